Source: an optimization exercise on an open RTL-to-GDS flow (aim: small area, a short achievable clock period and few clock cycles per item). Production flows keep margins and buffers that such runs may drop. At most, simulation tests tie the RTL to the original design; equivalence was not proved. Order is by start time. A run may have started before the one above it ended, and the first run may already hold edits. Not every run is shown, and edits may drop behaviour that the tests do not exercise. Function not checked in runs 8 and 9: the RTL went through the layout flow alone.

File: flow/design.v
`timescale 1ns / 1ps
package scs_pkg;
   localparam int NUM_CLUSTERS_DEF = 10;
   localparam int MAX_CHANNELS_DEF = 15;
   localparam int REQ_DATA_W = 40;
   localparam int RSP_DATA_W = 40;
   localparam int CSR_DATA_W = 24;
   localparam int CSR_IDX_W  = 3;
   localparam logic [CSR_IDX_W-1:0] REG_OPEN_SCALE = 3'd0;
   localparam logic [CSR_IDX_W-1:0] REG_REFR_PROB  = 3'd1;
   localparam logic [CSR_IDX_W-1:0] REG_CLOSE_PROB = 3'd2;
   localparam logic [CSR_IDX_W-1:0] REG_REFR_NUM   = 3'd3;
   localparam logic [CSR_IDX_W-1:0] REG_CA_REST    = 3'd4;
   localparam logic [CSR_IDX_W-1:0] REG_CA_THRESH  = 3'd5;
   localparam logic [CSR_IDX_W-1:0] REG_LEAK       = 3'd6;
   localparam logic [CSR_IDX_W-1:0] REG_PUFF       = 3'd7;
   localparam logic [23:0] OPEN_SCALE_RST = 24'd16777;
   localparam logic [23:0] REFR_PROB_RST  = 24'd335544;
   localparam logic [23:0] CLOSE_PROB_RST = 24'd838861;
   localparam logic [3:0]  REFR_NUM_RST   = 4'd3;
   localparam logic [23:0] CA_REST_RST    = 24'd13107;
   localparam logic [23:0] CA_THRESH_RST  = 24'd32768;
   localparam logic [23:0] LEAK_RST       = 24'd16777;
   localparam logic [23:0] PUFF_RST       = 24'd655;
   localparam logic [5:0] DIV_STEPS = 6'd42;
   typedef enum logic [3:0] {
      ST_IDLE, ST_UPDATE, ST_LEAK, ST_SUM, ST_SQUARE, ST_CUBE,
      ST_DIV_LOAD, ST_DIV, ST_SCALE, ST_EMIT
   } state_type;
   typedef struct packed {
      logic capture;
      logic update;
      logic leak;
      logic sum;
      logic square;
      logic cube;
      logic div_load;
      logic div_step;
      logic scale;
      logic emit;
   } cmd_type;
   typedef struct packed {
      logic last_item;
      logic div_last;
      logic rsp_full;
   } sts_type;
endpackage
`timescale 1ns / 1ps
module scs_ctrl (
   input  logic              clock,
   input  logic              reset,
   input  logic              req_tvalid,
   output logic              req_tready,
   input  scs_pkg::sts_type  sts,
   output scs_pkg::cmd_type  cmd
);
   scs_pkg::state_type st_ff, st_in;
   logic emit_ff, emit_in;
   always_ff @(posedge clock) begin
      if (reset) begin
         st_ff   <= scs_pkg::ST_SQUARE;
         emit_ff <= 1'b0;
      end else begin
         st_ff   <= st_in;
         emit_ff <= emit_in;
      end
   end
   always_comb begin
      st_in      = st_ff;
      emit_in    = emit_ff;
      cmd        = '0;
      req_tready = 1'b0;
      unique case (st_ff)
         scs_pkg::ST_IDLE: begin
            req_tready  = 1'b1;
            cmd.capture = req_tvalid;
            if (req_tvalid) st_in = scs_pkg::ST_UPDATE;
         end
         scs_pkg::ST_UPDATE: begin
            cmd.update = 1'b1;
            if (sts.last_item) begin
               st_in   = scs_pkg::ST_LEAK;
               emit_in = 1'b1;
            end else begin
               st_in = scs_pkg::ST_IDLE;
            end
         end
         scs_pkg::ST_LEAK: begin
            cmd.leak = 1'b1;
            st_in    = scs_pkg::ST_SUM;
         end
         scs_pkg::ST_SUM: begin
            cmd.sum = 1'b1;
            st_in   = scs_pkg::ST_SQUARE;
         end
         scs_pkg::ST_SQUARE: begin
            cmd.square = 1'b1;
            st_in      = scs_pkg::ST_CUBE;
         end
         scs_pkg::ST_CUBE: begin
            cmd.cube = 1'b1;
            st_in    = scs_pkg::ST_DIV_LOAD;
         end
         scs_pkg::ST_DIV_LOAD: begin
            cmd.div_load = 1'b1;
            st_in        = scs_pkg::ST_DIV;
         end
         scs_pkg::ST_DIV: begin
            cmd.div_step = 1'b1;
            if (sts.div_last) st_in = scs_pkg::ST_SCALE;
         end
         scs_pkg::ST_SCALE: begin
            cmd.scale = 1'b1;
            st_in     = emit_ff ? scs_pkg::ST_EMIT : scs_pkg::ST_IDLE;
         end
         scs_pkg::ST_EMIT: begin
            if (!sts.rsp_full) begin
               cmd.emit = 1'b1;
               emit_in  = 1'b0;
               st_in    = scs_pkg::ST_IDLE;
            end
         end
         default: st_in = scs_pkg::ST_IDLE;
      endcase
   end
endmodule
`timescale 1ns / 1ps
module scs_dp #(
   parameter int NUM_CLUSTERS = scs_pkg::NUM_CLUSTERS_DEF,
   parameter int MAX_CHANNELS = scs_pkg::MAX_CHANNELS_DEF
) (
   input  logic                              clock,
   input  logic                              reset,
   input  logic [scs_pkg::REQ_DATA_W-1:0]    req_tdata,
   input  logic                              req_tlast,
   input  logic                              csr_we,
   input  logic [scs_pkg::CSR_IDX_W-1:0]     csr_index,
   input  logic [scs_pkg::CSR_DATA_W-1:0]    csr_wdata,
   output logic                              rsp_tvalid,
   input  logic                              rsp_tready,
   output logic [scs_pkg::RSP_DATA_W-1:0]    rsp_tdata,
   output logic                              rsp_tuser,
   input  scs_pkg::cmd_type                  cmd,
   output scs_pkg::sts_type                  sts
);
   localparam int IDX_W = (NUM_CLUSTERS > 1) ? $clog2(NUM_CLUSTERS) : 1;
   localparam logic [3:0] MAX_CH = 4'(MAX_CHANNELS);
   localparam logic [6:0] NUM_CL = 7'(NUM_CLUSTERS);
   logic [23:0] open_scale_ff, refr_prob_ff, close_prob_ff, ca_rest_ff;
   logic [23:0] ca_thresh_ff, leak_coeff_ff, puff_ff;
   logic [3:0]  refr_num_ff;
   always_ff @(posedge clock) begin
      if (reset) begin
         open_scale_ff <= scs_pkg::OPEN_SCALE_RST;
         refr_prob_ff  <= scs_pkg::REFR_PROB_RST;
         close_prob_ff <= scs_pkg::CLOSE_PROB_RST;
         refr_num_ff   <= scs_pkg::REFR_NUM_RST;
         ca_rest_ff    <= scs_pkg::CA_REST_RST;
         ca_thresh_ff  <= scs_pkg::CA_THRESH_RST;
         leak_coeff_ff <= scs_pkg::LEAK_RST;
         puff_ff       <= scs_pkg::PUFF_RST;
      end else if (csr_we) begin
         unique case (csr_index)
            scs_pkg::REG_OPEN_SCALE: open_scale_ff <= csr_wdata;
            scs_pkg::REG_REFR_PROB:  refr_prob_ff  <= csr_wdata;
            scs_pkg::REG_CLOSE_PROB: close_prob_ff <= csr_wdata;
            scs_pkg::REG_REFR_NUM:   refr_num_ff   <= csr_wdata[3:0];
            scs_pkg::REG_CA_REST:    ca_rest_ff    <= csr_wdata;
            scs_pkg::REG_CA_THRESH:  ca_thresh_ff  <= csr_wdata;
            scs_pkg::REG_LEAK:       leak_coeff_ff <= csr_wdata;
            scs_pkg::REG_PUFF:       puff_ff       <= csr_wdata;
            default: ;
         endcase
      end
   end
   logic [23:0] rnd_ff;
   logic [3:0]  draw_ff;
   logic [5:0]  idx_ff;
   logic        last_ff;
   always_ff @(posedge clock) begin
      if (cmd.capture) begin
         rnd_ff  <= req_tdata[23:0];
         draw_ff <= req_tdata[27:24];
         idx_ff  <= req_tdata[33:28];
         last_ff <= req_tlast;
      end
   end
   logic signed [4:0] cs_ff [NUM_CLUSTERS];
   logic [9:0]  total_ff;
   logic [23:0] prob_ff;
   logic [IDX_W-1:0] idx_w;
   logic        idx_ok;
   logic signed [4:0] old_s, new_s;
   logic [3:0]  draw_sat, refr_n;
   logic [9:0]  old_pos, new_pos;
   always_comb begin
      idx_ok   = {1'b0, idx_ff} < NUM_CL;
      idx_w    = idx_ff[IDX_W-1:0];
      old_s    = idx_ok ? cs_ff[idx_w] : 5'sd0;
      draw_sat = (draw_ff == 4'd0) ? 4'd1 : ((draw_ff > MAX_CH) ? MAX_CH : draw_ff);
      refr_n   = (refr_num_ff == 4'd0) ? 4'd1 : refr_num_ff;
      new_s    = old_s;
      if (old_s < 0) begin
         if (rnd_ff < refr_prob_ff) new_s = old_s + 5'sd1;
      end else if (old_s == 0) begin
         if (rnd_ff < prob_ff) new_s = signed'({1'b0, draw_sat});
      end else if (rnd_ff < close_prob_ff) begin
         new_s = (old_s == 5'sd1) ? signed'(5'd1 - {1'b0, refr_n}) : old_s - 5'sd1;
      end
      old_pos = (old_s > 0) ? {6'd0, old_s[3:0]} : 10'd0;
      new_pos = (new_s > 0) ? {6'd0, new_s[3:0]} : 10'd0;
   end
   always_ff @(posedge clock) begin
      if (reset) begin
         for (int i = 0; i < NUM_CLUSTERS; i++) cs_ff[i] <= 5'sd0;
         total_ff <= 10'd0;
      end else if (cmd.update && idx_ok) begin
         cs_ff[idx_w] <= new_s;
         total_ff     <= total_ff - old_pos + new_pos;
      end
   end
   logic [23:0] ca_ff;
   logic [47:0] leak_prod_ff;
   logic        leak_neg_ff;
   logic [33:0] puff_prod_ff;
   logic [24:0] diff, mag25;
   logic [24:0] leak_amt;
   logic signed [36:0] ca_sum;
   always_comb begin
      diff     = {1'b0, ca_ff} - {1'b0, ca_rest_ff};
      mag25    = diff[24] ? (25'd0 - diff) : diff;
      leak_amt = 25'((leak_prod_ff + 48'd8388608) >> 24);
      ca_sum   = signed'({13'd0, ca_ff}) + signed'({3'd0, puff_prod_ff});
      if (leak_neg_ff) ca_sum = ca_sum + signed'({12'd0, leak_amt});
      else             ca_sum = ca_sum - signed'({12'd0, leak_amt});
   end
   always_ff @(posedge clock) begin
      if (cmd.leak) begin
         leak_prod_ff <= mag25[23:0] * leak_coeff_ff;
         leak_neg_ff  <= diff[24];
         puff_prod_ff <= total_ff * puff_ff;
      end
   end
   logic [31:0] sq_ff;
   logic [39:0] c3_ff;
   logic [40:0] den_ff;
   logic [41:0] num_ff;
   logic [40:0] rem_ff;
   logic [24:0] q_ff;
   logic [5:0]  cnt_ff;
   logic [41:0] trial;
   logic        fits;
   logic [40:0] den_c;
   logic [24:0] ratio;
   logic [48:0] scaled;
   logic [47:0] sq_full;
   logic [55:0] cube_full;
   always_comb begin
      trial     = {rem_ff, num_ff[41]};
      fits      = trial >= {1'b0, den_ff};
      den_c     = 41'd65536 + {1'b0, c3_ff};
      ratio     = 25'd16777216 - q_ff;
      scaled    = open_scale_ff * ratio;
      sq_full   = {24'd0, ca_ff} * {24'd0, ca_ff};
      cube_full = {24'd0, sq_ff} * {32'd0, ca_ff};
   end
   always_ff @(posedge clock) begin
      if (cmd.square) sq_ff <= sq_full[47:16];
      if (cmd.cube)   c3_ff <= cube_full[55:16];
      if (cmd.div_load) begin
         den_ff <= den_c;
         num_ff <= 42'h100_0000_0000 + {1'b0, den_c} - 42'd1;
         rem_ff <= '0;
         q_ff   <= '0;
         cnt_ff <= scs_pkg::DIV_STEPS;
      end else if (cmd.div_step) begin
         rem_ff <= fits ? 41'(trial - {1'b0, den_ff}) : trial[40:0];
         num_ff <= {num_ff[40:0], 1'b0};
         q_ff   <= {q_ff[23:0], fits};
         cnt_ff <= cnt_ff - 6'd1;
      end
   end
   always_ff @(posedge clock) begin
      if (reset) begin
         prob_ff <= '0;
      end else if (cmd.scale) begin
         prob_ff <= scaled[47:24];
      end
   end
   logic        rsp_valid_ff;
   logic [9:0]  rsp_open_ff;
   logic [23:0] rsp_ca_ff;
   logic        rsp_spike_ff;
   logic        spike;
   assign spike = ca_ff >= ca_thresh_ff;
   always_ff @(posedge clock) begin
      if (reset) begin
         ca_ff <= scs_pkg::CA_REST_RST;
      end else if (cmd.sum) begin
         if (ca_sum < 0)                             ca_ff <= '0;
         else if (ca_sum > signed'(37'hFF_FFFF))     ca_ff <= 24'hFF_FFFF;
         else                                        ca_ff <= ca_sum[23:0];
      end else if (cmd.emit && spike) begin
         ca_ff <= ca_rest_ff;
      end
   end
   always_ff @(posedge clock) begin
      if (reset) begin
         rsp_valid_ff <= 1'b0;
      end else if (cmd.emit) begin
         rsp_valid_ff <= 1'b1;
      end else if (rsp_tready) begin
         rsp_valid_ff <= 1'b0;
      end
   end
   always_ff @(posedge clock) begin
      if (cmd.emit) begin
         rsp_open_ff  <= total_ff;
         rsp_ca_ff    <= spike ? ca_rest_ff : ca_ff;
         rsp_spike_ff <= spike;
      end
   end
   assign rsp_tvalid   = rsp_valid_ff;
   assign rsp_tdata    = {6'd0, rsp_ca_ff, rsp_open_ff};
   assign rsp_tuser    = rsp_spike_ff;
   assign sts.last_item = last_ff;
   assign sts.div_last  = cnt_ff == 6'd1;
   assign sts.rsp_full  = rsp_valid_ff && !rsp_tready;
endmodule
`timescale 1ns / 1ps
module stochastic_calcium_cluster_step #(
   parameter int NUM_CLUSTERS = scs_pkg::NUM_CLUSTERS_DEF,
   parameter int MAX_CHANNELS = scs_pkg::MAX_CHANNELS_DEF
) (
   input  logic                            clock,
   input  logic                            reset,
   input  logic                            req_tvalid,
   output logic                            req_tready,
   input  logic [scs_pkg::REQ_DATA_W-1:0]  req_tdata,
   input  logic                            req_tlast,
   output logic                            rsp_tvalid,
   input  logic                            rsp_tready,
   output logic [scs_pkg::RSP_DATA_W-1:0]  rsp_tdata,
   output logic                            rsp_tuser,
   input  logic                            csr_we,
   input  logic [scs_pkg::CSR_IDX_W-1:0]   csr_index,
   input  logic [scs_pkg::CSR_DATA_W-1:0]  csr_wdata
);
   scs_pkg::cmd_type cmd;
   scs_pkg::sts_type sts;
   scs_ctrl u_ctrl (
      .clock      (clock),
      .reset      (reset),
      .req_tvalid (req_tvalid),
      .req_tready (req_tready),
      .sts        (sts),
      .cmd        (cmd)
   );
   scs_dp #(
      .NUM_CLUSTERS (NUM_CLUSTERS),
      .MAX_CHANNELS (MAX_CHANNELS)
   ) u_dp (
      .clock      (clock),
      .reset      (reset),
      .req_tdata  (req_tdata),
      .req_tlast  (req_tlast),
      .csr_we     (csr_we),
      .csr_index  (csr_index),
      .csr_wdata  (csr_wdata),
      .rsp_tvalid (rsp_tvalid),
      .rsp_tready (rsp_tready),
      .rsp_tdata  (rsp_tdata),
      .rsp_tuser  (rsp_tuser),
      .cmd        (cmd),
      .sts        (sts)
   );
endmodule
File: flow/run.sh
#!/bin/bash
# synth_recipe.tcl (not shown) runs the flow's synth.tcl, then flattens the netlist and writes it again
# the make line also repeats each setting of config.mk as NAME=value (left out here)
make -C /OpenROAD-flow-scripts/flow DESIGN_CONFIG=/design/flow/config.mk WORK_HOME=/design/flow/orfs CLKGATE_MAP_FILE= SYNTH_SCRIPT=/design/flow/synth_recipe.tcl finish
File: flow/config.mk
export PLATFORM = sky130hd
export DESIGN_NAME = stochastic_calcium_cluster_step
export DESIGN_NICKNAME = stochastic_calcium_cluster_step
export VERILOG_FILES = /design/flow/design.v
export SDC_FILE = /design/flow/constraint.sdc
export NUM_CORES = 4
export LEC_CHECK = 0
export CAP_MARGIN = 20
export CORE_MARGIN = 2
export CORE_UTILIZATION = 40
export PLACE_DENSITY = 0.6
export SLEW_MARGIN = 20
File: flow/constraint.sdc
create_clock -name core_clock -period 11.0 [get_ports {clock}]
set_input_delay 2.2000 -clock core_clock [delete_from_list [all_inputs] [get_ports {clock}]]
set_output_delay 2.2000 -clock core_clock [all_outputs]
set_load 0.01 [all_outputs]
==> impl_metrics.yaml, run 1 <==
critical_path:
  startpoint_type: "flop"
  cp.required_ps: 11500
  crit_path_frequent_cell: "fa_1"
  path_depth: 41
  crit_path_top_delay_cell: "fa_1"
  regToRegSetupSlack_ps: 590
  critPathBufInv: 6
  r2r-start: "u_dp.ca_ff[0]"
  crit_path_max_fanout: 6
  slowest_delay_ps: 580
  worstSetupEndpoint: "u_dp.leak_prod_ff[46]"
  path_class: "reg2reg"
  reg2regPathDepth: 41
  r2r-end: "u_dp.leak_prod_ff[46]"
  crit_family: "adder cells"
  end_kind: "flop"
  critPathArrivalTime_ps: 10900
  critPathLaunch: "u_dp.ca_ff[0]"
drt:
  drt-total-wl_um: 316000
  detail_route.iter0.violations: 5463
  first_pass_iters: 5
  vias: 85543
  drc: 0
  vias_per_cell: 5.08
  detail-route-antenna-nets: 0
  post_drt_wl_per_cell_um: 18.8
floorplanning:
  io_pins: 116
  fp-row-count: 199
  design.core.area_mm2: 0.294
  initial_core_util: 0.402
  die_area_mm2: 0.300
  die_width_um: 548
  die_h_um: 548
final_layout:
  drive_gt1_frac: 0.0447
  regArea_mm2: 0.0172
  fin_cells: 16851
  final_util: 0.433
  syn2layout_area_growth_pct: 7.72
  nFillCells: 28880
  multi_input_area_mm2: 0.0896
  num-nets-final: 16183
timing:
  finalSetupTns_ps: 0
  slew_viol_final: 0
  fin_worst_skew_ps: 86.3
  period_share: 0.946
  layout_setup_ws_ps: 595
  relSlewSlack: 0.189
  hold_viol: 0
  fmax_mhz: 96.1
  worstMarginPinSlew_ps: 1200
  fin_crit_ps: 10410
  setup_viol: 0
place:
  port_buffers: 103
  dp.cells: 16689
  post-dp-hpwl_um: 243000
  place_congestion: 0.881
  dp_worst_setup_slack_ps: 192
yosys:
  synth.most_common_cell: "inv_1"
  synth_top_area_frac: 0.380
  syn_avg_cell_area_um2: 9.10
  synthTopCellsByArea: "fa_1 38%, ha_1 11%, edfxtp_1 9.3%"
  synthMuxAreaShare: 0.00839
  synth_enable_flop_cells: 365
  synthXorXnorAreaFrac: 0.0286
  async_reset_ff_frac: 0
  synth_common_cells: "2645 x inv_1, 2245 x fa_1, 2176 x nand2_1"
  ys_seq_area_frac: 0.145
  synth_area_mm2: 0.118
  synth_ff_type: "edfxtp_1"
  synth_comb_area_leader: "adder cells"
  netlist.top_cell.by_area: "fa_1"
  ys_seq_elements: 677
  yosysWarnings: 2
  synthAdderAreaFrac: 0.486
  yosys.area_share.simple: 0.162
  ys_types: 96
  syn-instance-count: 13013
  synth_compound_area_frac: 0.0661
worst_hold_path:
  worstHoldStart: "u_dp.prob_ff[19]"
  min_path_type: "reg2reg"
grt:
  grt_max_degree: 80
  grt_pass1_vias: 89731
  grt_usage: 0.216
  grt-ovfl-total: 0
  grt_antenna_before_repair: 12
  grt_first_pass_wirelength_um: 511000
cts:
  clock-root-buffer: "clkbuf_16"
  h-tree-depth: 3
  cts_buffer_depth: 3
  holdBufCountCts: 0
  cts.sinks: 677
  clkLatencyLatePin_ps: 760
  numCtsBuffers: 84
  cts.clk_slew.worst_paths_ps: 80
  tritoncts: "done"
job:
  maxCapViolCount: 0
status:
  outcome: "finished clean"
-- how the worst min path moves through the flow --
stage,endpoint,slack (ps),depth (start not counted)
after floorplan,u_dp.rsp_open_ff[1],410,0
after global placement,u_dp.prob_ff[12],440,2
after detailed placement,u_dp.prob_ff[11],440,2
after CTS,u_dp.prob_ff[11],450,2
after global routing,u_dp.ca_thresh_ff[12],470,2
final,u_dp.prob_ff[19],450,2
-- through the flow --
stage | hold WS, ps | instance area, um2
finish | 451 | 128000
global route | 468 | 128000
CTS | 454 | 127000
detailed placement | 445 | 124000
global placement | 440 | 124000
floorplan | 406 | 119000
-- worst register-to-register path: cells and delay by family, from the launching register on --
kind,cells,cell delay (ps)
DFF,1,320
AOI/OAI and AO/OA,13,2650
adders and majority gates,10,4450
xor gates and xnor gates,3,360
and+or+nand+nor,9,1960
buffers and inverters,6,420
-- flip-flops by register name (all words and copies together), names as in the netlist, 25 cells and up, named ones only --
register	count
u_dp.puff_prod_ff	34
u_dp.q_ff	25
u_dp.cs_ff	80
u_dp.num_ff	42
u_dp.c3_ff	40
u_dp.leak_prod_ff	25
u_dp.rem_ff	41
u_dp.sq_ff	32
u_dp.den_ff	41
-- placed cells by master (no fill, tap or decap), types with 114 or more instances in the layout --
| cell | netlist | routed |
|---|---|---|
| buf_4 | 6 | 247 |
| ha_1 | 1005 | 1005 |
| inv_1 | 2645 | 2644 |
| fa_1 | 2245 | 2245 |
| nand3_1 | 171 | 170 |
| o21ai_0 | 255 | 248 |
| edfxtp_1 | 365 | 365 |
| xnor2_1 | 262 | 228 |
| and2_1 | 943 | 943 |
| a21oi_1 | 415 | 413 |
| a21o_1 | 147 | 147 |
| dfxtp_1 | 312 | 287 |
| xor2_1 | 124 | 114 |
| nand2_1 | 2176 | 2175 |
| nor2_1 | 367 | 362 |
-- per-layer routing --
| layer | vias up | part of all wire | global-route usage |
|---|---|---|---|
| met1 | 43747 | 0.44 | 0.291 |
| met3 | 439 | 0.049 | 0.0234 |
| met5 | - | 0.000079 | 0 |
| met2 | 1978 | 0.47 | 0.361 |
| li1 | 39375 | - | - |
| met4 | 4 | 0.040 | 0.0729 |
-- timing repair --
item | CTS | global route
endpoints found under the setup margin | 0 | 14
resized for setup | 0 | 23
setup buffers | 0 | 4
hold endpoints to repair | 0 | 0
-- layout make-up --
| class | count | area share |
|---|---|---|
| clock inverters | 54 | 0.00559 |
| diodes | 1 | 0.0000196 |
| clock buffers | 103 | 0.0175 |
| multi-input cells | 9090 | 0.702 |
| repair buffers | 355 | 0.0231 |
| inverters | 2652 | 0.0780 |
| flip-flops and latches | 677 | 0.135 |
| well taps | 3919 | 0.0384 |
-- kinds of logic after synthesis --
logic type	after synthesis
DFF	677
and+or+nand+nor	4111
adders and majority gates	3250
AOI/OAI and AO/OA	1240
muxes	67
xor gates and xnor gates	386
buffers and inverters	3281
other	1
Testbench counts, summed over its fixed seeds: cycles 22,088, steps 320.
Power of run 1 is not shown: default switching activity piles up to over one toggle a cycle in this logic, so the estimate is an artifact.
==> inputs of run 2 (changes only) <==
==> flow/design.v (replaced) <==
`timescale 1ns / 1ps
package scs_pkg;
   localparam int NUM_CLUSTERS_DEF = 10;
   localparam int MAX_CHANNELS_DEF = 15;
   localparam int REQ_DATA_W = 40;
   localparam int RSP_DATA_W = 40;
   localparam int CSR_DATA_W = 24;
   localparam int CSR_IDX_W  = 3;
   localparam logic [CSR_IDX_W-1:0] REG_OPEN_SCALE = 3'd0;
   localparam logic [CSR_IDX_W-1:0] REG_REFR_PROB  = 3'd1;
   localparam logic [CSR_IDX_W-1:0] REG_CLOSE_PROB = 3'd2;
   localparam logic [CSR_IDX_W-1:0] REG_REFR_NUM   = 3'd3;
   localparam logic [CSR_IDX_W-1:0] REG_CA_REST    = 3'd4;
   localparam logic [CSR_IDX_W-1:0] REG_CA_THRESH  = 3'd5;
   localparam logic [CSR_IDX_W-1:0] REG_LEAK       = 3'd6;
   localparam logic [CSR_IDX_W-1:0] REG_PUFF       = 3'd7;
   localparam logic [23:0] OPEN_SCALE_RST = 24'd16777;
   localparam logic [23:0] REFR_PROB_RST  = 24'd335544;
   localparam logic [23:0] CLOSE_PROB_RST = 24'd838861;
   localparam logic [3:0]  REFR_NUM_RST   = 4'd3;
   localparam logic [23:0] CA_REST_RST    = 24'd13107;
   localparam logic [23:0] CA_THRESH_RST  = 24'd32768;
   localparam logic [23:0] LEAK_RST       = 24'd16777;
   localparam logic [23:0] PUFF_RST       = 24'd655;
   localparam logic [5:0] DIV_STEPS = 6'd42;
   typedef enum logic [3:0] {
      ST_IDLE, ST_UPDATE, ST_LEAK, ST_SUM, ST_SQUARE, ST_CUBE,
      ST_DIV_LOAD, ST_DIV, ST_SCALE, ST_EMIT
   } state_type;
   typedef struct packed {
      logic capture;
      logic update;
      logic leak;
      logic sum;
      logic square;
      logic cube;
      logic div_load;
      logic div_step;
      logic scale;
      logic emit;
   } cmd_type;
   typedef struct packed {
      logic last_item;
      logic div_last;
      logic rsp_full;
   } sts_type;
endpackage
`timescale 1ns / 1ps
module stochastic_calcium_cluster_step #(
   parameter int NUM_CLUSTERS = scs_pkg::NUM_CLUSTERS_DEF,
   parameter int MAX_CHANNELS = scs_pkg::MAX_CHANNELS_DEF
) (
   input  logic                            clock,
   input  logic                            reset,
   input  logic                            req_tvalid,
   output logic                            req_tready,
   input  logic [scs_pkg::REQ_DATA_W-1:0]  req_tdata,
   input  logic                            req_tlast,
   output logic                            rsp_tvalid,
   input  logic                            rsp_tready,
   output logic [scs_pkg::RSP_DATA_W-1:0]  rsp_tdata,
   output logic                            rsp_tuser,
   input  logic                            csr_we,
   input  logic [scs_pkg::CSR_IDX_W-1:0]   csr_index,
   input  logic [scs_pkg::CSR_DATA_W-1:0]  csr_wdata
);
   localparam int NC = 10;    
   localparam int NP = 2;     
   localparam logic [23:0] P_RST = 24'd133;    
   logic [23:0] os_q, refr_q, close_q, rest_q, thr_q, lk_q, puff_q;
   logic [3:0]  rnum_q;
   logic        base_ok;
   logic        cap_v, cap_ok, cap_last;
   logic [23:0] cap_r;
   logic [3:0]  cap_d, cap_i;
   logic [4:0]    cs [NC];
   logic [NC-1:0] pendc;
   logic [NP-1:0] pv;
   logic [3:0]    pidx [NP];
   logic [23:0]   pr [NP];
   logic [3:0]    pd [NP];
   logic [7:0]    tot_q;
   logic [23:0]   p_q;
   logic          p_ok;
   typedef enum logic [3:0] {
      S_IDLE, S_LK1, S_LK2, S_LK3, S_CA, S_SQ, S_CB, S_DV, S_SC, S_EW
   } st_t;
   st_t st;
   logic [23:0] ca_q, cn_q, mag_q, m_q;
   logic        neg_q, spk_q, bcalc_q, dv_first;
   logic [25:0] base_q;
   logic [40:0] x_q, r_q;
   logic [23:0] qf_q;
   logic [2:0]  cnt_q;
   logic [7:0]  tsn_q;
   logic        rsp_v;
   logic [7:0]  rsp_open;
   logic [23:0] rsp_ca;
   logic        rsp_spk;
   logic [4:0] s_old, s_new;
   logic       s_zero, s_neg;
   logic       blk_pend, to_pool, proceed, upd, launch;
   logic [3:0] draw_v, nref;
   always_comb begin
      s_old    = cs[cap_i < 4'(NC) ? cap_i : 4'd0];
      s_zero   = s_old == 5'd0;
      s_neg    = s_old[4];
      blk_pend = cap_ok & pendc[cap_i < 4'(NC) ? cap_i : 4'd0];
      to_pool  = cap_ok & s_zero & ~p_ok;
      proceed  = cap_v & ~blk_pend & ~(to_pool & (&pv))
                 & ~(cap_last & ~(p_ok & (st == S_IDLE)));
      upd      = proceed & cap_ok;
      launch   = proceed & cap_last;
      draw_v   = (cap_d == 4'd0) ? 4'd1 : cap_d;
      nref     = (rnum_q == 4'd0) ? 4'd1 : rnum_q;
      s_new    = s_old;
      if (s_neg) begin
         if (cap_r < refr_q) s_new = s_old + 5'd1;
      end else if (s_zero) begin
         if (p_ok && cap_r < p_q) s_new = {1'b0, draw_v};
      end else if (cap_r < close_q) begin
         s_new = (s_old == 5'd1) ? (5'd1 - {1'b0, nref}) : (s_old - 5'd1);
      end
   end
   assign req_tready = ~cap_v | proceed;
   always_ff @(posedge clock) begin
      if (reset) cap_v <= 1'b0;
      else if (req_tready) cap_v <= req_tvalid;
   end
   always_ff @(posedge clock) begin
      if (req_tready) begin
         cap_r    <= req_tdata[23:0];
         cap_d    <= req_tdata[27:24];
         cap_i    <= req_tdata[31:28];
         cap_ok   <= req_tdata[33:28] < 6'(NC);
         cap_last <= req_tlast;
      end
   end
   logic [NP-1:0] res_hit;
   logic [3:0]    res_dv [NP];
   always_comb begin
      for (int j = 0; j < NP; j++) begin
         res_hit[j] = p_ok & pv[j] & (pr[j] < p_q);
         res_dv[j]  = (pd[j] == 4'd0) ? 4'd1 : pd[j];
      end
   end
   logic [NP-1:0] slot;
   always_comb begin
      slot = '0;
      for (int j = NP - 1; j >= 0; j--) if (!pv[j]) begin
         slot    = '0;
         slot[j] = 1'b1;
      end
   end
   function automatic logic [3:0] pos4(input logic [4:0] v);
      pos4 = (!v[4] && v != 5'd0) ? v[3:0] : 4'd0;
   endfunction
   logic [7:0] tot_n;
   always_comb begin
      tot_n = tot_q;
      if (upd) tot_n = tot_n - 8'(pos4(s_old)) + 8'(pos4(s_new));
      for (int j = 0; j < NP; j++) if (res_hit[j]) tot_n = tot_n + 8'(res_dv[j]);
   end
   always_ff @(posedge clock) begin
      if (reset) begin
         for (int i = 0; i < NC; i++) cs[i] <= 5'd0;
         pendc <= '0;
         pv    <= '0;
         tot_q <= 8'd0;
      end else begin
         tot_q <= tot_n;
         for (int i = 0; i < NC; i++) begin
            if (upd && cap_i == 4'(i) && !to_pool) cs[i] <= s_new;
            for (int j = 0; j < NP; j++)
               if (res_hit[j] && pidx[j] == 4'(i)) cs[i] <= {1'b0, res_dv[j]};
         end
         if (p_ok) begin
            pv    <= '0;
            pendc <= '0;
         end else if (upd && to_pool) begin
            pv <= pv | slot;
            for (int i = 0; i < NC; i++) if (cap_i == 4'(i)) pendc[i] <= 1'b1;
         end
      end
   end
   always_ff @(posedge clock) begin
      for (int j = 0; j < NP; j++) begin
         if (upd && to_pool && slot[j]) begin
            pidx[j] <= cap_i;
            pr[j]   <= cap_r;
            pd[j]   <= cap_d;
         end
      end
   end
   always_ff @(posedge clock) begin
      if (reset) begin
         os_q    <= scs_pkg::OPEN_SCALE_RST;
         refr_q  <= scs_pkg::REFR_PROB_RST;
         close_q <= scs_pkg::CLOSE_PROB_RST;
         rnum_q  <= scs_pkg::REFR_NUM_RST;
         rest_q  <= scs_pkg::CA_REST_RST;
         thr_q   <= scs_pkg::CA_THRESH_RST;
         lk_q    <= scs_pkg::LEAK_RST;
         puff_q  <= scs_pkg::PUFF_RST;
      end else if (csr_we) begin
         case (csr_index)
            3'd0: os_q    <= csr_wdata;
            3'd1: refr_q  <= csr_wdata;
            3'd2: close_q <= csr_wdata;
            3'd3: rnum_q  <= csr_wdata[3:0];
            3'd4: rest_q  <= csr_wdata;
            3'd5: thr_q   <= csr_wdata;
            3'd6: lk_q    <= csr_wdata;
            default: puff_q <= csr_wdata;
         endcase
      end
   end
   logic [31:0] ma;
   logic [23:0] mb;
   logic [57:0] mc, mres;
   always_comb begin
      case (st)
         S_CA: begin
            ma = {24'd0, tsn_q};
            mb = puff_q;
            mc = {{32{base_q[25]}}, base_q};
         end
         S_SQ: begin
            ma = {8'd0, cn_q};
            mb = cn_q;
            mc = '0;
         end
         S_CB: begin
            ma = x_q[31:0];
            mb = cn_q;
            mc = 58'd1 << 32;
         end
         S_SC: begin
            ma = {8'd0, os_q};
            mb = ~qf_q;
            mc = '0;
         end
         default: begin
            ma = {8'd0, mag_q};
            mb = lk_q;
            mc = 58'd1 << 23;
         end
      endcase
      mres = ma * mb + mc;
   end
   logic [40:0] dv_r;
   logic [23:0] dv_q;
   logic [2:0]  dv_left;
   logic [41:0] dv_t;
   logic [42:0] dv_d;
   always_comb begin
      if (dv_first) begin
         if (|x_q[40:32]) begin
            dv_r = 41'(36'hF_FFFF_FFFF >> 4);   
            dv_left = 3'd2;
         end else if (|x_q[31:28]) begin
            dv_r = 41'((41'd1 << 28) - 41'd1);
            dv_left = 3'd3;
         end else if (|x_q[27:24]) begin
            dv_r = 41'((41'd1 << 24) - 41'd1);
            dv_left = 3'd4;
         end else if (|x_q[23:20]) begin
            dv_r = 41'((41'd1 << 20) - 41'd1);
            dv_left = 3'd5;
         end else begin
            dv_r = 41'((41'd1 << 16) - 41'd1);
            dv_left = 3'd6;
         end
         dv_q = '0;
      end else begin
         dv_r    = r_q;
         dv_q    = qf_q;
         dv_left = cnt_q;
      end
      for (int k = 0; k < 4; k++) begin
         dv_t = {dv_r, 1'b1};
         dv_d = {1'b0, dv_t} - {2'b0, x_q};
         if (!dv_d[42]) dv_r = dv_d[40:0];
         else           dv_r = dv_t[40:0];
         dv_q = {dv_q[22:0], ~dv_d[42]};
      end
   end
   logic        emit;
   logic [24:0] dca;
   logic        cl_neg, cl_over;
   assign emit    = (st == S_SC || st == S_EW) && (!rsp_v || rsp_tready);
   assign dca     = {1'b0, ca_q} - {1'b0, rest_q};
   assign cl_neg  = mres[57];
   assign cl_over = |mres[56:24];
   always_ff @(posedge clock) begin
      if (reset) begin
         st      <= S_IDLE;
         p_q     <= P_RST;
         p_ok    <= 1'b1;
         ca_q    <= scs_pkg::CA_REST_RST;
         base_q  <= 26'(scs_pkg::CA_REST_RST);
         base_ok <= 1'b1;
         bcalc_q <= 1'b0;
         dv_first <= 1'b0;
      end else begin
         if (csr_we && (csr_index == 3'd4 || csr_index == 3'd6)) base_ok <= 1'b0;
         bcalc_q  <= 1'b0;
         dv_first <= 1'b0;
         if (bcalc_q) begin
            base_q  <= neg_q ? 26'({2'b0, ca_q} + {2'b0, m_q}) : 26'({2'b0, ca_q} - {2'b0, m_q});
            base_ok <= 1'b1;
         end
         case (st)
            S_IDLE: if (launch) begin
               p_ok  <= 1'b0;
               tsn_q <= tot_n;
               st   <= base_ok ? S_CA : S_LK1;
            end
            S_LK1: begin
               neg_q <= dca[24];
               mag_q <= dca[24] ? 24'(-dca) : dca[23:0];
               st    <= S_LK2;
            end
            S_LK2: begin
               m_q     <= mres[47:24];
               bcalc_q <= 1'b1;
               st      <= S_LK3;
            end
            S_LK3: st <= S_CA;
            S_CA: begin
               cn_q  <= cl_neg ? 24'd0 : (cl_over ? 24'hFF_FFFF : mres[23:0]);
               st    <= S_SQ;
            end
            S_SQ: begin
               x_q   <= 41'(mres[47:16]);
               spk_q <= cn_q >= thr_q;
               ca_q  <= (cn_q >= thr_q) ? rest_q : cn_q;
               st    <= S_CB;
            end
            S_CB: begin
               x_q      <= mres[56:16];
               neg_q    <= dca[24];
               mag_q    <= dca[24] ? 24'(-dca) : dca[23:0];
               dv_first <= 1'b1;
               st       <= S_DV;
            end
            S_DV: begin
               if (dv_first) begin
                  m_q     <= mres[47:24];
                  bcalc_q <= 1'b1;
               end
               r_q   <= dv_r;
               qf_q  <= dv_q;
               cnt_q <= dv_left - 3'd1;
               if (dv_left == 3'd1) st <= S_SC;
            end
            S_SC: begin
               p_q  <= mres[47:24];
               p_ok <= 1'b1;
               st   <= emit ? S_IDLE : S_EW;
            end
            S_EW: if (emit) st <= S_IDLE;
            default: st <= S_IDLE;
         endcase
      end
   end
   always_ff @(posedge clock) begin
      if (reset)          rsp_v <= 1'b0;
      else if (emit)      rsp_v <= 1'b1;
      else if (rsp_tready) rsp_v <= 1'b0;
   end
   always_ff @(posedge clock) begin
      if (emit) begin
         rsp_open <= tsn_q;
         rsp_ca   <= ca_q;
         rsp_spk  <= spk_q;
      end
   end
   assign rsp_tvalid = rsp_v;
   assign rsp_tdata  = {6'd0, rsp_ca, 2'd0, rsp_open};
   assign rsp_tuser  = rsp_spk;
endmodule
==> run 2 against run 1 <==
  * The layout now fails its checks (setup timing)
  * Global-route usage grew 6.0 points
  * Design area fell by 34%
  * Non-clock buffer count grew 665
  * Flip-flop and latch count decreased by 29
  * Fmax down 18%
  * Via count decreased by 27%
  * Hold slack got worse by 6.0 ps
  * Clock skew increased by 7.5 ps
  * First-iteration DRC count up 6.8%
  * Wire length decreased by 21%
==> impl_metrics.yaml, run 2 <==
place:
  post-dp-hpwl_um: 201000
  port_buffers: 101
  dp_worst_setup_slack_ps: -2000
  place_congestion: 0.988
  placed_area_mm2: 0.0801
timing:
  hold_viol: 0
  relSlewSlack: 0.267
  fin_crit_ps: 12670
  layout_setup_ws_ps: -1670
  worstMarginPinSlew_ps: 1090
  setup_viol: 42
  fin_worst_skew_ps: 93.8
  hold_slack_ps: 445
  fmax_mhz: 78.9
  period_share: 1.15
  slew_viol_final: 0
  rsz0062_at_grt: "yes"
cts:
  tritoncts: "done"
  h-tree-depth: 3
  cts_buffer_depth: 3
  cts.sinks: 648
  cts.clk_slew.worst_paths_ps: 60
  numCtsBuffers: 76
  clock-root-buffer: "clkbuf_16"
  clkLatencyLatePin_ps: 710
final_layout:
  multi_input_area_mm2: 0.0499
  largest_register_ffs: 50
  top_register: "cs"
  final_common_cell: "nand2_1"
  drive_gt1_frac: 0.151
  num-nets-final: 10254
  mostFrequentLayoutCells: "1269 x nand2_1, 1034 x inv_1, 884 x buf_4"
  reg.largest.list: "cs x50, pr x48"
  final_util: 0.478
  regArea_mm2: 0.0162
  fin_area_mm2: 0.0839
  syn2layout_area_growth_pct: 19.1
  nFillCells: 16769
grt:
  grt_pass1_vias: 62753
  grt_max_degree: 80
  grt_first_pass_wirelength_um: 380000
  grt_antenna_before_repair: 8
  grt_usage: 0.276
  grt-ovfl-total: 0
floorplanning:
  die_width_um: 424
  die_area_mm2: 0.179
  initial_core_util: 0.401
  design.core.area_mm2: 0.176
  io_pins: 116
  fp-row-count: 154
  die_h_um: 424
yosys:
  async_reset_ff_frac: 0
  ys_types: 106
  ys_seq_elements: 648
  synthTopCellsByArea: "fa_1 21%, edfxtp_1 14%, ha_1 10%"
  syn_avg_cell_area_um2: 8.61
  synth_area_mm2: 0.0704
  synth_common_cells: "1270 x nand2_1, 1036 x inv_1, 727 x fa_1"
  synth.most_common_cell: "nand2_1"
  syn-instance-count: 8175
  synth_enable_flop_cells: 322
  ys_seq_area_frac: 0.230
  synth_ff_type: "dfxtp_1"
  netlist.top_cell.by_area: "fa_1"
  yosysWarnings: 6
  synth_top_area_frac: 0.207
critical_path:
  slowest_delay_ps: 450
  crit_path_top_delay_cell: "a2111o_1"
  crit_path_max_fanout: 8
  critPathBufInv: 11
  end_kind: "flop"
  critPathLaunch: "x_q[40]"
  critPathArrivalTime_ps: 13070
  r2r-start: "x_q[40]"
  cp.required_ps: 11400
  path_class: "reg2reg"
  crit_family: "compound AO/OA/AOI/OAI gates"
  startpoint_type: "flop"
drt:
  vias_per_cell: 5.54
  vias: 62571
  detail_route.iter0.violations: 5833
  detail-route-antenna-nets: 0
  drt-total-wl_um: 251000
  post_drt_wl_per_cell_um: 22.2
  drc: 0
  first_pass_iters: 7
worst_hold_path:
  worstHoldStart: "spk_q"
  min_path_type: "reg2reg"
status:
  outcome: "complete, but fails checks"
  so.violations: "setup timing"
job:
  maxCapViolCount: 0
run 2: cells by family after synthesis:
logic type	after synthesis	synth area share
other	1	0.0000532
XOR/XNOR	252	0.0313
AND/OR/NAND/NOR	2716	0.172
buffers and inverters	1447	0.0790
AO/OA/AOI/OAI	1639	0.151
multiplexers	165	0.0268
adder cells (fa/ha/maj)	1307	0.310
flip-flops	648	0.230
run 2: path summary, 6_finish.rpt:
kind / endpoint / slack [ps] / cells past startpoint
worst max-delay path: r_q[4] / -1670 / 58
worst min-delay path: rsp_spk / 450 / 0
worst max register to register: r_q[4] / -1670 / 58
worst min register to register: rsp_spk / 450 / 0
run 2: cell type report:
class,count,area share
diodes,7,0.000209
multi-input cells,6087,0.595
clock buffers,98,0.0249
clock inverters,44,0.00619
flip-flops and latches,648,0.193
repair buffers,1020,0.0986
inverters,1041,0.0468
well taps,2340,0.0349
run 2: worst reg2reg max path, delay by kind of cell (launching register included):
family,cells,cell delay (ps)
AND/OR/NAND/NOR,12,2320
flip-flops,1,400
AO/OA/AOI/OAI,28,6020
buffers and inverters,11,1570
multiplexers,3,980
adder cells (fa/ha/maj),4,1120
run 2: layer usage:
metal,share of wire,global-route usage
met1,0.43,0.378
met2,0.44,0.430
met3,0.082,0.0404
met4,0.051,0.127
met5,0.00010,0
run 2: repair_timing:
item,in CTS,in global routing
endpoints found under the setup margin,42,66
pin swaps,46,52
gates resized for setup,79,57
hold buffers,0,0
setup buffers,29,15
gates cloned,2,0
run 2: per-stage QoR:
| stage | setup TNS [ps] | instances |
|---|---|---|
| 6_report | -67870 | 11285 |
| 5_1_grt | -87610 | 11278 |
| 4_1_cts | -67300 | 11262 |
| 3_5_place_dp | -82800 | 11091 |
| 3_3_place_gp | -79820 | 11089 |
| 2_1_floorplan | -18770 | 8182 |
Testbench counts for the RTL of run 2, summed over its fixed seeds: cycles 3,604, steps 320.
Power of run 2 is left out for the same reason.
==> inputs of run 3 (changes only) <==
==> flow/design.v (replaced) <==
`timescale 1ns / 1ps
package scs_pkg;
   localparam int NUM_CLUSTERS_DEF = 10;
   localparam int MAX_CHANNELS_DEF = 15;
   localparam int REQ_DATA_W = 40;
   localparam int RSP_DATA_W = 40;
   localparam int CSR_DATA_W = 24;
   localparam int CSR_IDX_W  = 3;
   localparam logic [CSR_IDX_W-1:0] REG_OPEN_SCALE = 3'd0;
   localparam logic [CSR_IDX_W-1:0] REG_REFR_PROB  = 3'd1;
   localparam logic [CSR_IDX_W-1:0] REG_CLOSE_PROB = 3'd2;
   localparam logic [CSR_IDX_W-1:0] REG_REFR_NUM   = 3'd3;
   localparam logic [CSR_IDX_W-1:0] REG_CA_REST    = 3'd4;
   localparam logic [CSR_IDX_W-1:0] REG_CA_THRESH  = 3'd5;
   localparam logic [CSR_IDX_W-1:0] REG_LEAK       = 3'd6;
   localparam logic [CSR_IDX_W-1:0] REG_PUFF       = 3'd7;
   localparam logic [23:0] OPEN_SCALE_RST = 24'd16777;
   localparam logic [23:0] REFR_PROB_RST  = 24'd335544;
   localparam logic [23:0] CLOSE_PROB_RST = 24'd838861;
   localparam logic [3:0]  REFR_NUM_RST   = 4'd3;
   localparam logic [23:0] CA_REST_RST    = 24'd13107;
   localparam logic [23:0] CA_THRESH_RST  = 24'd32768;
   localparam logic [23:0] LEAK_RST       = 24'd16777;
   localparam logic [23:0] PUFF_RST       = 24'd655;
   localparam logic [5:0] DIV_STEPS = 6'd42;
   typedef enum logic [3:0] {
      ST_IDLE, ST_UPDATE, ST_LEAK, ST_SUM, ST_SQUARE, ST_CUBE,
      ST_DIV_LOAD, ST_DIV, ST_SCALE, ST_EMIT
   } state_type;
   typedef struct packed {
      logic capture;
      logic update;
      logic leak;
      logic sum;
      logic square;
      logic cube;
      logic div_load;
      logic div_step;
      logic scale;
      logic emit;
   } cmd_type;
   typedef struct packed {
      logic last_item;
      logic div_last;
      logic rsp_full;
   } sts_type;
endpackage
`timescale 1ns / 1ps
module stochastic_calcium_cluster_step #(
   parameter int NUM_CLUSTERS = scs_pkg::NUM_CLUSTERS_DEF,
   parameter int MAX_CHANNELS = scs_pkg::MAX_CHANNELS_DEF
) (
   input  logic                            clock,
   input  logic                            reset,
   input  logic                            req_tvalid,
   output logic                            req_tready,
   input  logic [scs_pkg::REQ_DATA_W-1:0]  req_tdata,
   input  logic                            req_tlast,
   output logic                            rsp_tvalid,
   input  logic                            rsp_tready,
   output logic [scs_pkg::RSP_DATA_W-1:0]  rsp_tdata,
   output logic                            rsp_tuser,
   input  logic                            csr_we,
   input  logic [scs_pkg::CSR_IDX_W-1:0]   csr_index,
   input  logic [scs_pkg::CSR_DATA_W-1:0]  csr_wdata
);
   localparam int NC = 10;    
   localparam int NP = 2;     
   localparam logic [23:0] P_RST = 24'd133;    
   localparam logic [25:0] BASE_RST = 26'(scs_pkg::CA_REST_RST) + (26'd1 << 25);
   logic [23:0] os_q, refr_q, close_q, rest_q, thr_q, lk_q, puff_q;
   logic [3:0]  rnum_q;
   always_ff @(posedge clock) begin
      if (reset) begin
         os_q    <= scs_pkg::OPEN_SCALE_RST;
         refr_q  <= scs_pkg::REFR_PROB_RST;
         close_q <= scs_pkg::CLOSE_PROB_RST;
         rnum_q  <= scs_pkg::REFR_NUM_RST;
         rest_q  <= scs_pkg::CA_REST_RST;
         thr_q   <= scs_pkg::CA_THRESH_RST;
         lk_q    <= scs_pkg::LEAK_RST;
         puff_q  <= scs_pkg::PUFF_RST;
      end else if (csr_we) begin
         case (csr_index)
            3'd0: os_q    <= csr_wdata;
            3'd1: refr_q  <= csr_wdata;
            3'd2: close_q <= csr_wdata;
            3'd3: rnum_q  <= csr_wdata[3:0];
            3'd4: rest_q  <= csr_wdata;
            3'd5: thr_q   <= csr_wdata;
            3'd6: lk_q    <= csr_wdata;
            default: puff_q <= csr_wdata;
         endcase
      end
   end
   logic [4:0]    cs [NC];
   logic [NC-1:0] pendc;
   logic [NP-1:0] pv;
   logic [3:0]    pidx [NP];
   logic [23:0]   pr [NP];
   logic [3:0]    pd [NP];
   logic [7:0]    tot_q;
   logic [23:0]   p_q;
   logic          p_ok;
   localparam int B_IDLE = 0, B_LK0 = 1, B_LK = 2, B_LKB = 3, B_CA = 4, B_SQ = 5,
                  B_CB = 6, B_DV = 7, B_SC = 8, B_EW = 9;
   logic [9:0] st;
   logic [23:0] ca_q, cn_q;
   logic        neg_q, spk_q, base_ok;
   logic [25:0] base_q;
   logic [40:0] x_q, r_q;
   logic [44:0] acc_q;
   logic [23:0] qf_q;
   logic [3:0]  cnt_q;
   logic        mc_q;
   logic        lkd_q;     
   logic [7:0]  tsn_q;
   logic        rsp_v;
   logic [7:0]  rsp_open;
   logic [NC-1:0] req_oh;
   logic [4:0]    s_old, s_new;
   logic          s_zero, s_neg, req_ok;
   logic          blk, to_pool, take, upd, launch;
   logic [23:0]   req_r;
   logic [3:0]    draw_v, nref;
   always_comb begin
      for (int i = 0; i < NC; i++) req_oh[i] = req_tdata[33:28] == 6'(i);
      req_r  = req_tdata[23:0];
      s_old  = 5'd0;
      for (int i = 0; i < NC; i++) s_old = s_old | (req_oh[i] ? cs[i] : 5'd0);
      req_ok  = |req_oh;
      s_zero  = s_old == 5'd0;
      s_neg   = s_old[4];
      to_pool = req_ok & s_zero & ~p_ok;
      blk     = (|(req_oh & pendc)) | (to_pool & (&pv)) | (req_tlast & ~st[B_IDLE]);
      take    = req_tvalid & ~blk;
      upd     = take & req_ok;
      launch  = take & req_tlast;
      draw_v  = (req_tdata[27:24] == 4'd0) ? 4'd1 : req_tdata[27:24];
      nref    = (rnum_q == 4'd0) ? 4'd1 : rnum_q;
      s_new   = s_old;
      if (s_neg) begin
         if (req_r < refr_q) s_new = s_old + 5'd1;
      end else if (s_zero) begin
         if (p_ok && req_r < p_q) s_new = {1'b0, draw_v};
      end else if (req_r < close_q) begin
         s_new = (s_old == 5'd1) ? (5'd1 - {1'b0, nref}) : (s_old - 5'd1);
      end
   end
   assign req_tready = ~blk;
   logic [NP-1:0] res_hit;
   logic [3:0]    res_dv [NP];
   always_comb begin
      for (int j = 0; j < NP; j++) begin
         res_hit[j] = p_ok & pv[j] & (pr[j] < p_q);
         res_dv[j]  = (pd[j] == 4'd0) ? 4'd1 : pd[j];
      end
   end
   logic [NP-1:0] slot;
   always_comb begin
      slot = '0;
      for (int j = NP - 1; j >= 0; j--) begin
         if (!pv[j]) begin
            slot    = '0;
            slot[j] = 1'b1;
         end
      end
   end
   function automatic logic [3:0] pos4(input logic [4:0] v);
      pos4 = (!v[4] && v != 5'd0) ? v[3:0] : 4'd0;
   endfunction
   logic [7:0] tot_n;
   always_comb begin
      tot_n = tot_q;
      if (upd) tot_n = tot_n - 8'(pos4(s_old)) + 8'(pos4(s_new));
      for (int j = 0; j < NP; j++) if (res_hit[j]) tot_n = tot_n + 8'(res_dv[j]);
   end
   always_ff @(posedge clock) begin
      if (reset) begin
         for (int i = 0; i < NC; i++) cs[i] <= 5'd0;
         pendc <= '0;
         pv    <= '0;
         tot_q <= 8'd0;
      end else begin
         tot_q <= tot_n;
         for (int i = 0; i < NC; i++) begin
            if (upd && req_oh[i]) cs[i] <= s_new;
            for (int j = 0; j < NP; j++)
               if (res_hit[j] && pidx[j] == 4'(i)) cs[i] <= {1'b0, res_dv[j]};
         end
         if (p_ok) begin
            pv    <= '0;
            pendc <= '0;
         end else if (upd && to_pool) begin
            pv    <= pv | slot;
            pendc <= pendc | req_oh;
         end
      end
   end
   always_ff @(posedge clock) begin
      for (int j = 0; j < NP; j++) begin
         if (upd && to_pool && slot[j]) begin
            pidx[j] <= req_tdata[31:28];
            pr[j]   <= req_r;
            pd[j]   <= req_tdata[27:24];
         end
      end
   end
   logic [31:0] ma;
   logic [23:0] mb;
   logic [11:0] mdig;
   logic [44:0] madd, msum;
   logic        mact, leak_mul;
   always_comb begin
      leak_mul = st[B_LK] | (st[B_DV] & ~lkd_q);
      ma = ({32{st[B_CA]}} & {8'd0, puff_q})
         | ({32{st[B_SQ]}} & {8'd0, cn_q})
         | ({32{st[B_CB]}} & x_q[31:0])
         | ({32{st[B_SC]}} & {8'd0, os_q})
         | ({32{leak_mul}} & {8'd0, lk_q});
      mb = ({24{st[B_CA]}} & {16'd0, tsn_q})
         | ({24{st[B_SQ] | st[B_CB] | leak_mul}} & cn_q)
         | ({24{st[B_SC]}} & ~qf_q);
      madd = ({45{st[B_CA]}} & 45'(base_q))
           | ({45{st[B_CB]}} & (45'd1 << 32))
           | ({45{leak_mul}} & (45'd1 << 23));
      mact = st[B_CA] | st[B_SQ] | st[B_CB] | st[B_SC] | leak_mul;
      mdig = mc_q ? mb[23:12] : mb[11:0];
      msum = (mc_q ? acc_q : madd) + ma * mdig;
   end
   always_ff @(posedge clock) begin
      if (mact) acc_q <= msum >> 12;
   end
   logic [40:0] dv_r;
   logic [2:0]  dv_q;
   logic [41:0] dv_t;
   logic [42:0] dv_d;
   always_comb begin
      dv_r = r_q;
      for (int k = 0; k < 3; k++) begin
         dv_t    = {dv_r, 1'b1};
         dv_d    = {1'b0, dv_t} - {2'b0, x_q};
         dv_q[2 - k] = ~dv_d[42];
         dv_r    = dv_d[42] ? dv_t[40:0] : dv_d[40:0];
      end
   end
   logic [4:0] msb_a, msb_b;
   logic [5:0] ab;
   logic [2:0] skip;
   always_comb begin
      msb_a = 5'd0;
      for (int i = 0; i < 24; i++) if (cn_q[i]) msb_a = 5'(i);
      msb_b = 5'd0;
      for (int i = 0; i < 32; i++) if (x_q[i]) msb_b = 5'(i);
      ab   = 6'(msb_a) + 6'(msb_b);
      skip = 3'd0;
      for (int t = 1; t <= 5; t++) if (ab >= 6'(32 + 3 * t)) skip = 3'(t);
   end
   logic [24:0] dca;
   logic [23:0] mag;
   logic        cl_neg, cl_over;
   logic [23:0] cl_v;
   logic [25:0] base_n;
   logic        rsp_free;
   assign dca      = {1'b0, ca_q} - {1'b0, rest_q};
   assign mag      = dca[24] ? 24'(-dca) : dca[23:0];
   assign cl_neg   = ~|msum[32:25];
   assign cl_over  = (|msum[32:26]) | (msum[25] & msum[24]);
   assign cl_v     = cl_neg ? 24'd0 : (cl_over ? 24'hFF_FFFF : msum[23:0]);
   assign base_n   = neg_q ? ({2'b0, ca_q} + (26'd1 << 25) + {2'b0, acc_q[23:0]})
                           : ({2'b0, ca_q} + (26'd1 << 25) - {2'b0, acc_q[23:0]});
   assign rsp_free = ~rsp_v | rsp_tready;
   always_ff @(posedge clock) begin
      if (reset) begin
         st      <= 10'd1 << B_IDLE;
         p_q     <= P_RST;
         p_ok    <= 1'b1;
         ca_q    <= scs_pkg::CA_REST_RST;
         spk_q   <= 1'b0;
         base_q  <= BASE_RST;
         base_ok <= 1'b1;
         mc_q    <= 1'b0;
      end else begin
         if (csr_we && (csr_index == 3'd4 || csr_index == 3'd6)) base_ok <= 1'b0;
         if (st[B_IDLE] && launch) begin
            p_ok  <= 1'b0;
            tsn_q <= tot_n;
            mc_q  <= 1'b0;
            st    <= base_ok ? (10'd1 << B_CA) : (10'd1 << B_LK0);
         end
         if (st[B_LK0]) begin
            cn_q  <= mag;
            neg_q <= dca[24];
            st    <= 10'd1 << B_LK;
         end
         if (st[B_LK]) begin
            mc_q <= ~mc_q;
            if (mc_q) st <= 10'd1 << B_LKB;
         end
         if (st[B_LKB]) begin
            base_q  <= base_n;
            base_ok <= 1'b1;
            st      <= 10'd1 << B_CA;
         end
         if (st[B_CA]) begin
            cn_q <= cl_v;
            st   <= 10'd1 << B_SQ;
         end
         if (st[B_SQ] && !(rsp_v && !mc_q)) begin
            mc_q <= ~mc_q;
            if (!mc_q) begin
               spk_q <= cn_q >= thr_q;
               ca_q  <= (cn_q >= thr_q) ? rest_q : cn_q;
            end else begin
               x_q <= 41'(msum[35:4]);
               st  <= 10'd1 << B_CB;
            end
         end
         if (st[B_CB]) begin
            mc_q <= ~mc_q;
            if (mc_q) begin
               x_q   <= msum[44:4];
               cn_q  <= mag;
               neg_q <= dca[24];
               r_q   <= 41'((41'd1 << (16 + 3 * skip)) - 41'd1);
               cnt_q <= 4'd8 - 4'(skip);
               qf_q  <= '0;
               lkd_q <= 1'b0;
               st    <= 10'd1 << B_DV;
            end
         end
         if (st[B_DV]) begin
            r_q   <= dv_r;
            qf_q  <= {qf_q[20:0], dv_q};
            cnt_q <= cnt_q - 4'd1;
            if (!lkd_q) begin
               mc_q <= ~mc_q;
               if (mc_q) lkd_q <= 1'b1;
            end else begin
               base_q  <= base_n;
               base_ok <= 1'b1;
            end
            if (cnt_q == 4'd1) begin
               mc_q <= 1'b0;
               st   <= 10'd1 << B_SC;
            end
         end
         if (st[B_SC]) begin
            mc_q <= ~mc_q;
            if (mc_q) begin
               p_q  <= msum[35:12];
               p_ok <= 1'b1;
               st   <= rsp_free ? (10'd1 << B_IDLE) : (10'd1 << B_EW);
            end
         end
         if (st[B_EW] && rsp_free) st <= 10'd1 << B_IDLE;
      end
   end
   logic rsp_go;
   assign rsp_go = ((st[B_SC] && mc_q) || st[B_EW]) && rsp_free;
   always_ff @(posedge clock) begin
      if (reset)           rsp_v <= 1'b0;
      else if (rsp_go)     rsp_v <= 1'b1;
      else if (rsp_tready) rsp_v <= 1'b0;
   end
   always_ff @(posedge clock) begin
      if (rsp_go) rsp_open <= tsn_q;
   end
   assign rsp_tvalid = rsp_v;
   assign rsp_tdata  = {6'd0, ca_q, 2'd0, rsp_open};
   assign rsp_tuser  = spk_q;
endmodule
==> run 3 against run 2 <==
  * Now clean on timing, DRC and antenna
  * Register-to-register slack improved by 2600 ps
  * Synthesized cell count decreased by 21%
  * First-iteration DRC count down 7.3%
  * Non-clock buffer count shrank 750
  * Utilization is 3.2 points lower
  * Largest cell class unchanged
==> impl_metrics.yaml, run 3 <==
status:
  outcome: "finished clean"
floorplanning:
  initial_core_util: 0.402
  design.core.area_mm2: 0.135
  fp-row-count: 135
  die_width_um: 373
  die_area_mm2: 0.139
  die_h_um: 373
  io_pins: 116
critical_path:
  crit_path_top_delay_cell: "o31a_1"
  startpoint_type: "flop"
  crit_path_max_fanout: 11
  reg2regPathDepth: 35
  r2r-start: "x_q[27]"
  regToRegSetupSlack_ps: 950
  critPathArrivalTime_ps: 10430
  r2r-end: "r_q[37]"
  critPathBufInv: 6
  end_kind: "flop"
  path_class: "reg2reg"
  cp.required_ps: 11380
  crit_family: "compound AO/OA/AOI/OAI gates"
  slowest_delay_ps: 650
final_layout:
  final_util: 0.446
  reg.largest.list: "cs x50, pr x48, r_q x41"
  largest_register_ffs: 50
  regArea_mm2: 0.0141
  nFillCells: 13235
  syn2layout_area_growth_pct: 10.8
  final_common_cell: "nand2_1"
  num-nets-final: 7359
  drive_gt1_frac: 0.0670
  multi_input_area_mm2: 0.0369
  mostFrequentLayoutCells: "923 x nand2_1, 634 x inv_1, 528 x a21oi_1"
  fin_area_mm2: 0.0603
  top_register: "cs"
place:
  placed_area_mm2: 0.0579
  port_buffers: 101
  post-dp-hpwl_um: 145000
  place_congestion: 0.939
cts:
  h-tree-depth: 3
  numCtsBuffers: 71
  cts.clk_slew.worst_paths_ps: 60
  post_cts_buffers: 0
  holdBufCountCts: 0
  clkLatencyLatePin_ps: 660
  clock-root-buffer: "clkbuf_16"
  cts.sinks: 580
  tritoncts: "done"
  post_cts_resized: 0
  cts_buffer_depth: 3
worst_hold_path:
  holdPathEnd: "refr_q[6]"
  holdPathStages: 2
  worstHoldStart: "refr_q[6]"
  min_path_type: "reg2reg"
drt:
  vias: 48634
  post_drt_wl_per_cell_um: 23.1
  drt-total-wl_um: 192000
  vias_per_cell: 5.85
  detail_route.iter0.violations: 5409
  first_pass_iters: 6
  drc: 0
  detail-route-antenna-nets: 0
yosys:
  async_reset_ff_frac: 0
  syn_avg_cell_area_um2: 8.43
  ys_seq_elements: 580
  ys_seq_area_frac: 0.259
  synth_top_area_frac: 0.137
  syn-instance-count: 6458
  synth_enable_flop_cells: 249
  yosysWarnings: 6
  synthTopCellsByArea: "edfxtp_1 14%, fa_1 13%, dfxtp_1 12%"
  netlist.top_cell.by_area: "edfxtp_1"
  ys_types: 97
  synth_ff_type: "dfxtp_1"
  synth_common_cells: "923 x nand2_1, 634 x inv_1, 534 x a21oi_1"
  synth.most_common_cell: "nand2_1"
  synth_area_mm2: 0.0544
timing:
  hold_slack_ps: 455
  fin_worst_skew_ps: 40.1
  relSlewSlack: 0.178
  fmax_mhz: 99.5
  setup_viol: 0
  slew_viol_final: 0
  hold_viol: 0
  rsz0062_at_grt: "no"
  fin_crit_ps: 10050
  finalSetupTns_ps: 0
  period_share: 0.914
  worstMarginPinSlew_ps: 1230
grt:
  grt_first_pass_wirelength_um: 290000
  grt-ovfl-total: 0
  grt_pass1_vias: 46474
  grt_usage: 0.270
  grt_antenna_before_repair: 9
  grt_max_degree: 70
job:
  maxCapViolCount: 0
==> run 3: cell count changes after synthesis, moves of 73 or more <==
| cell | previous run | this run |
|---|---|---|
| edfxtp_1 | 322 | 249 |
| fa_1 | 727 | 346 |
| nor2_1 | 613 | 367 |
| ha_1 | 580 | 461 |
| nand2_1 | 1270 | 923 |
| inv_1 | 1036 | 634 |
==> run 3: cell type report <==
type,count,share of cell area
multi-input combinational,4921,0.612
sequential,580,0.234
inverter,635,0.0396
timing repair buffer,270,0.0384
tap,1781,0.0369
clock buffer,97,0.0335
clock inverter,33,0.00581
antenna,2,0.0000830
==> run 3: cells by family (layout without fill, tap and decap cells) <==
logic type | count (synthesis) | count (layout) | share of synthesized area
flip-flops | 580 | 580 | 0.259
AO/OA/AOI/OAI | 1630 | 1630 | 0.194
XOR/XNOR | 210 | 210 | 0.0338
buffers and inverters | 964 | 1035 | 0.0678
multiplexers | 172 | 172 | 0.0335
AND/OR/NAND/NOR | 2094 | 2094 | 0.178
adder cells (fa/ha/maj) | 807 | 807 | 0.233
other | 1 | 10 | 0.0000689
==> run 3: per-stage QoR <==
| stage | setup slack [ps] | cells |
|---|---|---|
| after floorplan | 1870 | 6465 |
| after CTS | 1020 | 8317 |
| after detailed placement | 1060 | 8187 |
| after global routing | 441 | 8317 |
| after global placement | 1080 | 8187 |
| final | 950 | 8319 |
==> run 3: worst max-delay path by stage <==
stage,from,to,slack (ps),cells past startpoint
5_1_grt,x_q[27],r_q[17],440,36
3_5_place_dp,x_q[27],r_q[37],1060,34
4_1_cts,x_q[27],r_q[37],1020,34
3_3_place_gp,x_q[27],r_q[37],1080,34
2_1_floorplan,flop,r_q[37],1870,39
6_report,x_q[27],r_q[37],950,35
==> run 3: worst min-delay path: stages, from the launching register on <==
cell and delay [ps]:
dfxtp_1 310, nand2_1 50, a21oi_1 50
==> run 3: routing by layer <==
layer / vias to the layer above / wire (um) / track usage
li1: 22550 / - / -
met1: 23837 / 84100 / 0.378
met2: 1955 / 84000 / 0.419
met3: 288 / 16900 / 0.0460
met4: 4 / 7010 / 0.0898
met5: - / 26 / 0
Testbench counts for the RTL of run 3, summed over its fixed seeds: cycles 5,144, steps 320.
Power of run 3 is not shown: the default activity estimate is doubtful for this run.
==> inputs of run 4 (changes only) <==
--- a/flow/config.mk
+++ b/flow/config.mk
@@ -6,7 +6,9 @@
 export NUM_CORES = 4
 export LEC_CHECK = 0
+export ABC_CLOCK_PERIOD_IN_PS = 7500
 export CAP_MARGIN = 20
 export CORE_MARGIN = 2
 export CORE_UTILIZATION = 40
 export PLACE_DENSITY = 0.6
+export SETUP_SLACK_MARGIN = 3
 export SLEW_MARGIN = 20
==> run 4 against run 3 <==
  * Non-clock buffer count is 174 higher
  * Design area is 7.1% higher
  * Wire length is 3.5% higher
  * Highest routed layer unchanged
  * Die area stayed put
  * Hold slack worse by 4.5 ps
  * Setup slack better by 1500 ps
  * Area after synthesis stayed put
  * First-iteration DRC count is 3.2% lower
  * Sequential share of layout area is 1.5 points lower
  * Synthesized cell count stayed put
  * Critical path depth is 1 higher
==> impl_metrics.yaml, run 4 <==
status:
  outcome: "finished clean"
grt:
  grt_pass1_vias: 47719
  grt_first_pass_wirelength_um: 295000
  grt_max_degree: 94
  grt-ovfl-total: 0
  grt_usage: 0.274
  grt_antenna_before_repair: 5
final_layout:
  num-nets-final: 7532
  final_common_cell: "nand2_1"
  mostFrequentLayoutCells: "916 x nand2_1, 593 x inv_1, 489 x a21oi_1"
  regArea_mm2: 0.0141
  final_util: 0.478
  nFillCells: 12699
  largest_register_ffs: 50
  top_register: "cs"
  drive_gt1_frac: 0.142
  multi_input_area_mm2: 0.0393
  syn2layout_area_growth_pct: 18.7
  reg.largest.list: "cs x50, pr x48, r_q x41"
yosys:
  synth_top_area_frac: 0.137
  ys_types: 97
  syn_avg_cell_area_um2: 8.43
  synthTopCellsByArea: "edfxtp_1 14%, fa_1 13%, dfxtp_1 12%"
  ys_seq_area_frac: 0.259
  synth.most_common_cell: "nand2_1"
  async_reset_ff_frac: 0
  synth_ff_type: "dfxtp_1"
  ys_seq_elements: 580
  synth_enable_flop_cells: 249
  syn-instance-count: 6458
  yosysWarnings: 6
  synth_common_cells: "923 x nand2_1, 634 x inv_1, 534 x a21oi_1"
  netlist.top_cell.by_area: "edfxtp_1"
  synth_area_mm2: 0.0544
floorplanning:
  die_width_um: 373
  io_pins: 116
  design.core.area_mm2: 0.135
  die_area_mm2: 0.139
  fp-row-count: 135
  die_h_um: 373
  initial_core_util: 0.402
timing:
  finalSetupTns_ps: 0
  rsz0062_at_grt: "yes"
  fin_crit_ps: 8510
  relSlewSlack: 0.163
  worstMarginPinSlew_ps: 1250
  setup_viol: 0
  fmax_mhz: 118
  hold_viol: 0
  slew_viol_final: 0
  hold_slack_ps: 451
  fin_worst_skew_ps: 34.5
  period_share: 0.773
critical_path:
  path_class: "reg2reg"
  r2r-end: "r_q[11]"
  reg2regPathDepth: 36
  crit_path_max_fanout: 8
  r2r-start: "r_q[22]"
  regToRegSetupSlack_ps: 2490
  cp.required_ps: 11370
  startpoint_type: "flop"
  end_kind: "flop"
  slowest_delay_ps: 480
  crit_path_top_delay_cell: "edfxtp_1"
  critPathArrivalTime_ps: 8880
cts:
  cts.sinks: 580
  holdBufCountCts: 0
  tritoncts: "done"
  h-tree-depth: 3
  cts.clk_slew.worst_paths_ps: 60
  numCtsBuffers: 69
  clkLatencyLatePin_ps: 660
  clock-root-buffer: "clkbuf_16"
  cts_buffer_depth: 3
worst_hold_path:
  min_path_type: "reg2reg"
  holdPathEnd: "base_q[6]"
  holdPathStages: 2
  worstHoldStart: "base_q[6]"
drt:
  drc: 0
  detail-route-antenna-nets: 0
  post_drt_wl_per_cell_um: 23.4
  detail_route.iter0.violations: 5238
  drt-total-wl_um: 199000
  first_pass_iters: 8
  vias: 50023
  vias_per_cell: 5.89
job:
  maxCapViolCount: 0
place:
  place_congestion: 0.964
  post-dp-hpwl_um: 144000
  port_buffers: 101
-- run 4: cell counts after synthesis --
No cell type changed its count.
-- run 4: how the worst max path moves through the flow --
stage	slack, ps	endpoint	start
2_1_floorplan	2940	r_q[37]	flop
3_3_place_gp	1160	tsn_q[7]	req_tdata[29]
3_5_place_dp	1100	tsn_q[7]	req_tdata[29]
4_1_cts	2550	r_q[15]	r_q[4]
5_1_grt	2250	r_q[11]	x_q[27]
6_report	2490	r_q[11]	r_q[22]
-- run 4: cells by family (layout without fill, tap and decap cells) --
kind of cell,count (synthesis),in the layout,synth area share
XOR/XNOR,210,210,0.0338
AO/OA/AOI/OAI,1630,1630,0.194
adder cells (fa/ha/maj),807,807,0.233
multiplexers,172,172,0.0335
flip-flops,580,580,0.259
AND/OR/NAND/NOR,2094,2094,0.178
buffers and inverters,964,1208,0.0678
other,1,9,0.0000689
-- run 4: layout make-up --
cell class / count / share of cell area
Multi-Input combinational cell: 4921 / 0.609
Sequential cell: 580 / 0.219
Timing Repair Buffer: 444 / 0.0664
Inverter: 635 / 0.0373
Tap cell: 1781 / 0.0345
Clock buffer: 99 / 0.0306
Clock inverter: 29 / 0.00372
Timing Repair inverter: 1 / 0.000116
Antenna cell: 1 / 0.0000387
-- run 4: metal layers --
layer  routed length (um)  track usage
met3                17500       0.0460
met4                 8570        0.106
met2                86700        0.425
met1                85800        0.379
met5                   30            0
-- run 4: critical path, delay by kind of cell (launching register included) --
family | cells | cell delay [ps]
AOI/OAI and AO/OA | 17 | 3520
adders and majority gates | 3 | 930
buffers and inverters | 6 | 930
DFF | 1 | 480
muxes | 3 | 890
and+or+nand+nor | 7 | 1440
-- run 4: timing repair --
item | 4_1_cts | 5_1_grt
resized for setup | 340 | 315
cloned | 6 | 8
setup buffers | 97 | 113
pin swaps | 76 | 164
setup endpoints to repair | 117 | 83
-- run 4: metrics by stage --
stage,setup slack (ps),instance area [um2],cells
6_report,2490,64600,8491
5_1_grt,2250,64600,8490
3_5_place_dp,1100,57700,8136
3_3_place_gp,1160,57700,8136
4_1_cts,2550,62400,8367
2_1_floorplan,2940,54800,6465
Power of run 4 is not shown: the default activity estimate is doubtful for this run.
==> inputs of run 5 (changes only) <==
--- a/flow/config.mk
+++ b/flow/config.mk
@@ -6,9 +6,8 @@
 export NUM_CORES = 4
 export LEC_CHECK = 0
-export ABC_CLOCK_PERIOD_IN_PS = 7500
 export CAP_MARGIN = 20
 export CORE_MARGIN = 2
 export CORE_UTILIZATION = 40
 export PLACE_DENSITY = 0.6
-export SETUP_SLACK_MARGIN = 3
+export SETUP_SLACK_MARGIN = 5
 export SLEW_MARGIN = 20
==> run 5 against run 4 <==
  * Cell count is 2.1% higher
  * Synthesized cell count stayed put
  * Hold slack better by 2.8 ps
  * Design area is 6.4% higher
  * Still clean
  * Global-route usage is 0.94 points higher
  * Clock skew is 25 ps higher
  * Flip-flop and latch count stayed put
  * Via count is 2.4% higher
  * Wire length is 3.7% higher
  * Fmax is 4.6% lower
  * Utilization is 3.0 points higher
==> impl_metrics.yaml, run 5 <==
status:
  outcome: "finished clean"
timing:
  slew_viol_final: 0
  hold_viol: 0
  worstMarginPinSlew_ps: 1100
  relSlewSlack: 0.267
  setup_viol: 0
  period_share: 0.810
  finalSetupTns_ps: 0
  fin_worst_skew_ps: 59.4
  rsz0062_at_grt: "yes"
  fmax_mhz: 112
  fin_crit_ps: 8910
grt:
  grt_usage: 0.283
  grt_antenna_before_repair: 8
  grt_pass1_vias: 49482
  grt_max_degree: 111
  grt_first_pass_wirelength_um: 304000
  grt-ovfl-total: 0
yosys:
  synthTopCellsByArea: "edfxtp_1 14%, fa_1 13%, dfxtp_1 12%"
  synth_area_mm2: 0.0544
  synth_top_area_frac: 0.137
  synth_common_cells: "923 x nand2_1, 634 x inv_1, 534 x a21oi_1"
  yosysWarnings: 6
  ys_seq_area_frac: 0.259
  synth_ff_type: "dfxtp_1"
  syn-instance-count: 6458
  syn_avg_cell_area_um2: 8.43
  ys_seq_elements: 580
  synth.most_common_cell: "nand2_1"
  netlist.top_cell.by_area: "edfxtp_1"
  ys_types: 97
  synth_enable_flop_cells: 249
  async_reset_ff_frac: 0
final_layout:
  num-nets-final: 7707
  final_common_cell: "nand2_1"
  syn2layout_area_growth_pct: 26.2
  drive_gt1_frac: 0.194
  regArea_mm2: 0.0141
  reg.largest.list: "cs x50, pr x48, r_q x41"
  top_register: "cs"
  mostFrequentLayoutCells: "878 x nand2_1, 588 x inv_1, 439 x a21oi_1"
  largest_register_ffs: 50
  nFillCells: 12082
  multi_input_area_mm2: 0.0410
drt:
  drc: 0
  detail_route.iter0.violations: 5197
  vias_per_cell: 5.91
  detail-route-antenna-nets: 0
  drt-total-wl_um: 206000
  first_pass_iters: 8
  vias: 51228
  post_drt_wl_per_cell_um: 23.8
critical_path:
  end_kind: "flop"
  crit_path_frequent_cell: "buf_12"
  cp.required_ps: 11380
  slowest_delay_ps: 490
  crit_path_max_fanout: 8
  regToRegSetupSlack_ps: 2090
  path_class: "reg2reg"
  critPathLaunch: "x_q[4]"
  critPathArrivalTime_ps: 9290
  reg2regPathDepth: 37
  r2r-end: "r_q[25]"
  r2r-start: "x_q[4]"
  startpoint_type: "flop"
  crit_path_top_delay_cell: "edfxtp_1"
floorplanning:
  die_area_mm2: 0.139
  die_h_um: 373
  fp-row-count: 135
  design.core.area_mm2: 0.135
  initial_core_util: 0.402
  die_width_um: 373
  io_pins: 116
cts:
  cts_buffer_depth: 3
  cts.clk_slew.worst_paths_ps: 70
  h-tree-depth: 3
  clock-root-buffer: "clkbuf_16"
  cts.sinks: 580
  clkLatencyLatePin_ps: 710
  tritoncts: "done"
  numCtsBuffers: 71
place:
  port_buffers: 101
  place_congestion: 0.940
  post-dp-hpwl_um: 143000
worst_hold_path:
  worstHoldStart: "close_q[8]"
  min_path_type: "reg2reg"
  holdPathStages: 2
  holdPathEnd: "close_q[8]"
job:
  maxCapViolCount: 0
[run 5: critical path, delay by kind of cell, from the launching register on]
family	cells	cell delay [ps]
AO/OA/AOI/OAI	16	3770
adder cells (fa/ha/maj)	3	980
buffers and inverters	10	1660
flip-flops	1	490
multiplexers	3	880
AND/OR/NAND/NOR	5	800
[run 5: repair_timing]
action,CTS,global route
setup endpoints to repair,257,179
resized for setup,579,269
gates cloned,16,2
setup buffers,284,112
pin swaps,167,186
hold buffers,0,0
[run 5: worst max-delay path by stage]
stage               endpoint  slack [ps]  cells past startpoint
global route         r_q[24]        1890                     37
global placement     r_q[37]        1210                     32
detailed placement   r_q[37]        1120                     32
CTS                  r_q[37]        2270                     35
finish               r_q[25]        2090                     37
floorplan           tot_q[7]        3040                     29
[run 5: final cells by class]
type / count / share of cell area
repair buffers: 611 / 0.0927
well taps: 1781 / 0.0324
clock inverters: 36 / 0.00737
repair inverters: 1 / 0.000109
diodes: 5 / 0.000182
flip-flops and latches: 580 / 0.205
clock buffers: 93 / 0.0299
inverters: 635 / 0.0354
multi-input cells: 4927 / 0.596
[run 5: routing by layer]
layer | wire [um] | track usage
met1 | 84600 | 0.374
met2 | 92300 | 0.451
met3 | 17700 | 0.0466
met4 | 11300 | 0.133
met5 | 8 | 0
[run 5: cell families after synthesis]
family          after synthesis  share of synthesized area
fa+ha+maj                   807                      0.233
other cells                   1                  0.0000689
simple gates               2094                      0.178
xor+xnor                    210                     0.0338
compound gates             1630                      0.194
buf+inv                     964                     0.0678
mux                         172                     0.0335
flops                       580                      0.259
[run 5: per-stage QoR]
stage / cells / hold WS, ps / instance area (um2) / worst slack [ps] / util
after global placement: 8120 / 442 / 58600 / 1210 / 0.433
final: 8669 / 454 / 68700 / 2090 / 0.508
after floorplan: 6465 / 416 / 56200 / 3040 / -
after global routing: 8668 / 469 / 68700 / 1890 / 0.508
after CTS: 8550 / 454 / 66500 / 2270 / 0.492
after detailed placement: 8121 / 447 / 58700 / 1120 / 0.434
Power of run 5 is not shown: the default activity estimate is doubtful for this run.
==> inputs of run 6 (changes only) <==
--- a/flow/config.mk
+++ b/flow/config.mk
@@ -10,4 +10,4 @@
 export CORE_UTILIZATION = 40
 export PLACE_DENSITY = 0.6
-export SETUP_SLACK_MARGIN = 5
+export SETUP_SLACK_MARGIN = 3
 export SLEW_MARGIN = 20
==> run 6 against run 5 <==
  * Still clean on timing, DRC and antenna
  * Setup slack gained 410 ps
  * Cell count shrank 2.1%
  * Hold slack lost 2.8 ps
  * Wire length is 3.5% lower
  * Die area is the same
  * Via count shrank 2.4%
  * First-iteration DRC count up 0.79%
  * Area after synthesis stayed put
  * Register-to-register slack improved by 410 ps
  * Critical endpoint is now r_q[11]
==> impl_metrics.yaml, run 6 <==
place:
  place_congestion: 0.964
  post-dp-hpwl_um: 144000
  port_buffers: 101
cts:
  cts.sinks: 580
  numCtsBuffers: 69
  cts.clk_slew.worst_paths_ps: 60
  tritoncts: "done"
  clkLatencyLatePin_ps: 660
  cts_buffer_depth: 3
  h-tree-depth: 3
  clock-root-buffer: "clkbuf_16"
yosys:
  synthMuxAreaShare: 0.0336
  syn-instance-count: 6458
  yosys.area_share.simple: 0.178
  yosysWarnings: 6
  syn_avg_cell_area_um2: 8.43
  synthXorXnorAreaFrac: 0.0338
  synth_enable_flop_cells: 249
  synth_area_mm2: 0.0544
  synth_top_area_frac: 0.137
  synthAdderAreaFrac: 0.233
  ys_seq_area_frac: 0.259
  synth_comb_area_leader: "adder cells"
  synth.most_common_cell: "nand2_1"
  async_reset_ff_frac: 0
  synth_compound_area_frac: 0.194
  synth_ff_type: "dfxtp_1"
  ys_seq_elements: 580
  ys_types: 97
  synthTopCellsByArea: "edfxtp_1 14%, fa_1 13%, dfxtp_1 12%"
  netlist.top_cell.by_area: "edfxtp_1"
  synth_common_cells: "923 x nand2_1, 634 x inv_1, 534 x a21oi_1"
timing:
  fin_worst_skew_ps: 34.5
  worstMarginPinSlew_ps: 1250
  fmax_mhz: 118
  slew_viol_final: 0
  relSlewSlack: 0.163
  period_share: 0.773
  rsz0062_at_grt: "yes"
  finalSetupTns_ps: 0
  hold_viol: 0
  setup_viol: 0
  fin_crit_ps: 8510
critical_path:
  cp.required_ps: 11370
  startpoint_type: "flop"
  crit_path_top_delay_cell: "edfxtp_1"
  path_class: "reg2reg"
  crit_path_max_fanout: 8
  critPathArrivalTime_ps: 8880
  slowest_delay_ps: 480
  end_kind: "flop"
final_layout:
  syn2layout_area_growth_pct: 18.7
  largest_register_ffs: 50
  final_common_cell: "nand2_1"
  drive_gt1_frac: 0.142
  num-nets-final: 7532
  mostFrequentLayoutCells: "916 x nand2_1, 593 x inv_1, 489 x a21oi_1"
  reg.largest.list: "cs x50, pr x48, r_q x41"
  regArea_mm2: 0.0141
  multi_input_area_mm2: 0.0393
  nFillCells: 12699
  top_register: "cs"
floorplanning:
  die_area_mm2: 0.139
  fp-row-count: 135
  die_h_um: 373
  design.core.area_mm2: 0.135
  initial_core_util: 0.402
  die_width_um: 373
  io_pins: 116
drt:
  post_drt_wl_per_cell_um: 23.4
  drt-total-wl_um: 199000
  vias: 50023
  detail_route.iter0.violations: 5238
  detail-route-antenna-nets: 0
  drc: 0
  vias_per_cell: 5.89
  first_pass_iters: 8
worst_hold_path:
  min_path_type: "reg2reg"
grt:
  grt-ovfl-total: 0
  grt_busiest_layer: "met2"
  grt_antenna_before_repair: 5
  grt_max_degree: 94
  grt_use_met2: 0.425
  grt_first_pass_wirelength_um: 295000
  gr-usage-met1: 0.379
  grt_pass1_vias: 47719
  use_met3: 0.0460
  grt_usage: 0.274
status:
  outcome: "finished clean"
job:
  maxCapViolCount: 0
-- run 6: path summary, 6_finish.rpt --
kind,from,to,slack (ps),cells past startpoint
min,base_q[6],base_q[6],450,2
min reg2reg,base_q[6],base_q[6],450,2
max,r_q[22],r_q[11],2490,36
max reg2reg,r_q[22],r_q[11],2490,36
-- run 6: final cells by class --
cell class	instances	share of cell area
Multi-Input combinational cell	4921	0.609
Sequential cell	580	0.219
Timing Repair Buffer	444	0.0664
Inverter	635	0.0373
Tap cell	1781	0.0345
Clock buffer	99	0.0306
Clock inverter	29	0.00372
Timing Repair inverter	1	0.000116
Antenna cell	1	0.0000387
-- run 6: cells by family (layout without fill, tap and decap cells) --
family          Yosys count  after routing
buf+inv                 964           1208
flops                   580            580
other cells               1              9
compound gates         1630           1630
mux                     172            172
xor+xnor                210            210
fa+ha+maj               807            807
simple gates           2094           2094
-- run 6: layer usage --
metal,routed length (um),up-vias
li1,-,22897
met1,85800,24597
met2,86700,2154
met3,17500,371
met4,8570,4
met5,30,-
-- run 6: critical path, delay by kind of cell (launching register included) --
kind                     cells  cell delay, ps
AO/OA/AOI/OAI               17            3520
AND/OR/NAND/NOR              7            1440
buffers and inverters        6             930
adder cells (fa/ha/maj)      3             930
multiplexers                 3             890
flip-flops                   1             480
-- run 6: repair_timing --
action | CTS | global route
cloned | 6 | 8
setup buffers | 97 | 113
hold buffers | 0 | 0
pin swaps | 76 | 164
setup endpoints to repair | 117 | 83
gates resized for setup | 340 | 315
-- run 6: per-stage QoR --
stage | area [um2] | util | instances | hold WS, ps | setup slack (ps)
floorplan | 54800 | - | 6465 | 416 | 2940
global route | 64600 | 0.478 | 8490 | 468 | 2250
CTS | 62400 | 0.461 | 8367 | 450 | 2550
detailed placement | 57700 | 0.427 | 8136 | 443 | 1100
global placement | 57700 | 0.427 | 8136 | 442 | 1160
finish | 64600 | 0.478 | 8491 | 451 | 2490
Power of run 6 is not shown: the default activity estimate is doubtful for this run.
==> inputs of run 7 (changes only) <==
==> flow/design.v (replaced) <==
`timescale 1ns / 1ps
package scs_pkg;
   localparam int NUM_CLUSTERS_DEF = 10;
   localparam int MAX_CHANNELS_DEF = 15;
   localparam int REQ_DATA_W = 40;
   localparam int RSP_DATA_W = 40;
   localparam int CSR_DATA_W = 24;
   localparam int CSR_IDX_W  = 3;
   localparam logic [CSR_IDX_W-1:0] REG_OPEN_SCALE = 3'd0;
   localparam logic [CSR_IDX_W-1:0] REG_REFR_PROB  = 3'd1;
   localparam logic [CSR_IDX_W-1:0] REG_CLOSE_PROB = 3'd2;
   localparam logic [CSR_IDX_W-1:0] REG_REFR_NUM   = 3'd3;
   localparam logic [CSR_IDX_W-1:0] REG_CA_REST    = 3'd4;
   localparam logic [CSR_IDX_W-1:0] REG_CA_THRESH  = 3'd5;
   localparam logic [CSR_IDX_W-1:0] REG_LEAK       = 3'd6;
   localparam logic [CSR_IDX_W-1:0] REG_PUFF       = 3'd7;
   localparam logic [23:0] OPEN_SCALE_RST = 24'd16777;
   localparam logic [23:0] REFR_PROB_RST  = 24'd335544;
   localparam logic [23:0] CLOSE_PROB_RST = 24'd838861;
   localparam logic [3:0]  REFR_NUM_RST   = 4'd3;
   localparam logic [23:0] CA_REST_RST    = 24'd13107;
   localparam logic [23:0] CA_THRESH_RST  = 24'd32768;
   localparam logic [23:0] LEAK_RST       = 24'd16777;
   localparam logic [23:0] PUFF_RST       = 24'd655;
   localparam logic [5:0] DIV_STEPS = 6'd42;
   typedef enum logic [3:0] {
      ST_IDLE, ST_UPDATE, ST_LEAK, ST_SUM, ST_SQUARE, ST_CUBE,
      ST_DIV_LOAD, ST_DIV, ST_SCALE, ST_EMIT
   } state_type;
   typedef struct packed {
      logic capture;
      logic update;
      logic leak;
      logic sum;
      logic square;
      logic cube;
      logic div_load;
      logic div_step;
      logic scale;
      logic emit;
   } cmd_type;
   typedef struct packed {
      logic last_item;
      logic div_last;
      logic rsp_full;
   } sts_type;
endpackage
`timescale 1ns / 1ps
module stochastic_calcium_cluster_step #(
   parameter int NUM_CLUSTERS = scs_pkg::NUM_CLUSTERS_DEF,
   parameter int MAX_CHANNELS = scs_pkg::MAX_CHANNELS_DEF
) (
   input  logic                            clock,
   input  logic                            reset,
   input  logic                            req_tvalid,
   output logic                            req_tready,
   input  logic [scs_pkg::REQ_DATA_W-1:0]  req_tdata,
   input  logic                            req_tlast,
   output logic                            rsp_tvalid,
   input  logic                            rsp_tready,
   output logic [scs_pkg::RSP_DATA_W-1:0]  rsp_tdata,
   output logic                            rsp_tuser,
   input  logic                            csr_we,
   input  logic [scs_pkg::CSR_IDX_W-1:0]   csr_index,
   input  logic [scs_pkg::CSR_DATA_W-1:0]  csr_wdata
);
   localparam int NC = 10;    
   localparam int NP = 3;     
   localparam logic [23:0] P_RST = 24'd133;    
   localparam logic [25:0] BASE_RST = 26'(scs_pkg::CA_REST_RST) + (26'd1 << 25);
   logic [23:0] os_q, refr_q, close_q, rest_q, thr_q, lk_q, puff_q;
   logic [3:0]  rnum_q;
   always_ff @(posedge clock) begin
      if (reset) begin
         os_q    <= scs_pkg::OPEN_SCALE_RST;
         refr_q  <= scs_pkg::REFR_PROB_RST;
         close_q <= scs_pkg::CLOSE_PROB_RST;
         rnum_q  <= scs_pkg::REFR_NUM_RST;
         rest_q  <= scs_pkg::CA_REST_RST;
         thr_q   <= scs_pkg::CA_THRESH_RST;
         lk_q    <= scs_pkg::LEAK_RST;
         puff_q  <= scs_pkg::PUFF_RST;
      end else if (csr_we) begin
         case (csr_index)
            3'd0: os_q    <= csr_wdata;
            3'd1: refr_q  <= csr_wdata;
            3'd2: close_q <= csr_wdata;
            3'd3: rnum_q  <= csr_wdata[3:0];
            3'd4: rest_q  <= csr_wdata;
            3'd5: thr_q   <= csr_wdata;
            3'd6: lk_q    <= csr_wdata;
            default: puff_q <= csr_wdata;
         endcase
      end
   end
   logic [4:0]    cs [NC];
   logic [NC-1:0] pendc;              
   logic [NP-1:0] pv;                 
   logic [3:0]    pidx [NP];
   logic [23:0]   pr [NP];
   logic [3:0]    pdv [NP];           
   logic [NP-1:0] ppred;              
   logic [NP-1:0] plag2;              
   logic [7:0]    tot_q;
   logic [23:0]   p_q;
   logic [1:0]    nl_q;               
   logic          vfy_q;              
   localparam int M_WAIT = 0, M_LK0 = 1, M_LK = 2, M_LKB = 3, M_CA = 4, M_SQ = 5,
                  M_CB = 6, M_LEAK = 7, M_BASE = 8;
   logic [8:0]  ms;
   logic        mc_q;
   logic [23:0] cn_q, mca_q;
   logic        mspk_q, neg_q, base_ok, m_den, m_conf;
   logic [25:0] base_q, base_nx;    
   logic [40:0] x_q;
   logic [44:0] acc_q;
   logic [7:0]  tsn_q;
   logic [2:0]  skip_q;
   logic        d_div, d_fin, d_emit;
   logic [40:0] d_q, r_q;
   logic [42:0] d3_q;
   logic [3:0]  cnt_q;
   logic [2:0]  g_q;
   logic [47:0] h_q;
   logic [7:0]  dtsn_q;
   logic [23:0] dca_q;
   logic        dspk_q;
   logic        rsp_v;
   logic          dfr_v;
   logic [23:0]   dfr_r;
   logic [3:0]    dfr_d, dfr_i;
   logic [NC-1:0] dfr_oh;
   logic [NC-1:0] in_oh, req_oh;
   logic [4:0]    s_old, s_new;
   logic          s_zero, s_neg, req_ok, guess, replay, src_last, hit_pend;
   logic          lt_refr, lt_close, lt_p;
   logic          blk, take, upd, launch, launch_ok, defer;
   logic [23:0]   req_r;
   logic [3:0]    src_d, src_i, draw_v, nref;
   assign launch_ok = ms[M_WAIT] & ~m_den & (nl_q != 2'd2);
   always_comb begin
      for (int i = 0; i < NC; i++) in_oh[i] = req_tdata[33:28] == 6'(i);
      replay   = dfr_v & ~|(dfr_oh & pendc);
      req_oh   = replay ? dfr_oh : in_oh;
      req_r    = replay ? dfr_r : req_tdata[23:0];
      src_d    = replay ? dfr_d : req_tdata[27:24];
      src_i    = replay ? dfr_i : req_tdata[31:28];
      src_last = ~replay & req_tlast;
      s_old    = 5'd0;
      for (int i = 0; i < NC; i++) s_old = s_old | (req_oh[i] ? cs[i] : 5'd0);
      req_ok   = |req_oh;
      s_zero   = s_old == 5'd0;
      s_neg    = s_old[4];
      lt_refr  = req_r < refr_q;
      lt_close = req_r < close_q;
      lt_p     = req_r < p_q;
      hit_pend = |(req_oh & pendc);
      guess    = req_ok & s_zero & (nl_q != 2'd0);
      blk      = hit_pend | (guess & (&pv)) | (src_last & (~launch_ok | dfr_v));
      take     = (replay | req_tvalid) & ~blk;
      upd      = take & req_ok;
      launch   = take & src_last;
      defer    = ~replay & req_tvalid & hit_pend & ~dfr_v & ~req_tlast;
      draw_v   = (src_d == 4'd0) ? 4'd1 : src_d;
      nref     = (rnum_q == 4'd0) ? 4'd1 : rnum_q;
      s_new    = s_old;
      if (s_neg) begin
         if (lt_refr) s_new = s_old + 5'd1;
      end else if (s_zero) begin
         if (lt_p) s_new = {1'b0, draw_v};
      end else if (lt_close) begin
         s_new = (s_old == 5'd1) ? (5'd1 - {1'b0, nref}) : (s_old - 5'd1);
      end
   end
   assign req_tready = ~replay & (~blk | (hit_pend & ~dfr_v & ~req_tlast));
   always_ff @(posedge clock) begin
      if (reset) dfr_v <= 1'b0;
      else if (defer) dfr_v <= 1'b1;
      else if (replay && take) dfr_v <= 1'b0;
   end
   always_ff @(posedge clock) begin
      if (defer) begin
         dfr_oh <= in_oh;
         dfr_r  <= req_tdata[23:0];
         dfr_d  <= req_tdata[27:24];
         dfr_i  <= req_tdata[31:28];
      end
   end
   logic [NP-1:0] act, mis;
   logic [7:0]    fix1, fix2;         
   logic          mispredict;
   always_comb begin
      fix1 = 8'd0;
      fix2 = 8'd0;
      for (int j = 0; j < NP; j++) begin
         act[j] = pr[j] < p_q;
         mis[j] = vfy_q & pv[j] & (act[j] != ppred[j]);
         if (mis[j]) begin
            if (plag2[j]) fix2 = act[j] ? fix2 + 8'(pdv[j]) : fix2 - 8'(pdv[j]);
            else          fix1 = act[j] ? fix1 + 8'(pdv[j]) : fix1 - 8'(pdv[j]);
         end
      end
      mispredict = |(mis & ~plag2) & (nl_q != 2'd0);
   end
   logic [NP-1:0] slot;
   always_comb begin
      slot = '0;
      for (int j = NP - 1; j >= 0; j--) begin
         if (!pv[j]) begin
            slot    = '0;
            slot[j] = 1'b1;
         end
      end
   end
   logic [7:0] tot_n;
   always_comb begin
      tot_n = tot_q + fix1 + fix2;
      if (upd && s_zero && lt_p)            tot_n = tot_n + 8'(draw_v);
      if (upd && !s_zero && !s_neg && lt_close) tot_n = tot_n - 8'd1;
   end
   always_ff @(posedge clock) begin
      if (reset) begin
         for (int i = 0; i < NC; i++) cs[i] <= 5'd0;
         pendc <= '0;
         pv    <= '0;
         tot_q <= 8'd0;
      end else begin
         tot_q <= tot_n;
         for (int i = 0; i < NC; i++) begin
            if (upd && req_oh[i]) cs[i] <= s_new;
            for (int j = 0; j < NP; j++)
               if (mis[j] && pidx[j] == 4'(i)) cs[i] <= act[j] ? {1'b0, pdv[j]} : 5'd0;
         end
         for (int j = 0; j < NP; j++) begin
            if (vfy_q && pv[j]) begin
               if (!plag2[j]) begin
                  pv[j] <= 1'b0;
                  for (int i = 0; i < NC; i++) if (pidx[j] == 4'(i)) pendc[i] <= 1'b0;
               end
            end
            if (upd && guess && slot[j]) pv[j] <= 1'b1;
         end
         for (int i = 0; i < NC; i++) if (upd && guess && req_oh[i]) pendc[i] <= 1'b1;
      end
   end
   always_ff @(posedge clock) begin
      for (int j = 0; j < NP; j++) begin
         if (vfy_q && pv[j] && plag2[j]) begin
            ppred[j] <= act[j];
            plag2[j] <= 1'b0;
         end
         if (upd && guess && slot[j]) begin
            pidx[j]  <= src_i;
            pr[j]    <= req_r;
            pdv[j]   <= draw_v;
            ppred[j] <= lt_p;
            plag2[j] <= nl_q[1];
         end
      end
   end
   logic [31:0] ma;
   logic [23:0] mb;
   logic [11:0] mdig;
   logic [44:0] madd, msum;
   logic        mact, leak_mul;
   always_comb begin
      leak_mul = ms[M_LK] | ms[M_LEAK];
      ma = ({32{ms[M_CA]}} & {8'd0, puff_q})
         | ({32{ms[M_SQ]}} & {8'd0, cn_q})
         | ({32{ms[M_CB]}} & x_q[31:0])
         | ({32{leak_mul}} & {8'd0, lk_q});
      mb = ({24{ms[M_CA]}} & {16'd0, tsn_q})
         | ({24{ms[M_SQ] | ms[M_CB] | leak_mul}} & cn_q);
      madd = ({45{ms[M_CA]}} & 45'(base_q))
           | ({45{ms[M_CB]}} & (45'd1 << 32))
           | ({45{leak_mul}} & (45'd1 << 23));
      mact = ms[M_CA] | ms[M_SQ] | ms[M_CB] | leak_mul;
      mdig = mc_q ? mb[23:12] : mb[11:0];
      msum = (mc_q ? acc_q : madd) + ma * mdig;
   end
   always_ff @(posedge clock) begin
      if (mact) acc_q <= msum >> 12;
   end
   logic [4:0] msb_a, msb_b;
   logic [5:0] ab;
   logic [2:0] skip;
   always_comb begin
      msb_a = 5'd0;
      for (int i = 0; i < 24; i++) if (cn_q[i]) msb_a = 5'(i);
      msb_b = 5'd0;
      for (int i = 0; i < 32; i++) if (x_q[i]) msb_b = 5'(i);
      ab   = 6'(msb_a) + 6'(msb_b);
      skip = 3'd0;
      for (int t = 1; t <= 7; t++) if (ab >= 6'(32 + 3 * t)) skip = 3'(t);
   end
   logic [24:0] dca;
   logic [23:0] mag;
   logic        cl_neg, cl_over;
   logic [23:0] cl_v;
   logic [25:0] base_n;
   assign dca     = {1'b0, mca_q} - {1'b0, rest_q};
   assign mag     = dca[24] ? 24'(-dca) : dca[23:0];
   assign cl_neg  = ~|msum[32:25];
   assign cl_over = (|msum[32:26]) | (msum[25] & msum[24]);
   assign cl_v    = cl_neg ? 24'd0 : (cl_over ? 24'hFF_FFFF : msum[23:0]);
   assign base_n  = neg_q ? ({2'b0, mca_q} + (26'd1 << 25) + {2'b0, acc_q[23:0]})
                          : ({2'b0, mca_q} + (26'd1 << 25) - {2'b0, acc_q[23:0]});
   logic handoff, rsp_free, pdone;
   assign rsp_free = ~rsp_v | rsp_tready;
   assign handoff  = m_den & (m_conf | (vfy_q & ~mispredict)) & ~d_div & ~d_fin & ~d_emit
                     & rsp_free;
   always_ff @(posedge clock) begin
      if (reset) begin
         ms      <= 9'd1 << M_WAIT;
         mc_q    <= 1'b0;
         mca_q   <= scs_pkg::CA_REST_RST;
         mspk_q  <= 1'b0;
         base_q  <= BASE_RST;
         base_nx <= BASE_RST;
         base_ok <= 1'b1;
         m_den   <= 1'b0;
         m_conf  <= 1'b1;
      end else begin
         if (csr_we && (csr_index == 3'd4 || csr_index == 3'd6)) base_ok <= 1'b0;
         if (handoff) m_den <= 1'b0;
         if (vfy_q && nl_q != 2'd0) begin
            m_conf <= 1'b1;
            tsn_q  <= tsn_q + fix1;
         end
         if (ms[M_WAIT] && launch) begin
            tsn_q  <= tot_n;
            base_q <= base_nx;
            m_conf <= nl_q == 2'd0;
            mc_q   <= 1'b0;
            ms     <= base_ok ? (9'd1 << M_CA) : (9'd1 << M_LK0);
         end
         if (ms[M_LK0]) begin
            cn_q  <= mag;
            neg_q <= dca[24];
            ms    <= 9'd1 << M_LK;
         end
         if (ms[M_LK]) begin
            mc_q <= ~mc_q;
            if (mc_q) ms <= 9'd1 << M_LKB;
         end
         if (ms[M_LKB]) begin
            base_q  <= base_n;
            base_ok <= 1'b1;
            ms      <= 9'd1 << M_CA;
         end
         if (ms[M_CA]) begin
            cn_q <= cl_v;
            ms   <= 9'd1 << M_SQ;
         end
         if (ms[M_SQ]) begin
            mc_q <= ~mc_q;
            if (!mc_q) begin
               mspk_q <= cn_q >= thr_q;
               mca_q  <= (cn_q >= thr_q) ? rest_q : cn_q;
            end else begin
               x_q <= 41'(msum[35:4]);
               ms  <= 9'd1 << M_CB;
            end
         end
         if (ms[M_CB]) begin
            mc_q <= ~mc_q;
            if (mc_q) begin
               x_q    <= msum[44:4];
               skip_q <= skip;
               cn_q   <= mag;
               neg_q  <= dca[24];
               m_den  <= 1'b1;
               ms     <= 9'd1 << M_LEAK;
            end
         end
         if (ms[M_LEAK]) begin
            mc_q <= ~mc_q;
            if (mc_q) ms <= 9'd1 << M_BASE;
         end
         if (ms[M_BASE]) begin
            base_nx <= base_n;
            base_ok <= 1'b1;
            ms      <= 9'd1 << M_WAIT;
         end
         if (mispredict) begin
            mc_q  <= 1'b0;
            m_den <= 1'b0;
            ms    <= 9'd1 << M_CA;
         end
      end
   end
   logic [42:0] t1, e1, e2, e3;
   logic [1:0]  g1;
   logic [40:0] r1;
   logic [41:0] t2;
   logic [42:0] e4;
   logic        g2;
   logic [40:0] r2;
   always_comb begin
      t1 = {r_q, 2'b11};
      e1 = t1 - {2'b0, d_q};
      e2 = t1 - {1'b0, d_q, 1'b0};
      e3 = t1 - d3_q;
      if (t1 >= d3_q) begin
         g1 = 2'd3;
         r1 = e3[40:0];
      end else if (t1 >= {1'b0, d_q, 1'b0}) begin
         g1 = 2'd2;
         r1 = e2[40:0];
      end else if (t1 >= {2'b0, d_q}) begin
         g1 = 2'd1;
         r1 = e1[40:0];
      end else begin
         g1 = 2'd0;
         r1 = t1[40:0];
      end
      t2 = {r1, 1'b1};
      e4 = {1'b0, t2} - {2'b0, d_q};
      g2 = ~e4[42];
      r2 = e4[42] ? t2[40:0] : e4[40:0];
   end
   logic [47:0] h_n, h_init;
   assign h_n    = {h_q[44:0], 3'b000} + os_q * (3'd7 - g_q);
   assign h_init = (skip_q == 3'd0) ? 48'd0
                   : ((48'(os_q) << (3 * (skip_q - 3'd1))) - 48'(os_q));
   assign pdone  = d_fin;
   always_ff @(posedge clock) begin
      if (reset) begin
         d_div  <= 1'b0;
         d_fin  <= 1'b0;
         d_emit <= 1'b0;
         rsp_v  <= 1'b0;
         p_q    <= P_RST;
         nl_q   <= 2'd0;
         vfy_q  <= 1'b0;
      end else begin
         vfy_q <= pdone;
         nl_q  <= nl_q + {1'b0, launch} - {1'b0, pdone};
         if (handoff) begin
            d_q    <= x_q;
            d3_q   <= {2'b0, x_q} + {1'b0, x_q, 1'b0};
            r_q    <= 41'((41'd1 << (16 + 3 * skip_q)) - 41'd1);
            cnt_q  <= 4'd8 - 4'(skip_q);
            g_q    <= (skip_q == 3'd0) ? 3'd7 : 3'd0;
            h_q    <= h_init;
            dtsn_q <= tsn_q;
            dca_q  <= mca_q;
            dspk_q <= mspk_q;
            d_div  <= 1'b1;
         end
         if (d_div) begin
            r_q   <= r2;
            g_q   <= {g1, g2};
            h_q   <= h_n;
            cnt_q <= cnt_q - 4'd1;
            if (cnt_q == 4'd1) begin
               d_div <= 1'b0;
               d_fin <= 1'b1;
            end
         end
         if (d_fin) begin
            p_q   <= h_n[47:24];
            d_fin <= 1'b0;
         end
         if ((d_fin || d_emit) && rsp_free) begin
            rsp_v  <= 1'b1;
            d_emit <= 1'b0;
         end else begin
            if (d_fin) d_emit <= 1'b1;
            if (rsp_tready) rsp_v <= 1'b0;
         end
      end
   end
   assign rsp_tvalid = rsp_v;
   assign rsp_tdata  = {6'd0, dca_q, 2'd0, dtsn_q};
   assign rsp_tuser  = dspk_q;
endmodule
==> run 7 against run 6 <==
  * Highest routed layer unchanged
  * Via count grew 40%
  * Setup slack gained 540 ps
  * Clock skew grew 13 ps
==> impl_metrics.yaml, run 7 <==
cts:
  h-tree-depth: 3
  clock-root-buffer: "clkbuf_16"
  tritoncts: "done"
  cts.sinks: 828
  cts.clk_slew.worst_paths_ps: 50
  cts_buffer_depth: 3
  clkLatencyLatePin_ps: 780
  numCtsBuffers: 101
  holdBufCountCts: 0
critical_path:
  r2r-start: "p_q[6]"
  critPathBufInv: 4
  r2r-end: "tsn_q[7]"
  crit_family: "simple AND/OR/NAND/NOR gates"
  path_cells: "dlygate4sd2_1, or4b_4, nor2_2, a21boi_4, or2_4, a22oi_1, and4_2, ha_1, and4_2, a41oi_4, buf_4, inv_1, a21oi_1, dlygate4sd2_1"
  startpoint_type: "input pin"
  end_kind: "primary output"
  path_class: "in2out"
  regToRegSetupSlack_ps: 3220
  slowest_delay_ps: 620
  crit_path_max_fanout: 7
  cp.required_ps: 8800
  crit_path_top_delay_cell: "or4b_4"
  reg2regPathDepth: 34
  critPathArrivalTime_ps: 5760
final_layout:
  fin_cells: 12040
  regArea_mm2: 0.0212
  top_register: "pr"
  final_common_cell: "nand2_1"
  drive_gt1_frac: 0.0831
  syn2layout_area_growth_pct: 11.6
  largest_register_ffs: 72
  mostFrequentLayoutCells: "1228 x nand2_1, 911 x inv_1, 772 x ha_1"
  num-nets-final: 10561
  multi_input_area_mm2: 0.0540
  final_util: 0.449
  reg.largest.list: "pr x72, cs x50, h_q x45"
  nFillCells: 19138
yosys:
  synth_enable_flop_cells: 463
  synthTopCellsByArea: "edfxtp_1 18%, ha_1 12%, fa_1 10%"
  yosysWarnings: 5
  ys_seq_area_frac: 0.268
  synth_top_area_frac: 0.176
  synth_ff_type: "edfxtp_1"
  syn-instance-count: 9263
  ys_seq_elements: 828
  async_reset_ff_frac: 0
  syn_avg_cell_area_um2: 8.55
  synth_compound_area_frac: 0.199
  synth_area_mm2: 0.0792
  ys_types: 129
  yosys.area_share.simple: 0.171
  synth.most_common_cell: "nand2_1"
  synth_common_cells: "1254 x nand2_1, 918 x inv_1, 785 x ha_1"
  netlist.top_cell.by_area: "edfxtp_1"
  synthAdderAreaFrac: 0.227
  synth_comb_area_leader: "adder cells"
  synthXorXnorAreaFrac: 0.0448
  synthMuxAreaShare: 0.0265
worst_hold_path:
  worstHoldStart: "close_q[20]"
  holdPathEnd: "close_q[20]"
  holdPathStages: 2
  min_path_type: "reg2reg"
timing:
  finalSetupTns_ps: 0
  worstMarginPinSlew_ps: 1150
  period_share: 0.724
  rsz0062_at_grt: "yes"
  layout_setup_ws_ps: 3040
  hold_viol: 0
  fmax_mhz: 126
  slew_viol_final: 0
  fin_crit_ps: 7960
  setup_viol: 0
  fin_worst_skew_ps: 47.2
  relSlewSlack: 0.231
grt:
  grt_first_pass_wirelength_um: 422000
  grt_busiest_layer: "met2"
  grt_antenna_before_repair: 29
  grt_usage: 0.270
  grt-ovfl-total: 0
  grt_pass1_vias: 67935
  grt_use_met2: 0.427
  grt_max_degree: 80
  use_met3: 0.0398
  gr-usage-met1: 0.362
status:
  outcome: "finished clean"
floorplanning:
  die_width_um: 449
  fp-row-count: 163
  design.core.area_mm2: 0.197
  die_h_um: 449
  initial_core_util: 0.402
  die_area_mm2: 0.201
  io_pins: 116
drt:
  drt-total-wl_um: 281000
  vias: 70129
  first_pass_iters: 7
  detail_route.iter0.violations: 7086
  vias_per_cell: 5.82
  post_drt_wl_per_cell_um: 23.4
  detail-route-antenna-nets: 0
  drc: 0
job:
  maxCapViolCount: 0
place:
  post-dp-hpwl_um: 214000
  place_congestion: 1.00
  dp.cells: 11747
  port_buffers: 101
  dp_worst_setup_slack_ps: 1630
run 7: cell types whose count changed after synthesis, moves of 47 or more:
cell	before	now
xor2_1	78	150
inv_1	634	918
o21ai_0	287	425
edfxtp_1	249	463
xnor2_1	132	245
a21oi_1	534	702
a211oi_1	54	121
fa_1	346	406
ha_1	461	785
nor2_1	367	650
nand3_1	131	179
o21a_1	48	95
nor3_1	136	204
nand2_1	923	1254
run 7: kinds of logic after synthesis:
family                     count (synthesis)
buffers and inverters                   1312
muxes                                    185
xor gates and xnor gates                 399
DFF                                      828
and+or+nand+nor                         2954
AOI/OAI and AO/OA                       2393
adders and majority gates               1191
other                                      1
run 7: worst max-delay path by stage:
stage,to,cells past startpoint,startpoint
after global routing,tsn_q[7],36,p_q[14]
after floorplan,cnt_q[0],16,p_q[15]
after global placement,req_tready,15,req_tdata[31]
after detailed placement,req_tready,15,req_tdata[31]
after CTS,cn_q[2],26,mc_q
final,req_tready,14,req_tdata[33]
run 7: layout make-up:
class / instances / share of cell area
flip-flops and latches: 828 / 0.240
multi-input cells: 7132 / 0.611
repair buffers: 309 / 0.0316
clock inverters: 53 / 0.00695
diodes: 15 / 0.000425
clock buffers: 138 / 0.0327
inverters: 925 / 0.0395
well taps: 2640 / 0.0374
run 7: worst register-to-register path: cells and delay by family, from the launching register on:
family | cells | cell delay, ps
AND/OR/NAND/NOR | 11 | 1650
buffers and inverters | 4 | 480
AO/OA/AOI/OAI | 11 | 2270
flip-flops | 1 | 300
XOR/XNOR | 1 | 140
adder cells (fa/ha/maj) | 7 | 2640
run 7: timing repair:
action | 4_1_cts | 5_1_grt
pin swaps | 23 | 57
endpoints found under the setup margin | 123 | 99
gates resized for setup | 111 | 169
cloned | 2 | 2
setup buffers | 38 | 44
run 7: routing by layer:
metal | part of all wire | up-vias
met1 | 0.43 | 34052
met4 | 0.057 | 10
li1 | - | 32836
met2 | 0.44 | 2641
met5 | 0.00025 | -
met3 | 0.072 | 590
run 7: per-stage QoR:
stage | hold WS [ps] | area [um2]
2_1_floorplan | 409 | 79200
3_3_place_gp | 434 | 83000
3_5_place_dp | 445 | 83000
4_1_cts | 456 | 87200
5_1_grt | 469 | 88400
6_report | 454 | 88400
Testbench counts for the RTL of run 7, summed over its fixed seeds: cycles 3,903, steps 320.
Power of run 7 is not shown: the default activity estimate is doubtful for this run.
==> inputs of run 8 (changes only) <==
--- a/flow/design.v
+++ b/flow/design.v
@@ -390,5 +390,6 @@
       end
    end
-   logic [42:0] t1, e1, e2, e3;
+   logic [42:0] t1;
+   logic [43:0] e1, e2, e3;
    logic [1:0]  g1;
    logic [40:0] r1;
@@ -399,14 +400,14 @@
    always_comb begin
       t1 = {r_q, 2'b11};
-      e1 = t1 - {2'b0, d_q};
-      e2 = t1 - {1'b0, d_q, 1'b0};
-      e3 = t1 - d3_q;
-      if (t1 >= d3_q) begin
+      e1 = {1'b0, t1} - {3'b0, d_q};
+      e2 = {1'b0, t1} - {2'b0, d_q, 1'b0};
+      e3 = {1'b0, t1} - {1'b0, d3_q};
+      if (!e3[43]) begin
          g1 = 2'd3;
          r1 = e3[40:0];
-      end else if (t1 >= {1'b0, d_q, 1'b0}) begin
+      end else if (!e2[43]) begin
          g1 = 2'd2;
          r1 = e2[40:0];
-      end else if (t1 >= {2'b0, d_q}) begin
+      end else if (!e1[43]) begin
          g1 = 2'd1;
          r1 = e1[40:0];
--- a/flow/config.mk
+++ b/flow/config.mk
@@ -10,4 +10,4 @@
 export CORE_UTILIZATION = 40
 export PLACE_DENSITY = 0.6
-export SETUP_SLACK_MARGIN = 3
+export SETUP_SLACK_MARGIN = 2
 export SLEW_MARGIN = 20
==> run 8 against run 7 <==
  * Still clean on timing, DRC and antenna
  * Design area shrank 2.2%
  * Wire length shrank 4.4%
  * Hold slack lost 26 ps
  * Clock-buffer cell count shrank 6
  * Register-to-register slack lost 940 ps
  * First-iteration DRC count shrank 9.1%
  * Global-route usage shrank 0.45 points
  * Utilization shrank 0.52 points
  * Synthesized cell count shrank 1.6%
  * Cell count shrank 1.8%
  * Critical path depth grew 3
  * Critical path type unchanged
  * Highest routed layer unchanged
==> impl_metrics.yaml, run 8 <==
status:
  outcome: "finished clean"
final_layout:
  drive_gt1_frac: 0.0606
  reg.largest.list: "pr x72, cs x50, h_q x45"
  top_register: "pr"
  final_common_cell: "nand2_1"
  syn2layout_area_growth_pct: 10.2
  num-nets-final: 10363
  nFillCells: 19150
  largest_register_ffs: 72
  fin_cells: 11826
  mostFrequentLayoutCells: "1245 x nand2_1, 913 x inv_1, 785 x ha_1"
  final_util: 0.443
critical_path:
  crit_path_max_fanout: 8
  critPathArrivalTime_ps: 6590
  startpoint_type: "input pin"
  cp.required_ps: 8800
  r2r-start: "cn_q[17]"
  end_kind: "primary output"
  reg2regPathDepth: 25
  critPathLaunch: "req_tdata[31]"
  path_class: "in2out"
place:
  port_buffers: 101
  place_congestion: 0.968
  dp.cells: 11601
  dp_worst_setup_slack_ps: 1690
  post-dp-hpwl_um: 208000
grt:
  grt-ovfl-total: 0
  grt_first_pass_wirelength_um: 409000
  grt_pass1_vias: 66879
  grt_usage: 0.266
  grt_antenna_before_repair: 22
  grt_max_degree: 83
cts:
  clock-root-buffer: "clkbuf_16"
  holdBufCountCts: 0
  h-tree-depth: 3
  tritoncts: "done"
  cts.clk_slew.worst_paths_ps: 70
  cts.sinks: 828
  numCtsBuffers: 99
  clkLatencyLatePin_ps: 800
  cts_buffer_depth: 3
drt:
  drt-total-wl_um: 269000
  detail_route.iter0.violations: 6439
  vias_per_cell: 5.81
  post_drt_wl_per_cell_um: 22.7
  drc: 0
  first_pass_iters: 8
  vias: 68657
  detail-route-antenna-nets: 0
job:
  maxCapViolCount: 0
worst_hold_path:
  holdPathStages: 0
  worstHoldStart: "mspk_q"
  min_path_type: "reg2reg"
timing:
  worstMarginPinSlew_ps: 1230
  layout_setup_ws_ps: 2210
  finalSetupTns_ps: 0
  slew_viol_final: 0
  fmax_mhz: 114
  fin_crit_ps: 8790
  relSlewSlack: 0.177
  period_share: 0.799
  hold_viol: 0
  rsz0062_at_grt: "no"
  fin_worst_skew_ps: 85.4
  setup_viol: 0
yosys:
  synth.most_common_cell: "nand2_1"
  syn_avg_cell_area_um2: 8.61
  synth_area_mm2: 0.0784
  synthTopCellsByArea: "edfxtp_1 18%, ha_1 13%, fa_1 10%"
  ys_types: 114
  netlist.top_cell.by_area: "edfxtp_1"
  yosysWarnings: 5
  ys_seq_area_frac: 0.270
  synth_enable_flop_cells: 463
  synth_ff_type: "edfxtp_1"
  synth_top_area_frac: 0.177
  async_reset_ff_frac: 0
  ys_seq_elements: 828
  synth_common_cells: "1252 x nand2_1, 915 x inv_1, 785 x ha_1"
  syn-instance-count: 9115
floorplanning:
  die_h_um: 447
  die_area_mm2: 0.200
  fp-row-count: 162
  die_width_um: 447
  initial_core_util: 0.402
  design.core.area_mm2: 0.195
  io_pins: 116
==> run 8: kinds of logic (layout without fill, tap and decap cells) <==
kind of cell	count (synthesis)	after routing	share of synthesized area
AOI/OAI and AO/OA	2289	2289	0.192
xor gates and xnor gates	406	406	0.0456
adders and majority gates	1191	1191	0.229
buffers and inverters	1293	1355	0.0628
DFF	828	828	0.270
muxes	227	227	0.0319
other	1	26	0.0000478
and+or+nand+nor	2880	2880	0.169
==> run 8: routing by layer <==
metal | routed length, um | track usage
met5 | 131 | 0
met4 | 11700 | 0.109
met3 | 20800 | 0.0505
met2 | 122000 | 0.424
met1 | 115000 | 0.353
==> run 8: final timing paths <==
| kind | endpoint | slack [ps] |
|---|---|---|
| setup / recovery | req_tready | 2210 |
| hold / removal | dspk_q | 430 |
| setup reg to reg | cn_q[5] | 2280 |
| hold reg to reg | dspk_q | 430 |
==> run 8: stage by stage <==
step	instance area (um2)	hold WS [ps]
detailed placement	82400	429
floorplan	78500	408
CTS	86000	435
global route	86400	442
finish	86500	428
global placement	82400	429
==> run 8: cell type report <==
cell class | count | area, um2 | area share
flip-flops and latches | 828 | 21200 | 0.245
clock buffers | 132 | 2830 | 0.0327
diodes | 18 | 45.0 | 0.000521
repair buffers | 251 | 2200 | 0.0255
clock inverters | 54 | 629 | 0.00728
multi-input cells | 7001 | 52800 | 0.611
inverters | 918 | 3450 | 0.0399
well taps | 2624 | 3280 | 0.0380
==> run 8: repair_timing <==
action | in CTS | in global routing
pin swaps | 1 | 16
setup buffers | 2 | 17
resized for setup | 17 | 59
cloned | 0 | 0
endpoints found under the setup margin | 30 | 63
==> run 8: worst max-delay path: stages <==
cell	delay, ps
clkdlybuf4s50_1	530
or4_4	620
nor2_1	200
o21ai_1	190
nand2_2	260
a22oi_1	170
and4_2	320
ha_1	240
inv_1	100
nor4_4	50
buf_4	190
and4_1	250
nand2b_1	260
inv_1	100
nand2_1	70
a21oi_2	220
clkdlybuf4s50_1	570
Power of run 8 is not shown: the default activity estimate is doubtful for this run.
==> inputs of run 9 (changes only) <==
--- a/flow/config.mk
+++ b/flow/config.mk
@@ -10,4 +10,4 @@
 export CORE_UTILIZATION = 40
 export PLACE_DENSITY = 0.6
-export SETUP_SLACK_MARGIN = 2
+export SETUP_SLACK_MARGIN = 4
 export SLEW_MARGIN = 20
==> run 9 against run 8 <==
  * Clock-buffer cell count decreased by 16
  * Highest routed layer unchanged
  * Wire length rose by 7.5%
  * Via count grew 4.1%
  * Design area rose by 8.6%
  * Clock skew is 17 ps lower
  * Utilization is 3.8 points higher
  * Still clean
  * Critical path depth up 17
  * Register-to-register slack gained 490 ps
  * Cell count rose by 3.4%
==> impl_metrics.yaml, run 9 <==
critical_path:
  crit_path_max_fanout: 5
  crit_path_top_delay_cell: "fa_1"
  slowest_delay_ps: 580
  crit_path_frequent_cell: "a21oi_2"
  cp.required_ps: 11530
  path_class: "reg2reg"
  critPathArrivalTime_ps: 8760
  reg2regPathDepth: 34
  end_kind: "flop"
  startpoint_type: "flop"
timing:
  fin_worst_skew_ps: 68.7
  period_share: 0.748
  setup_viol: 0
  hold_viol: 0
  fmax_mhz: 122
  finalSetupTns_ps: 0
  slew_viol_final: 0
  fin_crit_ps: 8230
  relSlewSlack: 0.201
  worstMarginPinSlew_ps: 1200
  rsz0062_at_grt: "yes"
yosys:
  syn-instance-count: 9115
  synthTopCellsByArea: "edfxtp_1 18%, ha_1 13%, fa_1 10%"
  synth_enable_flop_cells: 463
  synth.most_common_cell: "nand2_1"
  yosysWarnings: 5
  synth_area_mm2: 0.0784
  synth_common_cells: "1252 x nand2_1, 915 x inv_1, 785 x ha_1"
  ys_seq_elements: 828
  ys_types: 114
  ys_seq_area_frac: 0.270
  syn_avg_cell_area_um2: 8.61
  synth_top_area_frac: 0.177
  synth_ff_type: "edfxtp_1"
  async_reset_ff_frac: 0
  netlist.top_cell.by_area: "edfxtp_1"
cts:
  cts_buffer_depth: 3
  tritoncts: "done"
  cts.clk_slew.worst_paths_ps: 70
  h-tree-depth: 3
  cts.sinks: 828
  holdBufCountCts: 0
  numCtsBuffers: 101
  clock-root-buffer: "clkbuf_16"
  clkLatencyLatePin_ps: 790
grt:
  grt-ovfl-total: 0
  grt_usage: 0.280
  grt_antenna_before_repair: 19
  grt_max_degree: 77
  grt_first_pass_wirelength_um: 429000
  grt_pass1_vias: 69318
final_layout:
  top_register: "pr"
  drive_gt1_frac: 0.148
  syn2layout_area_growth_pct: 19.7
  nFillCells: 18378
  final_common_cell: "nand2_1"
  final_util: 0.482
  reg.largest.list: "pr x72, cs x50, h_q x45"
  num-nets-final: 10763
  mostFrequentLayoutCells: "1195 x nand2_1, 880 x inv_1, 714 x ha_1"
  largest_register_ffs: 72
drt:
  detail_route.iter0.violations: 6536
  first_pass_iters: 8
  vias_per_cell: 5.84
  drc: 0
  drt-total-wl_um: 289000
  detail-route-antenna-nets: 0
  post_drt_wl_per_cell_um: 23.6
  vias: 71445
place:
  port_buffers: 101
  place_congestion: 0.965
  post-dp-hpwl_um: 212000
floorplanning:
  die_area_mm2: 0.200
  die_width_um: 447
  fp-row-count: 162
  die_h_um: 447
  initial_core_util: 0.402
  design.core.area_mm2: 0.195
  io_pins: 116
worst_hold_path:
  holdPathStages: 0
  min_path_type: "reg2reg"
job:
  maxCapViolCount: 0
status:
  outcome: "finished clean"
[run 9: cell counts after synthesis]
No cell type changed its count.
[run 9: area by class of cell]
class | instances | area (um2) | share of cell area
Antenna cell | 14 | 35.0 | 0.000373
Clock buffer | 116 | 2670 | 0.0284
Clock inverter | 75 | 863 | 0.00919
Inverter | 918 | 3470 | 0.0369
Multi-Input combinational cell | 7006 | 56100 | 0.598
Sequential cell | 828 | 21200 | 0.226
Tap cell | 2624 | 3280 | 0.0350
Timing Repair Buffer | 643 | 6210 | 0.0661
Timing Repair inverter | 1 | 5.00 | 0.0000533
[run 9: metal layers]
layer / vias to the layer above / wire length, um / track usage / share of wire
met3: 688 / 22400 / 0.0490 / 0.078
met4: 10 / 18100 / 0.152 / 0.063
met2: 2978 / 129000 / 0.444 / 0.45
met1: 34804 / 119000 / 0.364 / 0.41
li1: 32965 / - / - / -
met5: - / 65 / 0 / 0.00022
[run 9: repair_timing]
action | CTS | global route
endpoints found under the setup margin | 291 | 193
resized for setup | 466 | 400
pin swaps | 190 | 246
cloned | 14 | 3
hold endpoints to repair | 0 | 0
setup buffers | 240 | 160
[run 9: metrics by stage]
step	setup WS [ps]	instances	cell area, um2	hold slack [ps]
6_report	2770	12225	93900	435
4_1_cts	2800	12047	90700	432
2_1_floorplan	3120	9122	79000	408
3_5_place_dp	1200	11602	82900	417
3_3_place_gp	1260	11602	82900	417
5_1_grt	2520	12217	93900	442
[run 9: path summary, 6_finish.rpt]
kind	slack [ps]	to	startpoint
hold / removal	430	dspk_q	mspk_q
setup / recovery	2770	tsn_q[7]	pr[0][10]
hold reg to reg	430	dspk_q	mspk_q
setup reg to reg	2770	tsn_q[7]	pr[0][10]
[run 9: logic make-up after synthesis]
kind of cell / share of synthesized area
AND/OR/NAND/NOR: 0.169
AO/OA/AOI/OAI: 0.192
buffers and inverters: 0.0628
adder cells (fa/ha/maj): 0.229
flip-flops: 0.270
XOR/XNOR: 0.0456
multiplexers: 0.0319
other: 0.0000478
[run 9: critical path, delay by kind of cell (launching register included)]
kind	cells	cell delay, ps
buffers and inverters	1	50
DFF	1	410
xor gates and xnor gates	5	1050
adders and majority gates	6	2090
AOI/OAI and AO/OA	13	2220
muxes	1	100
and+or+nand+nor	8	2060
Power of run 9 is not shown: the default activity estimate is doubtful for this run.
==> inputs of run 10 (changes only) <==
--- a/flow/design.v
+++ b/flow/design.v
@@ -112,4 +112,5 @@
    logic [23:0] cn_q, mca_q;
    logic        mspk_q, neg_q, base_ok, m_den, m_conf;
+   logic        eager_q, base_wr;    
    logic [25:0] base_q, base_nx;    
    logic [40:0] x_q;
@@ -119,5 +120,4 @@
    logic        d_div, d_fin, d_emit;
    logic [40:0] d_q, r_q;
-   logic [42:0] d3_q;
    logic [3:0]  cnt_q;
    logic [2:0]  g_q;
@@ -306,4 +306,6 @@
    assign base_n  = neg_q ? ({2'b0, mca_q} + (26'd1 << 25) + {2'b0, acc_q[23:0]})
                           : ({2'b0, mca_q} + (26'd1 << 25) - {2'b0, acc_q[23:0]});
+   logic csr_hit;
+   assign csr_hit = csr_we && (csr_index == 3'd4 || csr_index == 3'd6);
    logic handoff, rsp_free, pdone;
    assign rsp_free = ~rsp_v | rsp_tready;
@@ -321,6 +323,7 @@
          m_den   <= 1'b0;
          m_conf  <= 1'b1;
+         eager_q <= 1'b0;
+         base_wr <= 1'b0;
       end else begin
-         if (csr_we && (csr_index == 3'd4 || csr_index == 3'd6)) base_ok <= 1'b0;
          if (handoff) m_den <= 1'b0;
          if (vfy_q && nl_q != 2'd0) begin
@@ -333,7 +336,12 @@
             m_conf <= nl_q == 2'd0;
             mc_q   <= 1'b0;
-            ms     <= base_ok ? (9'd1 << M_CA) : (9'd1 << M_LK0);
+            eager_q <= 1'b0;
+            ms      <= base_ok ? (9'd1 << M_CA) : (9'd1 << M_LK0);
+         end else if (ms[M_WAIT] && !base_ok && !csr_hit) begin
+            eager_q <= 1'b1;
+            ms      <= 9'd1 << M_LK0;
          end
          if (ms[M_LK0]) begin
+            base_wr <= 1'b0;
             cn_q  <= mag;
             neg_q <= dca[24];
@@ -346,6 +354,7 @@
          if (ms[M_LKB]) begin
             base_q  <= base_n;
-            base_ok <= 1'b1;
-            ms      <= 9'd1 << M_CA;
+            base_nx <= base_n;
+            base_ok <= ~base_wr;
+            ms      <= eager_q ? (9'd1 << M_WAIT) : (9'd1 << M_CA);
          end
          if (ms[M_CA]) begin
@@ -383,4 +392,8 @@
             ms      <= 9'd1 << M_WAIT;
          end
+         if (csr_hit) begin
+            base_ok <= 1'b0;
+            base_wr <= 1'b1;
+         end
          if (mispredict) begin
             mc_q  <= 1'b0;
@@ -402,5 +415,5 @@
       e1 = {1'b0, t1} - {3'b0, d_q};
       e2 = {1'b0, t1} - {2'b0, d_q, 1'b0};
-      e3 = {1'b0, t1} - {1'b0, d3_q};
+      e3 = {1'b0, t1} - {3'b0, d_q} - {2'b0, d_q, 1'b0};
       if (!e3[43]) begin
          g1 = 2'd3;
@@ -440,5 +453,4 @@
          if (handoff) begin
             d_q    <= x_q;
-            d3_q   <= {2'b0, x_q} + {1'b0, x_q, 1'b0};
             r_q    <= 41'((41'd1 << (16 + 3 * skip_q)) - 41'd1);
             cnt_q  <= 4'd8 - 4'(skip_q);
--- a/flow/config.mk
+++ b/flow/config.mk
@@ -10,4 +10,4 @@
 export CORE_UTILIZATION = 40
 export PLACE_DENSITY = 0.6
-export SETUP_SLACK_MARGIN = 4
+export SETUP_SLACK_MARGIN = 3
 export SLEW_MARGIN = 20
==> run 10 against run 9 <==
  * Clock skew decreased by 14 ps
  * Clock-buffer cell count increased by 5
  * Cell count decreased by 5.8%
  * Area after synthesis decreased by 3.4%
  * Global-route usage decreased by 0.83 points
  * Flip-flop and latch count decreased by 40
  * Critical endpoint is now r_q[30]
==> impl_metrics.yaml, run 10 <==
place:
  dp.cells: 11087
  post-dp-hpwl_um: 200000
  port_buffers: 101
  dp_worst_setup_slack_ps: 740
  place_congestion: 0.976
drt:
  first_pass_iters: 8
  drc: 0
  detail_route.iter0.violations: 6820
  vias_per_cell: 5.87
  post_drt_wl_per_cell_um: 23.4
  vias: 67603
  drt-total-wl_um: 269000
  detail-route-antenna-nets: 0
yosys:
  synth_area_mm2: 0.0758
  synth_comb_area_leader: "adder cells"
  synth_enable_flop_cells: 421
  ys_types: 120
  netlist.top_cell.by_area: "edfxtp_1"
  yosys.area_share.simple: 0.167
  synth_ff_type: "edfxtp_1"
  synthXorXnorAreaFrac: 0.0449
  synthMuxAreaShare: 0.0437
  synth.most_common_cell: "nand2_1"
  ys_seq_area_frac: 0.264
  ys_seq_elements: 788
  yosysWarnings: 5
  synth_common_cells: "1207 x nand2_1, 846 x inv_1, 741 x ha_1"
  synth_top_area_frac: 0.167
  synthAdderAreaFrac: 0.229
  synth_compound_area_frac: 0.188
  syn-instance-count: 8771
  synthTopCellsByArea: "edfxtp_1 17%, ha_1 12%, fa_1 11%"
  syn_avg_cell_area_um2: 8.64
  async_reset_ff_frac: 0
final_layout:
  fin_cells: 11513
  reg.largest.list: "pr x72, cs x50, h_q x45"
  multi_input_area_mm2: 0.0532
  largest_register_ffs: 72
  mostFrequentLayoutCells: "1183 x nand2_1, 833 x inv_1, 697 x ha_1"
  drive_gt1_frac: 0.116
  num-nets-final: 10151
  regArea_mm2: 0.0200
  final_common_cell: "nand2_1"
  top_register: "pr"
  nFillCells: 17985
  syn2layout_area_growth_pct: 15.0
timing:
  rsz0062_at_grt: "yes"
  finalSetupTns_ps: 0
  period_share: 0.779
  worstMarginPinSlew_ps: 1270
  fin_crit_ps: 8570
  fmax_mhz: 117
  setup_viol: 0
  fin_worst_skew_ps: 54.3
  hold_viol: 0
  relSlewSlack: 0.149
  slew_viol_final: 0
  hold_slack_ps: 454
  layout_setup_ws_ps: 2430
floorplanning:
  fp-row-count: 159
  die_area_mm2: 0.193
  initial_core_util: 0.403
  design.core.area_mm2: 0.188
  die_width_um: 439
  die_h_um: 439
  io_pins: 116
grt:
  grt_usage: 0.272
  grt_max_degree: 145
  grt_first_pass_wirelength_um: 405000
  grt_pass1_vias: 65402
  grt_antenna_before_repair: 14
  grt-ovfl-total: 0
critical_path:
  critPathLaunch: "d_q[20]"
  startpoint_type: "flop"
  r2r-end: "r_q[30]"
  cp.required_ps: 11480
  critPathArrivalTime_ps: 9050
  path_class: "reg2reg"
  slowest_delay_ps: 470
  end_kind: "flop"
  regToRegSetupSlack_ps: 2430
  crit_path_top_delay_cell: "ha_1"
  r2r-start: "d_q[20]"
  reg2regPathDepth: 39
  crit_path_max_fanout: 7
worst_hold_path:
  holdPathEnd: "thr_q[7]"
  holdPathStages: 2
  min_path_type: "reg2reg"
  worstHoldStart: "thr_q[7]"
cts:
  holdBufCountCts: 0
  h-tree-depth: 3
  tritoncts: "done"
  cts.sinks: 788
  numCtsBuffers: 94
  clkLatencyLatePin_ps: 730
  clock-root-buffer: "clkbuf_16"
  cts_buffer_depth: 3
  cts.clk_slew.worst_paths_ps: 60
job:
  maxCapViolCount: 0
status:
  outcome: "finished clean"
-- run 10: cell type report --
| cell class | instances | share of cell area |
|---|---|---|
| Clock inverter | 56 | 0.00749 |
| Timing Repair Buffer | 442 | 0.0496 |
| Tap cell | 2495 | 0.0358 |
| Clock buffer | 121 | 0.0308 |
| Sequential cell | 788 | 0.230 |
| Antenna cell | 5 | 0.000144 |
| Inverter | 849 | 0.0368 |
| Multi-Input combinational cell | 6757 | 0.610 |
-- run 10: repair_timing --
| item | CTS | global route |
|---|---|---|
| pin swaps | 120 | 127 |
| gates resized for setup | 303 | 204 |
| setup buffers | 164 | 66 |
| setup endpoints to repair | 122 | 94 |
| gates cloned | 13 | 0 |
-- run 10: kinds of logic after synthesis --
family	Yosys count
and+or+nand+nor	2766
AOI/OAI and AO/OA	2152
buffers and inverters	1236
adders and majority gates	1146
DFF	788
xor gates and xnor gates	384
muxes	298
other	1
-- run 10: critical path, delay by kind of cell (launching register included) --
kind / cells / cell delay (ps)
xor gates and xnor gates: 1 / 160
AOI/OAI and AO/OA: 13 / 2930
buffers and inverters: 7 / 1110
DFF: 1 / 320
adders and majority gates: 3 / 1110
muxes: 1 / 290
and+or+nand+nor: 14 / 2370
-- run 10: worst max path at each step --
stage / to / slack, ps / depth (start not counted)
6_report: r_q[30] / 2430 / 39
3_3_place_gp: r_q[30] / 930 / 37
4_1_cts: r_q[30] / 2500 / 42
3_5_place_dp: r_q[30] / 740 / 37
2_1_floorplan: cn_q[6] / 3000 / 30
5_1_grt: r_q[9] / 2180 / 40
-- run 10: layer usage --
metal,share of wire,track usage
met1,0.42,0.362
met3,0.072,0.0361
met2,0.45,0.434
met4,0.057,0.135
met5,0.00010,0
-- run 10: stage by stage --
step,cell area [um2],utilization
after detailed placement,79300,0.422
after floorplan,75900,-
after global routing,87200,0.464
after CTS,85600,0.455
final,87200,0.464
after global placement,79300,0.422
Testbench counts for the RTL of run 10, summed over its fixed seeds: cycles 3,871, steps 320.
Power of run 10 is not shown: the default activity estimate is doubtful for this run.
==> inputs of run 11 (changes only) <==
--- a/flow/design.v
+++ b/flow/design.v
@@ -47,4 +47,38 @@
 endpackage
 `timescale 1ns / 1ps
+module scs_bk_add #(
+   parameter int W = 8
+) (
+   input  logic [W-1:0] a,
+   input  logic [W-1:0] b,
+   input  logic         ci,
+   output logic [W-1:0] s,
+   output logic         co
+);
+   logic [W-1:0] g, p, gg, pp;
+   always_comb begin
+      g     = a & b;
+      p     = a ^ b;
+      gg    = g;
+      pp    = p;
+      gg[0] = g[0] | (p[0] & ci);
+      for (int d = 1; d < W; d = d * 2) begin
+         for (int i = 2 * d - 1; i < W; i = i + 2 * d) begin
+            gg[i] = gg[i] | (pp[i] & gg[i - d]);
+            pp[i] = pp[i] & pp[i - d];
+         end
+      end
+      for (int d = 32; d >= 1; d = d / 2) begin
+         for (int i = 3 * d - 1; i < W; i = i + 2 * d) begin
+            gg[i] = gg[i] | (pp[i] & gg[i - d]);
+            pp[i] = pp[i] & pp[i - d];
+         end
+      end
+      s[0] = p[0] ^ ci;
+      for (int i = 1; i < W; i++) s[i] = p[i] ^ gg[i - 1];
+      co = gg[W - 1];
+   end
+endmodule
+`timescale 1ns / 1ps
 module stochastic_calcium_cluster_step #(
    parameter int NUM_CLUSTERS = scs_pkg::NUM_CLUSTERS_DEF,
@@ -187,4 +221,10 @@
       end
    end
+   logic [24:0] act_d [NP];
+   for (genvar j = 0; j < NP; j++) begin : g_act
+      logic co;
+      scs_bk_add #(.W(25)) u_cmp (
+         .a({1'b0, pr[j]}), .b(~{1'b0, p_q}), .ci(1'b1), .s(act_d[j]), .co(co));
+   end
    logic [NP-1:0] act, mis;
    logic [7:0]    fix1, fix2;         
@@ -194,5 +234,5 @@
       fix2 = 8'd0;
       for (int j = 0; j < NP; j++) begin
-         act[j] = pr[j] < p_q;
+         act[j] = act_d[j][24];
          mis[j] = vfy_q & pv[j] & (act[j] != ppred[j]);
          if (mis[j]) begin
@@ -299,11 +339,17 @@
    logic [23:0] cl_v;
    logic [25:0] base_n;
-   assign dca     = {1'b0, mca_q} - {1'b0, rest_q};
-   assign mag     = dca[24] ? 24'(-dca) : dca[23:0];
+   logic [23:0] dca_neg;
+   logic        dca_co, neg_co, base_co;
+   scs_bk_add #(.W(25)) u_dca (
+      .a({1'b0, mca_q}), .b(~{1'b0, rest_q}), .ci(1'b1), .s(dca), .co(dca_co));
+   scs_bk_add #(.W(24)) u_neg (
+      .a(~dca[23:0]), .b(24'd0), .ci(1'b1), .s(dca_neg), .co(neg_co));
+   assign mag     = dca[24] ? dca_neg : dca[23:0];
    assign cl_neg  = ~|msum[32:25];
    assign cl_over = (|msum[32:26]) | (msum[25] & msum[24]);
    assign cl_v    = cl_neg ? 24'd0 : (cl_over ? 24'hFF_FFFF : msum[23:0]);
-   assign base_n  = neg_q ? ({2'b0, mca_q} + (26'd1 << 25) + {2'b0, acc_q[23:0]})
-                          : ({2'b0, mca_q} + (26'd1 << 25) - {2'b0, acc_q[23:0]});
+   scs_bk_add #(.W(26)) u_base (
+      .a({2'b10, mca_q}), .b(neg_q ? {2'b0, acc_q[23:0]} : ~{2'b0, acc_q[23:0]}),
+      .ci(~neg_q), .s(base_n), .co(base_co));
    logic csr_hit;
    assign csr_hit = csr_we && (csr_index == 3'd4 || csr_index == 3'd6);
@@ -405,4 +451,14 @@
    logic [42:0] t1;
    logic [43:0] e1, e2, e3;
+   logic [43:0] e1_s, e2_s, e3_s, x3, y3, z3, s3, c3;
+   logic        e1_co, e2_co, e3_co;
+   assign x3 = {1'b0, r_q, 2'b11};
+   assign y3 = ~{3'b0, d_q};
+   assign z3 = ~{2'b0, d_q, 1'b0};
+   assign s3 = x3 ^ y3 ^ z3;
+   assign c3 = {((x3[42:0] & y3[42:0]) | (x3[42:0] & z3[42:0]) | (y3[42:0] & z3[42:0])), 1'b1};
+   scs_bk_add #(.W(44)) u_e1 (.a(x3), .b(y3), .ci(1'b1), .s(e1_s), .co(e1_co));
+   scs_bk_add #(.W(44)) u_e2 (.a(x3), .b(z3), .ci(1'b1), .s(e2_s), .co(e2_co));
+   scs_bk_add #(.W(44)) u_e3 (.a(s3), .b(c3), .ci(1'b1), .s(e3_s), .co(e3_co));
    logic [1:0]  g1;
    logic [40:0] r1;
@@ -413,7 +469,7 @@
    always_comb begin
       t1 = {r_q, 2'b11};
-      e1 = {1'b0, t1} - {3'b0, d_q};
-      e2 = {1'b0, t1} - {2'b0, d_q, 1'b0};
-      e3 = {1'b0, t1} - {3'b0, d_q} - {2'b0, d_q, 1'b0};
+      e1 = e1_s;
+      e2 = e2_s;
+      e3 = e3_s;
       if (!e3[43]) begin
          g1 = 2'd3;
@@ -435,7 +491,21 @@
    end
    logic [47:0] h_n, h_init;
-   assign h_n    = {h_q[44:0], 3'b000} + os_q * (3'd7 - g_q);
-   assign h_init = (skip_q == 3'd0) ? 48'd0
-                   : ((48'(os_q) << (3 * (skip_q - 3'd1))) - 48'(os_q));
+   logic [2:0]  hu;
+   logic [47:0] ha, hb0, hb1, hb2, hs1, hc1, hs2, hc2, hsh;
+   logic        hn_co, hi_co;
+   assign hu  = 3'd7 - g_q;
+   assign ha  = {h_q[44:0], 3'b000};
+   assign hb0 = hu[0] ? 48'(os_q) : 48'd0;
+   assign hb1 = hu[1] ? (48'(os_q) << 1) : 48'd0;
+   assign hb2 = hu[2] ? (48'(os_q) << 2) : 48'd0;
+   assign hs1 = ha ^ hb0 ^ hb1;
+   assign hc1 = {((ha[46:0] & hb0[46:0]) | (ha[46:0] & hb1[46:0]) | (hb0[46:0] & hb1[46:0])), 1'b0};
+   assign hs2 = hs1 ^ hc1 ^ hb2;
+   assign hc2 = {((hs1[46:0] & hc1[46:0]) | (hs1[46:0] & hb2[46:0]) | (hc1[46:0] & hb2[46:0])), 1'b0};
+   scs_bk_add #(.W(48)) u_h (.a(hs2), .b(hc2), .ci(1'b0), .s(h_n), .co(hn_co));
+   assign hsh = 48'(os_q) << (3 * (skip_q - 3'd1));
+   logic [47:0] h_sub;
+   scs_bk_add #(.W(48)) u_hi (.a(hsh), .b(~{24'd0, os_q}), .ci(1'b1), .s(h_sub), .co(hi_co));
+   assign h_init = (skip_q == 3'd0) ? 48'd0 : h_sub;
    assign pdone  = d_fin;
    always_ff @(posedge clock) begin
==> run 11 against run 10 <==
  * Synthesized cell count down 8.4%
  * Hold slack worse by 16 ps
  * Critical path type unchanged
  * Die area down 5.3%
  * Highest routed layer unchanged
  * Flip-flop and latch count unchanged
  * Non-clock buffer count down 96
  * Wire length down 8.8%
==> impl_metrics.yaml, run 11 <==
status:
  outcome: "finished clean"
critical_path:
  path_depth: 30
  end_kind: "flop"
  path_class: "reg2reg"
  regToRegSetupSlack_ps: 3130
  cp.required_ps: 11420
  crit_family: "adder cells"
  worstSetupEndpoint: "tsn_q[7]"
  critPathBufInv: 3
  r2r-start: "p_q[15]"
  startpoint_type: "flop"
  reg2regPathDepth: 30
  r2r-end: "tsn_q[7]"
  critPathArrivalTime_ps: 8300
  crit_path_max_fanout: 5
  slowest_delay_ps: 460
  crit_path_top_delay_cell: "fa_1"
  critPathLaunch: "p_q[15]"
yosys:
  yosys.area_share.simple: 0.165
  synthTopCellsByArea: "edfxtp_1 18%, fa_1 15%, ha_1 11%"
  synth_comb_area_leader: "adder cells"
  synth_compound_area_frac: 0.171
  yosysWarnings: 15
  synth_enable_flop_cells: 421
  synthAdderAreaFrac: 0.260
  synthMuxAreaShare: 0.0302
  async_reset_ff_frac: 0
  synth.most_common_cell: "nand2_1"
  synth_ff_type: "edfxtp_1"
  synthXorXnorAreaFrac: 0.0367
  syn_avg_cell_area_um2: 8.93
  synth_area_mm2: 0.0718
  ys_seq_elements: 788
  ys_seq_area_frac: 0.279
  synth_top_area_frac: 0.176
  netlist.top_cell.by_area: "edfxtp_1"
  syn-instance-count: 8032
  ys_types: 119
  synth_common_cells: "1268 x nand2_1, 738 x inv_1, 630 x ha_1"
cts:
  cts_buffer_depth: 3
  numCtsBuffers: 95
  holdBufCountCts: 0
  clock-root-buffer: "clkbuf_16"
  clkLatencyLatePin_ps: 750
  h-tree-depth: 3
  tritoncts: "done"
  cts.sinks: 788
  cts.clk_slew.worst_paths_ps: 60
grt:
  grt_usage: 0.263
  grt_antenna_before_repair: 3
  grt_pass1_vias: 60199
  grt-ovfl-total: 0
  grt_max_degree: 140
  grt_first_pass_wirelength_um: 369000
floorplanning:
  fp-row-count: 155
  design.core.area_mm2: 0.178
  die_h_um: 428
  io_pins: 116
  die_area_mm2: 0.183
  die_width_um: 428
  initial_core_util: 0.402
final_layout:
  regArea_mm2: 0.0200
  num-nets-final: 9374
  drive_gt1_frac: 0.0972
  syn2layout_area_growth_pct: 13.8
  final_common_cell: "nand2_1"
  mostFrequentLayoutCells: "1256 x nand2_1, 725 x inv_1, 609 x ha_1"
  multi_input_area_mm2: 0.0493
  top_register: "pr"
  nFillCells: 17097
  reg.largest.list: "pr x72, cs x50, h_q x45"
  largest_register_ffs: 72
drt:
  first_pass_iters: 8
  vias: 61562
  detail-route-antenna-nets: 0
  drt-total-wl_um: 246000
  drc: 0
  vias_per_cell: 5.82
  post_drt_wl_per_cell_um: 23.2
  detail_route.iter0.violations: 6135
timing:
  setup_viol: 0
  relSlewSlack: 0.221
  worstMarginPinSlew_ps: 1160
  fmax_mhz: 127
  finalSetupTns_ps: 0
  slew_viol_final: 0
  hold_viol: 0
  rsz0062_at_grt: "yes"
  fin_crit_ps: 7870
  fin_worst_skew_ps: 60.9
  period_share: 0.716
place:
  place_congestion: 0.947
  port_buffers: 101
  post-dp-hpwl_um: 181000
worst_hold_path:
  min_path_type: "reg2reg"
  worstHoldStart: "mspk_q"
job:
  maxCapViolCount: 0
## run 11: changes by cell type in the layout (fill, tap and decap cells not counted), sizes merged, moves of 80 or more
cell / delta
ha: -111
inv: -109
a21oi: -115
fa: +132
o21ai: -116
buf: -102
mux2: -80
## run 11: what timing repair did
action                                  in CTS  in global routing
setup buffers                               66                 68
endpoints found under the setup margin     112                105
endpoints found under the hold margin        0                  0
resized for setup                          190                171
pin swaps                                   70                103
gates cloned                                13                  7
## run 11: logic make-up after synthesis
kind of cell	count (synthesis)
muxes	206
other	1
adders and majority gates	1167
xor gates and xnor gates	299
AOI/OAI and AO/OA	1832
buffers and inverters	1102
and+or+nand+nor	2637
DFF	788
## run 11: final cells by class
type	instances	area share
flip-flops and latches	788	0.245
multi-input cells	6160	0.603
inverters	743	0.0344
well taps	2355	0.0361
diodes	1	0.0000306
repair buffers	346	0.0403
clock buffers	119	0.0313
clock inverters	60	0.00944
## run 11: worst min path at each step
| stage | slack (ps) | cells past startpoint | end |
|---|---|---|---|
| global placement | 420 | 0 | dspk_q |
| detailed placement | 420 | 0 | dspk_q |
| global route | 450 | 0 | dspk_q |
| CTS | 440 | 0 | dspk_q |
| finish | 440 | 0 | dspk_q |
| floorplan | 410 | 0 | dspk_q |
## run 11: per-stage QoR
| stage | hold slack (ps) | area (um2) | util | setup WS, ps | instances |
|---|---|---|---|---|---|
| 4_1_cts | 437 | 80200 | 0.450 | 3000 | 10494 |
| 3_5_place_dp | 424 | 75300 | 0.422 | 1260 | 10236 |
| 3_3_place_gp | 422 | 75300 | 0.422 | 1340 | 10236 |
| 6_report | 438 | 81700 | 0.458 | 3130 | 10572 |
| 5_1_grt | 454 | 81700 | 0.458 | 2760 | 10571 |
| 2_1_floorplan | 409 | 71800 | - | 3000 | 8039 |
## run 11: per-layer routing
| metal | global-route usage | part of all wire |
|---|---|---|
| met3 | 0.0314 | 0.065 |
| met5 | 0 | 0.000049 |
| met1 | 0.348 | 0.42 |
| met2 | 0.430 | 0.46 |
| met4 | 0.118 | 0.053 |
Testbench counts for the RTL of run 11, summed over its fixed seeds: cycles 3,871, steps 320.
Power of run 11 is not shown: the default activity estimate is doubtful for this run.
==> inputs of run 12 (changes only) <==
--- a/flow/design.v
+++ b/flow/design.v
@@ -152,5 +152,6 @@
    logic [7:0]  tsn_q;
    logic [2:0]  skip_q;
-   logic        d_div, d_fin, d_emit;
+   logic        d_div, d_fin;
+   logic [23:0] os_d;                 
    logic [40:0] d_q, r_q;
    logic [3:0]  cnt_q;
@@ -356,6 +357,5 @@
    logic handoff, rsp_free, pdone;
    assign rsp_free = ~rsp_v | rsp_tready;
-   assign handoff  = m_den & (m_conf | (vfy_q & ~mispredict)) & ~d_div & ~d_fin & ~d_emit
-                     & rsp_free;
+   assign handoff  = m_den & (m_conf | (vfy_q & ~mispredict)) & ~d_div & ~d_fin & rsp_free;
    always_ff @(posedge clock) begin
       if (reset) begin
@@ -426,4 +426,5 @@
                neg_q  <= dca[24];
                m_den  <= 1'b1;
+               base_wr <= 1'b0;
                ms     <= 9'd1 << M_LEAK;
             end
@@ -435,5 +436,5 @@
          if (ms[M_BASE]) begin
             base_nx <= base_n;
-            base_ok <= 1'b1;
+            base_ok <= ~base_wr;
             ms      <= 9'd1 << M_WAIT;
          end
@@ -496,7 +497,7 @@
    assign hu  = 3'd7 - g_q;
    assign ha  = {h_q[44:0], 3'b000};
-   assign hb0 = hu[0] ? 48'(os_q) : 48'd0;
-   assign hb1 = hu[1] ? (48'(os_q) << 1) : 48'd0;
-   assign hb2 = hu[2] ? (48'(os_q) << 2) : 48'd0;
+   assign hb0 = hu[0] ? 48'(os_d) : 48'd0;
+   assign hb1 = hu[1] ? (48'(os_d) << 1) : 48'd0;
+   assign hb2 = hu[2] ? (48'(os_d) << 2) : 48'd0;
    assign hs1 = ha ^ hb0 ^ hb1;
    assign hc1 = {((ha[46:0] & hb0[46:0]) | (ha[46:0] & hb1[46:0]) | (hb0[46:0] & hb1[46:0])), 1'b0};
@@ -513,5 +514,4 @@
          d_div  <= 1'b0;
          d_fin  <= 1'b0;
-         d_emit <= 1'b0;
          rsp_v  <= 1'b0;
          p_q    <= P_RST;
@@ -530,4 +530,5 @@
             dca_q  <= mca_q;
             dspk_q <= mspk_q;
+            os_d   <= os_q;
             d_div  <= 1'b1;
          end
@@ -546,11 +547,6 @@
             d_fin <= 1'b0;
          end
-         if ((d_fin || d_emit) && rsp_free) begin
-            rsp_v  <= 1'b1;
-            d_emit <= 1'b0;
-         end else begin
-            if (d_fin) d_emit <= 1'b1;
-            if (rsp_tready) rsp_v <= 1'b0;
-         end
+         if (handoff)         rsp_v <= 1'b1;
+         else if (rsp_tready) rsp_v <= 1'b0;
       end
    end
==> run 12 against run 11 <==
  * Sequential share of layout area is 1.0 points higher
  * Critical path type unchanged
  * Utilization shrank 0.27 points
  * Synthesized cell count fell by 1.4%
  * Flip-flop and latch count rose by 23
  * Clock-buffer cell count increased by 9
  * Global-route usage decreased by 1.5 points
  * Non-clock buffer count is 48 lower
  * Cell count fell by 1.3%
  * Wire length shrank 5.5%
  * Die area down 0.14%
  * Fmax fell by 1.5%
  * Setup slack got worse by 120 ps
==> impl_metrics.yaml, run 12 <==
status:
  outcome: "finished clean"
critical_path:
  startpoint_type: "flop"
  slowest_delay_ps: 700
  crit_path_max_fanout: 8
  r2r-start: "ms[7]"
  critPathLaunch: "ms[7]"
  cp.required_ps: 11450
  regToRegSetupSlack_ps: 3010
  end_kind: "flop"
  r2r-end: "cn_q[11]"
  reg2regPathDepth: 29
  crit_path_top_delay_cell: "or4_4"
  critPathArrivalTime_ps: 8450
  crit_path_frequent_cell: "fa_1"
  path_class: "reg2reg"
  worstSetupEndpoint: "cn_q[11]"
yosys:
  synth_enable_flop_cells: 445
  yosys.area_share.simple: 0.159
  synth_area_mm2: 0.0717
  syn-instance-count: 7918
  synth_top_area_frac: 0.186
  synthMuxAreaShare: 0.0374
  ys_seq_area_frac: 0.289
  netlist.top_cell.by_area: "edfxtp_1"
  synthXorXnorAreaFrac: 0.0372
  async_reset_ff_frac: 0
  synthTopCellsByArea: "edfxtp_1 19%, fa_1 15%, ha_1 11%"
  synth_comb_area_leader: "adder cells"
  ys_seq_elements: 811
  synth.most_common_cell: "nand2_1"
  synth_ff_type: "edfxtp_1"
  synth_compound_area_frac: 0.161
  synthAdderAreaFrac: 0.260
  ys_types: 103
  syn_avg_cell_area_um2: 9.05
  yosysWarnings: 15
  synth_common_cells: "1255 x nand2_1, 714 x inv_1, 630 x ha_1"
grt:
  grt_pass1_vias: 58454
  grt-ovfl-total: 0
  grt_usage: 0.248
  grt_first_pass_wirelength_um: 350000
  grt_antenna_before_repair: 9
  grt_max_degree: 88
timing:
  worstMarginPinSlew_ps: 1210
  fin_crit_ps: 7990
  setup_viol: 0
  rsz0062_at_grt: "yes"
  relSlewSlack: 0.190
  slew_viol_final: 0
  hold_viol: 0
  fin_worst_skew_ps: 67.1
  fmax_mhz: 125
  finalSetupTns_ps: 0
  period_share: 0.727
place:
  post-dp-hpwl_um: 174000
  port_buffers: 101
  place_congestion: 0.946
final_layout:
  drive_gt1_frac: 0.0928
  mostFrequentLayoutCells: "1238 x nand2_1, 695 x inv_1, 610 x ha_1"
  largest_register_ffs: 72
  top_register: "pr"
  syn2layout_area_growth_pct: 13.2
  reg.largest.list: "pr x72, cs x50, h_q x45"
  nFillCells: 16902
  final_common_cell: "nand2_1"
  num-nets-final: 9230
drt:
  vias_per_cell: 5.69
  post_drt_wl_per_cell_um: 22.2
  first_pass_iters: 7
  detail-route-antenna-nets: 0
  vias: 59331
  drc: 0
  drt-total-wl_um: 232000
  detail_route.iter0.violations: 5009
floorplanning:
  io_pins: 116
  die_h_um: 427
  die_area_mm2: 0.183
  design.core.area_mm2: 0.178
  fp-row-count: 155
  die_width_um: 427
  initial_core_util: 0.402
cts:
  clkLatencyLatePin_ps: 760
  h-tree-depth: 3
  cts_buffer_depth: 3
  numCtsBuffers: 93
  clock-root-buffer: "clkbuf_16"
  cts.clk_slew.worst_paths_ps: 60
  cts.sinks: 811
  tritoncts: "done"
job:
  maxCapViolCount: 0
worst_hold_path:
  min_path_type: "reg2reg"
==> run 12: cell families (layout without fill, tap and decap cells) <==
group | after synthesis | in the layout
DFF | 811 | 811
buffers and inverters | 1054 | 1192
adders and majority gates | 1167 | 1167
AOI/OAI and AO/OA | 1788 | 1795
xor gates and xnor gates | 303 | 303
other | 1 | 14
muxes | 258 | 258
and+or+nand+nor | 2536 | 2537
==> run 12: how the worst min path moves through the flow <==
| stage | start | endpoint | slack [ps] | cells after the start |
|---|---|---|---|---|
| final | close_q[8] | close_q[8] | 450 | 2 |
| after global routing | refr_q[1] | refr_q[1] | 470 | 2 |
| after CTS | close_q[8] | close_q[8] | 460 | 2 |
| after detailed placement | close_q[8] | close_q[8] | 450 | 2 |
| after global placement | puff_q[23] | puff_q[23] | 440 | 2 |
| after floorplan | mspk_q | dspk_q | 410 | 0 |
==> run 12: what timing repair did <==
action	CTS	global route
endpoints found under the hold margin	0	0
gates resized for setup	144	229
pin swaps	38	80
setup endpoints to repair	115	105
gates cloned	8	6
setup buffers	62	54
hold buffers	0	0
==> run 12: stage by stage <==
step / area [um2] / util / worst slack, ps / hold slack (ps) / instances
after floorplan: 71700 / - / 3010 / 408 / 7925
after global placement: 75100 / 0.421 / 1530 / 441 / 10117
after detailed placement: 75100 / 0.421 / 1330 / 447 / 10119
after CTS: 79600 / 0.447 / 2970 / 455 / 10365
after global routing: 81100 / 0.455 / 2860 / 467 / 10428
final: 81100 / 0.455 / 3010 / 452 / 10432
==> run 12: layout make-up <==
| type | count | area, um2 | share of cell area |
|---|---|---|---|
| antenna | 6 | 15.0 | 0.000185 |
| tap | 2355 | 2950 | 0.0363 |
| sequential | 811 | 20700 | 0.255 |
| multi-input combinational | 6068 | 48500 | 0.598 |
| timing repair buffer | 298 | 2960 | 0.0365 |
| inverter | 718 | 2730 | 0.0336 |
| clock buffer | 128 | 2720 | 0.0335 |
| clock inverter | 48 | 536 | 0.00660 |
==> run 12: worst max-delay path: cells and delay by family, from the launching register on <==
family	cells	cell delay, ps
AOI/OAI and AO/OA	13	2620
and+or+nand+nor	6	1620
DFF	1	340
adders and majority gates	6	2780
buffers and inverters	4	380
==> run 12: layer usage <==
metal  vias to the layer above  part of all wire  global-route usage
met5                         -          0.000060                   0
met4                         2             0.046               0.103
met3                       465             0.073              0.0404
met2                      2040              0.46               0.402
met1                     29174              0.42               0.328
li1                      27650                 -                   -
Testbench counts for the RTL of run 12, summed over its fixed seeds: cycles 3,806, steps 320.
Power of run 12 is not shown: the default activity estimate is doubtful for this run.
==> inputs of run 13 (changes only) <==
--- a/flow/design.v
+++ b/flow/design.v
@@ -158,7 +158,4 @@
    logic [2:0]  g_q;
    logic [47:0] h_q;
-   logic [7:0]  dtsn_q;
-   logic [23:0] dca_q;
-   logic        dspk_q;
    logic        rsp_v;
    logic          dfr_v;
@@ -173,5 +170,5 @@
    logic [23:0]   req_r;
    logic [3:0]    src_d, src_i, draw_v, nref;
-   assign launch_ok = ms[M_WAIT] & ~m_den & (nl_q != 2'd2);
+   assign launch_ok = ms[M_WAIT] & ~m_den & (nl_q != 2'd2) & ~rsp_v;
    always_comb begin
       for (int i = 0; i < NC; i++) in_oh[i] = req_tdata[33:28] == 6'(i);
@@ -353,4 +350,8 @@
       .a({2'b10, mca_q}), .b(neg_q ? {2'b0, acc_q[23:0]} : ~{2'b0, acc_q[23:0]}),
       .ci(~neg_q), .s(base_n), .co(base_co));
+   logic [24:0] thr_d;
+   logic        thr_co;
+   scs_bk_add #(.W(25)) u_thr (
+      .a({1'b0, cn_q}), .b(~{1'b0, thr_q}), .ci(1'b1), .s(thr_d), .co(thr_co));
    logic csr_hit;
    assign csr_hit = csr_we && (csr_index == 3'd4 || csr_index == 3'd6);
@@ -411,6 +412,6 @@
             mc_q <= ~mc_q;
             if (!mc_q) begin
-               mspk_q <= cn_q >= thr_q;
-               mca_q  <= (cn_q >= thr_q) ? rest_q : cn_q;
+               mspk_q <= ~thr_d[24];
+               mca_q  <= thr_d[24] ? cn_q : rest_q;
             end else begin
                x_q <= 41'(msum[35:4]);
@@ -527,7 +528,4 @@
             g_q    <= (skip_q == 3'd0) ? 3'd7 : 3'd0;
             h_q    <= h_init;
-            dtsn_q <= tsn_q;
-            dca_q  <= mca_q;
-            dspk_q <= mspk_q;
             os_d   <= os_q;
             d_div  <= 1'b1;
@@ -552,5 +550,5 @@
    end
    assign rsp_tvalid = rsp_v;
-   assign rsp_tdata  = {6'd0, dca_q, 2'd0, dtsn_q};
-   assign rsp_tuser  = dspk_q;
+   assign rsp_tdata  = {6'd0, mca_q, 2'd0, tsn_q};
+   assign rsp_tuser  = mspk_q;
 endmodule
==> run 13 against run 12 <==
  * Via count grew 1.2%
  * Synthesized cell count shrank 1.4%
  * Utilization grew 0.98 points
  * Critical path depth grew 4
  * Wire length grew 1.6%
  * Fmax shrank 8.5%
  * Hold slack gained 3.5 ps
  * Critical path type unchanged
  * Highest routed layer is now met4
==> impl_metrics.yaml, run 13 <==
yosys:
  async_reset_ff_frac: 0
  synth_top_area_frac: 0.176
  synth_area_mm2: 0.0703
  ys_seq_elements: 778
  yosysWarnings: 15
  syn_avg_cell_area_um2: 9.01
  synth_enable_flop_cells: 412
  syn-instance-count: 7806
  synth.most_common_cell: "nand2_1"
  synth_common_cells: "1134 x nand2_1, 725 x inv_1, 626 x ha_1"
  synth_ff_type: "edfxtp_1"
  ys_seq_area_frac: 0.280
  netlist.top_cell.by_area: "edfxtp_1"
  synthTopCellsByArea: "edfxtp_1 18%, fa_1 15%, ha_1 11%"
  ys_types: 112
drt:
  drc: 0
  drt-total-wl_um: 236000
  vias_per_cell: 5.78
  detail-route-antenna-nets: 0
  vias: 60038
  first_pass_iters: 8
  post_drt_wl_per_cell_um: 22.7
  detail_route.iter0.violations: 5452
final_layout:
  nFillCells: 16597
  top_register: "pr"
  drive_gt1_frac: 0.116
  final_util: 0.465
  multi_input_area_mm2: 0.0486
  largest_register_ffs: 72
  fin_area_mm2: 0.0810
  regArea_mm2: 0.0197
  final_common_cell: "nand2_1"
  syn2layout_area_growth_pct: 15.2
  mostFrequentLayoutCells: "1116 x nand2_1, 698 x inv_1, 586 x ha_1"
  num-nets-final: 9218
  reg.largest.list: "pr x72, cs x50, h_q x45"
grt:
  grt_pass1_vias: 58773
  grt-ovfl-total: 0
  grt_antenna_before_repair: 19
  grt_usage: 0.256
  grt_max_degree: 132
  grt_first_pass_wirelength_um: 357000
place:
  dp_worst_setup_slack_ps: 749
  placed_area_mm2: 0.0740
  port_buffers: 101
  post-dp-hpwl_um: 176000
  place_congestion: 0.959
timing:
  setup_viol: 0
  worstMarginPinSlew_ps: 1230
  relSlewSlack: 0.172
  period_share: 0.795
  layout_setup_ws_ps: 2260
  fin_worst_skew_ps: 65.3
  slew_viol_final: 0
  fin_crit_ps: 8740
  finalSetupTns_ps: 0
  fmax_mhz: 114
  hold_viol: 0
  rsz0062_at_grt: "yes"
critical_path:
  critPathArrivalTime_ps: 9180
  cp.required_ps: 11440
  critPathBufInv: 8
  path_class: "reg2reg"
  reg2regPathDepth: 33
  crit_path_top_delay_cell: "fa_1"
  startpoint_type: "flop"
  slowest_delay_ps: 570
  crit_path_frequent_cell: "fa_1"
  path_depth: 33
  end_kind: "flop"
  crit_family: "adder cells"
  crit_path_max_fanout: 7
worst_hold_path:
  min_path_type: "reg2reg"
  holdPathStages: 2
floorplanning:
  die_width_um: 423
  fp-row-count: 153
  die_area_mm2: 0.179
  die_h_um: 423
  initial_core_util: 0.404
  io_pins: 116
  design.core.area_mm2: 0.174
cts:
  clkLatencyLatePin_ps: 740
  tritoncts: "done"
  cts_buffer_depth: 3
  cts.clk_slew.worst_paths_ps: 60
  holdBufCountCts: 0
  numCtsBuffers: 89
  clock-root-buffer: "clkbuf_16"
  h-tree-depth: 3
  cts.sinks: 778
job:
  maxCapViolCount: 0
status:
  outcome: "finished clean"
-- run 13: cell types whose count changed after synthesis, sizes merged, moves of 20 or more --
cell / previous run / this run
mux2i: 184 / 147
nor3: 124 / 144
nand2: 1256 / 1135
o21a: 60 / 35
edfxtp: 445 / 412
a211oi: 57 / 130
o211ai: 111 / 83
a211o: 8 / 35
-- run 13: area by class of cell --
class,count,share of cell area
multi-input cells,5962,0.601
flip-flops and latches,778,0.244
repair buffers,421,0.0479
well taps,2325,0.0359
inverters,730,0.0342
clock buffers,122,0.0309
clock inverters,46,0.00660
diodes,9,0.000278
-- run 13: layer usage --
metal / vias up / track usage / wire [um]
met1: 29790 / 0.358 / 103000
li1: 27531 / - / -
met3: 409 / 0.0371 / 17800
met2: 2308 / 0.404 / 107000
met4: 0 / 0.0889 / 8100
met5: - / 0 / 0
-- run 13: path summary, 6_finish.rpt --
kind | startpoint | to | slack, ps
min | thr_q[3] | thr_q[3] | 460
max reg2reg | ms[2] | cn_q[23] | 2260
max | ms[2] | cn_q[23] | 2260
min reg2reg | thr_q[3] | thr_q[3] | 460
-- run 13: metrics by stage --
stage	std cells	hold slack, ps
floorplan	7813	424
global placement	9997	441
detailed placement	9998	448
CTS	10307	457
global route	10393	470
finish	10393	456
-- run 13: kinds of logic (layout without fill, tap and decap cells) --
logic type | Yosys count | after routing | synth area share
fa+ha+maj | 1163 | 1163 | 0.264
buf+inv | 1077 | 1319 | 0.0586
other cells | 1 | 17 | 0.0000533
mux | 221 | 221 | 0.0330
simple gates | 2450 | 2453 | 0.159
xor+xnor | 297 | 297 | 0.0372
flops | 778 | 778 | 0.280
compound gates | 1819 | 1820 | 0.168
-- run 13: worst register-to-register path: cells and delay by family (launching register included) --
kind | cells | cell delay (ps)
buffers and inverters | 8 | 1010
XOR/XNOR | 1 | 70
AO/OA/AOI/OAI | 8 | 1370
adder cells (fa/ha/maj) | 6 | 2950
flip-flops | 1 | 340
AND/OR/NAND/NOR | 10 | 2730
-- run 13: repair_timing --
| item | in CTS | in global routing |
|---|---|---|
| setup buffers | 134 | 72 |
| endpoints found under the setup margin | 115 | 89 |
| pin swaps | 111 | 98 |
| gates cloned | 7 | 5 |
| gates resized for setup | 247 | 226 |
Testbench counts for the RTL of run 13, summed over its fixed seeds: cycles 3,806, steps 320.
Power of run 13 is not shown: the default activity estimate is doubtful for this run.
==> inputs of run 14 (changes only) <==
--- a/flow/design.v
+++ b/flow/design.v
@@ -301,5 +301,5 @@
    logic [11:0] mdig;
    logic [44:0] madd, msum;
-   logic        mact, leak_mul;
+   logic        leak_mul;
    always_comb begin
       leak_mul = ms[M_LK] | ms[M_LEAK];
@@ -313,10 +313,9 @@
            | ({45{ms[M_CB]}} & (45'd1 << 32))
            | ({45{leak_mul}} & (45'd1 << 23));
-      mact = ms[M_CA] | ms[M_SQ] | ms[M_CB] | leak_mul;
       mdig = mc_q ? mb[23:12] : mb[11:0];
       msum = (mc_q ? acc_q : madd) + ma * mdig;
    end
    always_ff @(posedge clock) begin
-      if (mact) acc_q <= msum >> 12;
+      acc_q <= msum >> 12;    
    end
    logic [4:0] msb_a, msb_b;
@@ -524,15 +523,9 @@
          if (handoff) begin
             d_q    <= x_q;
-            r_q    <= 41'((41'd1 << (16 + 3 * skip_q)) - 41'd1);
             cnt_q  <= 4'd8 - 4'(skip_q);
-            g_q    <= (skip_q == 3'd0) ? 3'd7 : 3'd0;
-            h_q    <= h_init;
             os_d   <= os_q;
             d_div  <= 1'b1;
          end
          if (d_div) begin
-            r_q   <= r2;
-            g_q   <= {g1, g2};
-            h_q   <= h_n;
             cnt_q <= cnt_q - 4'd1;
             if (cnt_q == 4'd1) begin
@@ -549,4 +542,15 @@
       end
    end
+   always_ff @(posedge clock) begin
+      if (handoff) begin
+         r_q <= 41'((41'd1 << (16 + 3 * skip_q)) - 41'd1);
+         g_q <= (skip_q == 3'd0) ? 3'd7 : 3'd0;
+         h_q <= h_init;
+      end else begin
+         r_q <= r2;
+         g_q <= {g1, g2};
+         h_q <= h_n;
+      end
+   end
    assign rsp_tvalid = rsp_v;
    assign rsp_tdata  = {6'd0, mca_q, 2'd0, tsn_q};
==> run 14 against run 13 <==
  * Wire length hardly changed
  * Clock skew is 9.7 ps lower
  * First-iteration DRC count is 2.3% lower
  * Highest routed layer is now met5
  * Area after synthesis is 0.84% lower
  * Die area is 0.83% lower
  * Design area is 0.89% lower
  * Hold slack worse by 1.0 ps
  * Synthesized cell count is 1.9% higher
  * Non-clock buffer count is 2 lower
  * Critical path depth is 4 lower
==> impl_metrics.yaml, run 14 <==
status:
  outcome: "finished clean"
final_layout:
  nFillCells: 16569
  mostFrequentLayoutCells: "1176 x nand2_1, 710 x inv_1, 598 x ha_1"
  largest_register_ffs: 72
  reg.largest.list: "pr x72, cs x50, h_q x45"
  num-nets-final: 9370
  regArea_mm2: 0.0185
  drive_gt1_frac: 0.111
  syn2layout_area_growth_pct: 15.1
  final_common_cell: "nand2_1"
  top_register: "pr"
  multi_input_area_mm2: 0.0490
timing:
  rsz0062_at_grt: "yes"
  hold_viol: 0
  fmax_mhz: 123
  slew_viol_final: 0
  period_share: 0.738
  setup_viol: 0
  fin_crit_ps: 8120
  fin_worst_skew_ps: 55.6
  worstMarginPinSlew_ps: 1210
  finalSetupTns_ps: 0
  relSlewSlack: 0.185
  hold_slack_ps: 455
cts:
  tritoncts: "done"
  cts.clk_slew.worst_paths_ps: 60
  cts.sinks: 778
  cts_buffer_depth: 3
  numCtsBuffers: 92
  clkLatencyLatePin_ps: 730
  clock-root-buffer: "clkbuf_16"
  h-tree-depth: 3
drt:
  post_drt_wl_per_cell_um: 22.4
  drt-total-wl_um: 236000
  detail-route-antenna-nets: 0
  first_pass_iters: 9
  vias: 60317
  detail_route.iter0.violations: 5325
  drc: 0
  vias_per_cell: 5.72
yosys:
  yosysWarnings: 15
  syn_avg_cell_area_um2: 8.76
  synth_area_mm2: 0.0697
  ys_types: 104
  ys_seq_area_frac: 0.265
  synthTopCellsByArea: "fa_1 15%, dfxtp_1 14%, edfxtp_1 12%"
  syn-instance-count: 7957
  async_reset_ff_frac: 0
  synth_top_area_frac: 0.154
  netlist.top_cell.by_area: "fa_1"
  synth_ff_type: "dfxtp_1"
  synth_enable_flop_cells: 290
  synth.most_common_cell: "nand2_1"
  ys_seq_elements: 778
  synth_common_cells: "1196 x nand2_1, 739 x inv_1, 629 x ha_1"
critical_path:
  path_class: "reg2reg"
  end_kind: "flop"
  critPathArrivalTime_ps: 8530
  slowest_delay_ps: 610
  crit_path_frequent_cell: "ha_4"
  cp.required_ps: 11420
  crit_path_top_delay_cell: "fa_2"
  startpoint_type: "flop"
  crit_path_max_fanout: 4
grt:
  grt_pass1_vias: 59114
  grt_antenna_before_repair: 9
  grt_usage: 0.257
  grt_max_degree: 90
  grt_first_pass_wirelength_um: 356000
  grt-ovfl-total: 0
floorplanning:
  initial_core_util: 0.402
  design.core.area_mm2: 0.173
  fp-row-count: 153
  io_pins: 116
  die_h_um: 422
  die_width_um: 422
  die_area_mm2: 0.178
place:
  place_congestion: 0.945
  port_buffers: 101
  post-dp-hpwl_um: 174000
worst_hold_path:
  min_path_type: "reg2reg"
job:
  maxCapViolCount: 0
## run 14: cell count changes after synthesis, moves of 21 or more
cell	change
o22ai_1	-21
a21oi_1	-34
o221ai_1	+30
nand2_1	+62
or3_1	+23
a211oi_1	-28
nand3_1	-21
dfxtp_1	+122
nor4_1	+30
nor2_1	+60
edfxtp_1	-122
## run 14: through the flow
| stage | instance area (um2) | cells | worst slack, ps | util |
|---|---|---|---|---|
| after CTS | 78400 | 10439 | 2950 | 0.452 |
| after global placement | 73300 | 10152 | 1290 | 0.423 |
| after global routing | 80300 | 10536 | 2540 | 0.463 |
| after detailed placement | 73300 | 10152 | 1200 | 0.423 |
| final | 80300 | 10541 | 2880 | 0.463 |
| after floorplan | 69800 | 7964 | 3020 | - |
## run 14: final cells by class
class                           instances  share of cell area
Multi-Input combinational cell       6098               0.610
Sequential cell                       778               0.231
Timing Repair Buffer                  419              0.0475
Tap cell                             2325              0.0362
Inverter                              742              0.0352
Clock buffer                          123              0.0325
Clock inverter                         51             0.00767
Antenna cell                            5            0.000156
## run 14: repair_timing
item | in CTS | in global routing
endpoints found under the setup margin | 152 | 96
gates cloned | 4 | 6
gates resized for setup | 225 | 206
hold buffers | 0 | 0
setup buffers | 109 | 91
pin swaps | 78 | 102
## run 14: logic make-up (layout without fill, tap and decap cells)
| family | count (synthesis) | count (layout) | share of synthesized area |
|---|---|---|---|
| AND/OR/NAND/NOR | 2608 | 2611 | 0.170 |
| AO/OA/AOI/OAI | 1787 | 1788 | 0.167 |
| flip-flops | 778 | 778 | 0.265 |
| buffers and inverters | 1092 | 1335 | 0.0598 |
| adder cells (fa/ha/maj) | 1166 | 1166 | 0.267 |
| XOR/XNOR | 301 | 301 | 0.0378 |
| multiplexers | 224 | 224 | 0.0338 |
| other | 1 | 13 | 0.0000538 |
## run 14: worst paths after layout
kind            start       end  slack (ps)  cells past startpoint
max          pr[0][1]  tsn_q[7]        2880                     29
max reg2reg  pr[0][1]  tsn_q[7]        2880                     29
min          thr_q[8]  thr_q[8]         450                      2
min reg2reg  thr_q[8]  thr_q[8]         450                      2
## run 14: routing by layer
layer / share of wire / up-vias / track usage / wire, um
met5: 0.00024 / - / 0 / 57
met4: 0.053 / 8 / 0.123 / 12600
met3: 0.070 / 541 / 0.0419 / 16600
met2: 0.46 / 2303 / 0.413 / 108000
met1: 0.42 / 29548 / 0.336 / 99000
li1: - / 27917 / - / -
## run 14: worst max-delay path: cells and delay by family (launching register included)
family	cells	cell delay, ps
buffers and inverters	1	150
AO/OA/AOI/OAI	7	1490
AND/OR/NAND/NOR	8	1620
flip-flops	1	410
multiplexers	4	1150
XOR/XNOR	2	330
adder cells (fa/ha/maj)	7	2640
Testbench counts for the RTL of run 14, summed over its fixed seeds: cycles 3,806, steps 320.
Power of run 14 is not shown: the default activity estimate is doubtful for this run.
==> inputs of run 15 (changes only) <==
--- a/flow/design.v
+++ b/flow/design.v
@@ -159,13 +159,9 @@
    logic [47:0] h_q;
    logic        rsp_v;
-   logic          dfr_v;
-   logic [23:0]   dfr_r;
-   logic [3:0]    dfr_d, dfr_i;
-   logic [NC-1:0] dfr_oh;
    logic [NC-1:0] in_oh, req_oh;
    logic [4:0]    s_old, s_new;
-   logic          s_zero, s_neg, req_ok, guess, replay, src_last, hit_pend;
+   logic          s_zero, s_neg, req_ok, guess, src_last, hit_pend;
    logic          lt_refr, lt_close, lt_p;
-   logic          blk, take, upd, launch, launch_ok, defer;
+   logic          blk, take, upd, launch, launch_ok;
    logic [23:0]   req_r;
    logic [3:0]    src_d, src_i, draw_v, nref;
@@ -173,10 +169,9 @@
    always_comb begin
       for (int i = 0; i < NC; i++) in_oh[i] = req_tdata[33:28] == 6'(i);
-      replay   = dfr_v & ~|(dfr_oh & pendc);
-      req_oh   = replay ? dfr_oh : in_oh;
-      req_r    = replay ? dfr_r : req_tdata[23:0];
-      src_d    = replay ? dfr_d : req_tdata[27:24];
-      src_i    = replay ? dfr_i : req_tdata[31:28];
-      src_last = ~replay & req_tlast;
+      req_oh   = in_oh;
+      req_r    = req_tdata[23:0];
+      src_d    = req_tdata[27:24];
+      src_i    = req_tdata[31:28];
+      src_last = req_tlast;
       s_old    = 5'd0;
       for (int i = 0; i < NC; i++) s_old = s_old | (req_oh[i] ? cs[i] : 5'd0);
@@ -189,9 +184,8 @@
       hit_pend = |(req_oh & pendc);
       guess    = req_ok & s_zero & (nl_q != 2'd0);
-      blk      = hit_pend | (guess & (&pv)) | (src_last & (~launch_ok | dfr_v));
-      take     = (replay | req_tvalid) & ~blk;
+      blk      = hit_pend | (guess & (&pv)) | (src_last & ~launch_ok);
+      take     = req_tvalid & ~blk;
       upd      = take & req_ok;
       launch   = take & src_last;
-      defer    = ~replay & req_tvalid & hit_pend & ~dfr_v & ~req_tlast;
       draw_v   = (src_d == 4'd0) ? 4'd1 : src_d;
       nref     = (rnum_q == 4'd0) ? 4'd1 : rnum_q;
@@ -205,18 +199,5 @@
       end
    end
-   assign req_tready = ~replay & (~blk | (hit_pend & ~dfr_v & ~req_tlast));
-   always_ff @(posedge clock) begin
-      if (reset) dfr_v <= 1'b0;
-      else if (defer) dfr_v <= 1'b1;
-      else if (replay && take) dfr_v <= 1'b0;
-   end
-   always_ff @(posedge clock) begin
-      if (defer) begin
-         dfr_oh <= in_oh;
-         dfr_r  <= req_tdata[23:0];
-         dfr_d  <= req_tdata[27:24];
-         dfr_i  <= req_tdata[31:28];
-      end
-   end
+   assign req_tready = ~blk;
    logic [24:0] act_d [NP];
    for (genvar j = 0; j < NP; j++) begin : g_act
==> run 15 against run 14 <==
  * Still clean on timing, DRC and antenna
  * Utilization shrank 0.53 points
  * Hold slack gained 1.5 ps
  * Design area shrank 3.4%
  * Setup slack gained 140 ps
  * Wire length grew 1.2%
  * Flip-flop and latch count shrank 43
  * Non-clock buffer count shrank 69
  * Clock skew shrank 4.2 ps
  * Global-route usage grew 1.2 points
  * Cell count shrank 2.6%
  * Critical endpoint is now cn_q[17]
  * Largest cell class unchanged
==> impl_metrics.yaml, run 15 <==
yosys:
  netlist.top_cell.by_area: "fa_1"
  syn_avg_cell_area_um2: 8.67
  synth_top_area_frac: 0.157
  synth_enable_flop_cells: 248
  synth_area_mm2: 0.0683
  synth_common_cells: "1161 x nand2_1, 730 x inv_1, 629 x ha_1"
  synth_ff_type: "dfxtp_1"
  synth.most_common_cell: "nand2_1"
  async_reset_ff_frac: 0
  syn-instance-count: 7881
  ys_seq_area_frac: 0.252
  yosysWarnings: 15
  synthTopCellsByArea: "fa_1 16%, dfxtp_1 14%, ha_1 12%"
  ys_seq_elements: 735
  ys_types: 109
cts:
  cts.sinks: 735
  cts_buffer_depth: 3
  tritoncts: "done"
  clkLatencyLatePin_ps: 720
  holdBufCountCts: 0
  h-tree-depth: 3
  cts.clk_slew.worst_paths_ps: 60
  clock-root-buffer: "clkbuf_16"
  numCtsBuffers: 87
worst_hold_path:
  holdPathEnd: "puff_q[23]"
  holdPathStages: 2
  worstHoldStart: "puff_q[23]"
  min_path_type: "reg2reg"
place:
  post-dp-hpwl_um: 179000
  port_buffers: 101
  place_congestion: 0.955
timing:
  relSlewSlack: 0.159
  fmax_mhz: 125
  rsz0062_at_grt: "yes"
  finalSetupTns_ps: 0
  fin_worst_skew_ps: 51.3
  slew_viol_final: 0
  setup_viol: 0
  worstMarginPinSlew_ps: 1260
  hold_viol: 0
  period_share: 0.725
  fin_crit_ps: 7980
drt:
  detail_route.iter0.violations: 5535
  drc: 0
  detail-route-antenna-nets: 0
  drt-total-wl_um: 239000
  first_pass_iters: 8
  vias: 60016
  vias_per_cell: 5.85
  post_drt_wl_per_cell_um: 23.2
critical_path:
  critPathBufInv: 2
  regToRegSetupSlack_ps: 3020
  cp.required_ps: 11450
  r2r-end: "cn_q[17]"
  reg2regPathDepth: 24
  critPathArrivalTime_ps: 8430
  path_cells: "or2_4, or3_4, a221oi_4, nor2_4, nand2_2, fa_1, inv_1, fa_1, fa_1, fa_1, fa_1, ha_2, or3_4, o311a_4, nor4_4, o21ai_4, a311oi_4, o21ai_4, xor2_2, or4_4, buf_6, a211o_4, nor2_1, o221ai_2"
  crit_path_top_delay_cell: "or4_4"
  crit_family: "adder cells"
  crit_path_max_fanout: 7
  r2r-start: "ms[2]"
  crit_path_frequent_cell: "fa_1"
  startpoint_type: "flop"
  end_kind: "flop"
  path_class: "reg2reg"
  slowest_delay_ps: 620
final_layout:
  top_register: "pr"
  largest_register_ffs: 72
  final_common_cell: "nand2_1"
  drive_gt1_frac: 0.0996
  syn2layout_area_growth_pct: 13.4
  num-nets-final: 9212
  mostFrequentLayoutCells: "1142 x nand2_1, 705 x inv_1, 606 x ha_1"
  reg.largest.list: "pr x72, cs x50, h_q x45"
floorplanning:
  fp-row-count: 151
  io_pins: 116
  die_area_mm2: 0.174
  initial_core_util: 0.403
  die_h_um: 417
  design.core.area_mm2: 0.169
  die_width_um: 417
grt:
  grt_first_pass_wirelength_um: 362000
  grt_pass1_vias: 59005
  grt-ovfl-total: 0
  grt_antenna_before_repair: 7
  grt_max_degree: 103
  grt_usage: 0.269
status:
  outcome: "finished clean"
job:
  maxCapViolCount: 0
==> run 15: changes by cell type after synthesis, moves of 24 or more <==
cell | before | now
nand3_1 | 123 | 160
nand2_1 | 1196 | 1161
edfxtp_1 | 290 | 248
a32oi_1 | 5 | 29
a21boi_0 | 35 | 8
mux2i_1 | 145 | 108
o21ai_0 | 320 | 287
==> run 15: stage by stage <==
step	hold slack, ps	setup WS, ps	util	area, um2	instances
5_1_grt	470	2880	0.457	77500	10263
3_5_place_dp	449	1380	0.423	71700	9958
3_3_place_gp	443	1450	0.423	71700	9958
4_1_cts	457	3000	0.450	76300	10211
6_report	456	3020	0.458	77500	10265
2_1_floorplan	427	3070	-	68400	7888
==> run 15: what timing repair did <==
action / 4_1_cts / 5_1_grt
cloned: 7 / 3
gates resized for setup: 191 / 182
pin swaps: 62 / 72
setup buffers: 85 / 48
endpoints found under the setup margin: 107 / 81
==> run 15: worst reg2reg max path: stages (launching register included) <==
cell and delay, ps:
dfxtp_4 340, or2_4 270, or3_4 470, a221oi_4 340
nor2_4 150, nand2_2 110, fa_1 440, inv_1 90
fa_1 430, fa_1 490, fa_1 570, fa_1 430
ha_2 200, or3_4 410, o311a_4 350, nor4_4 310
o21ai_4 130, a311oi_4 430, o21ai_4 120, xor2_2 160
or4_4 620, buf_6 190, a211o_4 410, nor2_1 160
o221ai_2 120
==> run 15: how the worst max path moves through the flow <==
stage | slack, ps | start | cells past startpoint | to
after floorplan | 3070 | ms[7] | 30 | cn_q[16]
after global routing | 2880 | ms[2] | 28 | cn_q[19]
after detailed placement | 1380 | ms[7] | 27 | cn_q[15]
after CTS | 3000 | d_q[9] | 30 | r_q[16]
final | 3020 | ms[2] | 24 | cn_q[17]
after global placement | 1450 | ms[7] | 27 | cn_q[15]
==> run 15: metal layers <==
metal  routed length [um]  vias to the layer above  part of all wire  GRT usage
li1                     -                    27538                 -          -
met1                97900                    29475              0.41      0.347
met2               109000                     2417              0.46      0.435
met3                17500                      586             0.073     0.0437
met4                14100                        0             0.059      0.137
met5                    0                        -                 0          0
==> run 15: final cells by class <==
cell class              count  area (um2)
fillers                 16124       91900
multi-input cells        6067       48600
repair buffers            350        3210
flip-flops and latches    735       17200
clock inverters            34         445
inverters                 732        2790
diodes                      2        5.00
well taps                2218        2780
clock buffers             127        2510
==> run 15: cell families after synthesis <==
family	Yosys count	synth area share
AOI/OAI and AO/OA	1803	0.173
xor gates and xnor gates	306	0.0394
adders and majority gates	1166	0.272
buffers and inverters	1092	0.0613
DFF	735	0.252
muxes	175	0.0288
other	1	0.0000549
and+or+nand+nor	2603	0.174
Testbench counts for the RTL of run 15, summed over its fixed seeds: cycles 3,874, steps 320.
Power of run 15 is not shown: the default activity estimate is doubtful for this run.
==> inputs of run 16 (changes only) <==
--- a/flow/design.v
+++ b/flow/design.v
@@ -207,17 +207,15 @@
    end
    logic [NP-1:0] act, mis;
-   logic [7:0]    fix1, fix2;         
+   logic [7:0]    fixd [NP];          
+   logic [7:0]    fix1;               
    logic          mispredict;
    always_comb begin
-      fix1 = 8'd0;
-      fix2 = 8'd0;
       for (int j = 0; j < NP; j++) begin
-         act[j] = act_d[j][24];
-         mis[j] = vfy_q & pv[j] & (act[j] != ppred[j]);
-         if (mis[j]) begin
-            if (plag2[j]) fix2 = act[j] ? fix2 + 8'(pdv[j]) : fix2 - 8'(pdv[j]);
-            else          fix1 = act[j] ? fix1 + 8'(pdv[j]) : fix1 - 8'(pdv[j]);
-         end
+         act[j]  = act_d[j][24];
+         mis[j]  = vfy_q & pv[j] & (act[j] != ppred[j]);
+         fixd[j] = !mis[j] ? 8'd0 : (act[j] ? 8'(pdv[j]) : 8'd0 - 8'(pdv[j]));
       end
+      fix1 = 8'd0;
+      for (int j = 0; j < NP; j++) fix1 = fix1 + (plag2[j] ? 8'd0 : fixd[j]);
       mispredict = |(mis & ~plag2) & (nl_q != 2'd0);
    end
@@ -234,7 +232,7 @@
    logic [7:0] tot_n;
    always_comb begin
-      tot_n = tot_q + fix1 + fix2;
-      if (upd && s_zero && lt_p)            tot_n = tot_n + 8'(draw_v);
-      if (upd && !s_zero && !s_neg && lt_close) tot_n = tot_n - 8'd1;
+      tot_n = tot_q + fixd[0] + fixd[1] + fixd[2]
+              + ((upd && s_zero && lt_p) ? 8'(draw_v) : 8'd0)
+              + ((upd && !s_zero && !s_neg && lt_close) ? 8'hFF : 8'd0);
    end
    always_ff @(posedge clock) begin
@@ -286,9 +284,11 @@
       leak_mul = ms[M_LK] | ms[M_LEAK];
       ma = ({32{ms[M_CA]}} & {8'd0, puff_q})
-         | ({32{ms[M_SQ]}} & {8'd0, cn_q})
+         | ({32{ms[M_SQ] & ~mc_q}} & {8'd0, clv})
+         | ({32{ms[M_SQ] & mc_q}} & {8'd0, cn_q})
          | ({32{ms[M_CB]}} & x_q[31:0])
          | ({32{leak_mul}} & {8'd0, lk_q});
       mb = ({24{ms[M_CA]}} & {16'd0, tsn_q})
-         | ({24{ms[M_SQ] | ms[M_CB] | leak_mul}} & cn_q);
+         | ({24{ms[M_SQ] & ~mc_q}} & clv)
+         | ({24{(ms[M_SQ] & mc_q) | ms[M_CB] | leak_mul}} & cn_q);
       madd = ({45{ms[M_CA]}} & 45'(base_q))
            | ({45{ms[M_CB]}} & (45'd1 << 32))
@@ -314,6 +314,6 @@
    logic [24:0] dca;
    logic [23:0] mag;
-   logic        cl_neg, cl_over;
-   logic [23:0] cl_v;
+   logic        cl_neg, cl_over, cneg_q, cover_q;
+   logic [23:0] clv;
    logic [25:0] base_n;
    logic [23:0] dca_neg;
@@ -326,5 +326,5 @@
    assign cl_neg  = ~|msum[32:25];
    assign cl_over = (|msum[32:26]) | (msum[25] & msum[24]);
-   assign cl_v    = cl_neg ? 24'd0 : (cl_over ? 24'hFF_FFFF : msum[23:0]);
+   assign clv     = {24{cover_q}} | ({24{~cneg_q}} & x_q[23:0]);
    scs_bk_add #(.W(26)) u_base (
       .a({2'b10, mca_q}), .b(neg_q ? {2'b0, acc_q[23:0]} : ~{2'b0, acc_q[23:0]}),
@@ -386,15 +386,18 @@
          end
          if (ms[M_CA]) begin
-            cn_q <= cl_v;
-            ms   <= 9'd1 << M_SQ;
+            x_q     <= msum[40:0];
+            cneg_q  <= cl_neg;
+            cover_q <= cl_over;
+            ms      <= 9'd1 << M_SQ;
          end
          if (ms[M_SQ]) begin
             mc_q <= ~mc_q;
             if (!mc_q) begin
+               cn_q <= clv;
+            end else begin
                mspk_q <= ~thr_d[24];
                mca_q  <= thr_d[24] ? cn_q : rest_q;
-            end else begin
-               x_q <= 41'(msum[35:4]);
-               ms  <= 9'd1 << M_CB;
+               x_q    <= 41'(msum[35:4]);
+               ms     <= 9'd1 << M_CB;
             end
          end
@@ -431,11 +434,14 @@
       end
    end
+   logic [40:0] dvs, rin;
+   assign dvs = d_div ? d_q : x_q;
+   assign rin = d_div ? r_q : 41'((41'd1 << (16 + 3 * skip_q)) - 41'd1);
    logic [42:0] t1;
    logic [43:0] e1, e2, e3;
    logic [43:0] e1_s, e2_s, e3_s, x3, y3, z3, s3, c3;
    logic        e1_co, e2_co, e3_co;
-   assign x3 = {1'b0, r_q, 2'b11};
-   assign y3 = ~{3'b0, d_q};
-   assign z3 = ~{2'b0, d_q, 1'b0};
+   assign x3 = {1'b0, rin, 2'b11};
+   assign y3 = ~{3'b0, dvs};
+   assign z3 = ~{2'b0, dvs, 1'b0};
    assign s3 = x3 ^ y3 ^ z3;
    assign c3 = {((x3[42:0] & y3[42:0]) | (x3[42:0] & z3[42:0]) | (y3[42:0] & z3[42:0])), 1'b1};
@@ -450,5 +456,5 @@
    logic [40:0] r2;
    always_comb begin
-      t1 = {r_q, 2'b11};
+      t1 = {rin, 2'b11};
       e1 = e1_s;
       e2 = e2_s;
@@ -468,5 +474,5 @@
       end
       t2 = {r1, 1'b1};
-      e4 = {1'b0, t2} - {2'b0, d_q};
+      e4 = {1'b0, t2} - {2'b0, dvs};
       g2 = ~e4[42];
       r2 = e4[42] ? t2[40:0] : e4[40:0];
@@ -486,5 +492,5 @@
    assign hc2 = {((hs1[46:0] & hc1[46:0]) | (hs1[46:0] & hb2[46:0]) | (hc1[46:0] & hb2[46:0])), 1'b0};
    scs_bk_add #(.W(48)) u_h (.a(hs2), .b(hc2), .ci(1'b0), .s(h_n), .co(hn_co));
-   assign hsh = 48'(os_q) << (3 * (skip_q - 3'd1));
+   assign hsh = 48'(os_q) << (3 * skip_q);
    logic [47:0] h_sub;
    scs_bk_add #(.W(48)) u_hi (.a(hsh), .b(~{24'd0, os_q}), .ci(1'b1), .s(h_sub), .co(hi_co));
@@ -504,7 +510,8 @@
          if (handoff) begin
             d_q    <= x_q;
-            cnt_q  <= 4'd8 - 4'(skip_q);
+            cnt_q  <= 4'd7 - 4'(skip_q);
             os_d   <= os_q;
-            d_div  <= 1'b1;
+            if (skip_q == 3'd7) d_fin <= 1'b1;
+            else                d_div <= 1'b1;
          end
          if (d_div) begin
@@ -524,13 +531,7 @@
    end
    always_ff @(posedge clock) begin
-      if (handoff) begin
-         r_q <= 41'((41'd1 << (16 + 3 * skip_q)) - 41'd1);
-         g_q <= (skip_q == 3'd0) ? 3'd7 : 3'd0;
-         h_q <= h_init;
-      end else begin
-         r_q <= r2;
-         g_q <= {g1, g2};
-         h_q <= h_n;
-      end
+      r_q <= r2;
+      g_q <= {g1, g2};
+      h_q <= handoff ? h_init : h_n;
    end
    assign rsp_tvalid = rsp_v;
==> run 16 against run 15 <==
  * Still clean
  * First-iteration DRC count shrank 5.8%
  * Cell count grew 0.43%
  * Setup slack lost 330 ps
  * Global-route usage shrank 0.095 points
  * Utilization grew 0.54 points
  * Sequential share of layout area shrank 0.16 points
  * Critical path depth grew 15
  * Synthesized cell count is essentially flat
  * Register-to-register slack lost 330 ps
  * Clock-buffer cell count shrank 18
  * Via count shrank 1.2%
==> impl_metrics.yaml, run 16 <==
final_layout:
  largest_register_ffs: 72
  regArea_mm2: 0.0173
  fin_area_mm2: 0.0784
  mostFrequentLayoutCells: "1140 x nand2_1, 776 x inv_1, 563 x ha_1"
  final_util: 0.463
  top_register: "pr"
  reg.largest.list: "pr x72, cs x50, h_q x45"
  multi_input_area_mm2: 0.0480
  nFillCells: 16256
  final_common_cell: "nand2_1"
  num-nets-final: 9232
  syn2layout_area_growth_pct: 14.9
  drive_gt1_frac: 0.104
yosys:
  syn_avg_cell_area_um2: 8.66
  ys_seq_elements: 737
  synth_top_area_frac: 0.163
  yosysWarnings: 17
  ys_types: 96
  async_reset_ff_frac: 0
  ys_seq_area_frac: 0.253
  synth.most_common_cell: "nand2_1"
  synth_enable_flop_cells: 250
  synth_ff_type: "dfxtp_1"
  syn-instance-count: 7878
  netlist.top_cell.by_area: "fa_1"
  synth_common_cells: "1148 x nand2_1, 783 x inv_1, 588 x ha_1"
  synth_area_mm2: 0.0682
  synthTopCellsByArea: "fa_1 16%, dfxtp_1 14%, edfxtp_1 11%"
critical_path:
  slowest_delay_ps: 620
  crit_path_frequent_cell: "o21ai_2"
  regToRegSetupSlack_ps: 2690
  r2r-end: "r_q[24]"
  crit_path_top_delay_cell: "fa_2"
  r2r-start: "skip_q[0]"
  reg2regPathDepth: 39
  critPathArrivalTime_ps: 8910
  startpoint_type: "flop"
  path_class: "reg2reg"
  cp.required_ps: 11600
  crit_path_max_fanout: 7
  end_kind: "flop"
cts:
  clock-root-buffer: "clkbuf_16"
  holdBufCountCts: 0
  cts.sinks: 737
  clkLatencyLatePin_ps: 720
  h-tree-depth: 3
  cts_buffer_depth: 3
  cts.clk_slew.worst_paths_ps: 70
  tritoncts: "done"
  numCtsBuffers: 86
drt:
  detail_route.iter0.violations: 5216
  vias: 59277
  drt-total-wl_um: 237000
  vias_per_cell: 5.75
  drc: 0
  post_drt_wl_per_cell_um: 23.0
  first_pass_iters: 8
  detail-route-antenna-nets: 0
place:
  placed_area_mm2: 0.0719
  place_congestion: 1.02
  port_buffers: 101
  post-dp-hpwl_um: 175000
timing:
  hold_slack_ps: 455
  period_share: 0.755
  fmax_mhz: 120
  slew_viol_final: 0
  fin_worst_skew_ps: 31.9
  worstMarginPinSlew_ps: 1190
  relSlewSlack: 0.205
  setup_viol: 0
  hold_viol: 0
  rsz0062_at_grt: "yes"
  finalSetupTns_ps: 0
  fin_crit_ps: 8310
worst_hold_path:
  holdPathStages: 2
  min_path_type: "reg2reg"
  holdPathEnd: "refr_q[20]"
  worstHoldStart: "refr_q[20]"
grt:
  grt_usage: 0.268
  grt_first_pass_wirelength_um: 360000
  grt_pass1_vias: 59219
  grt-ovfl-total: 0
  grt_antenna_before_repair: 4
  grt_max_degree: 110
job:
  maxCapViolCount: 0
status:
  outcome: "finished clean"
floorplanning:
  fp-row-count: 151
  initial_core_util: 0.403
  die_area_mm2: 0.174
  die_h_um: 417
  io_pins: 116
  design.core.area_mm2: 0.169
  die_width_um: 417
run 16: layer usage:
layer,global-route usage,wire length [um],vias up
li1,-,-,27312
met1,0.342,97100,29201
met2,0.442,110000,2184
met3,0.0354,15400,580
met4,0.143,14700,0
met5,0,0,-
run 16: worst max path at each step:
stage              start       to  slack, ps
2_1_floorplan      d_div  r_q[22]       3010
3_3_place_gp   skip_q[1]  r_q[22]       1130
3_5_place_dp   skip_q[1]  r_q[24]       1060
4_1_cts        skip_q[1]  r_q[24]       2830
5_1_grt        skip_q[0]  r_q[24]       2430
6_report       skip_q[0]  r_q[24]       2690
run 16: area by class of cell:
cell class,instances,area share
well taps,2218,0.0354
diodes,2,0.0000639
inverters,789,0.0379
clock buffers,109,0.0304
multi-input cells,5962,0.613
flip-flops and latches,737,0.220
repair buffers,439,0.0554
clock inverters,53,0.00712
run 16: critical path: cells and delay by family (launching register included):
kind                     cells  cell delay [ps]
AND/OR/NAND/NOR              7             1350
AO/OA/AOI/OAI               18             3260
flip-flops                   1              480
multiplexers                 1              310
adder cells (fa/ha/maj)      5             1780
buffers and inverters        8              970
run 16: what timing repair did:
action / in CTS / in global routing
gates resized for setup: 293 / 88
setup buffers: 137 / 49
setup endpoints to repair: 102 / 56
pin swaps: 75 / 54
cloned: 14 / 3
run 16: cells by family after synthesis:
| group | count (synthesis) | share of synthesized area |
|---|---|---|
| other | 1 | 0.0000550 |
| muxes | 231 | 0.0373 |
| xor gates and xnor gates | 286 | 0.0368 |
| and+or+nand+nor | 2558 | 0.173 |
| DFF | 737 | 0.253 |
| adders and majority gates | 1145 | 0.271 |
| AOI/OAI and AO/OA | 1732 | 0.162 |
| buffers and inverters | 1188 | 0.0668 |
run 16: per-stage QoR:
step / std cells / worst slack, ps
2_1_floorplan: 7885 / 3010
3_3_place_gp: 9941 / 1130
3_5_place_dp: 9941 / 1060
4_1_cts: 10254 / 2830
5_1_grt: 10308 / 2430
6_report: 10309 / 2690
Testbench counts for the RTL of run 16, summed over its fixed seeds: cycles 3,751, steps 320.
Power of run 16 is not shown: the default activity estimate is doubtful for this run.
==> inputs of run 17 (changes only) <==
--- a/flow/config.mk
+++ b/flow/config.mk
@@ -8,6 +8,6 @@
 export CAP_MARGIN = 20
 export CORE_MARGIN = 2
-export CORE_UTILIZATION = 40
-export PLACE_DENSITY = 0.6
+export CORE_UTILIZATION = 55
+export PLACE_DENSITY = 0.7
 export SETUP_SLACK_MARGIN = 3
 export SLEW_MARGIN = 20
==> run 17 against run 16 <==
  * Still clean
  * Sequential share of layout area grew 0.11 points
  * Global-route usage up 8.1 points
  * Critical path depth rose by 4
  * Clock-buffer cell count rose by 8
  * Setup slack lost 91 ps
  * Cell count down 5.6%
  * Fmax fell by 1.1%
  * First-iteration DRC count up 33%
  * Register-to-register slack got worse by 90 ps
  * Flip-flop and latch count did not move
  * Synthesized cell count stayed put
==> impl_metrics.yaml, run 17 <==
status:
  outcome: "finished clean"
critical_path:
  critPathArrivalTime_ps: 8970
  startpoint_type: "flop"
  crit_path_frequent_cell: "buf_4"
  crit_path_max_fanout: 6
  slowest_delay_ps: 690
  end_kind: "flop"
  path_class: "reg2reg"
  cp.required_ps: 11570
  crit_path_top_delay_cell: "fa_2"
final_layout:
  reg.largest.list: "pr x72, cs x50, h_q x45"
  nFillCells: 10247
  multi_input_area_mm2: 0.0482
  final_common_cell: "nand2_1"
  fin_cells: 9730
  fin_area_mm2: 0.0780
  drive_gt1_frac: 0.107
  syn2layout_area_growth_pct: 14.3
  regArea_mm2: 0.0173
  num-nets-final: 9234
  mostFrequentLayoutCells: "1141 x nand2_1, 780 x inv_1, 564 x ha_1"
  largest_register_ffs: 72
  top_register: "pr"
yosys:
  synthMuxAreaShare: 0.0373
  synthXorXnorAreaFrac: 0.0368
  synth_comb_area_leader: "adder cells"
  synth_area_mm2: 0.0682
  synth_enable_flop_cells: 250
  yosys.area_share.simple: 0.173
  async_reset_ff_frac: 0
  synth_common_cells: "1148 x nand2_1, 783 x inv_1, 588 x ha_1"
  synth_ff_type: "dfxtp_1"
  ys_seq_elements: 737
  synth.most_common_cell: "nand2_1"
  synthAdderAreaFrac: 0.271
  netlist.top_cell.by_area: "fa_1"
  syn_avg_cell_area_um2: 8.66
  synth_top_area_frac: 0.163
  ys_seq_area_frac: 0.253
  synthTopCellsByArea: "fa_1 16%, dfxtp_1 14%, edfxtp_1 11%"
  syn-instance-count: 7878
  yosysWarnings: 17
  synth_compound_area_frac: 0.162
  ys_types: 96
timing:
  setup_viol: 0
  fin_worst_skew_ps: 25.5
  fmax_mhz: 119
  period_share: 0.763
  hold_viol: 0
  rsz0062_at_grt: "yes"
  fin_crit_ps: 8400
  slew_viol_final: 0
  relSlewSlack: 0.226
  worstMarginPinSlew_ps: 1160
  finalSetupTns_ps: 0
  layout_setup_ws_ps: 2600
drt:
  drt-met1-wl_um: 92400
  drt-total-wl_um: 229000
  wl_met2_um: 103000
  wl_met3_um: 22700
  top_layer: "met5"
  detail-route-antenna-nets: 0
  vias_per_cell: 6.23
  vias: 60634
  post_drt_wl_per_cell_um: 23.5
  first_pass_iters: 6
  detail_route.iter0.violations: 6941
  drc: 0
grt:
  grt-ovfl-total: 0
  grt_first_pass_wirelength_um: 343000
  grt_pass1_vias: 58467
  grt_usage: 0.349
  grt_antenna_before_repair: 6
  grt_max_degree: 177
floorplanning:
  die_h_um: 356
  die_width_um: 356
  fp-row-count: 129
  die_area_mm2: 0.127
  initial_core_util: 0.553
  io_pins: 116
  design.core.area_mm2: 0.123
place:
  placed_area_mm2: 0.0710
  dp_worst_setup_slack_ps: 666
  port_buffers: 101
  dp.cells: 9344
  post-dp-hpwl_um: 164000
  place_congestion: 1.03
cts:
  cts.clk_slew.worst_paths_ps: 60
  clock-root-buffer: "clkbuf_16"
  numCtsBuffers: 87
  h-tree-depth: 3
  cts.sinks: 737
  clkLatencyLatePin_ps: 690
  holdBufCountCts: 0
  cts_buffer_depth: 3
  tritoncts: "done"
worst_hold_path:
  min_path_type: "reg2reg"
job:
  maxCapViolCount: 0
==> run 17: path summary, 6_finish.rpt <==
path / depth (start not counted) / slack, ps / from / endpoint
min reg2reg: 2 / 450 / close_q[12] / close_q[12]
max reg2reg: 43 / 2600 / skip_q[1] / r_q[19]
max: 43 / 2600 / skip_q[1] / r_q[19]
min: 2 / 450 / close_q[12] / close_q[12]
==> run 17: logic make-up after synthesis <==
family | count (synthesis)
AND/OR/NAND/NOR | 2558
AO/OA/AOI/OAI | 1732
buffers and inverters | 1188
adder cells (fa/ha/maj) | 1145
flip-flops | 737
XOR/XNOR | 286
multiplexers | 231
other | 1
==> run 17: what timing repair did <==
action / in CTS / in global routing
hold endpoints to repair: 0 / 0
setup buffers: 116 / 83
gates cloned: 13 / 8
pin swaps: 79 / 115
gates resized for setup: 269 / 145
endpoints found under the setup margin: 96 / 69
==> run 17: worst max-delay path, delay by kind of cell, from the launching register on <==
family          cells  cell delay [ps]
flops               1              460
buf+inv            21             2650
fa+ha+maj           4             1720
mux                 2              410
compound gates      8             1680
simple gates        8             1340
==> run 17: stage by stage <==
step / hold slack [ps] / util
3_3_place_gp: 441 / 0.576
4_1_cts: 455 / 0.620
6_report: 454 / 0.632
3_5_place_dp: 447 / 0.576
5_1_grt: 474 / 0.632
2_1_floorplan: 424 / -
==> run 17: area by class of cell <==
type                    count  area share
clock inverters            44     0.00674
multi-input cells        5961       0.619
diodes                      4    0.000128
flip-flops and latches    737       0.222
repair buffers            441      0.0559
inverters                 789      0.0382
clock buffers             117      0.0326
well taps                1637      0.0263
==> run 17: metal layers <==
layer,vias up,GRT usage
li1,27316,-
met2,3129,0.552
met1,29539,0.472
met5,-,0
met3,646,0.0664
met4,4,0.141
Power of run 17 is not shown: the default activity estimate is doubtful for this run.
==> inputs of run 18 (changes only) <==
--- a/flow/design.v
+++ b/flow/design.v
@@ -146,4 +146,6 @@
    logic [23:0] cn_q, mca_q;
    logic        mspk_q, neg_q, base_ok, m_den, m_conf;
+   logic        den_rdy_q;         
+   logic        cb_end;
    logic        eager_q, base_wr;    
    logic [25:0] base_q, base_nx;    
@@ -338,5 +340,6 @@
    logic handoff, rsp_free, pdone;
    assign rsp_free = ~rsp_v | rsp_tready;
-   assign handoff  = m_den & (m_conf | (vfy_q & ~mispredict)) & ~d_div & ~d_fin & rsp_free;
+   assign cb_end   = ms[M_CB] & mc_q;
+   assign handoff  = m_den & den_rdy_q & (m_conf | (vfy_q & ~mispredict)) & ~d_div & ~d_fin & rsp_free;
    always_ff @(posedge clock) begin
       if (reset) begin
@@ -435,6 +438,6 @@
    end
    logic [40:0] dvs, rin;
-   assign dvs = d_div ? d_q : x_q;
-   assign rin = d_div ? r_q : 41'((41'd1 << (16 + 3 * skip_q)) - 41'd1);
+   assign dvs = d_q;
+   assign rin = r_q;
    logic [42:0] t1;
    logic [43:0] e1, e2, e3;
@@ -501,4 +504,5 @@
          d_div  <= 1'b0;
          d_fin  <= 1'b0;
+         den_rdy_q <= 1'b0;
          rsp_v  <= 1'b0;
          p_q    <= P_RST;
@@ -508,6 +512,7 @@
          vfy_q <= pdone;
          nl_q  <= nl_q + {1'b0, launch} - {1'b0, pdone};
+         den_rdy_q <= ~d_div & (cb_end | (m_den & ~handoff & ~mispredict));
+         if (!d_div) d_q <= cb_end ? msum[44:4] : x_q;
          if (handoff) begin
-            d_q    <= x_q;
             cnt_q  <= 4'd7 - 4'(skip_q);
             os_d   <= os_q;
@@ -531,5 +536,6 @@
    end
    always_ff @(posedge clock) begin
-      r_q <= r2;
+      r_q <= (d_div | handoff) ? r2
+             : 41'((41'd1 << (16 + 3 * (cb_end ? skip : skip_q))) - 41'd1);
       g_q <= {g1, g2};
       h_q <= handoff ? h_init : h_n;
--- a/flow/config.mk
+++ b/flow/config.mk
@@ -8,6 +8,6 @@
 export CAP_MARGIN = 20
 export CORE_MARGIN = 2
-export CORE_UTILIZATION = 55
-export PLACE_DENSITY = 0.7
+export CORE_UTILIZATION = 40
+export PLACE_DENSITY = 0.6
 export SETUP_SLACK_MARGIN = 3
 export SLEW_MARGIN = 20
==> run 18 against run 17 <==
  * The layout now fails its checks (capacitance limit, slew limit)
  * First-iteration DRC count is 23% lower
  * Area after synthesis is 1.1% lower
  * Cell count is 3.0% higher
  * Synthesized cell count is 1.4% lower
  * Hold slack hardly changed
  * Flip-flop and latch count is 1 higher
  * Clock-buffer cell count is 4 higher
  * Critical endpoint is now req_tready
==> impl_metrics.yaml, run 18 <==
status:
  outcome: "complete, but fails checks"
  so.violations: "capacitance limit, slew limit"
yosys:
  ys_seq_elements: 738
  yosys.area_share.simple: 0.175
  synth_compound_area_frac: 0.167
  synth_ff_type: "dfxtp_1"
  yosysWarnings: 17
  synth_area_mm2: 0.0674
  synth_top_area_frac: 0.166
  synth_enable_flop_cells: 250
  ys_seq_area_frac: 0.256
  syn-instance-count: 7767
  synthAdderAreaFrac: 0.275
  synth.most_common_cell: "nand2_1"
  synthXorXnorAreaFrac: 0.0349
  synthTopCellsByArea: "fa_1 17%, dfxtp_1 14%, edfxtp_1 11%"
  netlist.top_cell.by_area: "fa_1"
  async_reset_ff_frac: 0
  syn_avg_cell_area_um2: 8.68
  ys_types: 91
  synth_comb_area_leader: "adder cells"
  synthMuxAreaShare: 0.0296
  synth_common_cells: "1211 x nand2_1, 719 x inv_1, 587 x ha_1"
timing:
  relSlewSlack: -0.0813
  hold_viol: 0
  fmax_mhz: 129
  rsz0062_at_grt: "yes"
  period_share: 0.707
  worstMarginPinSlew_ps: 1610
  setup_viol: 0
  slew_viol_final: 9
  layout_setup_ws_ps: 3220
  fin_crit_ps: 7780
  finalSetupTns_ps: 0
  fin_worst_skew_ps: 100
final_layout:
  top_register: "pr"
  mostFrequentLayoutCells: "1207 x nand2_1, 714 x inv_1, 586 x ha_1"
  num-nets-final: 8959
  reg.largest.list: "pr x72, cs x50, h_q x45"
  final_common_cell: "nand2_1"
  syn2layout_area_growth_pct: 11.0
  largest_register_ffs: 72
  final_util: 0.447
  drive_gt1_frac: 0.0626
critical_path:
  critPathBufInv: 5
  crit_path_top_delay_cell: "clkdlybuf4s50_1"
  startpoint_type: "input pin"
  crit_path_frequent_cell: "buf_4"
  critPathLaunch: "req_tdata[30]"
  path_class: "in2out"
  r2r-start: "mc_q"
  path_cells: "clkdlybuf4s15_2, nor4b_2, buf_4, and2_0, buf_4, a222oi_1, and4b_2, ha_1, nand4_1, buf_4, nor4_4, nor2b_1, clkdlybuf4s50_1"
  cp.required_ps: 8800
  slowest_delay_ps: 510
  critPathArrivalTime_ps: 5580
  crit_family: "buffers and inverters"
  crit_path_max_fanout: 7
  end_kind: "primary output"
floorplanning:
  fp-row-count: 150
  die_h_um: 415
  die_width_um: 415
  design.core.area_mm2: 0.167
  initial_core_util: 0.403
  io_pins: 116
  die_area_mm2: 0.172
cts:
  tritoncts: "done"
  cts.sinks: 738
  cts_buffer_depth: 3
  clkLatencyLatePin_ps: 740
  holdBufCountCts: 0
  cts.clk_slew.worst_paths_ps: 60
  h-tree-depth: 3
  numCtsBuffers: 88
  clock-root-buffer: "clkbuf_16"
grt:
  grt_antenna_before_repair: 13
  grt_pass1_vias: 56879
  grt_first_pass_wirelength_um: 344000
  grt_max_degree: 85
  grt_usage: 0.256
  grt-ovfl-total: 0
drt:
  vias_per_cell: 5.77
  drc: 0
  post_drt_wl_per_cell_um: 22.5
  drt-total-wl_um: 225000
  detail-route-antenna-nets: 0
  first_pass_iters: 12
  vias: 57862
  detail_route.iter0.violations: 5326
place:
  place_congestion: 0.943
  dp_worst_setup_slack_ps: 1410
  post-dp-hpwl_um: 172000
  port_buffers: 101
worst_hold_path:
  worstHoldStart: "thr_q[13]"
  min_path_type: "reg2reg"
job:
  maxCapViolCount: 1
[run 18: repair_timing]
action | CTS | global route
endpoints found under the setup margin | 132 | 99
cloned | 2 | 5
resized for setup | 76 | 73
pin swaps | 12 | 17
setup buffers | 20 | 23
[run 18: final cells by class]
class | count | area [um2]
Fill cell | 16173 | 92400
Multi-Input combinational cell | 5935 | 46700
Sequential cell | 738 | 17300
Tap cell | 2204 | 2760
Inverter | 721 | 2720
Clock buffer | 121 | 2500
Timing Repair Buffer | 255 | 2380
Clock inverter | 45 | 515
Antenna cell | 3 | 7.51
[run 18: path summary, 6_finish.rpt]
check / endpoint / slack, ps / cells after the start
max: req_tready / 3220 / 13
min: thr_q[13] / 450 / 2
max reg2reg: cover_q / 3240 / 26
min reg2reg: thr_q[13] / 450 / 2
[run 18: metrics by stage]
stage / cells / hold slack, ps / area [um2]
global placement: 9798 / 441 / 70700
floorplan: 7774 / 436 / 67500
CTS: 9989 / 455 / 74200
detailed placement: 9801 / 447 / 70800
global route: 10020 / 471 / 74800
finish: 10022 / 454 / 74800
[run 18: worst register-to-register path: stages (launching register included)]
cell	delay, ps
dfxtp_4	390
buf_12	210
nor2b_1	210
buf_4	240
o21ai_1	180
o211ai_1	190
buf_4	210
buf_6	220
nand2_1	120
fa_1	560
inv_1	50
fa_1	400
fa_1	590
inv_1	70
fa_1	530
inv_1	50
fa_1	430
ha_1	410
nand4_1	170
or4b_2	700
a21oi_4	180
nor3_1	110
o31a_1	320
o21ai_1	210
a31oi_1	160
xnor2_2	230
a2111o_1	370
[run 18: cells by family after synthesis]
family                     count (synthesis)
adders and majority gates               1147
DFF                                      738
and+or+nand+nor                         2585
AOI/OAI and AO/OA                       1752
xor gates and xnor gates                 267
buffers and inverters                   1105
other                                      1
muxes                                    172
[run 18: metal layers]
| metal | wire length [um] | vias to the layer above | GRT usage |
|---|---|---|---|
| li1 | - | 26740 | - |
| met1 | 97100 | 28405 | 0.348 |
| met2 | 101000 | 2243 | 0.404 |
| met3 | 16900 | 466 | 0.0374 |
| met4 | 10400 | 8 | 0.109 |
| met5 | 46 | - | 0 |
Testbench counts for the RTL of run 18, summed over its fixed seeds: cycles 3,751, steps 320.
Power of run 18 is not shown: the default activity estimate is doubtful for this run.
==> inputs of run 19 (changes only) <==
--- a/flow/design.v
+++ b/flow/design.v
@@ -146,6 +146,4 @@
    logic [23:0] cn_q, mca_q;
    logic        mspk_q, neg_q, base_ok, m_den, m_conf;
-   logic        den_rdy_q;         
-   logic        cb_end;
    logic        eager_q, base_wr;    
    logic [25:0] base_q, base_nx;    
@@ -340,6 +338,5 @@
    logic handoff, rsp_free, pdone;
    assign rsp_free = ~rsp_v | rsp_tready;
-   assign cb_end   = ms[M_CB] & mc_q;
-   assign handoff  = m_den & den_rdy_q & (m_conf | (vfy_q & ~mispredict)) & ~d_div & ~d_fin & rsp_free;
+   assign handoff  = m_den & (m_conf | (vfy_q & ~mispredict)) & ~d_div & ~d_fin & rsp_free;
    always_ff @(posedge clock) begin
       if (reset) begin
@@ -437,14 +434,11 @@
       end
    end
-   logic [40:0] dvs, rin;
-   assign dvs = d_q;
-   assign rin = r_q;
    logic [42:0] t1;
    logic [43:0] e1, e2, e3;
    logic [43:0] e1_s, e2_s, e3_s, x3, y3, z3, s3, c3;
    logic        e1_co, e2_co, e3_co;
-   assign x3 = {1'b0, rin, 2'b11};
-   assign y3 = ~{3'b0, dvs};
-   assign z3 = ~{2'b0, dvs, 1'b0};
+   assign x3 = {1'b0, r_q, 2'b11};
+   assign y3 = ~{3'b0, d_q};
+   assign z3 = ~{2'b0, d_q, 1'b0};
    assign s3 = x3 ^ y3 ^ z3;
    assign c3 = {((x3[42:0] & y3[42:0]) | (x3[42:0] & z3[42:0]) | (y3[42:0] & z3[42:0])), 1'b1};
@@ -459,5 +453,5 @@
    logic [40:0] r2;
    always_comb begin
-      t1 = {rin, 2'b11};
+      t1 = {r_q, 2'b11};
       e1 = e1_s;
       e2 = e2_s;
@@ -477,5 +471,5 @@
       end
       t2 = {r1, 1'b1};
-      e4 = {1'b0, t2} - {2'b0, dvs};
+      e4 = {1'b0, t2} - {2'b0, d_q};
       g2 = ~e4[42];
       r2 = e4[42] ? t2[40:0] : e4[40:0];
@@ -495,5 +489,5 @@
    assign hc2 = {((hs1[46:0] & hc1[46:0]) | (hs1[46:0] & hb2[46:0]) | (hc1[46:0] & hb2[46:0])), 1'b0};
    scs_bk_add #(.W(48)) u_h (.a(hs2), .b(hc2), .ci(1'b0), .s(h_n), .co(hn_co));
-   assign hsh = 48'(os_q) << (3 * skip_q);
+   assign hsh = 48'(os_q) << (3 * (skip_q - 3'd1));
    logic [47:0] h_sub;
    scs_bk_add #(.W(48)) u_hi (.a(hsh), .b(~{24'd0, os_q}), .ci(1'b1), .s(h_sub), .co(hi_co));
@@ -504,5 +498,4 @@
          d_div  <= 1'b0;
          d_fin  <= 1'b0;
-         den_rdy_q <= 1'b0;
          rsp_v  <= 1'b0;
          p_q    <= P_RST;
@@ -512,11 +505,9 @@
          vfy_q <= pdone;
          nl_q  <= nl_q + {1'b0, launch} - {1'b0, pdone};
-         den_rdy_q <= ~d_div & (cb_end | (m_den & ~handoff & ~mispredict));
-         if (!d_div) d_q <= cb_end ? msum[44:4] : x_q;
          if (handoff) begin
-            cnt_q  <= 4'd7 - 4'(skip_q);
+            d_q    <= x_q;
+            cnt_q  <= 4'd8 - 4'(skip_q);
             os_d   <= os_q;
-            if (skip_q == 3'd7) d_fin <= 1'b1;
-            else                d_div <= 1'b1;
+            d_div  <= 1'b1;
          end
          if (d_div) begin
@@ -536,8 +527,13 @@
    end
    always_ff @(posedge clock) begin
-      r_q <= (d_div | handoff) ? r2
-             : 41'((41'd1 << (16 + 3 * (cb_end ? skip : skip_q))) - 41'd1);
-      g_q <= {g1, g2};
-      h_q <= handoff ? h_init : h_n;
+      if (handoff) begin
+         r_q <= 41'((41'd1 << (16 + 3 * skip_q)) - 41'd1);
+         g_q <= (skip_q == 3'd0) ? 3'd7 : 3'd0;
+         h_q <= h_init;
+      end else begin
+         r_q <= r2;
+         g_q <= {g1, g2};
+         h_q <= h_n;
+      end
    end
    assign rsp_tvalid = rsp_v;
==> run 19 against run 18 <==
  * The run now finishes clean
  * Fmax shrank 0.63%
  * Design area is 1.7% higher
  * First-iteration DRC count is 7.5% higher
  * Clock skew fell by 56 ps
  * Global-route usage is 0.45 points higher
  * Highest routed layer unchanged
==> impl_metrics.yaml, run 19 <==
status:
  outcome: "finished clean"
place:
  port_buffers: 101
  post-dp-hpwl_um: 173000
  place_congestion: 0.962
  dp.cells: 9982
grt:
  grt_antenna_before_repair: 10
  grt_usage: 0.260
  grt_max_degree: 103
  grt-ovfl-total: 0
  grt_first_pass_wirelength_um: 353000
  grt_pass1_vias: 58522
yosys:
  syn_avg_cell_area_um2: 8.74
  synthAdderAreaFrac: 0.271
  async_reset_ff_frac: 0
  synth.most_common_cell: "nand2_1"
  netlist.top_cell.by_area: "fa_1"
  synth_comb_area_leader: "adder cells"
  ys_seq_area_frac: 0.251
  synthMuxAreaShare: 0.0276
  synth_common_cells: "1111 x nand2_1, 739 x inv_1, 594 x ha_1"
  ys_types: 111
  synth_top_area_frac: 0.163
  syn-instance-count: 7875
  ys_seq_elements: 737
  synth_compound_area_frac: 0.177
  synth_enable_flop_cells: 250
  synth_ff_type: "dfxtp_1"
  synthTopCellsByArea: "fa_1 16%, dfxtp_1 14%, edfxtp_1 11%"
  synth_area_mm2: 0.0688
  yosys.area_share.simple: 0.174
  yosysWarnings: 17
  synthXorXnorAreaFrac: 0.0350
final_layout:
  num-nets-final: 9058
  fin_cells: 10215
  mostFrequentLayoutCells: "1107 x nand2_1, 727 x inv_1, 592 x ha_1"
  final_util: 0.444
  largest_register_ffs: 72
  multi_input_area_mm2: 0.0478
  regArea_mm2: 0.0173
  syn2layout_area_growth_pct: 10.6
  top_register: "pr"
  reg.largest.list: "pr x72, cs x50, h_q x45"
  drive_gt1_frac: 0.0648
  final_common_cell: "nand2_1"
  nFillCells: 16716
timing:
  finalSetupTns_ps: 0
  setup_viol: 0
  hold_viol: 0
  fin_crit_ps: 7830
  worstMarginPinSlew_ps: 1160
  fmax_mhz: 128
  rsz0062_at_grt: "yes"
  relSlewSlack: 0.205
  hold_slack_ps: 455
  period_share: 0.712
  fin_worst_skew_ps: 44.6
  slew_viol_final: 0
floorplanning:
  die_h_um: 419
  fp-row-count: 152
  die_width_um: 419
  initial_core_util: 0.402
  die_area_mm2: 0.175
  design.core.area_mm2: 0.171
  io_pins: 116
critical_path:
  slowest_delay_ps: 590
  r2r-end: "cover_q"
  critPathBufInv: 6
  crit_path_frequent_cell: "fa_1"
  critPathArrivalTime_ps: 8250
  path_class: "reg2reg"
  r2r-start: "ms[7]"
  cp.required_ps: 11420
  reg2regPathDepth: 27
  startpoint_type: "flop"
  regToRegSetupSlack_ps: 3170
  path_depth: 27
  crit_path_top_delay_cell: "or4b_1"
  crit_path_max_fanout: 12
  end_kind: "flop"
  crit_family: "adder cells"
drt:
  first_pass_iters: 6
  post_drt_wl_per_cell_um: 22.8
  vias: 59475
  drc: 0
  detail_route.iter0.violations: 5728
  vias_per_cell: 5.82
  detail-route-antenna-nets: 0
  drt-total-wl_um: 233000
cts:
  clock-root-buffer: "clkbuf_16"
  tritoncts: "done"
  cts.clk_slew.worst_paths_ps: 60
  cts_buffer_depth: 3
  h-tree-depth: 3
  clkLatencyLatePin_ps: 720
  numCtsBuffers: 88
  cts.sinks: 737
  holdBufCountCts: 0
worst_hold_path:
  holdPathStages: 2
  worstHoldStart: "close_q[17]"
  holdPathEnd: "close_q[17]"
  min_path_type: "reg2reg"
job:
  maxCapViolCount: 0
[run 19: cells by family (layout without fill, tap and decap cells)]
family | after synthesis | in the layout
DFF | 737 | 737
AOI/OAI and AO/OA | 1846 | 1848
xor gates and xnor gates | 272 | 272
adders and majority gates | 1155 | 1155
other | 1 | 14
muxes | 168 | 168
and+or+nand+nor | 2547 | 2549
buffers and inverters | 1149 | 1162
[run 19: per-layer routing]
layer / GRT usage / vias up / routed length (um)
met2: 0.409 / 2296 / 104000
met5: 0.000834 / - / 28
met1: 0.357 / 29451 / 101000
met4: 0.105 / 4 / 10200
li1: - / 27236 / -
met3: 0.0405 / 488 / 18600
[run 19: how the worst max path moves through the flow]
stage / from / end / slack [ps]
3_5_place_dp: req_tdata[31] / tsn_q[7] / 1380
6_report: ms[7] / cover_q / 3170
4_1_cts: ms[2] / cover_q / 2990
2_1_floorplan: req_tdata[31] / tsn_q[7] / 3340
3_3_place_gp: req_tdata[31] / tsn_q[7] / 1320
5_1_grt: d_q[2] / r_q[39] / 2940
[run 19: worst register-to-register path, cell delays in order (launching register included)]
cell	delay, ps
dfxtp_2	390
or2_4	290
buf_4	200
buf_4	180
a222oi_1	520
o211ai_1	250
buf_6	220
nor2b_1	160
fa_1	540
inv_1	60
fa_1	550
fa_1	440
fa_1	510
inv_1	50
fa_1	440
ha_1	250
or4_1	500
o2111a_1	170
nor2b_1	100
o21ai_0	110
o211ai_1	100
buf_4	170
o31ai_4	80
a21oi_2	230
xnor2_2	130
or4b_1	590
nor4_4	210
o21ai_0	130
[run 19: area by class of cell]
cell class | count | area share
clock buffers | 118 | 0.0313
diodes | 6 | 0.000197
inverters | 742 | 0.0371
multi-input cells | 6000 | 0.628
flip-flops and latches | 737 | 0.227
repair buffers | 261 | 0.0319
well taps | 2310 | 0.0380
clock inverters | 41 | 0.00605
[run 19: repair_timing]
item	CTS	global route
gates resized for setup	74	100
pin swaps	9	21
setup endpoints to repair	111	85
endpoints found under the hold margin	0	0
setup buffers	14	46
cloned	1	6
[run 19: per-stage QoR]
stage          cell area, um2  setup WS, ps
6_report                76100          3170
5_1_grt                 76100          2940
4_1_cts                 75200          2990
3_5_place_dp            71900          1380
3_3_place_gp            71900          1320
2_1_floorplan           68800          3340
Testbench counts for the RTL of run 19, summed over its fixed seeds: cycles 3,874, steps 320.
Power of run 19 is not shown: the default activity estimate is doubtful for this run.
==> inputs of run 20 (changes only) <==
--- a/flow/design.v
+++ b/flow/design.v
@@ -146,4 +146,6 @@
    logic [23:0] cn_q, mca_q;
    logic        mspk_q, neg_q, base_ok, m_den, m_conf;
+   logic        den_rdy_q;         
+   logic        cb_end;
    logic        eager_q, base_wr;    
    logic [25:0] base_q, base_nx;    
@@ -159,5 +161,5 @@
    logic [47:0] h_q;
    logic        rsp_v;
-   logic [NC-1:0] in_oh, req_oh;
+   logic [NC-1:0] in_oh, req_oh, zblk;
    logic [4:0]    s_old, s_new;
    logic          s_zero, s_neg, req_ok, guess, src_last, hit_pend;
@@ -184,5 +186,7 @@
       hit_pend = |(req_oh & pendc);
       guess    = req_ok & s_zero & (nl_q != 2'd0);
-      blk      = hit_pend | (guess & (&pv)) | (src_last & ~launch_ok);
+      for (int i = 0; i < NC; i++)
+         zblk[i] = pendc[i] | ((cs[i] == 5'd0) & (nl_q != 2'd0) & (&pv));
+      blk      = (|(req_oh & zblk)) | (src_last & ~launch_ok);
       take     = req_tvalid & ~blk;
       upd      = take & req_ok;
@@ -338,5 +342,6 @@
    logic handoff, rsp_free, pdone;
    assign rsp_free = ~rsp_v | rsp_tready;
-   assign handoff  = m_den & (m_conf | (vfy_q & ~mispredict)) & ~d_div & ~d_fin & rsp_free;
+   assign cb_end   = ms[M_CB] & mc_q;
+   assign handoff  = m_den & den_rdy_q & (m_conf | (vfy_q & ~mispredict)) & ~d_div & ~d_fin & rsp_free;
    always_ff @(posedge clock) begin
       if (reset) begin
@@ -434,11 +439,14 @@
       end
    end
+   logic [40:0] dvs, rin;
+   assign dvs = d_q;
+   assign rin = r_q;
    logic [42:0] t1;
    logic [43:0] e1, e2, e3;
    logic [43:0] e1_s, e2_s, e3_s, x3, y3, z3, s3, c3;
    logic        e1_co, e2_co, e3_co;
-   assign x3 = {1'b0, r_q, 2'b11};
-   assign y3 = ~{3'b0, d_q};
-   assign z3 = ~{2'b0, d_q, 1'b0};
+   assign x3 = {1'b0, rin, 2'b11};
+   assign y3 = ~{3'b0, dvs};
+   assign z3 = ~{2'b0, dvs, 1'b0};
    assign s3 = x3 ^ y3 ^ z3;
    assign c3 = {((x3[42:0] & y3[42:0]) | (x3[42:0] & z3[42:0]) | (y3[42:0] & z3[42:0])), 1'b1};
@@ -453,5 +461,5 @@
    logic [40:0] r2;
    always_comb begin
-      t1 = {r_q, 2'b11};
+      t1 = {rin, 2'b11};
       e1 = e1_s;
       e2 = e2_s;
@@ -471,5 +479,5 @@
       end
       t2 = {r1, 1'b1};
-      e4 = {1'b0, t2} - {2'b0, d_q};
+      e4 = {1'b0, t2} - {2'b0, dvs};
       g2 = ~e4[42];
       r2 = e4[42] ? t2[40:0] : e4[40:0];
@@ -489,5 +497,5 @@
    assign hc2 = {((hs1[46:0] & hc1[46:0]) | (hs1[46:0] & hb2[46:0]) | (hc1[46:0] & hb2[46:0])), 1'b0};
    scs_bk_add #(.W(48)) u_h (.a(hs2), .b(hc2), .ci(1'b0), .s(h_n), .co(hn_co));
-   assign hsh = 48'(os_q) << (3 * (skip_q - 3'd1));
+   assign hsh = 48'(os_q) << (3 * skip_q);
    logic [47:0] h_sub;
    scs_bk_add #(.W(48)) u_hi (.a(hsh), .b(~{24'd0, os_q}), .ci(1'b1), .s(h_sub), .co(hi_co));
@@ -498,4 +506,5 @@
          d_div  <= 1'b0;
          d_fin  <= 1'b0;
+         den_rdy_q <= 1'b0;
          rsp_v  <= 1'b0;
          p_q    <= P_RST;
@@ -505,9 +514,11 @@
          vfy_q <= pdone;
          nl_q  <= nl_q + {1'b0, launch} - {1'b0, pdone};
+         den_rdy_q <= ~d_div & (cb_end | (m_den & ~handoff & ~mispredict));
+         if (!d_div) d_q <= cb_end ? msum[44:4] : x_q;
          if (handoff) begin
-            d_q    <= x_q;
-            cnt_q  <= 4'd8 - 4'(skip_q);
+            cnt_q  <= 4'd7 - 4'(skip_q);
             os_d   <= os_q;
-            d_div  <= 1'b1;
+            if (skip_q == 3'd7) d_fin <= 1'b1;
+            else                d_div <= 1'b1;
          end
          if (d_div) begin
@@ -527,13 +538,8 @@
    end
    always_ff @(posedge clock) begin
-      if (handoff) begin
-         r_q <= 41'((41'd1 << (16 + 3 * skip_q)) - 41'd1);
-         g_q <= (skip_q == 3'd0) ? 3'd7 : 3'd0;
-         h_q <= h_init;
-      end else begin
-         r_q <= r2;
-         g_q <= {g1, g2};
-         h_q <= h_n;
-      end
+      r_q <= (d_div | handoff) ? r2
+             : 41'((41'd1 << (16 + 3 * (cb_end ? skip : skip_q))) - 41'd1);
+      g_q <= {g1, g2};
+      h_q <= handoff ? h_init : h_n;
    end
    assign rsp_tvalid = rsp_v;
--- a/flow/config.mk
+++ b/flow/config.mk
@@ -6,8 +6,8 @@
 export NUM_CORES = 4
 export LEC_CHECK = 0
-export CAP_MARGIN = 20
+export CAP_MARGIN = 30
 export CORE_MARGIN = 2
 export CORE_UTILIZATION = 40
 export PLACE_DENSITY = 0.6
 export SETUP_SLACK_MARGIN = 3
-export SLEW_MARGIN = 20
+export SLEW_MARGIN = 30
==> run 20 against run 19 <==
  * Wire length increased by 0.40%
  * Flip-flop and latch count increased by 1
  * Non-clock buffer count increased by 35
  * Register-to-register slack got worse by 70 ps
  * Hold slack got worse by 0.67 ps
  * Die area decreased by 0.84%
  * Clock-buffer cell count unchanged
  * Setup slack got worse by 73 ps
  * Sequential share of layout area about the same
  * Global-route usage increased by 0.49 points
  * Largest cell class unchanged
  * Still clean
==> impl_metrics.yaml, run 20 <==
yosys:
  synth.most_common_cell: "nand2_1"
  yosysWarnings: 17
  async_reset_ff_frac: 0
  synth_ff_type: "dfxtp_1"
  synthTopCellsByArea: "fa_1 16%, dfxtp_1 14%, edfxtp_1 11%"
  syn_avg_cell_area_um2: 8.78
  netlist.top_cell.by_area: "fa_1"
  synth_common_cells: "1206 x nand2_1, 754 x inv_1, 587 x ha_1"
  ys_seq_elements: 738
  synth_enable_flop_cells: 250
  synth_area_mm2: 0.0682
  ys_seq_area_frac: 0.253
  synth_top_area_frac: 0.164
  ys_types: 107
  syn-instance-count: 7772
worst_hold_path:
  min_path_type: "reg2reg"
  holdPathStages: 2
  worstHoldStart: "thr_q[12]"
drt:
  post_drt_wl_per_cell_um: 23.2
  detail-route-antenna-nets: 0
  first_pass_iters: 9
  vias: 58524
  drc: 0
  drt-total-wl_um: 234000
  vias_per_cell: 5.79
  detail_route.iter0.violations: 5545
grt:
  grt-ovfl-total: 0
  grt_antenna_before_repair: 7
  gr-usage-met1: 0.362
  grt_use_met2: 0.418
  grt_max_degree: 78
  use_met3: 0.0422
  grt_usage: 0.265
  grt_pass1_vias: 57539
  grt_busiest_layer: "met2"
  grt_first_pass_wirelength_um: 356000
critical_path:
  cp.required_ps: 11490
  r2r-start: "ms[7]"
  path_class: "reg2reg"
  crit_path_max_fanout: 13
  reg2regPathDepth: 27
  end_kind: "flop"
  r2r-end: "cover_q"
  regToRegSetupSlack_ps: 3100
  startpoint_type: "flop"
  worstSetupEndpoint: "cover_q"
  critPathLaunch: "ms[7]"
  critPathArrivalTime_ps: 8390
timing:
  hold_viol: 0
  worstMarginPinSlew_ps: 1050
  rsz0062_at_grt: "yes"
  finalSetupTns_ps: 0
  period_share: 0.718
  relSlewSlack: 0.294
  layout_setup_ws_ps: 3100
  fin_crit_ps: 7900
  setup_viol: 0
  fin_worst_skew_ps: 82.6
  slew_viol_final: 0
  fmax_mhz: 127
final_layout:
  reg.largest.list: "pr x72, cs x50, h_q x45"
  drive_gt1_frac: 0.0784
  fin_cells: 10100
  largest_register_ffs: 72
  top_register: "pr"
  mostFrequentLayoutCells: "1196 x nand2_1, 745 x inv_1, 580 x ha_1"
  final_common_cell: "nand2_1"
  num-nets-final: 9025
  syn2layout_area_growth_pct: 11.5
place:
  post-dp-hpwl_um: 177000
  port_buffers: 101
  dp_worst_setup_slack_ps: 1550
  dp.cells: 9856
  place_congestion: 0.973
floorplanning:
  die_width_um: 417
  design.core.area_mm2: 0.169
  die_area_mm2: 0.174
  initial_core_util: 0.403
  io_pins: 116
  die_h_um: 417
  fp-row-count: 151
cts:
  cts_buffer_depth: 3
  h-tree-depth: 3
  cts.clk_slew.worst_paths_ps: 60
  tritoncts: "done"
  numCtsBuffers: 89
  clkLatencyLatePin_ps: 750
  cts.sinks: 738
  holdBufCountCts: 0
  clock-root-buffer: "clkbuf_16"
status:
  outcome: "finished clean"
job:
  maxCapViolCount: 0
-- run 20: changes by cell type after synthesis, moves of 38 or more --
cell	before	now
nand3_1	154	195
mux2_2	15	63
nand2_1	1111	1206
a21o_1	151	190
nor2b_1	246	189
a211oi_1	114	73
o211ai_1	128	90
a21oi_1	510	468
mux2i_1	132	198
-- run 20: worst min path at each step --
stage | end | slack (ps)
6_report | thr_q[12] | 450
5_1_grt | lk_q[11] | 470
4_1_cts | refr_q[1] | 450
3_5_place_dp | refr_q[1] | 450
3_3_place_gp | refr_q[1] | 440
2_1_floorplan | lk_q[12] | 440
-- run 20: cell families (layout without fill, tap and decap cells) --
kind of cell             Yosys count  after routing  synth area share
other                              1              9         0.0000550
multiplexers                     284            284            0.0470
buffers and inverters           1120           1219            0.0628
AO/OA/AOI/OAI                   1650           1651             0.157
AND/OR/NAND/NOR                 2560           2562             0.173
flip-flops                       738            738             0.253
adder cells (fa/ha/maj)         1147           1147             0.272
XOR/XNOR                         272            272            0.0351
-- run 20: critical path, cell delays in order (launching register included) --
cell      delay (ps)
dfxtp_2          360
or2_4            310
or3_4            390
a22o_1           240
a221oi_4         300
buf_12           170
buf_4            160
buf_8            170
nor2b_1           80
fa_1             500
inv_1             50
fa_1             550
fa_1             430
fa_1             490
inv_1             50
fa_1             480
ha_4             340
nand4_1          210
nor2_2           180
buf_4            110
buf_4            110
nand4_1          270
a21oi_2          240
o21a_1           150
nor2_1           110
or4_1            540
or4_4            460
a21o_1           190
-- run 20: repair_timing --
item / CTS / global route
pin swaps: 11 / 16
gates resized for setup: 67 / 76
endpoints found under the hold margin: 0 / 0
gates cloned: 2 / 3
setup endpoints to repair: 126 / 49
setup buffers: 30 / 41
-- run 20: per-stage QoR --
step / instance area [um2] / hold WS, ps / util
global placement: 71700 / 441 / 0.423
floorplan: 68300 / 436 / -
global route: 76100 / 469 / 0.449
CTS: 75400 / 454 / 0.445
detailed placement: 71800 / 446 / 0.423
finish: 76100 / 454 / 0.449
-- run 20: final cells by class --
type,count,area (um2)
antenna,1,2.50
clock buffer,118,2500
clock inverter,49,617
fill,16448,93400
inverter,756,2850
multi-input combinational,5924,47400
sequential,738,17300
tap,2218,2780
timing repair buffer,296,2700
-- run 20: per-layer routing --
layer / vias up / part of all wire
met4: 2 / 0.046
met2: 2342 / 0.45
li1: 26867 / -
met3: 510 / 0.075
met5: - / 0.000060
met1: 28803 / 0.43
Testbench counts for the RTL of run 20, summed over its fixed seeds: cycles 3,751, steps 320.
Power of run 20 is not shown: the default activity estimate is doubtful for this run.
==> inputs of run 21 (changes only) <==
--- a/flow/config.mk
+++ b/flow/config.mk
@@ -6,8 +6,8 @@
 export NUM_CORES = 4
 export LEC_CHECK = 0
-export CAP_MARGIN = 30
+export CAP_MARGIN = 20
 export CORE_MARGIN = 2
 export CORE_UTILIZATION = 40
 export PLACE_DENSITY = 0.6
 export SETUP_SLACK_MARGIN = 3
-export SLEW_MARGIN = 30
+export SLEW_MARGIN = 20
==> run 21 against run 20 <==
  * Still clean on timing, DRC and antenna
  * Global-route usage up 0.064 points
  * Design area fell by 0.14%
  * First-iteration DRC count shrank 0.11%
  * Critical endpoint unchanged
==> impl_metrics.yaml, run 21 <==
cts:
  tritoncts: "done"
  cts_buffer_depth: 3
  numCtsBuffers: 87
  cts.clk_slew.worst_paths_ps: 60
  h-tree-depth: 3
  clkLatencyLatePin_ps: 750
  holdBufCountCts: 0
  clock-root-buffer: "clkbuf_16"
  cts.sinks: 738
final_layout:
  multi_input_area_mm2: 0.0473
  final_common_cell: "nand2_1"
  reg.largest.list: "pr x72, cs x50, h_q x45"
  largest_register_ffs: 72
  nFillCells: 16437
  antenna_cells: 0
  num-nets-final: 9022
  drive_gt1_frac: 0.0766
  syn2layout_area_growth_pct: 11.4
  top_register: "pr"
  mostFrequentLayoutCells: "1197 x nand2_1, 747 x inv_1, 581 x ha_1"
  regArea_mm2: 0.0173
grt:
  grt_antenna_before_repair: 7
  grt_max_degree: 78
  grt_usage: 0.266
  grt_first_pass_wirelength_um: 356000
  grt-ovfl-total: 0
  grt_pass1_vias: 57382
worst_hold_path:
  min_path_type: "reg2reg"
yosys:
  yosysWarnings: 17
  synth_ff_type: "dfxtp_1"
  synth.most_common_cell: "nand2_1"
  ys_seq_elements: 738
  netlist.top_cell.by_area: "fa_1"
  synth_enable_flop_cells: 250
  async_reset_ff_frac: 0
  ys_seq_area_frac: 0.253
  synth_common_cells: "1206 x nand2_1, 754 x inv_1, 587 x ha_1"
  synth_top_area_frac: 0.164
  synth_area_mm2: 0.0682
  synthTopCellsByArea: "fa_1 16%, dfxtp_1 14%, edfxtp_1 11%"
  syn_avg_cell_area_um2: 8.78
  ys_types: 107
  syn-instance-count: 7772
timing:
  fin_crit_ps: 7830
  worstMarginPinSlew_ps: 1150
  slew_viol_final: 0
  relSlewSlack: 0.225
  period_share: 0.712
  fin_worst_skew_ps: 72.9
  rsz0062_at_grt: "yes"
  fmax_mhz: 128
  setup_viol: 0
  finalSetupTns_ps: 0
  hold_viol: 0
floorplanning:
  die_h_um: 417
  die_area_mm2: 0.174
  fp-row-count: 151
  design.core.area_mm2: 0.169
  initial_core_util: 0.403
  io_pins: 116
  die_width_um: 417
critical_path:
  critPathBufInv: 6
  cp.required_ps: 11480
  slowest_delay_ps: 530
  worstSetupEndpoint: "cover_q"
  crit_path_frequent_cell: "fa_1"
  regToRegSetupSlack_ps: 3170
  crit_path_max_fanout: 7
  critPathArrivalTime_ps: 8310
  startpoint_type: "flop"
  crit_family: "adder cells"
  path_class: "reg2reg"
  r2r-end: "cover_q"
  reg2regPathDepth: 28
  critPathLaunch: "ms[7]"
  r2r-start: "ms[7]"
  path_depth: 28
  crit_path_top_delay_cell: "or4_1"
  end_kind: "flop"
job:
  maxCapViolCount: 0
drt:
  vias_per_cell: 5.78
  vias: 58325
  drc: 0
  detail-route-antenna-nets: 0
  detail_route.iter0.violations: 5539
  post_drt_wl_per_cell_um: 23.1
  drt-total-wl_um: 234000
  first_pass_iters: 8
place:
  post-dp-hpwl_um: 177000
  place_congestion: 0.973
  port_buffers: 101
status:
  outcome: "finished clean"
[run 21: cell counts after synthesis]
No cell type changed its count.
[run 21: per-layer routing]
metal,GRT usage,vias up,share of wire
met2,0.418,2274,0.45
met1,0.364,28683,0.43
met4,0.105,2,0.045
met3,0.0433,513,0.076
li1,-,26853,-
met5,0,-,0.000056
[run 21: worst min-delay path by stage]
stage	from	to	slack, ps	cells after the start
after floorplan	lk_q[12]	lk_q[12]	440	2
after global routing	lk_q[11]	lk_q[11]	470	2
after detailed placement	thr_q[5]	thr_q[5]	450	2
after CTS	close_q[21]	close_q[21]	460	2
after global placement	refr_q[1]	refr_q[1]	440	2
final	close_q[16]	close_q[16]	460	2
[run 21: final cells by class]
class	count	share of cell area
clock inverters	37	0.00713
inverters	756	0.0376
clock buffers	123	0.0334
repair buffers	295	0.0350
well taps	2218	0.0365
flip-flops and latches	738	0.228
multi-input cells	5924	0.623
[run 21: kinds of logic after synthesis]
kind of cell | share of synthesized area
other | 0.0000550
adder cells (fa/ha/maj) | 0.272
buffers and inverters | 0.0628
flip-flops | 0.253
AND/OR/NAND/NOR | 0.173
XOR/XNOR | 0.0351
multiplexers | 0.0470
AO/OA/AOI/OAI | 0.157
[run 21: worst min-delay path: stages (launching register included)]
cell and delay, ps:
dfxtp_1 300, nand2_1 50, a21oi_1 50
[run 21: through the flow]
| stage | util | worst slack (ps) | instances | instance area (um2) | hold WS [ps] |
|---|---|---|---|---|---|
| after CTS | 0.445 | 2980 | 10058 | 75400 | 455 |
| after global placement | 0.423 | 1550 | 9855 | 71700 | 441 |
| after global routing | 0.448 | 2960 | 10091 | 76000 | 470 |
| final | 0.448 | 3170 | 10091 | 76000 | 455 |
| after floorplan | - | 3090 | 7779 | 68300 | 436 |
| after detailed placement | 0.423 | 1490 | 9855 | 71700 | 446 |
[run 21: repair_timing]
action,CTS,global route
gates cloned,3,3
pin swaps,12,20
setup buffers,40,30
setup endpoints to repair,122,61
resized for setup,62,88
Power of run 21 is not shown: the default activity estimate is doubtful for this run.
==> inputs of run 22 (changes only) <==
--- a/flow/design.v
+++ b/flow/design.v
@@ -100,5 +100,5 @@
 );
    localparam int NC = 10;    
-   localparam int NP = 3;     
+   localparam int NP = 4;     
    localparam logic [23:0] P_RST = 24'd133;    
    localparam logic [25:0] BASE_RST = 26'(scs_pkg::CA_REST_RST) + (26'd1 << 25);
@@ -236,5 +236,5 @@
    logic [7:0] tot_n;
    always_comb begin
-      tot_n = tot_q + fixd[0] + fixd[1] + fixd[2]
+      tot_n = tot_q + fixd[0] + fixd[1] + fixd[2] + fixd[3]
               + ((upd && s_zero && lt_p) ? 8'(draw_v) : 8'd0)
               + ((upd && !s_zero && !s_neg && lt_close) ? 8'hFF : 8'd0);
==> run 22 against run 21 <==
  * Area after synthesis grew 4.3%
  * First-iteration DRC count increased by 5.1%
  * Critical path depth unchanged
  * Fmax shrank 0.43%
  * Non-clock buffer count up 25
  * Via count rose by 6.5%
  * Register-to-register slack lost 30 ps
  * Sequential share of layout area rose by 0.24 points
  * Critical path type unchanged
==> impl_metrics.yaml, run 22 <==
status:
  outcome: "finished clean"
timing:
  fmax_mhz: 127
  slew_viol_final: 0
  finalSetupTns_ps: 0
  setup_viol: 0
  fin_crit_ps: 7870
  fin_worst_skew_ps: 75.8
  worstMarginPinSlew_ps: 1140
  hold_viol: 0
  period_share: 0.715
  relSlewSlack: 0.236
  rsz0062_at_grt: "yes"
critical_path:
  critPathLaunch: "cneg_q"
  crit_path_frequent_cell: "fa_1"
  crit_path_max_fanout: 13
  end_kind: "flop"
  worstSetupEndpoint: "cover_q"
  regToRegSetupSlack_ps: 3130
  reg2regPathDepth: 28
  cp.required_ps: 11470
  slowest_delay_ps: 550
  r2r-start: "cneg_q"
  path_class: "reg2reg"
  r2r-end: "cover_q"
  crit_path_top_delay_cell: "edfxtp_1"
  startpoint_type: "flop"
  critPathArrivalTime_ps: 8340
worst_hold_path:
  holdPathStages: 2
  worstHoldStart: "close_q[5]"
  min_path_type: "reg2reg"
drt:
  detail_route.iter0.violations: 5823
  vias: 62096
  drc: 0
  vias_per_cell: 5.87
  post_drt_wl_per_cell_um: 24.2
  drt-total-wl_um: 255000
  first_pass_iters: 7
  detail-route-antenna-nets: 0
grt:
  grt_first_pass_wirelength_um: 383000
  grt_usage: 0.276
  grt_pass1_vias: 61653
  grt-ovfl-total: 0
  grt_antenna_before_repair: 7
  grt_max_degree: 121
job:
  maxCapViolCount: 0
yosys:
  yosysWarnings: 17
  synth.most_common_cell: "nand2_1"
  synthAdderAreaFrac: 0.269
  synth_comb_area_leader: "adder cells"
  ys_seq_elements: 773
  yosys.area_share.simple: 0.172
  synth_area_mm2: 0.0712
  synth_top_area_frac: 0.160
  synth_compound_area_frac: 0.171
  async_reset_ff_frac: 0
  synth_ff_type: "dfxtp_1"
  ys_seq_area_frac: 0.257
  synth_common_cells: "1170 x nand2_1, 761 x inv_1, 618 x ha_1"
  synthMuxAreaShare: 0.0345
  synth_enable_flop_cells: 284
  netlist.top_cell.by_area: "fa_1"
  synthTopCellsByArea: "fa_1 16%, dfxtp_1 14%, edfxtp_1 12%"
  synthXorXnorAreaFrac: 0.0339
  syn_avg_cell_area_um2: 8.77
  syn-instance-count: 8122
  ys_types: 103
final_layout:
  mostFrequentLayoutCells: "1158 x nand2_1, 753 x inv_1, 611 x ha_1"
  top_register: "pr"
  final_util: 0.452
  reg.largest.list: "pr x96, cs x50, h_q x45"
  nFillCells: 17263
  largest_register_ffs: 96
  num-nets-final: 9413
  syn2layout_area_growth_pct: 12.0
  final_common_cell: "nand2_1"
  drive_gt1_frac: 0.0758
cts:
  cts.sinks: 773
  cts_buffer_depth: 3
  h-tree-depth: 3
  tritoncts: "done"
  numCtsBuffers: 94
  clock-root-buffer: "clkbuf_16"
  cts.clk_slew.worst_paths_ps: 60
  clkLatencyLatePin_ps: 750
place:
  post-dp-hpwl_um: 193000
  port_buffers: 101
  place_congestion: 0.978
floorplanning:
  fp-row-count: 154
  die_width_um: 426
  io_pins: 116
  initial_core_util: 0.403
  die_h_um: 426
  die_area_mm2: 0.181
  design.core.area_mm2: 0.176
run 22: worst min path at each step:
stage | to | slack, ps
2_1_floorplan | lk_q[12] | 440
6_report | close_q[5] | 450
5_1_grt | refr_q[22] | 470
4_1_cts | refr_q[22] | 460
3_3_place_gp | thr_q[8] | 440
3_5_place_dp | lk_q[17] | 450
run 22: final cells by class:
type	count	area, um2	area share
Antenna cell	1	2.50	0.0000314
Sequential cell	773	18300	0.230
Clock inverter	45	592	0.00742
Timing Repair inverter	1	7.51	0.0000941
Clock buffer	131	2680	0.0337
Multi-Input combinational cell	6198	49300	0.618
Timing Repair Buffer	320	2990	0.0375
Inverter	765	2900	0.0364
Tap cell	2340	2930	0.0367
run 22: metrics by stage:
stage	hold WS (ps)	setup slack, ps	cells	cell area [um2]
final	454	3130	10574	79700
after global routing	471	2930	10573	79700
after CTS	455	2900	10502	78500
after detailed placement	447	1420	10296	74800
after global placement	442	1440	10296	74700
after floorplan	436	3030	8129	71200
run 22: timing repair:
item | 4_1_cts | 5_1_grt
setup buffers | 28 | 64
gates resized for setup | 90 | 135
gates cloned | 2 | 6
hold buffers | 0 | 0
pin swaps | 20 | 44
endpoints found under the setup margin | 119 | 67
run 22: routing by layer:
metal  up-vias  part of all wire  GRT usage
li1      28264                 -          -
met1     30647              0.42      0.357
met2      2513              0.45      0.443
met3       668             0.069     0.0431
met4         4             0.061      0.144
met5         -          0.000086          0
run 22: kinds of logic after synthesis:
logic type / count (synthesis)
mux: 218
fa+ha+maj: 1187
buf+inv: 1161
compound gates: 1875
other cells: 1
simple gates: 2632
flops: 773
xor+xnor: 275
run 22: worst max-delay path: cells and delay by family (launching register included):
family | cells | cell delay, ps
flip-flops | 1 | 550
buffers and inverters | 5 | 700
AO/OA/AOI/OAI | 11 | 2370
adder cells (fa/ha/maj) | 6 | 2760
AND/OR/NAND/NOR | 6 | 1210
Testbench counts for the RTL of run 22, summed over its fixed seeds: cycles 3,708, steps 320.
Power of run 22 is not shown: the default activity estimate is doubtful for this run.
==> inputs of run 23 (changes only) <==
--- a/flow/design.v
+++ b/flow/design.v
@@ -100,5 +100,5 @@
 );
    localparam int NC = 10;    
-   localparam int NP = 4;     
+   localparam int NP = 3;     
    localparam logic [23:0] P_RST = 24'd133;    
    localparam logic [25:0] BASE_RST = 26'(scs_pkg::CA_REST_RST) + (26'd1 << 25);
@@ -236,5 +236,5 @@
    logic [7:0] tot_n;
    always_comb begin
-      tot_n = tot_q + fixd[0] + fixd[1] + fixd[2] + fixd[3]
+      tot_n = tot_q + fixd[0] + fixd[1] + fixd[2]
               + ((upd && s_zero && lt_p) ? 8'(draw_v) : 8'd0)
               + ((upd && !s_zero && !s_neg && lt_close) ? 8'hFF : 8'd0);
--- a/flow/config.mk
+++ b/flow/config.mk
@@ -10,4 +10,4 @@
 export CORE_UTILIZATION = 40
 export PLACE_DENSITY = 0.6
-export SETUP_SLACK_MARGIN = 3
+export SETUP_SLACK_MARGIN = 3.3
 export SLEW_MARGIN = 20
==> run 23 against run 22 <==
  * Non-clock buffer count is 10 lower
  * Register-to-register slack better by 50 ps
  * Setup slack better by 52 ps
  * Via count is 5.4% lower
  * Area after synthesis is 4.2% lower
  * Flip-flop and latch count is 35 lower
  * Global-route usage is 1.0 points lower
==> impl_metrics.yaml, run 23 <==
critical_path:
  slowest_delay_ps: 540
  crit_path_top_delay_cell: "fa_1"
  critPathBufInv: 6
  r2r-start: "cneg_q"
  r2r-end: "cover_q"
  reg2regPathDepth: 28
  critPathArrivalTime_ps: 8290
  end_kind: "flop"
  cp.required_ps: 11470
  startpoint_type: "flop"
  path_class: "reg2reg"
  crit_path_max_fanout: 12
  regToRegSetupSlack_ps: 3190
  crit_path_frequent_cell: "fa_1"
  crit_family: "adder cells"
job:
  maxCapViolCount: 0
yosys:
  ys_types: 107
  synthXorXnorAreaFrac: 0.0351
  synthMuxAreaShare: 0.0470
  netlist.top_cell.by_area: "fa_1"
  ys_seq_area_frac: 0.253
  synth_comb_area_leader: "adder cells"
  synth_top_area_frac: 0.164
  synth_enable_flop_cells: 250
  synth_common_cells: "1206 x nand2_1, 754 x inv_1, 587 x ha_1"
  synth.most_common_cell: "nand2_1"
  yosys.area_share.simple: 0.173
  ys_seq_elements: 738
  synthAdderAreaFrac: 0.272
  syn_avg_cell_area_um2: 8.78
  synth_area_mm2: 0.0682
  syn-instance-count: 7772
  yosysWarnings: 17
  synth_compound_area_frac: 0.157
  synth_ff_type: "dfxtp_1"
  async_reset_ff_frac: 0
  synthTopCellsByArea: "fa_1 16%, dfxtp_1 14%, edfxtp_1 11%"
timing:
  fin_crit_ps: 7810
  period_share: 0.710
  fin_worst_skew_ps: 80.5
  relSlewSlack: 0.199
  rsz0062_at_grt: "yes"
  hold_viol: 0
  fmax_mhz: 128
  worstMarginPinSlew_ps: 1200
  finalSetupTns_ps: 0
  slew_viol_final: 0
  setup_viol: 0
cts:
  clock-root-buffer: "clkbuf_16"
  cts_buffer_depth: 3
  cts.clk_slew.worst_paths_ps: 70
  h-tree-depth: 3
  tritoncts: "done"
  cts.sinks: 738
  numCtsBuffers: 87
  holdBufCountCts: 0
  clkLatencyLatePin_ps: 740
final_layout:
  final_common_cell: "nand2_1"
  syn2layout_area_growth_pct: 11.8
  mostFrequentLayoutCells: "1194 x nand2_1, 744 x inv_1, 574 x ha_1"
  drive_gt1_frac: 0.0830
  reg.largest.list: "pr x72, cs x50, h_q x45"
  num-nets-final: 9038
  largest_register_ffs: 72
  top_register: "pr"
grt:
  grt_max_degree: 87
  grt_first_pass_wirelength_um: 356000
  grt_usage: 0.265
  grt_pass1_vias: 57829
  grt_antenna_before_repair: 6
  grt-ovfl-total: 0
floorplanning:
  fp-row-count: 151
  initial_core_util: 0.403
  design.core.area_mm2: 0.169
  die_h_um: 417
  io_pins: 116
  die_width_um: 417
  die_area_mm2: 0.174
drt:
  vias: 58751
  drt-total-wl_um: 234000
  drc: 0
  detail_route.iter0.violations: 5688
  post_drt_wl_per_cell_um: 23.2
  vias_per_cell: 5.81
  detail-route-antenna-nets: 0
  first_pass_iters: 10
place:
  post-dp-hpwl_um: 175000
  place_congestion: 0.961
  port_buffers: 101
worst_hold_path:
  holdPathEnd: "close_q[4]"
  holdPathStages: 2
  min_path_type: "reg2reg"
  worstHoldStart: "close_q[4]"
status:
  outcome: "finished clean"
==> run 23: cell types whose count changed after synthesis, sizes merged, moves of 33 or more <==
cell / delta
and2: -41
o21ai: -49
nor3: -38
nand2: +36
mux2: +33
a211oi: -68
edfxtp: -34
==> run 23: kinds of logic (layout without fill, tap and decap cells) <==
group,count (synthesis),count (layout)
fa+ha+maj,1147,1147
compound gates,1650,1653
simple gates,2560,2560
flops,738,738
other cells,1,11
buf+inv,1120,1231
xor+xnor,272,272
mux,284,284
==> run 23: final cells by class <==
type / instances / area (um2)
fill: 16387 / 93200
multi-input combinational: 5924 / 47600
sequential: 738 / 17300
timing repair buffer: 310 / 2860
inverter: 756 / 2860
tap: 2218 / 2780
clock buffer: 131 / 2500
clock inverter: 33 / 348
timing repair inverter: 1 / 7.51
antenna: 3 / 7.51
==> run 23: metal layers <==
layer / global-route usage / vias up / wire, um
met4: 0.107 / 4 / 11000
li1: - / 26907 / -
met1: 0.362 / 28799 / 100000
met2: 0.418 / 2533 / 103000
met3: 0.0435 / 508 / 19600
met5: 0 / - / 31
==> run 23: worst reg2reg max path: cells and delay by family (launching register included) <==
family / cells / cell delay [ps]
AO/OA/AOI/OAI: 9 / 1670
flip-flops: 1 / 360
buffers and inverters: 6 / 840
adder cells (fa/ha/maj): 6 / 2600
AND/OR/NAND/NOR: 7 / 2090
==> run 23: how the worst max path moves through the flow <==
stage	start	endpoint	slack (ps)	cells past startpoint
2_1_floorplan	ms[2]	cover_q	3310	27
3_3_place_gp	req_tdata[31]	tsn_q[7]	1630	26
3_5_place_dp	req_tdata[31]	tsn_q[7]	1560	26
4_1_cts	ms[7]	cover_q	3300	28
5_1_grt	ms[2]	cover_q	3000	27
6_report	cneg_q	cover_q	3190	28
==> run 23: stage by stage <==
step           hold WS (ps)  std cells  utilization  setup slack, ps  area (um2)
2_1_floorplan           436       7779            -             3310       68300
6_report                454      10114        0.450             3190       76300
3_3_place_gp            442       9839        0.423             1630       71600
4_1_cts                 455      10086        0.446             3300       75700
3_5_place_dp            447       9839        0.423             1560       71600
5_1_grt                 469      10112        0.450             3000       76300
==> run 23: timing repair <==
action                     CTS  global route
setup endpoints to repair  127            72
gates resized for setup    139           100
setup buffers               78            21
pin swaps                   33            39
gates cloned                 5             2
Testbench counts for the RTL of run 23, summed over its fixed seeds: cycles 3,751, steps 320.
Power of run 23 is not shown: the default activity estimate is doubtful for this run.

-- port drivers added, routing unchanged --
The results above use ideal ports. As a check the final layouts listed here were re-extracted and re-timed, cells and wires unchanged.
Step 1: set_driving_cell puts a clkbuf_16 on clock and a buf_2 on each other input, an assumption about the parent block.
Step 2 adds t to the input delays and takes it off the output delays; t is the mean of the earliest and latest rising clock arrival at the registers after step 1. Input paths then give back, and output paths get back, about the clock's delay inside the block.
a / b / c = no drivers / after step 1 / after step 2; a / b = the first two.
run	t (ns)	setup slack, ns	slew at the worst register clock pin (ns)
run 1	0.819	0.595 / 0.595 / 0.595	0.09 / 0.09
run 2	0.738	-1.667 / -1.667 / -1.667	0.07 / 0.07
run 3	0.716	0.950 / 0.950 / 0.950	0.07 / 0.07
run 4	0.710	2.493 / 2.493 / 2.364	0.07 / 0.07
run 5	0.754	2.086 / 2.086 / 2.086	0.07 / 0.07
run 6	0.710	2.493 / 2.493 / 2.364	0.07 / 0.07
run 7	0.841	3.038 / 3.015 / 2.761	0.07 / 0.07
run 8	0.848	2.211 / 2.121 / 2.121	0.07 / 0.07
run 9	0.841	2.774 / 2.774 / 2.338	0.08 / 0.08
run 10	0.783	2.429 / 2.429 / 2.429	0.07 / 0.07
run 11	0.802	3.127 / 3.127 / 3.127	0.07 / 0.07
run 12	0.800	3.006 / 3.006 / 3.006	0.08 / 0.08
run 13	0.791	2.260 / 2.260 / 2.260	0.07 / 0.07
run 14	0.791	2.885 / 2.885 / 2.885	0.07 / 0.07
run 15	0.782	3.024 / 2.904 / 2.904	0.07 / 0.07
run 16	0.772	2.692 / 2.692 / 2.470	0.07 / 0.07
run 17	0.742	2.602 / 2.602 / 2.477	0.07 / 0.07
run 18	0.775	3.221 / 3.199 / 2.573	0.07 / 0.07
run 19	0.779	3.172 / 3.172 / 2.553	0.07 / 0.07
run 20	0.788	3.099 / 3.099 / 2.485	0.07 / 0.07
run 21	0.791	3.168 / 3.168 / 2.467	0.08 / 0.08
run 22	0.795	3.134 / 3.134 / 2.444	0.07 / 0.07
run 23	0.782	3.186 / 3.186 / 2.732	0.07 / 0.07
The setup slack of run 21, which loses most, moves by 0.000 ns with the drivers and by -0.701 ns with both steps.
